This design comes from an exercise in tuning for small area and few clock cycles per item on the open sky130 flow, not from production work. In this exercise RTL edits were held to simulation tests only and were not proved equivalent to the original. Runs are listed by start time; runs that overlapped did not see each other's results, and the first one shown may already differ from the original design. Not every run is shown, and edits may drop behaviour that the tests do not exercise.

===== flow/design.v =====
package lsag_pkg;
  localparam int FRAME_WIDTH    = 320;
  localparam int FRAME_HEIGHT   = 480;
  localparam int FRAME_LAST_ROW = FRAME_HEIGHT - 1;
  localparam int MAX_IMAGE_DIM  = 4096;
  localparam int DIM_W   = 13;
  localparam int COORD_W = 9;
  localparam int DRAW_W  = 21;
  localparam int OFF_W   = DRAW_W + 1;
  localparam int FIDX_W  = 18;
  localparam int SRC_W   = 12;
  localparam int LIN_W   = 24;
  localparam int ADDR_W  = 26;
  localparam int QUO_W   = 13;
  localparam int T_W     = 16;
  localparam int RECIP_W = 18;
  localparam int RECIP_SHIFT = 20;
  localparam int BPP_W   = 3;
  localparam int PADDR_W = 5;
  localparam int PDATA_W = 32;
  localparam logic [RECIP_W-1:0] RECIP_DIV5  = RECIP_W'(209716);
  localparam logic [RECIP_W-1:0] RECIP_DIV15 = RECIP_W'(69906);
  localparam logic [DIM_W-1:0] RESET_IMAGE_WIDTH  = DIM_W'(320);
  localparam logic [DIM_W-1:0] RESET_IMAGE_HEIGHT = DIM_W'(480);
  localparam logic [BPP_W-1:0] RESET_BPP          = BPP_W'(3);
  typedef enum logic [2:0] {
    REG_IMAGE_WIDTH     = 3'd0,
    REG_IMAGE_HEIGHT    = 3'd1,
    REG_BYTES_PER_PIXEL = 3'd2,
    REG_FILL_MODE       = 3'd3,
    REG_PORTRAIT        = 3'd4
  } reg_idx_e;
  typedef struct packed {
    logic [DIM_W-1:0] width;
    logic [DIM_W-1:0] height;
    logic [BPP_W-1:0] bpp;
    logic             fill;
    logic             portrait;
  } cfg_t;
  typedef struct packed {
    logic [DRAW_W-1:0] draw_w;
    logic [DRAW_W-1:0] draw_h;
    logic [OFF_W-1:0]  off_x;
    logic [OFF_W-1:0]  off_y;
    logic [DIM_W-1:0]  den;
    logic              num480;
  } geom_t;
endpackage
module lsag_regs (
  input  logic               clk_i,
  input  logic               rst_ni,
  input  logic               psel,
  input  logic               penable,
  input  logic               pwrite,
  input  logic [lsag_pkg::PADDR_W-1:0] paddr,
  input  logic [lsag_pkg::PDATA_W-1:0] pwdata,
  output logic [lsag_pkg::PDATA_W-1:0] prdata,
  output logic               pready,
  output lsag_pkg::cfg_t               cfg_o,
  output logic               wr_o
);
  logic [lsag_pkg::DIM_W-1:0] image_width_q;
  logic [lsag_pkg::DIM_W-1:0] image_height_q;
  logic [lsag_pkg::BPP_W-1:0] bpp_q;
  logic             fill_q;
  logic             portrait_q;
  lsag_pkg::reg_idx_e         idx;
  assign idx    = lsag_pkg::reg_idx_e'(paddr[4:2]);
  assign wr_o   = psel && penable && pwrite;
  assign pready = 1'b1;
  always_ff @(posedge clk_i or negedge rst_ni) begin
    if (!rst_ni) begin
      image_width_q  <= lsag_pkg::RESET_IMAGE_WIDTH;
      image_height_q <= lsag_pkg::RESET_IMAGE_HEIGHT;
      bpp_q          <= lsag_pkg::RESET_BPP;
      fill_q         <= 1'b0;
      portrait_q     <= 1'b0;
    end else if (wr_o) begin
      unique case (idx)
        lsag_pkg::REG_IMAGE_WIDTH:     image_width_q  <= pwdata[lsag_pkg::DIM_W-1:0];
        lsag_pkg::REG_IMAGE_HEIGHT:    image_height_q <= pwdata[lsag_pkg::DIM_W-1:0];
        lsag_pkg::REG_BYTES_PER_PIXEL: bpp_q          <= pwdata[lsag_pkg::BPP_W-1:0];
        lsag_pkg::REG_FILL_MODE:       fill_q         <= pwdata[0];
        lsag_pkg::REG_PORTRAIT:        portrait_q     <= pwdata[0];
        default: ;
      endcase
    end
  end
  always_comb begin
    unique case (idx)
      lsag_pkg::REG_IMAGE_WIDTH:     prdata = lsag_pkg::PDATA_W'(image_width_q);
      lsag_pkg::REG_IMAGE_HEIGHT:    prdata = lsag_pkg::PDATA_W'(image_height_q);
      lsag_pkg::REG_BYTES_PER_PIXEL: prdata = lsag_pkg::PDATA_W'(bpp_q);
      lsag_pkg::REG_FILL_MODE:       prdata = lsag_pkg::PDATA_W'(fill_q);
      lsag_pkg::REG_PORTRAIT:        prdata = lsag_pkg::PDATA_W'(portrait_q);
      default:             prdata = '0;
    endcase
  end
  always_comb begin
    if (image_width_q == '0) begin
      cfg_o.width = lsag_pkg::DIM_W'(1);
    end else if (image_width_q > lsag_pkg::DIM_W'(lsag_pkg::MAX_IMAGE_DIM)) begin
      cfg_o.width = lsag_pkg::DIM_W'(lsag_pkg::MAX_IMAGE_DIM);
    end else begin
      cfg_o.width = image_width_q;
    end
    if (image_height_q == '0) begin
      cfg_o.height = lsag_pkg::DIM_W'(1);
    end else if (image_height_q > lsag_pkg::DIM_W'(lsag_pkg::MAX_IMAGE_DIM)) begin
      cfg_o.height = lsag_pkg::DIM_W'(lsag_pkg::MAX_IMAGE_DIM);
    end else begin
      cfg_o.height = image_height_q;
    end
    if (bpp_q == '0) begin
      cfg_o.bpp = lsag_pkg::BPP_W'(1);
    end else if (bpp_q > lsag_pkg::BPP_W'(4)) begin
      cfg_o.bpp = lsag_pkg::BPP_W'(4);
    end else begin
      cfg_o.bpp = bpp_q;
    end
    cfg_o.fill     = fill_q;
    cfg_o.portrait = portrait_q;
  end
endmodule
module lsag_geom (
  input  logic  clk_i,
  input  logic  rst_ni,
  input  lsag_pkg::cfg_t  cfg_i,
  input  logic  start_i,
  output lsag_pkg::geom_t geom_o,
  output logic  busy_o
);
  localparam logic [2:0] ST_IDLE = 3'd0;
  localparam logic [2:0] ST_CMP  = 3'd1;
  localparam logic [2:0] ST_LOAD = 3'd2;
  localparam logic [2:0] ST_DIV  = 3'd3;
  localparam logic [2:0] ST_OFFS = 3'd4;
  localparam logic [4:0] LAST_STEP = 5'(lsag_pkg::DRAW_W - 1);
  logic [2:0]        state_q, state_d;
  logic [4:0]        cnt_q, cnt_d;
  logic              xs_q, xs_d;
  logic              use_x_q, use_x_d;
  logic              num480_q, num480_d;
  logic [lsag_pkg::DIM_W-1:0]  den_q, den_d;
  logic [lsag_pkg::DRAW_W-1:0] quo_q, quo_d;
  logic [11:0]       rem_q, rem_d;
  logic [lsag_pkg::DRAW_W-1:0] draw_w_q, draw_w_d, draw_h_q, draw_h_d;
  logic [lsag_pkg::OFF_W-1:0]  off_x_q, off_x_d, off_y_q, off_y_d;
  logic [lsag_pkg::COORD_W-1:0] dw, dh, num, other_disp;
  logic [lsag_pkg::DIM_W-1:0]   other;
  logic [21:0]        prod_a, prod_b, dvd;
  logic               use_x;
  logic [lsag_pkg::DIM_W-1:0]   trial;
  logic               ge;
  logic signed [lsag_pkg::OFF_W-1:0] diff_x, diff_y, adj_x, adj_y;
  assign dw = cfg_i.portrait ? lsag_pkg::COORD_W'(lsag_pkg::FRAME_WIDTH) : lsag_pkg::COORD_W'(lsag_pkg::FRAME_HEIGHT);
  assign dh = cfg_i.portrait ? lsag_pkg::COORD_W'(lsag_pkg::FRAME_HEIGHT) : lsag_pkg::COORD_W'(lsag_pkg::FRAME_WIDTH);
  always_comb begin
    state_d  = state_q;
    cnt_d    = cnt_q;
    xs_d     = xs_q;
    use_x_d  = use_x_q;
    num480_d = num480_q;
    den_d    = den_q;
    quo_d    = quo_q;
    rem_d    = rem_q;
    draw_w_d = draw_w_q;
    draw_h_d = draw_h_q;
    off_x_d  = off_x_q;
    off_y_d  = off_y_q;
    prod_a = dw * cfg_i.height;
    prod_b = dh * cfg_i.width;
    use_x  = cfg_i.fill ? !xs_q : xs_q;
    num    = use_x ? dw : dh;
    other  = use_x ? cfg_i.height : cfg_i.width;
    other_disp = use_x_q ? dw : dh;
    dvd    = other * num;
    trial  = {rem_q, quo_q[lsag_pkg::DRAW_W-1]};
    ge     = trial >= den_q;
    diff_x = '0;
    diff_y = '0;
    adj_x  = '0;
    adj_y  = '0;
    unique case (state_q)
      ST_IDLE: ;
      ST_CMP: begin
        xs_d    = prod_a <= prod_b;
        state_d = ST_LOAD;
      end
      ST_LOAD: begin
        use_x_d  = use_x;
        num480_d = num == lsag_pkg::COORD_W'(lsag_pkg::FRAME_HEIGHT);
        den_d    = use_x ? cfg_i.width : cfg_i.height;
        quo_d    = dvd[lsag_pkg::DRAW_W-1:0];
        rem_d    = '0;
        cnt_d    = '0;
        state_d  = ST_DIV;
      end
      ST_DIV: begin
        rem_d = ge ? 12'(trial - den_q) : trial[11:0];
        quo_d = {quo_q[lsag_pkg::DRAW_W-2:0], ge};
        cnt_d = cnt_q + 5'd1;
        if (cnt_q == LAST_STEP) begin
          state_d = ST_OFFS;
        end
      end
      ST_OFFS: begin
        draw_w_d = use_x_q ? lsag_pkg::DRAW_W'(other_disp) : quo_q;
        draw_h_d = use_x_q ? quo_q : lsag_pkg::DRAW_W'(other_disp);
        diff_x   = $signed({1'b0, lsag_pkg::DRAW_W'(dw)}) - $signed({1'b0, draw_w_d});
        diff_y   = $signed({1'b0, lsag_pkg::DRAW_W'(dh)}) - $signed({1'b0, draw_h_d});
        adj_x    = diff_x + $signed({{(lsag_pkg::OFF_W-1){1'b0}}, diff_x[lsag_pkg::OFF_W-1]});
        adj_y    = diff_y + $signed({{(lsag_pkg::OFF_W-1){1'b0}}, diff_y[lsag_pkg::OFF_W-1]});
        off_x_d  = adj_x >>> 1;
        off_y_d  = adj_y >>> 1;
        state_d  = ST_IDLE;
      end
      default: state_d = ST_IDLE;
    endcase
    if (start_i) begin
      state_d = ST_CMP;
    end
  end
  always_ff @(posedge clk_i or negedge rst_ni) begin
    if (!rst_ni) begin
      state_q <= ST_CMP;
      cnt_q   <= '0;
    end else begin
      state_q <= state_d;
      cnt_q   <= cnt_d;
    end
  end
  always_ff @(posedge clk_i) begin
    xs_q     <= xs_d;
    use_x_q  <= use_x_d;
    num480_q <= num480_d;
    den_q    <= den_d;
    quo_q    <= quo_d;
    rem_q    <= rem_d;
    draw_w_q <= draw_w_d;
    draw_h_q <= draw_h_d;
    off_x_q  <= off_x_d;
    off_y_q  <= off_y_d;
  end
  assign busy_o        = state_q != ST_IDLE;
  assign geom_o.draw_w = draw_w_q;
  assign geom_o.draw_h = draw_h_q;
  assign geom_o.off_x  = off_x_q;
  assign geom_o.off_y  = off_y_q;
  assign geom_o.den    = den_q;
  assign geom_o.num480 = num480_q;
endmodule
module lsag_pipe (
  input  logic               clk_i,
  input  logic               rst_ni,
  input  lsag_pkg::cfg_t               cfg_i,
  input  lsag_pkg::geom_t              geom_i,
  input  logic               busy_i,
  input  logic               in_valid_i,
  output logic               in_ready_o,
  input  logic [lsag_pkg::COORD_W-1:0] screen_x_i,
  input  logic [lsag_pkg::COORD_W-1:0] screen_y_i,
  output logic               out_valid_o,
  input  logic               out_ready_i,
  output logic               coord_ok_o,
  output logic               shows_image_o,
  output logic [lsag_pkg::FIDX_W-1:0]  frame_index_o,
  output logic [lsag_pkg::SRC_W-1:0]   source_x_o,
  output logic [lsag_pkg::SRC_W-1:0]   source_y_o,
  output logic [lsag_pkg::ADDR_W-1:0]  source_byte_address_o
);
  logic [5:0] v_q;
  logic [5:0] adv;
  logic       take;
  always_comb begin
    adv[5] = !v_q[5] || out_ready_i;
    for (int k = 4; k >= 0; k--) begin
      adv[k] = !v_q[k] || adv[k+1];
    end
  end
  assign in_ready_o = adv[0] && !busy_i;
  assign take       = in_valid_i && in_ready_o;
  always_ff @(posedge clk_i or negedge rst_ni) begin
    if (!rst_ni) begin
      v_q <= '0;
    end else begin
      if (adv[0]) begin
        v_q[0] <= take;
      end
      for (int k = 1; k < 6; k++) begin
        if (adv[k]) begin
          v_q[k] <= v_q[k-1];
        end
      end
    end
  end
  logic               s1_ok_d, s1_ok_q;
  logic [lsag_pkg::FIDX_W-1:0]  s1_fidx_d, s1_fidx_q;
  logic [lsag_pkg::OFF_W-1:0]   s1_dx_d, s1_dx_q, s1_dy_d, s1_dy_q;
  logic [lsag_pkg::COORD_W-1:0] row, col;
  always_comb begin
    if (cfg_i.portrait) begin
      s1_ok_d = screen_x_i < lsag_pkg::COORD_W'(lsag_pkg::FRAME_WIDTH) && screen_y_i < lsag_pkg::COORD_W'(lsag_pkg::FRAME_HEIGHT);
      row     = screen_y_i;
      col     = screen_x_i;
    end else begin
      s1_ok_d = screen_x_i < lsag_pkg::COORD_W'(lsag_pkg::FRAME_HEIGHT) && screen_y_i < lsag_pkg::COORD_W'(lsag_pkg::FRAME_WIDTH);
      row     = lsag_pkg::COORD_W'(lsag_pkg::FRAME_LAST_ROW) - screen_x_i;
      col     = screen_y_i;
    end
    s1_fidx_d = lsag_pkg::FIDX_W'({row, 8'b0}) + lsag_pkg::FIDX_W'({row, 6'b0}) + lsag_pkg::FIDX_W'(col);
    s1_dx_d   = lsag_pkg::OFF_W'($signed({13'b0, screen_x_i}) - $signed(geom_i.off_x));
    s1_dy_d   = lsag_pkg::OFF_W'($signed({13'b0, screen_y_i}) - $signed(geom_i.off_y));
  end
  always_ff @(posedge clk_i) begin
    if (adv[0]) begin
      s1_ok_q   <= s1_ok_d;
      s1_fidx_q <= s1_fidx_d;
      s1_dx_q   <= s1_dx_d;
      s1_dy_q   <= s1_dy_d;
    end
  end
  logic              s2_ok_q, s2_shows_d, s2_shows_q;
  logic [lsag_pkg::FIDX_W-1:0] s2_fidx_q;
  logic [33:0]       mx2, my2;
  logic [lsag_pkg::DRAW_W-1:0] s2_px_q, s2_py_q;
  always_comb begin
    s2_shows_d = s1_ok_q && !s1_dx_q[lsag_pkg::OFF_W-1] && !s1_dy_q[lsag_pkg::OFF_W-1] &&
                 s1_dx_q[lsag_pkg::DRAW_W-1:0] < geom_i.draw_w && s1_dy_q[lsag_pkg::DRAW_W-1:0] < geom_i.draw_h;
    mx2 = s1_dx_q[lsag_pkg::DRAW_W-1:0] * geom_i.den;
    my2 = s1_dy_q[lsag_pkg::DRAW_W-1:0] * geom_i.den;
  end
  always_ff @(posedge clk_i) begin
    if (adv[1]) begin
      s2_ok_q    <= s1_ok_q;
      s2_shows_q <= s2_shows_d;
      s2_fidx_q  <= s1_fidx_q;
      s2_px_q    <= mx2[lsag_pkg::DRAW_W-1:0];
      s2_py_q    <= my2[lsag_pkg::DRAW_W-1:0];
    end
  end
  logic               s3_ok_q, s3_shows_q;
  logic [lsag_pkg::FIDX_W-1:0]  s3_fidx_q;
  logic [lsag_pkg::T_W-1:0]     tx, ty;
  logic [lsag_pkg::RECIP_W-1:0] recip;
  logic [33:0]        mx3, my3;
  logic [lsag_pkg::QUO_W-1:0]   s3_qx_q, s3_qy_q;
  always_comb begin
    tx    = geom_i.num480 ? s2_px_q[lsag_pkg::DRAW_W-1:5] : lsag_pkg::T_W'(s2_px_q[lsag_pkg::DRAW_W-1:6]);
    ty    = geom_i.num480 ? s2_py_q[lsag_pkg::DRAW_W-1:5] : lsag_pkg::T_W'(s2_py_q[lsag_pkg::DRAW_W-1:6]);
    recip = geom_i.num480 ? lsag_pkg::RECIP_DIV15 : lsag_pkg::RECIP_DIV5;
    mx3   = tx * recip;
    my3   = ty * recip;
  end
  always_ff @(posedge clk_i) begin
    if (adv[2]) begin
      s3_ok_q    <= s2_ok_q;
      s3_shows_q <= s2_shows_q;
      s3_fidx_q  <= s2_fidx_q;
      s3_qx_q    <= mx3[lsag_pkg::RECIP_SHIFT+lsag_pkg::QUO_W-1:lsag_pkg::RECIP_SHIFT];
      s3_qy_q    <= my3[lsag_pkg::RECIP_SHIFT+lsag_pkg::QUO_W-1:lsag_pkg::RECIP_SHIFT];
    end
  end
  logic              s4_ok_q, s4_shows_q;
  logic [lsag_pkg::FIDX_W-1:0] s4_fidx_q;
  logic [lsag_pkg::SRC_W-1:0]  s4_sx_d, s4_sy_d, s4_sx_q, s4_sy_q;
  logic [lsag_pkg::DIM_W-1:0]  w_last, h_last;
  always_comb begin
    w_last  = cfg_i.width - lsag_pkg::DIM_W'(1);
    h_last  = cfg_i.height - lsag_pkg::DIM_W'(1);
    s4_sx_d = (s3_qx_q >= cfg_i.width) ? w_last[lsag_pkg::SRC_W-1:0] : s3_qx_q[lsag_pkg::SRC_W-1:0];
    s4_sy_d = (s3_qy_q >= cfg_i.height) ? h_last[lsag_pkg::SRC_W-1:0] : s3_qy_q[lsag_pkg::SRC_W-1:0];
  end
  always_ff @(posedge clk_i) begin
    if (adv[3]) begin
      s4_ok_q    <= s3_ok_q;
      s4_shows_q <= s3_shows_q;
      s4_fidx_q  <= s3_fidx_q;
      s4_sx_q    <= s4_sx_d;
      s4_sy_q    <= s4_sy_d;
    end
  end
  logic              s5_ok_q, s5_shows_q;
  logic [lsag_pkg::FIDX_W-1:0] s5_fidx_q;
  logic [lsag_pkg::SRC_W-1:0]  s5_sx_q, s5_sy_q;
  logic [24:0]       m5;
  logic [lsag_pkg::LIN_W-1:0]  s5_lin_q;
  assign m5 = s4_sy_q * cfg_i.width;
  always_ff @(posedge clk_i) begin
    if (adv[4]) begin
      s5_ok_q    <= s4_ok_q;
      s5_shows_q <= s4_shows_q;
      s5_fidx_q  <= s4_fidx_q;
      s5_sx_q    <= s4_sx_q;
      s5_sy_q    <= s4_sy_q;
      s5_lin_q   <= m5[lsag_pkg::LIN_W-1:0] + lsag_pkg::LIN_W'(s4_sx_q);
    end
  end
  logic [lsag_pkg::ADDR_W-1:0] lin_ext, addr;
  logic              s6_ok_q, s6_shows_q;
  logic [lsag_pkg::FIDX_W-1:0] s6_fidx_q;
  logic [lsag_pkg::SRC_W-1:0]  s6_sx_q, s6_sy_q;
  logic [lsag_pkg::ADDR_W-1:0] s6_addr_q;
  always_comb begin
    lin_ext = lsag_pkg::ADDR_W'(s5_lin_q);
    case (cfg_i.bpp)
      3'd1:    addr = lin_ext;
      3'd2:    addr = lin_ext << 1;
      3'd3:    addr = (lin_ext << 1) + lin_ext;
      default: addr = lin_ext << 2;
    endcase
  end
  always_ff @(posedge clk_i) begin
    if (adv[5]) begin
      s6_ok_q    <= s5_ok_q;
      s6_shows_q <= s5_shows_q;
      s6_fidx_q  <= s5_ok_q ? s5_fidx_q : '0;
      s6_sx_q    <= s5_shows_q ? s5_sx_q : '0;
      s6_sy_q    <= s5_shows_q ? s5_sy_q : '0;
      s6_addr_q  <= s5_shows_q ? addr : '0;
    end
  end
  assign out_valid_o           = v_q[5];
  assign coord_ok_o            = s6_ok_q;
  assign shows_image_o         = s6_shows_q;
  assign frame_index_o         = s6_fidx_q;
  assign source_x_o            = s6_sx_q;
  assign source_y_o            = s6_sy_q;
  assign source_byte_address_o = s6_addr_q;
endmodule
module letterbox_scaler_address_generator (
  input  logic               clk_i,
  input  logic               rst_ni,
  input  logic               psel,
  input  logic               penable,
  input  logic               pwrite,
  input  logic [lsag_pkg::PADDR_W-1:0] paddr,
  input  logic [lsag_pkg::PDATA_W-1:0] pwdata,
  output logic [lsag_pkg::PDATA_W-1:0] prdata,
  output logic               pready,
  input  logic               in_valid_i,
  output logic               in_ready_o,
  input  logic [lsag_pkg::COORD_W-1:0] screen_x_i,
  input  logic [lsag_pkg::COORD_W-1:0] screen_y_i,
  output logic               out_valid_o,
  input  logic               out_ready_i,
  output logic               coord_ok_o,
  output logic               shows_image_o,
  output logic [lsag_pkg::FIDX_W-1:0]  frame_index_o,
  output logic [lsag_pkg::SRC_W-1:0]   source_x_o,
  output logic [lsag_pkg::SRC_W-1:0]   source_y_o,
  output logic [lsag_pkg::ADDR_W-1:0]  source_byte_address_o
);
  lsag_pkg::cfg_t  cfg;
  lsag_pkg::geom_t geom;
  logic  cfg_wr;
  logic  busy;
  lsag_regs u_regs (
    .clk_i   (clk_i),
    .rst_ni  (rst_ni),
    .psel    (psel),
    .penable (penable),
    .pwrite  (pwrite),
    .paddr   (paddr),
    .pwdata  (pwdata),
    .prdata  (prdata),
    .pready  (pready),
    .cfg_o   (cfg),
    .wr_o    (cfg_wr)
  );
  lsag_geom u_geom (
    .clk_i   (clk_i),
    .rst_ni  (rst_ni),
    .cfg_i   (cfg),
    .start_i (cfg_wr),
    .geom_o  (geom),
    .busy_o  (busy)
  );
  lsag_pipe u_pipe (
    .clk_i                 (clk_i),
    .rst_ni                (rst_ni),
    .cfg_i                 (cfg),
    .geom_i                (geom),
    .busy_i                (busy),
    .in_valid_i            (in_valid_i),
    .in_ready_o            (in_ready_o),
    .screen_x_i            (screen_x_i),
    .screen_y_i            (screen_y_i),
    .out_valid_o           (out_valid_o),
    .out_ready_i           (out_ready_i),
    .coord_ok_o            (coord_ok_o),
    .shows_image_o         (shows_image_o),
    .frame_index_o         (frame_index_o),
    .source_x_o            (source_x_o),
    .source_y_o            (source_y_o),
    .source_byte_address_o (source_byte_address_o)
  );
endmodule

===== flow/run.sh =====
#!/bin/bash
# synth_recipe.tcl (not shown) runs the flow's synth.tcl, then flattens the netlist and writes it again
# the make line also repeats each setting of config.mk as NAME=value (left out here)
make -C /OpenROAD-flow-scripts/flow DESIGN_CONFIG=/design/flow/config.mk WORK_HOME=/design/flow/orfs CLKGATE_MAP_FILE= SYNTH_SCRIPT=/design/flow/synth_recipe.tcl finish

===== flow/config.mk =====
export PLATFORM = sky130hd
export DESIGN_NAME = letterbox_scaler_address_generator
export DESIGN_NICKNAME = letterbox_scaler_address_generator
export VERILOG_FILES = /design/flow/design.v
export SDC_FILE = /design/flow/constraint.sdc
export NUM_CORES = 4
export LEC_CHECK = 0
export CAP_MARGIN = 20
export CORE_MARGIN = 2
export CORE_UTILIZATION = 40
export SLEW_MARGIN = 20

===== flow/constraint.sdc =====
create_clock -name core_clock -period 7.0 [get_ports {clk_i}]
set_input_delay 1.4000 -clock core_clock [delete_from_list [all_inputs] [get_ports {clk_i}]]
set_output_delay 1.4000 -clock core_clock [all_outputs]
set_load 0.01 [all_outputs]

==> impl_metrics.yaml, run 1 <==
run_status:
  status: "complete, no violations"
sta:
  fin_crit_sh_pct: 93.7
  final.setup.tns_ns: 0
  setup_viol: 0
  max_freq_mhz: 152
  layout_setup_ws_ns: 0.441
  slew_viol_final: 0
  rsz0062_at_grt: "false"
  hold_violations: 0
  worst_slew_pin_slew_ns: 1.10
  fin_worst_skew_ns: 0.0622
  timing.slew.headroom_pct: 27.0
  fin_hold_ws_ns: 0.415
  period_needed_ns: 6.56
grt:
  met1_usage_pct: 25.7
  grt_start_max_net_pins: 84
  grt_remaining_overflow: 0
  met3_usage_pct: 2.38
  grt_usage_pct: 19.1
  antenna_found_initial: 1
  met2_usage_pct: 32.9
  grt-busiest-layer: "met2"
  grt_pass1_vias: 39400
  grt_pass1_wl_mm: 216
drt:
  first_pass_iters: 5
  drt-initial-drc-count: 2138
  drt-total-wl_mm: 134
  drtAntennaViolNets: 0
  avgViaCountPerCell: 5.01
  avgRoutedWirePerCell_um: 17.7
  vias: 38000
  drc_errors: 0
worst_setup_path:
  critPathLaunchType: "register"
  cp.arrival_ns: 6.97
  cp-endpoint: "u_geom.xs_q$_DFFE_PP_"
  worstSetupEndpointType: "register"
  r2r-end: "u_geom.xs_q$_DFFE_PP_"
  worst_r2r_startpoint: "u_regs.image_height_q[3]$_DFFE_PN0P_"
  rrSetupSlack_ns: 0.44
  worstRegToRegCells: 27
  critPathLaunch: "u_regs.image_height_q[3]$_DFFE_PN0P_"
  cp_max_fo: 5
  required_ns: 7.41
  setup.worst_path.class: "register to register"
place:
  io_buffers: 125
  place_congestion: 0.879
  place_hpwl_mm: 108
  place_ws_ns: 0.373
synth:
  synth_compound_area_share_pct: 7.45
  synth_flop_cell: "edfxtp_1"
  async_reset_ff_share_pct: 8.64
  synth_edf_count: 476
  synth_comb_area_leader: "adder cells"
  synth_cell_type_count: 90
  synthXorXnorAreaFrac_pct: 4.71
  synth_area_per_cell_um2: 10.1
  seq_area_frac_synth_pct: 27.6
  synthSimpleGateAreaFrac_pct: 12.6
  ys_ff_latch: 521
  synthAdderAreaFrac_pct: 37.5
  synth_cells: 5527
  synth.cell_area_um2: 55900
  yosys_warnings: 3
  synthMuxAreaShare_pct: 1.87
die:
  placement_rows: 137
  core-area_um2: 139000
  ios: 167
  dieWidth_um: 378
  initial_utilization_pct: 40.2
  die_h_um: 378
  dieArea_um2: 143000
cts:
  cts_max_level: 2
  hold_buffers: 0
  postCtsSetupBuffers: 0
  clk_latency_ns: 0.71
  cts_resized: 0
  cts_made_buffers: 58
  cts_tree: "built"
  clkSinkCount: 521
  cts_root_buffer: "clkbuf_16"
  clk_pin_slew_ns: 0.06
  clock_path_buffers: 3
finish:
  synthToLayoutAreaGrowth_pct: 10.4
  drive_gt1_share_pct: 5.72
  layout.nets: 7012
  fin_util_pct: 44.4
worst_hold_path:
  hp-class: "register to register"
job:
  drv_cap: 0
==> placed cells by master (no fill, tap or decap), drive strengths merged, types with 114 or more instances in the layout <==
cell / netlist / final
fa: 626 / 626
nor2: 248 / 248
buf: 46 / 114
edfxtp: 476 / 476
and2: 259 / 259
ha: 675 / 675
o21ai: 154 / 154
xnor2: 226 / 226
nand2: 576 / 576
inv: 978 / 981
clkdlybuf4s50: 0 / 124
a21oi: 165 / 165
==> critical path, cell delays in order, from the launching register on <==
cell	delay, ns
dfrtp_1	0.45
nor4_1	0.83
and3_1	0.27
o21ai_1	0.12
inv_1	0.25
fa_1	0.43
inv_1	0.08
fa_1	0.41
inv_1	0.07
ha_1	0.23
ha_1	0.20
ha_1	0.20
fa_1	0.41
a21oi_1	0.16
nor2_1	0.05
nor2_1	0.14
o21bai_1	0.10
a21oi_1	0.22
xnor2_1	0.17
ha_1	0.27
a21o_1	0.18
a21oi_1	0.15
nor2b_1	0.06
o21ai_0	0.15
nand2b_1	0.08
a221oi_1	0.28
o21ai_0	0.11
o211ai_1	0.22
==> cell type report <==
cell class              count  area [µm²]
inverters                 981        3680
clock inverters            30         434
repair buffers            238        2120
multi-input cells        3849       36100
diodes                      1        2.50
flip-flops and latches    521       15400
well taps                1876        2350
clock buffers              80        1620
fillers                 13200       77300
==> synth_stat cells, types with 61 or more instances <==
master / instances / area [µm²]
edfxtp_1: 476 / 14300
nor2b_1: 85 / 532
nand3_1: 68 / 340
ha_1: 675 / 8450
nor3_1: 61 / 305
inv_1: 978 / 3670
o21ai_0: 149 / 746
xnor2_1: 225 / 1970
nor2_1: 247 / 927
a21oi_1: 163 / 816
nand2_1: 576 / 2160
a21o_1: 75 / 563
fa_1: 626 / 12500
and2_1: 259 / 1620
clkbuf_1: 172 / 646
xor2_1: 74 / 648
==> state kept, by name (all words and copies together), names as in the netlist, 18 cells and up <==
register	count
u_geom.quo_q	21
u_pipe.s1_dx_q	22
u_pipe.s5_fidx_q	18
u_pipe.s4_fidx_q	18
u_pipe.s6_fidx_q	18
u_geom.draw_h_q	21
u_pipe.s2_fidx_q	18
u_pipe.s3_fidx_q	18
u_geom.off_x_q	21
u_pipe.s1_fidx_q	18
u_geom.off_y_q	21
u_pipe.s5_lin_q	24
u_geom.draw_w_q	21
u_pipe.s6_addr_q	26
u_pipe.s1_dy_q	22
==> logic make-up (layout without fill, tap and decap cells) <==
kind of cell    after synthesis  count (layout)
simple gates               1466            1466
flops                       521             521
mux                          98              98
compound gates              640             640
xor+xnor                    300             300
buf+inv                    1199            1329
other cells                   2              45
fa+ha+maj                  1301            1301
==> how the worst min path moves through the flow <==
stage | startpoint | endpoint | slack (ns) | depth (start not counted)
floorplan | u_pipe.s1_fidx_q[0]$_DFFE_PN_ | u_pipe.s2_fidx_q[0]$_DFFE_PP_ | 0.40 | 0
global placement | u_pipe.s3_fidx_q[5]$_DFFE_PP_ | u_pipe.s4_fidx_q[5]$_DFFE_PP_ | 0.40 | 0
detailed placement | u_pipe.s1_fidx_q[16]$_DFFE_PN_ | u_pipe.s2_fidx_q[16]$_DFFE_PP_ | 0.40 | 0
CTS | u_pipe.s4_fidx_q[1]$_DFFE_PP_ | u_pipe.s5_fidx_q[1]$_DFFE_PP_ | 0.42 | 0
global route | u_pipe.s1_fidx_q[14]$_DFFE_PN_ | u_pipe.s2_fidx_q[14]$_DFFE_PP_ | 0.42 | 0
finish | u_pipe.s4_fidx_q[1]$_DFFE_PP_ | u_pipe.s5_fidx_q[1]$_DFFE_PP_ | 0.41 | 0
==> through the flow <==
step,instance area [µm²],cells
floorplan,56100,5569
global placement,59600,7464
detailed placement,59600,7464
CTS,61700,7574
global route,61700,7575
finish,61700,7576
==> per-layer routing <==
| layer | wire length [µm] | up-vias |
|---|---|---|
| met3 | 5920 | 160 |
| met4 | 3010 | 2 |
| li1 | - | 18200 |
| met1 | 60700 | 18900 |
| met5 | 61 | - |
| met2 | 64400 | 778 |
Testbench counts, summed over its fixed seeds: cycles 14,080, items 12,800.
Power of run 1 is not shown: default switching activity piles up to over one toggle a cycle in this logic, so the estimate is an artifact.
--- run 2: outline of the changes from run 1 ---
flow/design.v: 498 -> 4970 lines; modules unchanged: 0
  lsag_scale_p: new, 970 lines, not shown
  lsag_scale_o: new, 1073 lines, not shown
  lsag_outmul: new, 1396 lines, shown in part
  lsag_fidx: new, 200 lines, not shown
  lsag_pickcmp: new, 198 lines, not shown
  lsag_add17: new, 206 lines, not shown
  lsag_add14: new, 167 lines, not shown
  lsag_add10: new, 119 lines
  lsag_add13r: new, 74 lines
  lsag_add14r: new, 79 lines
  lsag_add10r: new, 59 lines
  lsag_regs: edited, 76 -> 56 lines
  lsag_geom: edited, 128 -> 193 lines
  lsag_pipe: edited, 178 -> 115 lines
  letterbox_scaler_address_generator: edited, 68 -> 58 lines
  code outside the modules changed too, not shown
==> module lsag_outmul as of run 2, first 70 of 1396 lines <==
module lsag_outmul (
  input  logic [11:0] sy,
  input  logic [14:0] wb,
  input  logic [13:0] ra,
  input  logic [13:0] rb,
  output logic [25:0] p
);
  logic lsag_outmul_pp1;
  logic lsag_outmul_pp2;
  logic lsag_outmul_pp3;
  logic lsag_outmul_pp4;
  logic lsag_outmul_pp5;
  logic lsag_outmul_pp6;
  logic lsag_outmul_pp7;
  logic lsag_outmul_pp8;
  logic lsag_outmul_pp9;
  logic lsag_outmul_pp10;
  logic lsag_outmul_pp11;
  logic lsag_outmul_pp12;
  logic lsag_outmul_pp13;
  logic lsag_outmul_pp14;
  logic lsag_outmul_pp15;
  logic lsag_outmul_pp16;
  logic lsag_outmul_pp17;
  logic lsag_outmul_pp18;
  logic lsag_outmul_pp19;
  logic lsag_outmul_pp20;
  logic lsag_outmul_pp21;
  logic lsag_outmul_pp22;
  logic lsag_outmul_pp23;
  logic lsag_outmul_pp24;
  logic lsag_outmul_pp25;
  logic lsag_outmul_pp26;
  logic lsag_outmul_pp27;
  logic lsag_outmul_pp28;
  logic lsag_outmul_pp29;
  logic lsag_outmul_pp30;
  logic lsag_outmul_pp31;
  logic lsag_outmul_pp32;
  logic lsag_outmul_pp33;
  logic lsag_outmul_pp34;
  logic lsag_outmul_pp35;
  logic lsag_outmul_pp36;
  logic lsag_outmul_pp37;
  logic lsag_outmul_pp38;
  logic lsag_outmul_pp39;
  logic lsag_outmul_pp40;
  logic lsag_outmul_pp41;
  logic lsag_outmul_pp42;
  logic lsag_outmul_pp43;
  logic lsag_outmul_pp44;
  logic lsag_outmul_pp45;
  logic lsag_outmul_pp46;
  logic lsag_outmul_pp47;
  logic lsag_outmul_pp48;
  logic lsag_outmul_pp49;
  logic lsag_outmul_pp50;
  logic lsag_outmul_pp51;
  logic lsag_outmul_pp52;
  logic lsag_outmul_pp53;
  logic lsag_outmul_pp54;
  logic lsag_outmul_pp55;
  logic lsag_outmul_pp56;
  logic lsag_outmul_pp57;
  logic lsag_outmul_pp58;
  logic lsag_outmul_pp59;
  logic lsag_outmul_pp60;
  logic lsag_outmul_pp61;
  logic lsag_outmul_pp62;
  logic lsag_outmul_pp63;
==> module lsag_add10 as of run 2 <==
module lsag_add10 (
  input  logic [9:0] a,
  input  logic [9:0] b,
  input  logic ci,
  output logic [9:0] s,
  output logic co
);
  logic lsag_add10_g1;
  logic lsag_add10_p2;
  logic lsag_add10_g3;
  logic lsag_add10_p4;
  logic lsag_add10_g5;
  logic lsag_add10_p6;
  logic lsag_add10_g7;
  logic lsag_add10_p8;
  logic lsag_add10_g9;
  logic lsag_add10_p10;
  logic lsag_add10_g11;
  logic lsag_add10_p12;
  logic lsag_add10_g13;
  logic lsag_add10_p14;
  logic lsag_add10_g15;
  logic lsag_add10_p16;
  logic lsag_add10_g17;
  logic lsag_add10_p18;
  logic lsag_add10_g19;
  logic lsag_add10_p20;
  logic lsag_add10_k21;
  logic lsag_add10_k22;
  logic lsag_add10_k23;
  logic lsag_add10_a24;
  logic lsag_add10_k25;
  logic lsag_add10_a26;
  logic lsag_add10_k27;
  logic lsag_add10_a28;
  logic lsag_add10_k29;
  logic lsag_add10_a30;
  logic lsag_add10_k31;
  logic lsag_add10_k32;
  logic lsag_add10_a33;
  logic lsag_add10_k34;
  logic lsag_add10_k35;
  logic lsag_add10_k36;
  logic lsag_add10_k37;
  logic lsag_add10_k38;
  logic lsag_add10_k39;
  logic lsag_add10_k40;
  logic lsag_add10_o41;
  logic lsag_add10_o42;
  logic lsag_add10_o43;
  logic lsag_add10_o44;
  logic lsag_add10_o45;
  logic lsag_add10_o46;
  logic lsag_add10_o47;
  logic lsag_add10_o48;
  logic lsag_add10_o49;
  logic lsag_add10_o50;
  assign lsag_add10_g1 = a[0] & b[0];
  assign lsag_add10_p2 = a[0] ^ b[0];
  assign lsag_add10_g3 = a[1] & b[1];
  assign lsag_add10_p4 = a[1] ^ b[1];
  assign lsag_add10_g5 = a[2] & b[2];
  assign lsag_add10_p6 = a[2] ^ b[2];
  assign lsag_add10_g7 = a[3] & b[3];
  assign lsag_add10_p8 = a[3] ^ b[3];
  assign lsag_add10_g9 = a[4] & b[4];
  assign lsag_add10_p10 = a[4] ^ b[4];
  assign lsag_add10_g11 = a[5] & b[5];
  assign lsag_add10_p12 = a[5] ^ b[5];
  assign lsag_add10_g13 = a[6] & b[6];
  assign lsag_add10_p14 = a[6] ^ b[6];
  assign lsag_add10_g15 = a[7] & b[7];
  assign lsag_add10_p16 = a[7] ^ b[7];
  assign lsag_add10_g17 = a[8] & b[8];
  assign lsag_add10_p18 = a[8] ^ b[8];
  assign lsag_add10_g19 = a[9] & b[9];
  assign lsag_add10_p20 = a[9] ^ b[9];
  assign lsag_add10_k21 = lsag_add10_g1 | (lsag_add10_p2 & ci);
  assign lsag_add10_k22 = lsag_add10_g3 | (lsag_add10_p4 & lsag_add10_k21);
  assign lsag_add10_k23 = lsag_add10_g7 | (lsag_add10_p8 & lsag_add10_g5);
  assign lsag_add10_a24 = lsag_add10_p8 & lsag_add10_p6;
  assign lsag_add10_k25 = lsag_add10_g11 | (lsag_add10_p12 & lsag_add10_g9);
  assign lsag_add10_a26 = lsag_add10_p12 & lsag_add10_p10;
  assign lsag_add10_k27 = lsag_add10_g15 | (lsag_add10_p16 & lsag_add10_g13);
  assign lsag_add10_a28 = lsag_add10_p16 & lsag_add10_p14;
  assign lsag_add10_k29 = lsag_add10_g19 | (lsag_add10_p20 & lsag_add10_g17);
  assign lsag_add10_a30 = lsag_add10_p20 & lsag_add10_p18;
  assign lsag_add10_k31 = lsag_add10_k23 | (lsag_add10_a24 & lsag_add10_k22);
  assign lsag_add10_k32 = lsag_add10_k27 | (lsag_add10_a28 & lsag_add10_k25);
  assign lsag_add10_a33 = lsag_add10_a28 & lsag_add10_a26;
  assign lsag_add10_k34 = lsag_add10_k32 | (lsag_add10_a33 & lsag_add10_k31);
  assign lsag_add10_k35 = lsag_add10_k25 | (lsag_add10_a26 & lsag_add10_k31);
  assign lsag_add10_k36 = lsag_add10_k29 | (lsag_add10_a30 & lsag_add10_k34);
  assign lsag_add10_k37 = lsag_add10_g5 | (lsag_add10_p6 & lsag_add10_k22);
  assign lsag_add10_k38 = lsag_add10_g9 | (lsag_add10_p10 & lsag_add10_k31);
  assign lsag_add10_k39 = lsag_add10_g13 | (lsag_add10_p14 & lsag_add10_k35);
  assign lsag_add10_k40 = lsag_add10_g17 | (lsag_add10_p18 & lsag_add10_k34);
  assign lsag_add10_o41 = lsag_add10_p2 ^ ci;
  assign lsag_add10_o42 = lsag_add10_p4 ^ lsag_add10_k21;
  assign lsag_add10_o43 = lsag_add10_p6 ^ lsag_add10_k22;
  assign lsag_add10_o44 = lsag_add10_p8 ^ lsag_add10_k37;
  assign lsag_add10_o45 = lsag_add10_p10 ^ lsag_add10_k31;
  assign lsag_add10_o46 = lsag_add10_p12 ^ lsag_add10_k38;
  assign lsag_add10_o47 = lsag_add10_p14 ^ lsag_add10_k35;
  assign lsag_add10_o48 = lsag_add10_p16 ^ lsag_add10_k39;
  assign lsag_add10_o49 = lsag_add10_p18 ^ lsag_add10_k34;
  assign lsag_add10_o50 = lsag_add10_p20 ^ lsag_add10_k40;
  assign s[0] = lsag_add10_o41;
  assign s[1] = lsag_add10_o42;
  assign s[2] = lsag_add10_o43;
  assign s[3] = lsag_add10_o44;
  assign s[4] = lsag_add10_o45;
  assign s[5] = lsag_add10_o46;
  assign s[6] = lsag_add10_o47;
  assign s[7] = lsag_add10_o48;
  assign s[8] = lsag_add10_o49;
  assign s[9] = lsag_add10_o50;
  assign co = lsag_add10_k36;
endmodule
==> module lsag_add13r as of run 2 <==
module lsag_add13r (
  input  logic [12:0] a,
  input  logic [12:0] b,
  input  logic ci,
  output logic [12:0] s,
  output logic co
);
  logic lsag_add13r_s1;
  logic lsag_add13r_c2;
  logic lsag_add13r_s3;
  logic lsag_add13r_c4;
  logic lsag_add13r_s5;
  logic lsag_add13r_c6;
  logic lsag_add13r_s7;
  logic lsag_add13r_c8;
  logic lsag_add13r_s9;
  logic lsag_add13r_c10;
  logic lsag_add13r_s11;
  logic lsag_add13r_c12;
  logic lsag_add13r_s13;
  logic lsag_add13r_c14;
  logic lsag_add13r_s15;
  logic lsag_add13r_c16;
  logic lsag_add13r_s17;
  logic lsag_add13r_c18;
  logic lsag_add13r_s19;
  logic lsag_add13r_c20;
  logic lsag_add13r_s21;
  logic lsag_add13r_c22;
  logic lsag_add13r_s23;
  logic lsag_add13r_c24;
  logic lsag_add13r_s25;
  logic lsag_add13r_c26;
  assign lsag_add13r_s1 = a[0] ^ b[0] ^ ci;
  assign lsag_add13r_c2 = (a[0] & b[0]) | (a[0] & ci) | (b[0] & ci);
  assign lsag_add13r_s3 = a[1] ^ b[1] ^ lsag_add13r_c2;
  assign lsag_add13r_c4 = (a[1] & b[1]) | (a[1] & lsag_add13r_c2) | (b[1] & lsag_add13r_c2);
  assign lsag_add13r_s5 = a[2] ^ b[2] ^ lsag_add13r_c4;
  assign lsag_add13r_c6 = (a[2] & b[2]) | (a[2] & lsag_add13r_c4) | (b[2] & lsag_add13r_c4);
  assign lsag_add13r_s7 = a[3] ^ b[3] ^ lsag_add13r_c6;
  assign lsag_add13r_c8 = (a[3] & b[3]) | (a[3] & lsag_add13r_c6) | (b[3] & lsag_add13r_c6);
  assign lsag_add13r_s9 = a[4] ^ b[4] ^ lsag_add13r_c8;
  assign lsag_add13r_c10 = (a[4] & b[4]) | (a[4] & lsag_add13r_c8) | (b[4] & lsag_add13r_c8);
  assign lsag_add13r_s11 = a[5] ^ b[5] ^ lsag_add13r_c10;
  assign lsag_add13r_c12 = (a[5] & b[5]) | (a[5] & lsag_add13r_c10) | (b[5] & lsag_add13r_c10);
  assign lsag_add13r_s13 = a[6] ^ b[6] ^ lsag_add13r_c12;
  assign lsag_add13r_c14 = (a[6] & b[6]) | (a[6] & lsag_add13r_c12) | (b[6] & lsag_add13r_c12);
  assign lsag_add13r_s15 = a[7] ^ b[7] ^ lsag_add13r_c14;
  assign lsag_add13r_c16 = (a[7] & b[7]) | (a[7] & lsag_add13r_c14) | (b[7] & lsag_add13r_c14);
  assign lsag_add13r_s17 = a[8] ^ b[8] ^ lsag_add13r_c16;
  assign lsag_add13r_c18 = (a[8] & b[8]) | (a[8] & lsag_add13r_c16) | (b[8] & lsag_add13r_c16);
  assign lsag_add13r_s19 = a[9] ^ b[9] ^ lsag_add13r_c18;
  assign lsag_add13r_c20 = (a[9] & b[9]) | (a[9] & lsag_add13r_c18) | (b[9] & lsag_add13r_c18);
  assign lsag_add13r_s21 = a[10] ^ b[10] ^ lsag_add13r_c20;
  assign lsag_add13r_c22 = (a[10] & b[10]) | (a[10] & lsag_add13r_c20) | (b[10] & lsag_add13r_c20);
  assign lsag_add13r_s23 = a[11] ^ b[11] ^ lsag_add13r_c22;
  assign lsag_add13r_c24 = (a[11] & b[11]) | (a[11] & lsag_add13r_c22) | (b[11] & lsag_add13r_c22);
  assign lsag_add13r_s25 = a[12] ^ b[12] ^ lsag_add13r_c24;
  assign lsag_add13r_c26 = (a[12] & b[12]) | (a[12] & lsag_add13r_c24) | (b[12] & lsag_add13r_c24);
  assign s[0] = lsag_add13r_s1;
  assign s[1] = lsag_add13r_s3;
  assign s[2] = lsag_add13r_s5;
  assign s[3] = lsag_add13r_s7;
  assign s[4] = lsag_add13r_s9;
  assign s[5] = lsag_add13r_s11;
  assign s[6] = lsag_add13r_s13;
  assign s[7] = lsag_add13r_s15;
  assign s[8] = lsag_add13r_s17;
  assign s[9] = lsag_add13r_s19;
  assign s[10] = lsag_add13r_s21;
  assign s[11] = lsag_add13r_s23;
  assign s[12] = lsag_add13r_s25;
  assign co = lsag_add13r_c26;
endmodule
==> module lsag_add14r as of run 2 <==
module lsag_add14r (
  input  logic [13:0] a,
  input  logic [13:0] b,
  input  logic ci,
  output logic [13:0] s,
  output logic co
);
  logic lsag_add14r_s1;
  logic lsag_add14r_c2;
  logic lsag_add14r_s3;
  logic lsag_add14r_c4;
  logic lsag_add14r_s5;
  logic lsag_add14r_c6;
  logic lsag_add14r_s7;
  logic lsag_add14r_c8;
  logic lsag_add14r_s9;
  logic lsag_add14r_c10;
  logic lsag_add14r_s11;
  logic lsag_add14r_c12;
  logic lsag_add14r_s13;
  logic lsag_add14r_c14;
  logic lsag_add14r_s15;
  logic lsag_add14r_c16;
  logic lsag_add14r_s17;
  logic lsag_add14r_c18;
  logic lsag_add14r_s19;
  logic lsag_add14r_c20;
  logic lsag_add14r_s21;
  logic lsag_add14r_c22;
  logic lsag_add14r_s23;
  logic lsag_add14r_c24;
  logic lsag_add14r_s25;
  logic lsag_add14r_c26;
  logic lsag_add14r_s27;
  logic lsag_add14r_c28;
  assign lsag_add14r_s1 = a[0] ^ b[0] ^ ci;
  assign lsag_add14r_c2 = (a[0] & b[0]) | (a[0] & ci) | (b[0] & ci);
  assign lsag_add14r_s3 = a[1] ^ b[1] ^ lsag_add14r_c2;
  assign lsag_add14r_c4 = (a[1] & b[1]) | (a[1] & lsag_add14r_c2) | (b[1] & lsag_add14r_c2);
  assign lsag_add14r_s5 = a[2] ^ b[2] ^ lsag_add14r_c4;
  assign lsag_add14r_c6 = (a[2] & b[2]) | (a[2] & lsag_add14r_c4) | (b[2] & lsag_add14r_c4);
  assign lsag_add14r_s7 = a[3] ^ b[3] ^ lsag_add14r_c6;
  assign lsag_add14r_c8 = (a[3] & b[3]) | (a[3] & lsag_add14r_c6) | (b[3] & lsag_add14r_c6);
  assign lsag_add14r_s9 = a[4] ^ b[4] ^ lsag_add14r_c8;
  assign lsag_add14r_c10 = (a[4] & b[4]) | (a[4] & lsag_add14r_c8) | (b[4] & lsag_add14r_c8);
  assign lsag_add14r_s11 = a[5] ^ b[5] ^ lsag_add14r_c10;
  assign lsag_add14r_c12 = (a[5] & b[5]) | (a[5] & lsag_add14r_c10) | (b[5] & lsag_add14r_c10);
  assign lsag_add14r_s13 = a[6] ^ b[6] ^ lsag_add14r_c12;
  assign lsag_add14r_c14 = (a[6] & b[6]) | (a[6] & lsag_add14r_c12) | (b[6] & lsag_add14r_c12);
  assign lsag_add14r_s15 = a[7] ^ b[7] ^ lsag_add14r_c14;
  assign lsag_add14r_c16 = (a[7] & b[7]) | (a[7] & lsag_add14r_c14) | (b[7] & lsag_add14r_c14);
  assign lsag_add14r_s17 = a[8] ^ b[8] ^ lsag_add14r_c16;
  assign lsag_add14r_c18 = (a[8] & b[8]) | (a[8] & lsag_add14r_c16) | (b[8] & lsag_add14r_c16);
  assign lsag_add14r_s19 = a[9] ^ b[9] ^ lsag_add14r_c18;
  assign lsag_add14r_c20 = (a[9] & b[9]) | (a[9] & lsag_add14r_c18) | (b[9] & lsag_add14r_c18);
  assign lsag_add14r_s21 = a[10] ^ b[10] ^ lsag_add14r_c20;
  assign lsag_add14r_c22 = (a[10] & b[10]) | (a[10] & lsag_add14r_c20) | (b[10] & lsag_add14r_c20);
  assign lsag_add14r_s23 = a[11] ^ b[11] ^ lsag_add14r_c22;
  assign lsag_add14r_c24 = (a[11] & b[11]) | (a[11] & lsag_add14r_c22) | (b[11] & lsag_add14r_c22);
  assign lsag_add14r_s25 = a[12] ^ b[12] ^ lsag_add14r_c24;
  assign lsag_add14r_c26 = (a[12] & b[12]) | (a[12] & lsag_add14r_c24) | (b[12] & lsag_add14r_c24);
  assign lsag_add14r_s27 = a[13] ^ b[13] ^ lsag_add14r_c26;
  assign lsag_add14r_c28 = (a[13] & b[13]) | (a[13] & lsag_add14r_c26) | (b[13] & lsag_add14r_c26);
  assign s[0] = lsag_add14r_s1;
  assign s[1] = lsag_add14r_s3;
  assign s[2] = lsag_add14r_s5;
  assign s[3] = lsag_add14r_s7;
  assign s[4] = lsag_add14r_s9;
  assign s[5] = lsag_add14r_s11;
  assign s[6] = lsag_add14r_s13;
  assign s[7] = lsag_add14r_s15;
  assign s[8] = lsag_add14r_s17;
  assign s[9] = lsag_add14r_s19;
  assign s[10] = lsag_add14r_s21;
  assign s[11] = lsag_add14r_s23;
  assign s[12] = lsag_add14r_s25;
  assign s[13] = lsag_add14r_s27;
  assign co = lsag_add14r_c28;
endmodule
==> module lsag_add10r as of run 2 <==
module lsag_add10r (
  input  logic [9:0] a,
  input  logic [9:0] b,
  input  logic ci,
  output logic [9:0] s,
  output logic co
);
  logic lsag_add10r_s1;
  logic lsag_add10r_c2;
  logic lsag_add10r_s3;
  logic lsag_add10r_c4;
  logic lsag_add10r_s5;
  logic lsag_add10r_c6;
  logic lsag_add10r_s7;
  logic lsag_add10r_c8;
  logic lsag_add10r_s9;
  logic lsag_add10r_c10;
  logic lsag_add10r_s11;
  logic lsag_add10r_c12;
  logic lsag_add10r_s13;
  logic lsag_add10r_c14;
  logic lsag_add10r_s15;
  logic lsag_add10r_c16;
  logic lsag_add10r_s17;
  logic lsag_add10r_c18;
  logic lsag_add10r_s19;
  logic lsag_add10r_c20;
  assign lsag_add10r_s1 = a[0] ^ b[0] ^ ci;
  assign lsag_add10r_c2 = (a[0] & b[0]) | (a[0] & ci) | (b[0] & ci);
  assign lsag_add10r_s3 = a[1] ^ b[1] ^ lsag_add10r_c2;
  assign lsag_add10r_c4 = (a[1] & b[1]) | (a[1] & lsag_add10r_c2) | (b[1] & lsag_add10r_c2);
  assign lsag_add10r_s5 = a[2] ^ b[2] ^ lsag_add10r_c4;
  assign lsag_add10r_c6 = (a[2] & b[2]) | (a[2] & lsag_add10r_c4) | (b[2] & lsag_add10r_c4);
  assign lsag_add10r_s7 = a[3] ^ b[3] ^ lsag_add10r_c6;
  assign lsag_add10r_c8 = (a[3] & b[3]) | (a[3] & lsag_add10r_c6) | (b[3] & lsag_add10r_c6);
  assign lsag_add10r_s9 = a[4] ^ b[4] ^ lsag_add10r_c8;
  assign lsag_add10r_c10 = (a[4] & b[4]) | (a[4] & lsag_add10r_c8) | (b[4] & lsag_add10r_c8);
  assign lsag_add10r_s11 = a[5] ^ b[5] ^ lsag_add10r_c10;
  assign lsag_add10r_c12 = (a[5] & b[5]) | (a[5] & lsag_add10r_c10) | (b[5] & lsag_add10r_c10);
  assign lsag_add10r_s13 = a[6] ^ b[6] ^ lsag_add10r_c12;
  assign lsag_add10r_c14 = (a[6] & b[6]) | (a[6] & lsag_add10r_c12) | (b[6] & lsag_add10r_c12);
  assign lsag_add10r_s15 = a[7] ^ b[7] ^ lsag_add10r_c14;
  assign lsag_add10r_c16 = (a[7] & b[7]) | (a[7] & lsag_add10r_c14) | (b[7] & lsag_add10r_c14);
  assign lsag_add10r_s17 = a[8] ^ b[8] ^ lsag_add10r_c16;
  assign lsag_add10r_c18 = (a[8] & b[8]) | (a[8] & lsag_add10r_c16) | (b[8] & lsag_add10r_c16);
  assign lsag_add10r_s19 = a[9] ^ b[9] ^ lsag_add10r_c18;
  assign lsag_add10r_c20 = (a[9] & b[9]) | (a[9] & lsag_add10r_c18) | (b[9] & lsag_add10r_c18);
  assign s[0] = lsag_add10r_s1;
  assign s[1] = lsag_add10r_s3;
  assign s[2] = lsag_add10r_s5;
  assign s[3] = lsag_add10r_s7;
  assign s[4] = lsag_add10r_s9;
  assign s[5] = lsag_add10r_s11;
  assign s[6] = lsag_add10r_s13;
  assign s[7] = lsag_add10r_s15;
  assign s[8] = lsag_add10r_s17;
  assign s[9] = lsag_add10r_s19;
  assign co = lsag_add10r_c20;
endmodule
==> module lsag_regs as of run 2 <==
module lsag_regs (
  input  logic        clk_i,
  input  logic        rst_ni,
  input  logic        psel,
  input  logic        penable,
  input  logic        pwrite,
  input  logic [4:0]  paddr,
  input  logic [31:0] pwdata,
  output logic [31:0] prdata,
  output logic        pready,
  output logic [12:0] width_o,
  output logic [12:0] height_o,
  output logic [2:0]  bpp_o,
  output logic        fill_o,
  output logic        portrait_o,
  output logic        wr_o
);
  logic [12:0] width_q, height_q;
  logic [2:0]  bpp_q;
  logic        fill_q, portrait_q;
  assign wr_o   = psel && penable && pwrite;
  assign pready = 1'b1;
  always_ff @(posedge clk_i or negedge rst_ni) begin
    if (!rst_ni) begin
      width_q    <= 13'd320;
      height_q   <= 13'd480;
      bpp_q      <= 3'd3;
      fill_q     <= 1'b0;
      portrait_q <= 1'b0;
    end else if (wr_o) begin
      case (paddr[4:2])
        3'd0: width_q    <= pwdata[12:0];
        3'd1: height_q   <= pwdata[12:0];
        3'd2: bpp_q      <= pwdata[2:0];
        3'd3: fill_q     <= pwdata[0];
        3'd4: portrait_q <= pwdata[0];
        default: ;
      endcase
    end
  end
  always_comb begin
    case (paddr[4:2])
      3'd0: prdata = {19'd0, width_q};
      3'd1: prdata = {19'd0, height_q};
      3'd2: prdata = {29'd0, bpp_q};
      3'd3: prdata = {31'd0, fill_q};
      3'd4: prdata = {31'd0, portrait_q};
      default: prdata = '0;
    endcase
  end
  assign width_o  = width_q[12]  ? 13'd4096 : {12'd0, width_q[11:0] == 12'd0}  | width_q;
  assign height_o = height_q[12] ? 13'd4096 : {12'd0, height_q[11:0] == 12'd0} | height_q;
  assign bpp_o    = bpp_q[2] ? 3'd4 : {2'd0, bpp_q[1:0] == 2'd0} | bpp_q;
  assign fill_o     = fill_q;
  assign portrait_o = portrait_q;
endmodule
==> module lsag_geom as of run 2 <==
module lsag_geom (
  input  logic        clk_i,
  input  logic        rst_ni,
  input  logic [12:0] width_i,
  input  logic [12:0] height_i,
  input  logic [2:0]  bpp_i,
  input  logic        fill_i,
  input  logic        portrait_i,
  input  logic        start_i,
  output logic        busy_o,
  output logic        pick_x_o,    
  output logic [13:0] m_o,
  output logic [16:0] scale_o,
  output logic [14:0] wb_o,        
  output logic [8:0]  lo_o,        
  output logic [8:0]  dr_o,        
  output logic [23:0] g_o
);
  localparam logic [2:0] ST_IDLE = 3'd0;
  localparam logic [2:0] ST_PICK = 3'd1;
  localparam logic [2:0] ST_LOAD = 3'd2;
  localparam logic [2:0] ST_DIV  = 3'd3;
  localparam logic [2:0] ST_POST = 3'd4;
  localparam logic [2:0] ST_MUL  = 3'd5;
  localparam logic [2:0] ST_DIG  = 3'd6;
  logic [2:0]  state_q;
  logic [4:0]  cnt_q;
  logic        pick_q;
  logic [13:0] m_q;
  logic [16:0] s_q;
  logic [14:0] wb_q;
  logic [13:0] r_q;      
  logic [20:0] q_q;      
  logic [3:0]  dr_q;     
  logic        brw_q;    
  logic        neg, pick_c, eq;
  lsag_pickcmp u_pick (
    .a  (portrait_i ? width_i : height_i),
    .b  (portrait_i ? height_i : width_i),
    .ci (portrait_i),
    .neg(neg)
  );
  assign pick_c = neg ^ portrait_i ^ fill_i;
  assign eq = pick_q == portrait_i;
  logic [12:0] den, len, x3in;
  logic [13:0] x3;
  assign den  = pick_q ? width_i : height_i;
  assign len  = pick_q ? height_i : width_i;
  assign x3in = (state_q == ST_PICK) ? width_i : den;
  lsag_add14 u_x3 (.a({x3in, 1'b0}), .b({1'b0, x3in}), .ci(1'b0), .s(x3), .co());
  logic [16:0] lc;
  lsag_add17 u_lc (
    .a  (eq ? {1'b0, len, 3'b0} : {len, 4'b0}),
    .b  (eq ? {3'b0, len, 1'b0} : ~{4'b0, len}),
    .ci (!eq),
    .s  (lc),
    .co ()
  );
  logic [20:0] dvd;
  assign dvd = {lc[15:0], 5'b0};
  logic [12:0] trial, tdiff;
  logic        ge;
  assign trial = {r_q[11:0], fill_i ? q_q[20] : q_q[8]};
  lsag_add13r u_div (.a(trial), .b(~den), .ci(1'b1), .s(tdiff), .co(ge));
  logic [9:0] dmd;
  logic [8:0] dsz;
  assign dsz = eq ? 9'd480 : 9'd320;
  lsag_add10r u_post (.a({1'b0, dsz}), .b(~{1'b0, q_q[8:0]}), .ci(1'b1), .s(dmd), .co());
  logic dbit, dsub, mbit;
  logic [13:0] madd;
  logic [14:0] msum;
  always_comb begin
    case (cnt_q)
      5'd5, 5'd7: dbit = eq;
      5'd6, 5'd8: dbit = 1'b1;
      default:    dbit = 1'b0;
    endcase
  end
  assign dsub = q_q[0] ^ dbit ^ brw_q;
  assign mbit = dsub && cnt_q != 5'd0;
  assign madd = mbit ? m_q : 14'd0;
  lsag_add14r u_mul (.a(r_q), .b(madd), .ci(1'b0), .s(msum[13:0]), .co(msum[14]));
  logic [3:0] dig, dq, dr;
  logic [4:0] dsum;
  logic       dc;
  always_comb begin
    if (state_q == ST_DIG) begin
      dig = (cnt_q == 5'd6) ? 4'b1110 : {r_q[0], q_q[20:18]};
    end else begin
      case (cnt_q[2:0])
        3'd0:    dig = {3'b0, m_q[13]};
        3'd1:    dig = m_q[12:9];
        3'd2:    dig = m_q[8:5];
        3'd3:    dig = m_q[4:1];
        3'd4:    dig = {m_q[0], 3'b0};
        default: dig = 4'b1110;
      endcase
    end
    dsum = {1'b0, dr_q} + {1'b0, dig};
    dc   = dsum >= 5'd15;
    dr   = dc ? dsum[3:0] + 4'd1 : dsum[3:0];
    dq   = dr_q + {3'b0, dc};
  end
  always_ff @(posedge clk_i or negedge rst_ni) begin
    if (!rst_ni) begin
      state_q <= ST_PICK;
      cnt_q   <= '0;
    end else if (start_i) begin
      state_q <= ST_PICK;
      cnt_q   <= '0;
    end else begin
      case (state_q)
        ST_PICK: state_q <= ST_LOAD;
        ST_LOAD: begin
          state_q <= ST_DIV;
          cnt_q   <= '0;
        end
        ST_DIV: begin
          cnt_q <= cnt_q + 5'd1;
          if (cnt_q == (fill_i ? 5'd20 : 5'd8)) state_q <= ST_POST;
        end
        ST_POST: begin
          cnt_q   <= '0;
          state_q <= fill_i ? ST_MUL : ST_IDLE;
        end
        ST_MUL: begin
          cnt_q <= cnt_q + 5'd1;
          if (cnt_q == 5'd20) begin
            cnt_q   <= '0;
            state_q <= ST_DIG;
          end
        end
        ST_DIG: begin
          cnt_q <= cnt_q + 5'd1;
          if (cnt_q == 5'd6) state_q <= ST_IDLE;
        end
        default: state_q <= ST_IDLE;
      endcase
    end
  end
  always_ff @(posedge clk_i) begin
    case (state_q)
      ST_PICK: begin
        pick_q <= pick_c;
        case (bpp_i)
          3'd1:    wb_q <= {2'b0, width_i};
          3'd2:    wb_q <= {1'b0, width_i, 1'b0};
          3'd3:    wb_q <= {1'b0, x3};
          default: wb_q <= {width_i, 2'b0};
        endcase
      end
      ST_LOAD: begin
        m_q   <= eq ? x3 : {den, 1'b0};
        r_q   <= fill_i ? 14'd0 : {2'b0, dvd[20:9]};
        q_q   <= fill_i ? dvd : {12'b0, dvd[8:0]};
        dr_q  <= '0;
      end
      ST_DIV: begin
        r_q <= {2'b0, ge ? tdiff[11:0] : trial[11:0]};
        q_q <= {q_q[19:0], ge};
        if (cnt_q < 5'd6) begin
          dr_q <= dr;
          s_q  <= {s_q[12:0], dq};
        end
      end
      ST_POST: begin
        if (!fill_i) q_q <= {3'b0, dmd[9:1], q_q[8:0]};
        r_q   <= '0;
        dr_q  <= '0;
        brw_q <= 1'b0;
      end
      ST_MUL: begin
        brw_q <= (!q_q[0] && (dbit || brw_q)) || (dbit && brw_q);
        r_q   <= msum[14:1];
        q_q   <= {msum[0], q_q[20:1]};
      end
      ST_DIG: begin
        dr_q     <= dr;
        r_q[2:0] <= q_q[19:17];
        q_q      <= {q_q[16:0], dq};
      end
      default: ;
    endcase
  end
  assign busy_o   = state_q != ST_IDLE;
  assign pick_x_o = pick_q;
  assign m_o      = m_q;
  assign scale_o  = s_q;
  assign wb_o     = wb_q;
  assign lo_o     = fill_i ? 9'd0 : q_q[17:9];
  assign dr_o     = fill_i ? 9'h1ff : q_q[8:0];
  assign g_o      = fill_i ? {r_q[2:0], q_q} : 24'd0;
endmodule
==> module lsag_pipe as of run 2 <==
module lsag_pipe (
  input  logic        clk_i,
  input  logic        rst_ni,
  input  logic [2:0]  bpp_i,
  input  logic        portrait_i,
  input  logic        busy_i,
  input  logic        pick_x_i,
  input  logic [13:0] m_i,
  input  logic [16:0] scale_i,
  input  logic [14:0] wb_i,
  input  logic [8:0]  lo_i,
  input  logic [8:0]  dr_i,
  input  logic [23:0] g_i,
  input  logic        in_valid_i,
  output logic        in_ready_o,
  input  logic [8:0]  screen_x_i,
  input  logic [8:0]  screen_y_i,
  output logic        out_valid_o,
  input  logic        out_ready_i,
  output logic        coord_ok_o,
  output logic        shows_image_o,
  output logic [17:0] frame_index_o,
  output logic [11:0] source_x_o,
  output logic [11:0] source_y_o,
  output logic [25:0] source_byte_address_o
);
  function automatic logic [8:0] divmod15(input logic [8:0] c);
    logic [4:0] s;
    logic [1:0] f;
    logic [3:0] v;
    logic [4:0] u;
    s = {4'b0, c[8]} + {1'b0, c[7:4]} + {1'b0, c[3:0]};
    f = (s >= 5'd30) ? 2'd2 : (s >= 5'd15) ? 2'd1 : 2'd0;
    v = s[3:0] + {2'b0, f};
    u = {c[8], 4'b0} + {4'b0, c[8]} + {1'b0, c[7:4]} + {3'b0, f};
    divmod15 = {u, v};
  endfunction
  logic v0_q, v1_q, adv0, adv1, take;
  assign adv1       = !v1_q || out_ready_i;
  assign adv0       = !v0_q || adv1;
  assign in_ready_o = !busy_i && adv0;
  assign take       = in_valid_i && in_ready_o;
  always_ff @(posedge clk_i or negedge rst_ni) begin
    if (!rst_ni) begin
      v0_q <= 1'b0;
      v1_q <= 1'b0;
    end else begin
      if (adv0) v0_q <= take;
      if (adv1) v1_q <= v0_q;
    end
  end
  logic        ok_d, shows_d, ge_lo, lt_dr;
  logic [8:0]  row, col, cp, co;
  logic [17:0] fidx;
  logic [9:0]  xo;
  logic [8:0]  uvp, uvo;
  always_comb begin
    if (portrait_i) begin
      ok_d = screen_x_i < 9'd320 && screen_y_i < 9'd480;
      row  = screen_y_i;
      col  = screen_x_i;
    end else begin
      ok_d = screen_x_i < 9'd480 && screen_y_i < 9'd320;
      row  = {~screen_x_i[8:5] - 4'd1, ~screen_x_i[4:0]};    
      col  = screen_y_i;
    end
    cp = pick_x_i ? screen_x_i : screen_y_i;
    co = pick_x_i ? screen_y_i : screen_x_i;
  end
  lsag_fidx u_fidx (.row(row), .col(col), .f(fidx));
  lsag_add10 u_lo (.a({1'b0, co}), .b(~{1'b0, lo_i}), .ci(1'b1), .s(xo), .co(ge_lo));
  assign lt_dr   = xo[8:0] < dr_i;
  assign shows_d = ok_d && ge_lo && lt_dr;
  assign uvp     = divmod15(cp);
  assign uvo     = divmod15(xo[8:0]);
  logic        ok0_q, shows0_q;
  logic [17:0] fidx0_q;
  logic [8:0]  uvp_q, uvo_q;
  always_ff @(posedge clk_i) begin
    if (adv0) begin
      ok0_q    <= ok_d;
      shows0_q <= shows_d;
      fidx0_q  <= ok_d ? fidx : 18'd0;
      uvp_q    <= uvp;
      uvo_q    <= uvo;
    end
  end
  logic [11:0] vp, vo, sx_d, sy_d;
  lsag_scale_p u_sp (.u(uvp_q[8:4]), .v(uvp_q[3:0]), .m(m_i), .sc(scale_i), .q(vp));
  lsag_scale_o u_so (.u(uvo_q[8:4]), .v(uvo_q[3:0]), .m(m_i), .sc(scale_i), .gg(g_i), .q(vo));
  assign sx_d = shows0_q ? (pick_x_i ? vp : vo) : 12'd0;
  assign sy_d = shows0_q ? (pick_x_i ? vo : vp) : 12'd0;
  logic        ok1_q, shows1_q;
  logic [17:0] fidx1_q;
  logic [11:0] sx_q, sy_q;
  always_ff @(posedge clk_i) begin
    if (adv1) begin
      ok1_q    <= ok0_q;
      shows1_q <= shows0_q;
      fidx1_q  <= fidx0_q;
      sx_q     <= sx_d;
      sy_q     <= sy_d;
    end
  end
  logic [13:0] ra, rb;
  assign ra = ({14{bpp_i[0]}} & {2'b0, sx_q}) | ({14{bpp_i[2]}} & {sx_q, 2'b0});
  assign rb = {14{bpp_i[1]}} & {1'b0, sx_q, 1'b0};
  lsag_outmul u_om (.sy(sy_q), .wb(wb_i), .ra(ra), .rb(rb), .p(source_byte_address_o));
  assign out_valid_o   = v1_q;
  assign coord_ok_o    = ok1_q;
  assign shows_image_o = shows1_q;
  assign frame_index_o = fidx1_q;
  assign source_x_o    = sx_q;
  assign source_y_o    = sy_q;
endmodule
==> module letterbox_scaler_address_generator as of run 2 <==
module letterbox_scaler_address_generator (
  input  logic        clk_i,
  input  logic        rst_ni,
  input  logic        psel,
  input  logic        penable,
  input  logic        pwrite,
  input  logic [4:0]  paddr,
  input  logic [31:0] pwdata,
  output logic [31:0] prdata,
  output logic        pready,
  input  logic        in_valid_i,
  output logic        in_ready_o,
  input  logic [8:0]  screen_x_i,
  input  logic [8:0]  screen_y_i,
  output logic        out_valid_o,
  input  logic        out_ready_i,
  output logic        coord_ok_o,
  output logic        shows_image_o,
  output logic [17:0] frame_index_o,
  output logic [11:0] source_x_o,
  output logic [11:0] source_y_o,
  output logic [25:0] source_byte_address_o
);
  logic [12:0] width, height;
  logic [2:0]  bpp;
  logic        fill, portrait, cfg_wr, busy, pick_x;
  logic [13:0] m;
  logic [16:0] scale;
  logic [14:0] wb;
  logic [8:0]  lo, dr;
  logic [23:0] g;
  lsag_regs u_regs (
    .clk_i (clk_i), .rst_ni (rst_ni),
    .psel (psel), .penable (penable), .pwrite (pwrite), .paddr (paddr), .pwdata (pwdata),
    .prdata (prdata), .pready (pready),
    .width_o (width), .height_o (height), .bpp_o (bpp), .fill_o (fill), .portrait_o (portrait),
    .wr_o (cfg_wr)
  );
  lsag_geom u_geom (
    .clk_i (clk_i), .rst_ni (rst_ni),
    .width_i (width), .height_i (height), .bpp_i (bpp), .fill_i (fill), .portrait_i (portrait),
    .start_i (cfg_wr), .busy_o (busy),
    .pick_x_o (pick_x), .m_o (m), .scale_o (scale), .wb_o (wb), .lo_o (lo), .dr_o (dr),
    .g_o (g)
  );
  lsag_pipe u_pipe (
    .clk_i (clk_i), .rst_ni (rst_ni),
    .bpp_i (bpp), .portrait_i (portrait),
    .busy_i (busy), .pick_x_i (pick_x), .m_i (m), .scale_i (scale), .wb_i (wb), .lo_i (lo),
    .dr_i (dr), .g_i (g),
    .in_valid_i (in_valid_i), .in_ready_o (in_ready_o),
    .screen_x_i (screen_x_i), .screen_y_i (screen_y_i),
    .out_valid_o (out_valid_o), .out_ready_i (out_ready_i),
    .coord_ok_o (coord_ok_o), .shows_image_o (shows_image_o), .frame_index_o (frame_index_o),
    .source_x_o (source_x_o), .source_y_o (source_y_o),
    .source_byte_address_o (source_byte_address_o)
  );
endmodule
==> impl_metrics.yaml, run 2 <==
run_status:
  status: "failed layout checks"
  violations: "setup timing"
job:
  drv_cap: 0
sta:
  max_freq_mhz: 128
  rsz0062_at_grt: "true"
  fin_crit_sh_pct: 111
  slew_viol_final: 0
  layout_setup_ws_ns: -0.805
  period_needed_ns: 7.80
  setup_viol: 15
  hold_violations: 0
  worst_slew_pin_slew_ns: 1.02
  fin_worst_skew_ns: 0.0421
  timing.slew.headroom_pct: 31.1
worst_setup_path:
  worstRegToRegCells: 27
  crit_buf_inv: 6
  worstSetupEndpointType: "primary output"
  crit_top_cell: "fa_1"
  critPathLaunchType: "register"
  crit_family: "adder cells"
  path_depth: 25
  cp.arrival_ns: 6.40
  cp_max_fo: 4
  setup.worst_path.class: "register to primary output"
  slowest_stage: "fa_2"
  cp_slowest_stage_delay_ns: 0.55
  required_ns: 5.60
grt:
  grt_usage_pct: 21.6
  antenna_found_initial: 3
  grt_pass1_vias: 23600
  grt_remaining_overflow: 0
  grt_start_max_net_pins: 91
  grt_pass1_wl_mm: 132
cts:
  cts_root_buffer: "clkbuf_16"
  cts_max_level: 1
  clk_pin_slew_ns: 0.06
  clkSinkCount: 210
  cts_tree: "built"
  clk_latency_ns: 0.59
  cts_made_buffers: 26
  clock_path_buffers: 3
finish:
  mostFrequentLayoutCells: "inv_1 (531), fa_1 (397), and2_1 (340)"
  layout.cells.most_common: "inv_1"
  reg.largest.list: "u_geom.q_q: 21 flops, u_pipe.fidx0_q: 18 flops, u_pipe.fidx1_q: 18 flops"
  fillers: 7144
  fin_util_pct: 46.8
  regMostFlops: "u_geom.q_q"
  synthToLayoutAreaGrowth_pct: 15.6
  drive_gt1_share_pct: 13.4
  largest_reg_flops: 21
  layout.nets: 4156
synth:
  synth_cell_type_count: 71
  synth_cells: 3239
  yosys-top-cells-count: "inv_1 (552), fa_1 (447), and2_1 (342)"
  async_reset_ff_share_pct: 19.5
  seq_area_frac_synth_pct: 20.2
  synth_top_area_share_pct: 29.6
  synth.area.top_cells: "fa_1 (30%), edfxtp_1 (17%), ha_1 (8.5%)"
  ys_ff_latch: 210
  yosysTopAreaCell: "fa_1"
  synth_area_per_cell_um2: 9.34
  synth_flop_cell: "edfxtp_1"
  synth.cell_area_um2: 30300
  synth_most_common_cell: "inv_1"
  yosys_warnings: 3
  synth_edf_count: 169
drt:
  drc_errors: 0
  drt-total-wl_mm: 82.7
  avgRoutedWirePerCell_um: 18.7
  vias: 22600
  first_pass_iters: 6
  avgViaCountPerCell: 5.11
  drt-initial-drc-count: 1658
  drtAntennaViolNets: 0
worst_hold_path:
  hp-class: "register to register"
  hold_path_depth: 0
die:
  initial_utilization_pct: 40.5
  ios: 167
  dieArea_um2: 77900
  die_h_um: 279
  dieWidth_um: 279
  placement_rows: 100
  core-area_um2: 74700
place:
  place_congestion: 0.875
  io_buffers: 125
  place_hpwl_mm: 66.0
run 2: cell type report:
type	instances	area [µm²]	area share, %
antenna	1	2.50	0.00716
clock buffer	28	658	1.88
multi-input combinational	2301	21700	61.9
timing repair buffer	348	2940	8.39
inverter	554	2080	5.95
sequential	210	6110	17.5
clock inverter	19	305	0.873
tap	969	1210	3.47
run 2: path summary, 6_finish.rpt:
path	start	endpoint	slack [ns]
setup / recovery	u_pipe.sy_q[2]$_SDFFCE_PN0P_	source_byte_address_o[25]	-0.80
hold / removal	u_pipe.fidx0_q[0]$_SDFFCE_PN0P_	u_pipe.fidx1_q[0]$_DFFE_PP_	0.42
setup reg to reg	u_geom.cnt_q[0]$_DFFE_PN0P_	u_geom.r_q[12]$_DFFE_PP_	-0.12
hold reg to reg	u_pipe.fidx0_q[0]$_SDFFCE_PN0P_	u_pipe.fidx1_q[0]$_DFFE_PP_	0.42
max in group asynchronous	rst_ni	u_geom.cnt_q[1]$_DFFE_PN0P_	5.76
min in group asynchronous	rst_ni	u_regs.height_q[3]$_DFFE_PN0P_	0.81
run 2: logic make-up after synthesis:
group / Yosys count / synth area share (%)
multiplexers: 107 / 3.83
buffers and inverters: 746 / 9.83
flip-flops: 210 / 20.2
AND/OR/NAND/NOR: 997 / 16.3
XOR/XNOR: 75 / 2.17
other: 2 / 0.0248
adder cells (fa/ha/maj): 653 / 38.1
AO/OA/AOI/OAI: 449 / 9.56
run 2: what timing repair did:
action,4_1_cts,5_1_grt
endpoints found under the setup margin,33,33
hold buffers,0,0
cloned,1,0
pin swaps,35,38
resized for setup,139,40
setup buffers,15,7
run 2: worst register-to-register path: stages (launching register included):
cell and delay (ns):
dfrtp_1 0.42, inv_2 0.08, ha_4 0.16, nand2_2 0.06, nor2_1 0.04, a31oi_1 0.17
o21ai_2 0.09, fa_1 0.51, a31oi_4 0.21, and2_4 0.19, ha_4 0.12, inv_2 0.03
fa_2 0.33, inv_2 0.06, fa_2 0.18, inv_2 0.04, fa_2 0.33, fa_2 0.34
fa_2 0.34, fa_2 0.37, fa_2 0.37, fa_2 0.41, fa_2 0.40, fa_2 0.36
fa_2 0.35, fa_2 0.35, fa_2 0.53, nor2_2 0.04
run 2: layer usage:
metal	routed length, µm	vias up	track usage (%)
li1	-	10700	-
met1	37600	11200	30.7
met2	38000	633	35.0
met3	4880	110	2.53
met4	2230	0	5.78
met5	0	-	0
run 2: through the flow:
step                      hold WS [ns]  setup TNS, ns  worst slack (ns)  cells  instance area, µm²
after CTS                        0.415          -5.35            -0.865   4424               34800
after detailed placement         0.406         -10.11            -0.799   4361               33500
after floorplan                  0.400         -0.376            -0.185   3257               30500
after global placement           0.401         -10.24            -0.772   4361               33500
final                            0.416          -4.82            -0.805   4430               35000
after global routing             0.422          -7.99             -1.01   4429               35000
Testbench counts for the RTL of run 2, summed over its fixed seeds: cycles 13,888, items 12,800.
Power of run 2 is left out for the same reason.
==> inputs of run 3 (changes only) <==
--- a/flow/design.v
+++ b/flow/design.v
@@ -4673,3 +4673,2 @@
   logic dbit, dsub, mbit;
-  logic [13:0] madd;
   logic [14:0] msum;
@@ -4684,4 +4683,3 @@
   assign mbit = dsub && cnt_q != 5'd0;
-  assign madd = mbit ? m_q : 14'd0;
-  lsag_add14r u_mul (.a(r_q), .b(madd), .ci(1'b0), .s(msum[13:0]), .co(msum[14]));
+  lsag_add14r u_mul (.a(r_q), .b(m_q), .ci(1'b0), .s(msum[13:0]), .co(msum[14]));
   logic [3:0] dig, dq, dr;
@@ -4777,4 +4775,4 @@
         brw_q <= (!q_q[0] && (dbit || brw_q)) || (dbit && brw_q);
-        r_q   <= msum[14:1];
-        q_q   <= {msum[0], q_q[20:1]};
+        r_q   <= mbit ? msum[14:1] : {1'b0, r_q[13:1]};
+        q_q   <= {mbit ? msum[0] : r_q[0], q_q[20:1]};
       end
@@ -4834,4 +4832,5 @@
   endfunction
-  logic v0_q, v1_q, adv0, adv1, take;
-  assign adv1       = !v1_q || out_ready_i;
+  logic v0_q, v1_q, v2_q, adv0, adv1, adv2, take;
+  assign adv2       = !v2_q || out_ready_i;
+  assign adv1       = !v1_q || adv2;
   assign adv0       = !v0_q || adv1;
@@ -4843,2 +4842,3 @@
       v1_q <= 1'b0;
+      v2_q <= 1'b0;
     end else begin
@@ -4846,2 +4846,3 @@
       if (adv1) v1_q <= v0_q;
+      if (adv2) v2_q <= v1_q;
     end
@@ -4904,9 +4905,25 @@
   assign rb = {14{bpp_i[1]}} & {1'b0, sx_q, 1'b0};
-  lsag_outmul u_om (.sy(sy_q), .wb(wb_i), .ra(ra), .rb(rb), .p(source_byte_address_o));
-  assign out_valid_o   = v1_q;
-  assign coord_ok_o    = ok1_q;
-  assign shows_image_o = shows1_q;
-  assign frame_index_o = fidx1_q;
-  assign source_x_o    = sx_q;
-  assign source_y_o    = sy_q;
+  logic [25:0] addr;
+  lsag_outmul u_om (.sy(sy_q), .wb(wb_i), .ra(ra), .rb(rb), .p(addr));
+  logic        ok2_q, shows2_q;
+  logic [17:0] fidx2_q;
+  logic [11:0] sx2_q, sy2_q;
+  logic [25:0] addr_q;
+  always_ff @(posedge clk_i) begin
+    if (adv2) begin
+      ok2_q    <= ok1_q;
+      shows2_q <= shows1_q;
+      fidx2_q  <= fidx1_q;
+      sx2_q    <= sx_q;
+      sy2_q    <= sy_q;
+      addr_q   <= addr;
+    end
+  end
+  assign out_valid_o           = v2_q;
+  assign coord_ok_o            = ok2_q;
+  assign shows_image_o         = shows2_q;
+  assign frame_index_o         = fidx2_q;
+  assign source_x_o            = sx2_q;
+  assign source_y_o            = sy2_q;
+  assign source_byte_address_o = addr_q;
 endmodule
==> impl_metrics.yaml, run 3 <==
cts:
  cts_max_level: 2
  hold_buffers: 0
  clk_pin_slew_ns: 0.06
  cts_tree: "built"
  clock_path_buffers: 3
  clk_latency_ns: 0.55
  cts_made_buffers: 35
  cts_root_buffer: "clkbuf_16"
  clkSinkCount: 281
die:
  placement_rows: 104
  die_h_um: 289
  ios: 167
  initial_utilization_pct: 40.4
  core-area_um2: 80400
  dieArea_um2: 83500
  dieWidth_um: 289
finish:
  layout.nets: 4191
  stdcell_area_um2: 36500
  largest_reg_flops: 26
  reg.largest.list: "u_pipe.addr_q: 26 flops, u_geom.q_q: 21 flops"
  fillers: 7700
  mostFrequentLayoutCells: "inv_1 (567), fa_1 (436), and2_1 (333)"
  drive_gt1_share_pct: 7.25
  layout.cells.most_common: "inv_1"
  regMostFlops: "u_pipe.addr_q"
  synthToLayoutAreaGrowth_pct: 12.3
sta:
  slew_viol_final: 0
  fin_worst_skew_ns: 0.0120
  hold_violations: 0
  worst_slew_pin_slew_ns: 1.05
  fin_crit_sh_pct: 96.0
  timing.slew.headroom_pct: 29.5
  setup_viol: 0
  max_freq_mhz: 149
  period_needed_ns: 6.72
  rsz0062_at_grt: "false"
worst_setup_path:
  cp_max_fo: 8
  cp.arrival_ns: 7.10
  required_ns: 7.38
  setup.worst_path.class: "register to register"
  critPathLaunchType: "register"
  worstSetupEndpointType: "register"
synth:
  async_reset_ff_share_pct: 14.9
  synth_top_area_share_pct: 27.6
  yosys_warnings: 3
  yosys-top-cells-count: "inv_1 (568), fa_1 (447), and2_1 (333)"
  ys_ff_latch: 281
  synth_cell_type_count: 75
  yosysTopAreaCell: "fa_1"
  seq_area_frac_synth_pct: 25.4
  synth_edf_count: 239
  synth_cells: 3363
  synth.cell_area_um2: 32500
  synth_flop_cell: "edfxtp_1"
  synth.area.top_cells: "fa_1 (28%), edfxtp_1 (22%), ha_1 (7.9%)"
  synth_most_common_cell: "inv_1"
  synth_area_per_cell_um2: 9.66
worst_hold_path:
  hp-class: "register to register"
place:
  place_congestion: 0.903
  place_hpwl_mm: 70.3
  io_buffers: 125
  dpl-instance-area_um2: 35200
grt:
  grt_pass1_wl_mm: 140
  grt_remaining_overflow: 0
  grt_usage_pct: 21.7
  grt_start_max_net_pins: 85
  antenna_found_initial: 8
  grt_pass1_vias: 24400
drt:
  drc_errors: 0
  drt-initial-drc-count: 1657
  drt-total-wl_mm: 88.1
  avgRoutedWirePerCell_um: 19.3
  vias: 23500
  avgViaCountPerCell: 5.15
  drtAntennaViolNets: 0
  first_pass_iters: 7
run_status:
  status: "complete, no violations"
job:
  drv_cap: 0
## run 3: cell type report
class	instances	area, µm²	area share, %
sequential	281	8240	22.6
multi-input combinational	2361	21600	59.1
inverter	571	2140	5.87
clock buffer	48	997	2.73
clock inverter	15	154	0.422
timing repair buffer	226	2050	5.62
tap	1060	1330	3.63
antenna	5	12.5	0.0343
## run 3: repair_timing
action,4_1_cts,5_1_grt
gates cloned,1,0
pin swaps,3,3
setup buffers,1,1
endpoints found under the setup margin,13,13
gates resized for setup,9,14
## run 3: metal layers
metal	up-vias	wire length (µm)	GRT usage, %
met3	142	4400	2.87
li1	11000	-	-
met2	633	43300	37.4
met5	-	0	0
met4	0	3220	7.82
met1	11800	37100	28.1
## run 3: stage by stage
| step | hold slack, ns | setup WS [ns] | instances | util, % | setup TNS [ns] |
|---|---|---|---|---|---|
| 4_1_cts | 0.413 | 0.0285 | 4561 | 45.3 | 0 |
| 3_5_place_dp | 0.405 | -0.414 | 4496 | 43.8 | -4.46 |
| 6_report | 0.411 | 0.281 | 4567 | 45.4 | 0 |
| 5_1_grt | 0.418 | 0.0365 | 4565 | 45.4 | 0 |
| 2_1_floorplan | 0.400 | 0.0134 | 3381 | - | 0 |
| 3_3_place_gp | 0.402 | -0.309 | 4496 | 43.8 | -3.32 |
## run 3: cells by family (layout without fill, tap and decap cells)
kind of cell | Yosys count | in the layout | synth area share, %
AND/OR/NAND/NOR | 1035 | 1035 | 15.7
buffers and inverters | 739 | 860 | 8.80
adder cells (fa/ha/maj) | 653 | 653 | 35.5
AO/OA/AOI/OAI | 469 | 469 | 8.98
flip-flops | 281 | 281 | 25.4
multiplexers | 109 | 109 | 3.67
XOR/XNOR | 75 | 75 | 2.02
other | 2 | 25 | 0.0231
## run 3: path summary, 6_finish.rpt
path | startpoint | end | slack [ns] | cells after the start
worst max register to register | u_regs.width_q[8]$_DFFE_PN1P_ | u_geom.r_q[0]$_DFFE_PP_ | 0.28 | 25
worst min register to register | u_pipe.fidx1_q[7]$_DFFE_PP_ | u_pipe.fidx2_q[7]$_DFFE_PP_ | 0.41 | 0
worst min-delay path | u_pipe.fidx1_q[7]$_DFFE_PP_ | u_pipe.fidx2_q[7]$_DFFE_PP_ | 0.41 | 0
worst max-delay path | u_regs.width_q[8]$_DFFE_PN1P_ | u_geom.r_q[0]$_DFFE_PP_ | 0.28 | 25
min in group asynchronous | rst_ni | u_geom.cnt_q[2]$_DFFE_PN0P_ | 0.94 | 2
max in group asynchronous | rst_ni | u_regs.portrait_q$_DFFE_PN0P_ | 5.58 | 2
## run 3: critical path, stage by stage (launching register included)
cell and delay [ns]:
dfstp_2 0.52, nor3_1 0.06, a31oi_2 0.35, nor2_2 0.08, a21oi_2 0.21, inv_1 0.07, ha_1 0.22, fa_2 0.37
fa_2 0.37, fa_2 0.37, fa_2 0.37, fa_2 0.37, fa_2 0.37, fa_2 0.37, fa_2 0.37, fa_2 0.37
fa_2 0.37, fa_2 0.40, nand2_1 0.08, nand2_1 0.08, o21ai_4 0.13, buf_12 0.17, buf_12 0.11, mux2i_1 0.17
nand2_1 0.06, o2111ai_1 0.12
Testbench counts for the RTL of run 3, summed over its fixed seeds: cycles 13,920, items 12,800.
Power of run 3 is left out for the same reason.
==> inputs of run 4 (changes only) <==
--- a/flow/config.mk
+++ b/flow/config.mk
@@ -9,3 +9,3 @@
 export CORE_MARGIN = 2
-export CORE_UTILIZATION = 40
+export CORE_UTILIZATION = 60
 export SLEW_MARGIN = 20
==> impl_metrics.yaml, run 4 <==
run_status:
  status: "complete, no violations"
synth:
  synth.area.top_cells: "fa_1 (28%), edfxtp_1 (22%), ha_1 (7.9%)"
  yosysTopAreaCell: "fa_1"
  async_reset_ff_share_pct: 14.9
  synth_cells: 3363
  ys_ff_latch: 281
  synth_flop_cell: "edfxtp_1"
  synth.cell_area_um2: 32500
  yosys_warnings: 3
  seq_area_frac_synth_pct: 25.4
  synth_area_per_cell_um2: 9.66
  synth_edf_count: 239
  yosys-top-cells-count: "inv_1 (568), fa_1 (447), and2_1 (333)"
  synth_cell_type_count: 75
  synth_top_area_share_pct: 27.6
  synth_most_common_cell: "inv_1"
die:
  ios: 167
  placement_rows: 85
  die_h_um: 237
  dieArea_um2: 56000
  core-area_um2: 53700
  dieWidth_um: 237
  initial_utilization_pct: 60.5
worst_hold_path:
  hold_path_depth: 0
  hp-class: "register to register"
  min_from: "u_pipe.fidx0_q[11]$_SDFFCE_PN0P_"
  hold_end: "u_pipe.fidx1_q[11]$_DFFE_PP_"
sta:
  max_freq_mhz: 148
  fin_crit_sh_pct: 96.8
  worst_slew_pin_slew_ns: 1.13
  fin_hold_ws_ns: 0.409
  fin_worst_skew_ns: 0.0235
  layout_setup_ws_ns: 0.226
  hold_violations: 0
  setup_viol: 0
  timing.slew.headroom_pct: 23.8
  period_needed_ns: 6.77
  slew_viol_final: 0
worst_setup_path:
  critPathLaunchType: "register"
  crit_buf_inv: 4
  slowest_stage: "dfstp_2"
  crit_top_cell: "fa_2"
  cp.arrival_ns: 7.06
  cp_slowest_stage_delay_ns: 0.53
  required_ns: 7.28
  cp_max_fo: 4
  setup.worst_path.class: "register to register"
  crit_family: "adder cells"
  r2r-end: "u_geom.r_q[4]$_DFFE_PP_"
  worstRegToRegCells: 26
  worstSetupEndpointType: "register"
  worst_r2r_startpoint: "u_regs.width_q[8]$_DFFE_PN1P_"
  rrSetupSlack_ns: 0.23
finish:
  layout.cells.most_common: "inv_1"
  synthToLayoutAreaGrowth_pct: 11.5
  layout.nets: 4206
  regMostFlops: "u_pipe.addr_q"
  final_cells: 4214
  drive_gt1_share_pct: 7.67
  reg.largest.list: "u_pipe.addr_q: 26 flops, u_geom.q_q: 21 flops"
  mostFrequentLayoutCells: "inv_1 (567), fa_1 (436), and2_1 (333)"
  stdcell_area_um2: 36200
  antennaDiodeCount: 0
  largest_reg_flops: 26
grt:
  grt_pass1_wl_mm: 140
  grt_pass1_vias: 25100
  antenna_found_initial: 1
  grt_usage_pct: 32.6
  grt_start_max_net_pins: 84
  grt_remaining_overflow: 0
place:
  place_congestion: 0.939
  place_hpwl_mm: 70.7
  placedCellCount: 4142
  dpl-instance-area_um2: 34800
  place_ws_ns: -0.371
  io_buffers: 125
drt:
  vias: 24300
  avgViaCountPerCell: 5.76
  first_pass_iters: 5
  drt-initial-drc-count: 1947
  drtAntennaViolNets: 0
  drt-total-wl_mm: 89.5
  avgRoutedWirePerCell_um: 21.2
  drc_errors: 0
cts:
  cts_root_buffer: "clkbuf_16"
  cts_tree: "built"
  clk_latency_ns: 0.58
  clk_pin_slew_ns: 0.06
  cts_max_level: 2
  clock_path_buffers: 3
  clkSinkCount: 281
  cts_made_buffers: 36
job:
  drv_cap: 0
==> run 4: cell counts after synthesis <==
Identical to the previous run, type by type.
==> run 4: worst max path at each step <==
stage / startpoint / to / cells after the start
after floorplan: u_regs.width_q[8]$_DFFE_PN1P_ / u_geom.r_q[9]$_DFFE_PP_ / 24
after global placement: u_regs.height_q[7]$_DFFE_PN1P_ / u_geom.r_q[9]$_DFFE_PP_ / 26
after detailed placement: u_regs.height_q[6]$_DFFE_PN1P_ / u_geom.r_q[9]$_DFFE_PP_ / 26
after CTS: u_regs.width_q[8]$_DFFE_PN1P_ / u_geom.r_q[1]$_DFFE_PP_ / 26
after global routing: u_regs.width_q[8]$_DFFE_PN1P_ / u_geom.r_q[4]$_DFFE_PP_ / 26
final: u_regs.width_q[8]$_DFFE_PN1P_ / u_geom.r_q[4]$_DFFE_PP_ / 26
==> run 4: metal layers <==
layer  vias up  track usage [%]  wire length [µm]
li1      11000                -                 -
met1     12100             43.3             36500
met2       963             53.5             42700
met3       211             5.16              6280
met4         2             13.7              3940
met5         -                0                22
==> run 4: kinds of logic (layout without fill, tap and decap cells) <==
| family | count (synthesis) | count (layout) | share of synthesized area, % |
|---|---|---|---|
| xor gates and xnor gates | 75 | 75 | 2.02 |
| adders and majority gates | 653 | 653 | 35.5 |
| and+or+nand+nor | 1035 | 1035 | 15.7 |
| buffers and inverters | 739 | 876 | 8.80 |
| DFF | 281 | 281 | 25.4 |
| other | 2 | 20 | 0.0231 |
| AOI/OAI and AO/OA | 469 | 469 | 8.98 |
| muxes | 109 | 109 | 3.67 |
==> run 4: metrics by stage <==
stage          utilization [%]  TNS (ns)
2_1_floorplan                -         0
3_3_place_gp              64.8     -1.66
3_5_place_dp              64.8     -3.70
4_1_cts                   67.3         0
5_1_grt                   67.4    -0.108
6_report                  67.4         0
==> run 4: cell type report <==
class,count,area (µm²)
inverter,571,2140
timing repair buffer,240,2170
clock buffer,47,997
sequential,281,8240
multi-input combinational,2361,21500
tap,696,871
clock inverter,18,260
fill,4280,17500
==> run 4: repair_timing <==
action                                  4_1_cts  5_1_grt
resized for setup                            10        8
endpoints found under the setup margin       13       13
pin swaps                                     4        9
cloned                                        1        1
setup buffers                                 4        1
hold buffers                                  0        0
Power of run 4 is left out for the same reason.
==> inputs of run 5 (changes only) <==
--- a/flow/design.v
+++ b/flow/design.v
@@ -3844,375 +3844,2 @@
 endmodule
-module lsag_add17 (
-  input  logic [16:0] a,
-  input  logic [16:0] b,
-  input  logic ci,
-  output logic [16:0] s,
-  output logic co
-);
-  logic lsag_add17_g1;
-  logic lsag_add17_p2;
-  logic lsag_add17_g3;
-  logic lsag_add17_p4;
-  logic lsag_add17_g5;
-  logic lsag_add17_p6;
-  logic lsag_add17_g7;
-  logic lsag_add17_p8;
-  logic lsag_add17_g9;
-  logic lsag_add17_p10;
-  logic lsag_add17_g11;
-  logic lsag_add17_p12;
-  logic lsag_add17_g13;
-  logic lsag_add17_p14;
-  logic lsag_add17_g15;
-  logic lsag_add17_p16;
-  logic lsag_add17_g17;
-  logic lsag_add17_p18;
-  logic lsag_add17_g19;
-  logic lsag_add17_p20;
-  logic lsag_add17_g21;
-  logic lsag_add17_p22;
-  logic lsag_add17_g23;
-  logic lsag_add17_p24;
-  logic lsag_add17_g25;
-  logic lsag_add17_p26;
-  logic lsag_add17_g27;
-  logic lsag_add17_p28;
-  logic lsag_add17_g29;
-  logic lsag_add17_p30;
-  logic lsag_add17_g31;
-  logic lsag_add17_p32;
-  logic lsag_add17_g33;
-  logic lsag_add17_p34;
-  logic lsag_add17_k35;
-  logic lsag_add17_k36;
-  logic lsag_add17_k37;
-  logic lsag_add17_a38;
-  logic lsag_add17_k39;
-  logic lsag_add17_a40;
-  logic lsag_add17_k41;
-  logic lsag_add17_a42;
-  logic lsag_add17_k43;
-  logic lsag_add17_a44;
-  logic lsag_add17_k45;
-  logic lsag_add17_a46;
-  logic lsag_add17_k47;
-  logic lsag_add17_a48;
-  logic lsag_add17_k49;
-  logic lsag_add17_a50;
-  logic lsag_add17_k51;
-  logic lsag_add17_k52;
-  logic lsag_add17_a53;
-  logic lsag_add17_k54;
-  logic lsag_add17_a55;
-  logic lsag_add17_k56;
-  logic lsag_add17_a57;
-  logic lsag_add17_k58;
-  logic lsag_add17_k59;
-  logic lsag_add17_a60;
-  logic lsag_add17_k61;
-  logic lsag_add17_k62;
-  logic lsag_add17_k63;
-  logic lsag_add17_k64;
-  logic lsag_add17_k65;
-  logic lsag_add17_k66;
-  logic lsag_add17_k67;
-  logic lsag_add17_k68;
-  logic lsag_add17_k69;
-  logic lsag_add17_k70;
-  logic lsag_add17_k71;
-  logic lsag_add17_k72;
-  logic lsag_add17_k73;
-  logic lsag_add17_o74;
-  logic lsag_add17_o75;
-  logic lsag_add17_o76;
-  logic lsag_add17_o77;
-  logic lsag_add17_o78;
-  logic lsag_add17_o79;
-  logic lsag_add17_o80;
-  logic lsag_add17_o81;
-  logic lsag_add17_o82;
-  logic lsag_add17_o83;
-  logic lsag_add17_o84;
-  logic lsag_add17_o85;
-  logic lsag_add17_o86;
-  logic lsag_add17_o87;
-  logic lsag_add17_o88;
-  logic lsag_add17_o89;
-  logic lsag_add17_o90;
-  assign lsag_add17_g1 = a[0] & b[0];
-  assign lsag_add17_p2 = a[0] ^ b[0];
-  assign lsag_add17_g3 = a[1] & b[1];
-  assign lsag_add17_p4 = a[1] ^ b[1];
-  assign lsag_add17_g5 = a[2] & b[2];
-  assign lsag_add17_p6 = a[2] ^ b[2];
-  assign lsag_add17_g7 = a[3] & b[3];
-  assign lsag_add17_p8 = a[3] ^ b[3];
-  assign lsag_add17_g9 = a[4] & b[4];
-  assign lsag_add17_p10 = a[4] ^ b[4];
-  assign lsag_add17_g11 = a[5] & b[5];
-  assign lsag_add17_p12 = a[5] ^ b[5];
-  assign lsag_add17_g13 = a[6] & b[6];
-  assign lsag_add17_p14 = a[6] ^ b[6];
-  assign lsag_add17_g15 = a[7] & b[7];
-  assign lsag_add17_p16 = a[7] ^ b[7];
-  assign lsag_add17_g17 = a[8] & b[8];
-  assign lsag_add17_p18 = a[8] ^ b[8];
-  assign lsag_add17_g19 = a[9] & b[9];
-  assign lsag_add17_p20 = a[9] ^ b[9];
-  assign lsag_add17_g21 = a[10] & b[10];
-  assign lsag_add17_p22 = a[10] ^ b[10];
-  assign lsag_add17_g23 = a[11] & b[11];
-  assign lsag_add17_p24 = a[11] ^ b[11];
-  assign lsag_add17_g25 = a[12] & b[12];
-  assign lsag_add17_p26 = a[12] ^ b[12];
-  assign lsag_add17_g27 = a[13] & b[13];
-  assign lsag_add17_p28 = a[13] ^ b[13];
-  assign lsag_add17_g29 = a[14] & b[14];
-  assign lsag_add17_p30 = a[14] ^ b[14];
-  assign lsag_add17_g31 = a[15] & b[15];
-  assign lsag_add17_p32 = a[15] ^ b[15];
-  assign lsag_add17_g33 = a[16] & b[16];
-  assign lsag_add17_p34 = a[16] ^ b[16];
-  assign lsag_add17_k35 = lsag_add17_g1 | (lsag_add17_p2 & ci);
-  assign lsag_add17_k36 = lsag_add17_g3 | (lsag_add17_p4 & lsag_add17_k35);
-  assign lsag_add17_k37 = lsag_add17_g7 | (lsag_add17_p8 & lsag_add17_g5);
-  assign lsag_add17_a38 = lsag_add17_p8 & lsag_add17_p6;
-  assign lsag_add17_k39 = lsag_add17_g11 | (lsag_add17_p12 & lsag_add17_g9);
-  assign lsag_add17_a40 = lsag_add17_p12 & lsag_add17_p10;
-  assign lsag_add17_k41 = lsag_add17_g15 | (lsag_add17_p16 & lsag_add17_g13);
-  assign lsag_add17_a42 = lsag_add17_p16 & lsag_add17_p14;
-  assign lsag_add17_k43 = lsag_add17_g19 | (lsag_add17_p20 & lsag_add17_g17);
-  assign lsag_add17_a44 = lsag_add17_p20 & lsag_add17_p18;
-  assign lsag_add17_k45 = lsag_add17_g23 | (lsag_add17_p24 & lsag_add17_g21);
-  assign lsag_add17_a46 = lsag_add17_p24 & lsag_add17_p22;
-  assign lsag_add17_k47 = lsag_add17_g27 | (lsag_add17_p28 & lsag_add17_g25);
-  assign lsag_add17_a48 = lsag_add17_p28 & lsag_add17_p26;
-  assign lsag_add17_k49 = lsag_add17_g31 | (lsag_add17_p32 & lsag_add17_g29);
-  assign lsag_add17_a50 = lsag_add17_p32 & lsag_add17_p30;
-  assign lsag_add17_k51 = lsag_add17_k37 | (lsag_add17_a38 & lsag_add17_k36);
-  assign lsag_add17_k52 = lsag_add17_k41 | (lsag_add17_a42 & lsag_add17_k39);
-  assign lsag_add17_a53 = lsag_add17_a42 & lsag_add17_a40;
-  assign lsag_add17_k54 = lsag_add17_k45 | (lsag_add17_a46 & lsag_add17_k43);
-  assign lsag_add17_a55 = lsag_add17_a46 & lsag_add17_a44;
-  assign lsag_add17_k56 = lsag_add17_k49 | (lsag_add17_a50 & lsag_add17_k47);
-  assign lsag_add17_a57 = lsag_add17_a50 & lsag_add17_a48;
-  assign lsag_add17_k58 = lsag_add17_k52 | (lsag_add17_a53 & lsag_add17_k51);
-  assign lsag_add17_k59 = lsag_add17_k56 | (lsag_add17_a57 & lsag_add17_k54);
-  assign lsag_add17_a60 = lsag_add17_a57 & lsag_add17_a55;
-  assign lsag_add17_k61 = lsag_add17_k59 | (lsag_add17_a60 & lsag_add17_k58);
-  assign lsag_add17_k62 = lsag_add17_k54 | (lsag_add17_a55 & lsag_add17_k58);
-  assign lsag_add17_k63 = lsag_add17_k39 | (lsag_add17_a40 & lsag_add17_k51);
-  assign lsag_add17_k64 = lsag_add17_k43 | (lsag_add17_a44 & lsag_add17_k58);
-  assign lsag_add17_k65 = lsag_add17_k47 | (lsag_add17_a48 & lsag_add17_k62);
-  assign lsag_add17_k66 = lsag_add17_g5 | (lsag_add17_p6 & lsag_add17_k36);
-  assign lsag_add17_k67 = lsag_add17_g9 | (lsag_add17_p10 & lsag_add17_k51);
-  assign lsag_add17_k68 = lsag_add17_g13 | (lsag_add17_p14 & lsag_add17_k63);
-  assign lsag_add17_k69 = lsag_add17_g17 | (lsag_add17_p18 & lsag_add17_k58);
-  assign lsag_add17_k70 = lsag_add17_g21 | (lsag_add17_p22 & lsag_add17_k64);
-  assign lsag_add17_k71 = lsag_add17_g25 | (lsag_add17_p26 & lsag_add17_k62);
-  assign lsag_add17_k72 = lsag_add17_g29 | (lsag_add17_p30 & lsag_add17_k65);
-  assign lsag_add17_k73 = lsag_add17_g33 | (lsag_add17_p34 & lsag_add17_k61);
-  assign lsag_add17_o74 = lsag_add17_p2 ^ ci;
-  assign lsag_add17_o75 = lsag_add17_p4 ^ lsag_add17_k35;
-  assign lsag_add17_o76 = lsag_add17_p6 ^ lsag_add17_k36;
-  assign lsag_add17_o77 = lsag_add17_p8 ^ lsag_add17_k66;
-  assign lsag_add17_o78 = lsag_add17_p10 ^ lsag_add17_k51;
-  assign lsag_add17_o79 = lsag_add17_p12 ^ lsag_add17_k67;
-  assign lsag_add17_o80 = lsag_add17_p14 ^ lsag_add17_k63;
-  assign lsag_add17_o81 = lsag_add17_p16 ^ lsag_add17_k68;
-  assign lsag_add17_o82 = lsag_add17_p18 ^ lsag_add17_k58;
-  assign lsag_add17_o83 = lsag_add17_p20 ^ lsag_add17_k69;
-  assign lsag_add17_o84 = lsag_add17_p22 ^ lsag_add17_k64;
-  assign lsag_add17_o85 = lsag_add17_p24 ^ lsag_add17_k70;
-  assign lsag_add17_o86 = lsag_add17_p26 ^ lsag_add17_k62;
-  assign lsag_add17_o87 = lsag_add17_p28 ^ lsag_add17_k71;
-  assign lsag_add17_o88 = lsag_add17_p30 ^ lsag_add17_k65;
-  assign lsag_add17_o89 = lsag_add17_p32 ^ lsag_add17_k72;
-  assign lsag_add17_o90 = lsag_add17_p34 ^ lsag_add17_k61;
-  assign s[0] = lsag_add17_o74;
-  assign s[1] = lsag_add17_o75;
-  assign s[2] = lsag_add17_o76;
-  assign s[3] = lsag_add17_o77;
-  assign s[4] = lsag_add17_o78;
-  assign s[5] = lsag_add17_o79;
-  assign s[6] = lsag_add17_o80;
-  assign s[7] = lsag_add17_o81;
-  assign s[8] = lsag_add17_o82;
-  assign s[9] = lsag_add17_o83;
-  assign s[10] = lsag_add17_o84;
-  assign s[11] = lsag_add17_o85;
-  assign s[12] = lsag_add17_o86;
-  assign s[13] = lsag_add17_o87;
-  assign s[14] = lsag_add17_o88;
-  assign s[15] = lsag_add17_o89;
-  assign s[16] = lsag_add17_o90;
-  assign co = lsag_add17_k73;
-endmodule
-module lsag_add14 (
-  input  logic [13:0] a,
-  input  logic [13:0] b,
-  input  logic ci,
-  output logic [13:0] s,
-  output logic co
-);
-  logic lsag_add14_g1;
-  logic lsag_add14_p2;
-  logic lsag_add14_g3;
-  logic lsag_add14_p4;
-  logic lsag_add14_g5;
-  logic lsag_add14_p6;
-  logic lsag_add14_g7;
-  logic lsag_add14_p8;
-  logic lsag_add14_g9;
-  logic lsag_add14_p10;
-  logic lsag_add14_g11;
-  logic lsag_add14_p12;
-  logic lsag_add14_g13;
-  logic lsag_add14_p14;
-  logic lsag_add14_g15;
-  logic lsag_add14_p16;
-  logic lsag_add14_g17;
-  logic lsag_add14_p18;
-  logic lsag_add14_g19;
-  logic lsag_add14_p20;
-  logic lsag_add14_g21;
-  logic lsag_add14_p22;
-  logic lsag_add14_g23;
-  logic lsag_add14_p24;
-  logic lsag_add14_g25;
-  logic lsag_add14_p26;
-  logic lsag_add14_g27;
-  logic lsag_add14_p28;
-  logic lsag_add14_k29;
-  logic lsag_add14_k30;
-  logic lsag_add14_k31;
-  logic lsag_add14_a32;
-  logic lsag_add14_k33;
-  logic lsag_add14_a34;
-  logic lsag_add14_k35;
-  logic lsag_add14_a36;
-  logic lsag_add14_k37;
-  logic lsag_add14_a38;
-  logic lsag_add14_k39;
-  logic lsag_add14_a40;
-  logic lsag_add14_k41;
-  logic lsag_add14_a42;
-  logic lsag_add14_k43;
-  logic lsag_add14_k44;
-  logic lsag_add14_a45;
-  logic lsag_add14_k46;
-  logic lsag_add14_a47;
-  logic lsag_add14_k48;
-  logic lsag_add14_k49;
-  logic lsag_add14_k50;
-  logic lsag_add14_k51;
-  logic lsag_add14_k52;
-  logic lsag_add14_k53;
-  logic lsag_add14_k54;
-  logic lsag_add14_k55;
-  logic lsag_add14_k56;
-  logic lsag_add14_k57;
-  logic lsag_add14_k58;
-  logic lsag_add14_o59;
-  logic lsag_add14_o60;
-  logic lsag_add14_o61;
-  logic lsag_add14_o62;
-  logic lsag_add14_o63;
-  logic lsag_add14_o64;
-  logic lsag_add14_o65;
-  logic lsag_add14_o66;
-  logic lsag_add14_o67;
-  logic lsag_add14_o68;
-  logic lsag_add14_o69;
-  logic lsag_add14_o70;
-  logic lsag_add14_o71;
-  logic lsag_add14_o72;
-  assign lsag_add14_g1 = a[0] & b[0];
-  assign lsag_add14_p2 = a[0] ^ b[0];
-  assign lsag_add14_g3 = a[1] & b[1];
-  assign lsag_add14_p4 = a[1] ^ b[1];
-  assign lsag_add14_g5 = a[2] & b[2];
-  assign lsag_add14_p6 = a[2] ^ b[2];
-  assign lsag_add14_g7 = a[3] & b[3];
-  assign lsag_add14_p8 = a[3] ^ b[3];
-  assign lsag_add14_g9 = a[4] & b[4];
-  assign lsag_add14_p10 = a[4] ^ b[4];
-  assign lsag_add14_g11 = a[5] & b[5];
-  assign lsag_add14_p12 = a[5] ^ b[5];
-  assign lsag_add14_g13 = a[6] & b[6];
-  assign lsag_add14_p14 = a[6] ^ b[6];
-  assign lsag_add14_g15 = a[7] & b[7];
-  assign lsag_add14_p16 = a[7] ^ b[7];
-  assign lsag_add14_g17 = a[8] & b[8];
-  assign lsag_add14_p18 = a[8] ^ b[8];
-  assign lsag_add14_g19 = a[9] & b[9];
-  assign lsag_add14_p20 = a[9] ^ b[9];
-  assign lsag_add14_g21 = a[10] & b[10];
-  assign lsag_add14_p22 = a[10] ^ b[10];
-  assign lsag_add14_g23 = a[11] & b[11];
-  assign lsag_add14_p24 = a[11] ^ b[11];
-  assign lsag_add14_g25 = a[12] & b[12];
-  assign lsag_add14_p26 = a[12] ^ b[12];
-  assign lsag_add14_g27 = a[13] & b[13];
-  assign lsag_add14_p28 = a[13] ^ b[13];
-  assign lsag_add14_k29 = lsag_add14_g1 | (lsag_add14_p2 & ci);
-  assign lsag_add14_k30 = lsag_add14_g3 | (lsag_add14_p4 & lsag_add14_k29);
-  assign lsag_add14_k31 = lsag_add14_g7 | (lsag_add14_p8 & lsag_add14_g5);
-  assign lsag_add14_a32 = lsag_add14_p8 & lsag_add14_p6;
-  assign lsag_add14_k33 = lsag_add14_g11 | (lsag_add14_p12 & lsag_add14_g9);
-  assign lsag_add14_a34 = lsag_add14_p12 & lsag_add14_p10;
-  assign lsag_add14_k35 = lsag_add14_g15 | (lsag_add14_p16 & lsag_add14_g13);
-  assign lsag_add14_a36 = lsag_add14_p16 & lsag_add14_p14;
-  assign lsag_add14_k37 = lsag_add14_g19 | (lsag_add14_p20 & lsag_add14_g17);
-  assign lsag_add14_a38 = lsag_add14_p20 & lsag_add14_p18;
-  assign lsag_add14_k39 = lsag_add14_g23 | (lsag_add14_p24 & lsag_add14_g21);
-  assign lsag_add14_a40 = lsag_add14_p24 & lsag_add14_p22;
-  assign lsag_add14_k41 = lsag_add14_g27 | (lsag_add14_p28 & lsag_add14_g25);
-  assign lsag_add14_a42 = lsag_add14_p28 & lsag_add14_p26;
-  assign lsag_add14_k43 = lsag_add14_k31 | (lsag_add14_a32 & lsag_add14_k30);
-  assign lsag_add14_k44 = lsag_add14_k35 | (lsag_add14_a36 & lsag_add14_k33);
-  assign lsag_add14_a45 = lsag_add14_a36 & lsag_add14_a34;
-  assign lsag_add14_k46 = lsag_add14_k39 | (lsag_add14_a40 & lsag_add14_k37);
-  assign lsag_add14_a47 = lsag_add14_a40 & lsag_add14_a38;
-  assign lsag_add14_k48 = lsag_add14_k44 | (lsag_add14_a45 & lsag_add14_k43);
-  assign lsag_add14_k49 = lsag_add14_k46 | (lsag_add14_a47 & lsag_add14_k48);
-  assign lsag_add14_k50 = lsag_add14_k33 | (lsag_add14_a34 & lsag_add14_k43);
-  assign lsag_add14_k51 = lsag_add14_k37 | (lsag_add14_a38 & lsag_add14_k48);
-  assign lsag_add14_k52 = lsag_add14_k41 | (lsag_add14_a42 & lsag_add14_k49);
-  assign lsag_add14_k53 = lsag_add14_g5 | (lsag_add14_p6 & lsag_add14_k30);
-  assign lsag_add14_k54 = lsag_add14_g9 | (lsag_add14_p10 & lsag_add14_k43);
-  assign lsag_add14_k55 = lsag_add14_g13 | (lsag_add14_p14 & lsag_add14_k50);
-  assign lsag_add14_k56 = lsag_add14_g17 | (lsag_add14_p18 & lsag_add14_k48);
-  assign lsag_add14_k57 = lsag_add14_g21 | (lsag_add14_p22 & lsag_add14_k51);
-  assign lsag_add14_k58 = lsag_add14_g25 | (lsag_add14_p26 & lsag_add14_k49);
-  assign lsag_add14_o59 = lsag_add14_p2 ^ ci;
-  assign lsag_add14_o60 = lsag_add14_p4 ^ lsag_add14_k29;
-  assign lsag_add14_o61 = lsag_add14_p6 ^ lsag_add14_k30;
-  assign lsag_add14_o62 = lsag_add14_p8 ^ lsag_add14_k53;
-  assign lsag_add14_o63 = lsag_add14_p10 ^ lsag_add14_k43;
-  assign lsag_add14_o64 = lsag_add14_p12 ^ lsag_add14_k54;
-  assign lsag_add14_o65 = lsag_add14_p14 ^ lsag_add14_k50;
-  assign lsag_add14_o66 = lsag_add14_p16 ^ lsag_add14_k55;
-  assign lsag_add14_o67 = lsag_add14_p18 ^ lsag_add14_k48;
-  assign lsag_add14_o68 = lsag_add14_p20 ^ lsag_add14_k56;
-  assign lsag_add14_o69 = lsag_add14_p22 ^ lsag_add14_k51;
-  assign lsag_add14_o70 = lsag_add14_p24 ^ lsag_add14_k57;
-  assign lsag_add14_o71 = lsag_add14_p26 ^ lsag_add14_k49;
-  assign lsag_add14_o72 = lsag_add14_p28 ^ lsag_add14_k58;
-  assign s[0] = lsag_add14_o59;
-  assign s[1] = lsag_add14_o60;
-  assign s[2] = lsag_add14_o61;
-  assign s[3] = lsag_add14_o62;
-  assign s[4] = lsag_add14_o63;
-  assign s[5] = lsag_add14_o64;
-  assign s[6] = lsag_add14_o65;
-  assign s[7] = lsag_add14_o66;
-  assign s[8] = lsag_add14_o67;
-  assign s[9] = lsag_add14_o68;
-  assign s[10] = lsag_add14_o69;
-  assign s[11] = lsag_add14_o70;
-  assign s[12] = lsag_add14_o71;
-  assign s[13] = lsag_add14_o72;
-  assign co = lsag_add14_k52;
-endmodule
 module lsag_add10 (
@@ -4613,2 +4240,4 @@
   input  logic        start_i,
+  input  logic [15:0] prod_i,      
+  output logic [3:0]  op_o,        
   output logic        busy_o,
@@ -4622,10 +4251,12 @@
 );
-  localparam logic [2:0] ST_IDLE = 3'd0;
-  localparam logic [2:0] ST_PICK = 3'd1;
-  localparam logic [2:0] ST_LOAD = 3'd2;
-  localparam logic [2:0] ST_DIV  = 3'd3;
-  localparam logic [2:0] ST_POST = 3'd4;
-  localparam logic [2:0] ST_MUL  = 3'd5;
-  localparam logic [2:0] ST_DIG  = 3'd6;
-  logic [2:0]  state_q;
+  localparam logic [3:0] ST_IDLE = 4'd0;
+  localparam logic [3:0] ST_PICK = 4'd1;
+  localparam logic [3:0] ST_M1   = 4'd2;
+  localparam logic [3:0] ST_M2   = 4'd3;
+  localparam logic [3:0] ST_LOAD = 4'd4;
+  localparam logic [3:0] ST_DIV  = 4'd5;
+  localparam logic [3:0] ST_POST = 4'd6;
+  localparam logic [3:0] ST_MUL  = 4'd7;
+  localparam logic [3:0] ST_DIG  = 4'd8;
+  logic [3:0]  state_q;
   logic [4:0]  cnt_q;
@@ -4648,18 +4279,14 @@
   assign eq = pick_q == portrait_i;
-  logic [12:0] den, len, x3in;
-  logic [13:0] x3;
+  logic [12:0] den, len;
   assign den  = pick_q ? width_i : height_i;
   assign len  = pick_q ? height_i : width_i;
-  assign x3in = (state_q == ST_PICK) ? width_i : den;
-  lsag_add14 u_x3 (.a({x3in, 1'b0}), .b({1'b0, x3in}), .ci(1'b0), .s(x3), .co());
-  logic [16:0] lc;
-  lsag_add17 u_lc (
-    .a  (eq ? {1'b0, len, 3'b0} : {len, 4'b0}),
-    .b  (eq ? {3'b0, len, 1'b0} : ~{4'b0, len}),
-    .ci (!eq),
-    .s  (lc),
-    .co ()
-  );
+  always_comb begin
+    case (state_q)
+      ST_PICK: op_o = (pick_c == portrait_i) ? 4'd3 : 4'd2;
+      ST_M1:   op_o = eq ? 4'd10 : 4'd15;
+      default: op_o = {1'b0, bpp_i};
+    endcase
+  end
   logic [20:0] dvd;
-  assign dvd = {lc[15:0], 5'b0};
+  assign dvd = {prod_i[15:0], 5'b0};
   logic [12:0] trial, tdiff;
@@ -4714,3 +4341,5 @@
       case (state_q)
-        ST_PICK: state_q <= ST_LOAD;
+        ST_PICK: state_q <= ST_M1;
+        ST_M1:   state_q <= ST_M2;
+        ST_M2:   state_q <= ST_LOAD;
         ST_LOAD: begin
@@ -4746,11 +4375,12 @@
         pick_q <= pick_c;
-        case (bpp_i)
-          3'd1:    wb_q <= {2'b0, width_i};
-          3'd2:    wb_q <= {1'b0, width_i, 1'b0};
-          3'd3:    wb_q <= {1'b0, x3};
-          default: wb_q <= {width_i, 2'b0};
-        endcase
+        wb_q   <= {2'b0, pick_c ? width_i : height_i};
+      end
+      ST_M1: begin
+        wb_q <= {2'b0, len};
+      end
+      ST_M2: begin
+        m_q  <= prod_i[13:0];
+        wb_q <= {2'b0, width_i};
       end
       ST_LOAD: begin
-        m_q   <= eq ? x3 : {den, 1'b0};
         r_q   <= fill_i ? 14'd0 : {2'b0, dvd[20:9]};
@@ -4760,2 +4390,3 @@
       ST_DIV: begin
+        if (cnt_q == 5'd0) wb_q <= prod_i[14:0];
         r_q <= {2'b0, ge ? tdiff[11:0] : trial[11:0]};
@@ -4801,2 +4432,4 @@
   input  logic        busy_i,
+  input  logic [3:0]  op_i,        
+  output logic [15:0] prod_o,
   input  logic        pick_x_i,
@@ -4898,4 +4531,4 @@
       fidx1_q  <= fidx0_q;
-      sx_q     <= sx_d;
-      sy_q     <= sy_d;
+      sx_q     <= busy_i ? 12'd0 : sx_d;
+      sy_q     <= busy_i ? {8'd0, op_i} : sy_d;
     end
@@ -4907,2 +4540,3 @@
   lsag_outmul u_om (.sy(sy_q), .wb(wb_i), .ra(ra), .rb(rb), .p(addr));
+  assign prod_o = addr_q[15:0];
   logic        ok2_q, shows2_q;
@@ -4960,2 +4594,4 @@
   logic [23:0] g;
+  logic [15:0] prod;
+  logic [3:0]  op;
   lsag_regs u_regs (
@@ -4970,3 +4606,3 @@
     .width_i (width), .height_i (height), .bpp_i (bpp), .fill_i (fill), .portrait_i (portrait),
-    .start_i (cfg_wr), .busy_o (busy),
+    .start_i (cfg_wr), .prod_i (prod), .op_o (op), .busy_o (busy),
     .pick_x_o (pick_x), .m_o (m), .scale_o (scale), .wb_o (wb), .lo_o (lo), .dr_o (dr),
@@ -4977,3 +4613,3 @@
     .bpp_i (bpp), .portrait_i (portrait),
-    .busy_i (busy), .pick_x_i (pick_x), .m_i (m), .scale_i (scale), .wb_i (wb), .lo_i (lo),
+    .busy_i (busy), .op_i (op), .prod_o (prod), .pick_x_i (pick_x), .m_i (m), .scale_i (scale), .wb_i (wb), .lo_i (lo),
     .dr_i (dr), .g_i (g),
--- a/flow/config.mk
+++ b/flow/config.mk
@@ -9,3 +9,3 @@
 export CORE_MARGIN = 2
-export CORE_UTILIZATION = 60
+export CORE_UTILIZATION = 40
 export SLEW_MARGIN = 20
==> impl_metrics.yaml, run 5 <==
worst_setup_path:
  cp_max_fo: 5
  worst_r2r_startpoint: "u_regs.width_q[8]$_DFFE_PN1P_"
  critPathLaunchType: "register"
  crit_top_cell: "fa_2"
  worstPathCellList: "nor3_1 > a31oi_1 > nor2_1 > nand2_1 > o21ai_1 > ha_2 > fa_1 > fa_2 > fa_2 > fa_2 > fa_2 > fa_2 > fa_2 > fa_2 > fa_2 > fa_2 > fa_2 > o22ai_1 > a21oi_1 > a21oi_2 > buf_4 > buf_12 > mux2_2 > o221ai_1"
  critPathLaunch: "u_regs.width_q[8]$_DFFE_PN1P_"
  cp.arrival_ns: 7.13
  required_ns: 7.39
  worstSetupEndpointType: "register"
  setup.worst_path.class: "register to register"
  cp_slowest_stage_delay_ns: 0.53
  rrSetupSlack_ns: 0.25
  slowest_stage: "dfstp_2"
die:
  initial_utilization_pct: 40.4
  core-area_um2: 76100
  dieWidth_um: 281
  dieArea_um2: 79100
  ios: 167
  die_h_um: 281
  placement_rows: 101
synth:
  async_reset_ff_share_pct: 15.2
  synth_flop_cell: "edfxtp_1"
  synth_cell_type_count: 75
  synth_edf_count: 239
  synth.cell_area_um2: 30800
  seq_area_frac_synth_pct: 26.9
  ys_ff_latch: 282
  synth.area.top_cells: "fa_1 (28%), edfxtp_1 (23%), ha_1 (7.3%)"
  yosys_warnings: 3
  synth_area_per_cell_um2: 10.0
  synth_most_common_cell: "inv_1"
  synth_cells: 3071
  yosys-top-cells-count: "inv_1 (549), fa_1 (436), nand2_1 (331)"
  yosysTopAreaCell: "fa_1"
  synth_top_area_share_pct: 28.4
sta:
  fin_worst_skew_ns: 0.0315
  final.setup.tns_ns: 0
  worst_slew_pin_slew_ns: 1.09
  fin_crit_sh_pct: 96.4
  hold_violations: 0
  slew_viol_final: 0
  period_needed_ns: 6.75
  timing.slew.headroom_pct: 26.8
  setup_viol: 0
  max_freq_mhz: 148
drt:
  first_pass_iters: 9
  avgViaCountPerCell: 5.16
  avgRoutedWirePerCell_um: 19.8
  vias: 22000
  drc_errors: 0
  drt-total-wl_mm: 84.5
  drtAntennaViolNets: 0
  drt-initial-drc-count: 1947
place:
  io_buffers: 125
  place_hpwl_mm: 65.3
  place_congestion: 0.885
finish:
  layout.cells.most_common: "inv_1"
  fillers: 7318
  mostFrequentLayoutCells: "inv_1 (548), fa_1 (426), nand2_1 (330), and2_1 (330), edfxtp_1 (239)"
  layout.nets: 3882
  antennaDiodeCount: 0
  synthToLayoutAreaGrowth_pct: 12.7
  drive_gt1_share_pct: 7.46
  regArea_um2: 8270
  largest_reg_flops: 26
  multiInputGateArea_um2: 19900
  reg.largest.list: "u_pipe.addr_q: 26 flops, u_geom.q_q: 21 flops"
  regMostFlops: "u_pipe.addr_q"
grt:
  grt_remaining_overflow: 0
  grt_start_max_net_pins: 85
  grt_pass1_vias: 22500
  grt_usage_pct: 22.0
  antenna_found_initial: 4
  grt_pass1_wl_mm: 133
cts:
  cts_made_buffers: 34
  cts_tree: "built"
  clk_latency_ns: 0.57
  clock_path_buffers: 3
  clk_pin_slew_ns: 0.06
  cts_root_buffer: "clkbuf_16"
  cts_max_level: 2
  clkSinkCount: 282
run_status:
  status: "complete, no violations"
job:
  drv_cap: 0
worst_hold_path:
  hp-class: "register to register"
  min_from: "u_pipe.fidx1_q[5]$_DFFE_PP_"
[run 5: cell count changes in the layout (fill, tap and decap cells not counted), sizes merged, moves of 11 or more]
cell	before	now
inv	574	551
a211oi	30	12
a222oi	2	23
a21oi	146	89
fa	447	436
o221ai	2	13
o211ai	20	8
mux2i	65	86
a22oi	24	10
nor2	218	135
nand2b	33	6
ha	206	179
o21ai	134	90
[run 5: critical path: cells and delay by family, from the launching register on]
kind                     cells  cell delay (ns)
flip-flops                   1             0.53
buffers and inverters        2             0.24
AND/OR/NAND/NOR              3             0.23
multiplexers                 1             0.32
adder cells (fa/ha/maj)     12             4.42
AO/OA/AOI/OAI                6             0.81
[run 5: final cells by class]
class / count / area share [%]
clock inverters: 18 / 0.350
flip-flops and latches: 282 / 23.8
inverters: 551 / 5.97
clock buffers: 43 / 2.61
multi-input cells: 2105 / 57.4
well taps: 1030 / 3.72
repair buffers: 231 / 6.07
[run 5: logic make-up (layout without fill, tap and decap cells)]
kind of cell    count (synthesis)  count (layout)  synth area share [%]
compound gates                337             337                  7.24
xor+xnor                       62              62                  1.81
fa+ha+maj                     615             615                  35.7
buf+inv                       702             843                  8.84
flops                         282             282                  26.9
mux                           124             124                  4.19
other cells                     2              20                0.0244
simple gates                  947             947                  15.4
[run 5: per-stage QoR]
step	area, µm²	hold WS [ns]	utilization, %	setup slack, ns	instances
after floorplan	30900	0.400	-	0.00522	3089
after global placement	33500	0.402	44.1	-0.242	4195
after detailed placement	33500	0.405	44.1	-0.244	4195
after CTS	34600	0.418	45.5	0.0505	4257
after global routing	34700	0.422	45.6	-0.0132	4260
final	34700	0.415	45.6	0.253	4260
[run 5: path summary, 6_finish.rpt]
| kind | endpoint | depth (start not counted) |
|---|---|---|
| worst max register to register | u_geom.r_q[0]$_DFFE_PP_ | 24 |
| min in group asynchronous | u_regs.width_q[5]$_DFFE_PN0P_ | 1 |
| worst max-delay path | u_geom.r_q[0]$_DFFE_PP_ | 24 |
| worst min register to register | u_pipe.fidx2_q[5]$_DFFE_PP_ | 0 |
| worst min-delay path | u_pipe.fidx2_q[5]$_DFFE_PP_ | 0 |
| max in group asynchronous | u_regs.portrait_q$_DFFE_PN0P_ | 1 |
[run 5: per-layer routing]
metal	vias up	GRT usage (%)	wire, µm	part of all wire [%]
met3	118	3.91	6730	8.0
met5	-	0	13	0.015
li1	10000	-	-	-
met4	2	4.77	1730	2.0
met1	11000	32.0	38000	45
met2	809	34.4	38000	45
[run 5: what timing repair did]
| item | 4_1_cts | 5_1_grt |
|---|---|---|
| setup endpoints to repair | 13 | 13 |
| hold endpoints to repair | 0 | 0 |
| hold buffers | 0 | 0 |
| resized for setup | 6 | 6 |
| pin swaps | 1 | 1 |
| setup buffers | 0 | 2 |
| gates cloned | 1 | 1 |
Testbench counts for the RTL of run 5, summed over its fixed seeds: cycles 13,984, items 12,800.
Power of run 5 is left out for the same reason.
--- run 6: outline of the changes from run 5 ---
flow/design.v: 4623 -> 4196 lines; modules unchanged: 9
  lsag_outmul: edited, 1396 -> 977 lines, shown in part
  lsag_geom: edited, 195 -> 202 lines
  lsag_pipe: edited, 137 -> 121 lines
  letterbox_scaler_address_generator: edited, 60 -> 61 lines
==> module lsag_outmul as of run 6, first 70 of 977 lines <==
module lsag_outmul (
  input  logic [11:0] sy,
  input  logic [14:0] wb,
  input  logic [15:0] wb3,
  input  logic [13:0] ra,
  input  logic [13:0] rb,
  output logic [25:0] p
);
  logic lsag_outmul_d11;
  logic lsag_outmul_d22;
  logic lsag_outmul_d33;
  logic lsag_outmul_rp4;
  logic lsag_outmul_rp5;
  logic lsag_outmul_rp6;
  logic lsag_outmul_rp7;
  logic lsag_outmul_rp8;
  logic lsag_outmul_rp9;
  logic lsag_outmul_rp10;
  logic lsag_outmul_rp11;
  logic lsag_outmul_rp12;
  logic lsag_outmul_rp13;
  logic lsag_outmul_rp14;
  logic lsag_outmul_rp15;
  logic lsag_outmul_rp16;
  logic lsag_outmul_rp17;
  logic lsag_outmul_rp18;
  logic lsag_outmul_rp19;
  logic lsag_outmul_d120;
  logic lsag_outmul_d221;
  logic lsag_outmul_d322;
  logic lsag_outmul_rp23;
  logic lsag_outmul_rp24;
  logic lsag_outmul_rp25;
  logic lsag_outmul_rp26;
  logic lsag_outmul_rp27;
  logic lsag_outmul_rp28;
  logic lsag_outmul_rp29;
  logic lsag_outmul_rp30;
  logic lsag_outmul_rp31;
  logic lsag_outmul_rp32;
  logic lsag_outmul_rp33;
  logic lsag_outmul_rp34;
  logic lsag_outmul_rp35;
  logic lsag_outmul_rp36;
  logic lsag_outmul_rp37;
  logic lsag_outmul_rp38;
  logic lsag_outmul_d139;
  logic lsag_outmul_d240;
  logic lsag_outmul_d341;
  logic lsag_outmul_rp42;
  logic lsag_outmul_rp43;
  logic lsag_outmul_rp44;
  logic lsag_outmul_rp45;
  logic lsag_outmul_rp46;
  logic lsag_outmul_rp47;
  logic lsag_outmul_rp48;
  logic lsag_outmul_rp49;
  logic lsag_outmul_rp50;
  logic lsag_outmul_rp51;
  logic lsag_outmul_rp52;
  logic lsag_outmul_rp53;
  logic lsag_outmul_rp54;
  logic lsag_outmul_rp55;
  logic lsag_outmul_rp56;
  logic lsag_outmul_rp57;
  logic lsag_outmul_d158;
  logic lsag_outmul_d259;
  logic lsag_outmul_d360;
  logic lsag_outmul_rp61;
  logic lsag_outmul_rp62;
==> module lsag_geom, changes in run 6 <==
@@ -9,3 +9,3 @@
   input  logic        start_i,
-  input  logic [15:0] prod_i,      
+  input  logic [16:0] prod_i,      
   output logic [3:0]  op_o,        
@@ -16,2 +16,3 @@
   output logic [14:0] wb_o,        
+  output logic [15:0] wb3_o,       
   output logic [8:0]  lo_o,        
@@ -24,3 +25,3 @@
   localparam logic [3:0] ST_M2   = 4'd3;
-  localparam logic [3:0] ST_LOAD = 4'd4;
+  localparam logic [3:0] ST_LOAD = 4'd4;   
   localparam logic [3:0] ST_DIV  = 4'd5;
@@ -35,2 +36,3 @@
   logic [14:0] wb_q;
+  logic [15:0] wb3_q;
   logic [13:0] r_q;      
@@ -53,5 +55,7 @@
     case (state_q)
-      ST_PICK: op_o = (pick_c == portrait_i) ? 4'd3 : 4'd2;
-      ST_M1:   op_o = eq ? 4'd10 : 4'd15;
-      default: op_o = {1'b0, bpp_i};
+      ST_PICK: op_o = (pick_c == portrait_i) ? 4'd6 : 4'd4;
+      ST_M1:   op_o = 4'd5;
+      ST_M2:   op_o = eq ? 4'd4 : 4'd6;
+      ST_LOAD: op_o = {bpp_i, 1'b0};
+      default: op_o = 4'd6;
     endcase
@@ -59,3 +63,3 @@
   logic [20:0] dvd;
-  assign dvd = {prod_i[15:0], 5'b0};
+  assign dvd = {prod_i[16:1], 5'b0};
   logic [12:0] trial, tdiff;
@@ -147,2 +151,3 @@
       ST_M1: begin
+        m_q  <= prod_i[14:1];
         wb_q <= {2'b0, len};
@@ -150,6 +155,6 @@
       ST_M2: begin
-        m_q  <= prod_i[13:0];
-        wb_q <= {2'b0, width_i};
+        wb_q <= prod_i[14:0];
       end
       ST_LOAD: begin
+        wb_q  <= {2'b0, width_i};
         r_q   <= fill_i ? 14'd0 : {2'b0, dvd[20:9]};
@@ -159,3 +164,4 @@
       ST_DIV: begin
-        if (cnt_q == 5'd0) wb_q <= prod_i[14:0];
+        if (cnt_q == 5'd0) wb_q <= prod_i[15:1];
+        if (cnt_q == 5'd1) wb3_q <= prod_i[16:1];
         r_q <= {2'b0, ge ? tdiff[11:0] : trial[11:0]};
@@ -191,2 +197,3 @@
   assign wb_o     = wb_q;
+  assign wb3_o    = wb3_q;
   assign lo_o     = fill_i ? 9'd0 : q_q[17:9];
==> module lsag_pipe, changes in run 6 <==
@@ -7,3 +7,3 @@
   input  logic [3:0]  op_i,        
-  output logic [15:0] prod_o,
+  output logic [16:0] prod_o,
   input  logic        pick_x_i,
@@ -12,2 +12,3 @@
   input  logic [14:0] wb_i,
+  input  logic [15:0] wb3_i,
   input  logic [8:0]  lo_i,
@@ -39,5 +40,4 @@
   endfunction
-  logic v0_q, v1_q, v2_q, adv0, adv1, adv2, take;
-  assign adv2       = !v2_q || out_ready_i;
-  assign adv1       = !v1_q || adv2;
+  logic v0_q, v1_q, adv0, adv1, take;
+  assign adv1       = !v1_q || out_ready_i;
   assign adv0       = !v0_q || adv1;
@@ -49,3 +49,2 @@
       v1_q <= 1'b0;
-      v2_q <= 1'b0;
     end else begin
@@ -53,3 +52,2 @@
       if (adv1) v1_q <= v0_q;
-      if (adv2) v2_q <= v1_q;
     end
@@ -110,28 +108,14 @@
   logic [13:0] ra, rb;
+  logic [25:0] addr;
   assign ra = ({14{bpp_i[0]}} & {2'b0, sx_q}) | ({14{bpp_i[2]}} & {sx_q, 2'b0});
   assign rb = {14{bpp_i[1]}} & {1'b0, sx_q, 1'b0};
-  logic [25:0] addr;
-  lsag_outmul u_om (.sy(sy_q), .wb(wb_i), .ra(ra), .rb(rb), .p(addr));
-  assign prod_o = addr_q[15:0];
-  logic        ok2_q, shows2_q;
-  logic [17:0] fidx2_q;
-  logic [11:0] sx2_q, sy2_q;
-  logic [25:0] addr_q;
-  always_ff @(posedge clk_i) begin
-    if (adv2) begin
-      ok2_q    <= ok1_q;
-      shows2_q <= shows1_q;
-      fidx2_q  <= fidx1_q;
-      sx2_q    <= sx_q;
-      sy2_q    <= sy_q;
-      addr_q   <= addr;
-    end
-  end
-  assign out_valid_o           = v2_q;
-  assign coord_ok_o            = ok2_q;
-  assign shows_image_o         = shows2_q;
-  assign frame_index_o         = fidx2_q;
-  assign source_x_o            = sx2_q;
-  assign source_y_o            = sy2_q;
-  assign source_byte_address_o = addr_q;
+  lsag_outmul u_om (.sy(sy_q), .wb(wb_i), .wb3(wb3_i), .ra(ra), .rb(rb), .p(addr));
+  assign prod_o = addr[16:0];
+  assign out_valid_o           = v1_q;
+  assign coord_ok_o            = ok1_q;
+  assign shows_image_o         = shows1_q;
+  assign frame_index_o         = fidx1_q;
+  assign source_x_o            = sx_q;
+  assign source_y_o            = sy_q;
+  assign source_byte_address_o = addr;
 endmodule
==> module letterbox_scaler_address_generator, changes in run 6 <==
@@ -31,3 +31,4 @@
   logic [23:0] g;
-  logic [15:0] prod;
+  logic [16:0] prod;
+  logic [15:0] wb3;
   logic [3:0]  op;
@@ -44,3 +45,3 @@
     .start_i (cfg_wr), .prod_i (prod), .op_o (op), .busy_o (busy),
-    .pick_x_o (pick_x), .m_o (m), .scale_o (scale), .wb_o (wb), .lo_o (lo), .dr_o (dr),
+    .pick_x_o (pick_x), .m_o (m), .scale_o (scale), .wb_o (wb), .wb3_o (wb3), .lo_o (lo), .dr_o (dr),
     .g_o (g)
@@ -50,3 +51,3 @@
     .bpp_i (bpp), .portrait_i (portrait),
-    .busy_i (busy), .op_i (op), .prod_o (prod), .pick_x_i (pick_x), .m_i (m), .scale_i (scale), .wb_i (wb), .lo_i (lo),
+    .busy_i (busy), .op_i (op), .prod_o (prod), .pick_x_i (pick_x), .m_i (m), .scale_i (scale), .wb_i (wb), .wb3_i (wb3), .lo_i (lo),
     .dr_i (dr), .g_i (g),
==> impl_metrics.yaml, run 6 <==
drt:
  vias: 22200
  avgViaCountPerCell: 5.44
  drtAntennaViolNets: 0
  drt-initial-drc-count: 1802
  drt-total-wl_mm: 86.0
  first_pass_iters: 8
  drc_errors: 0
  avgRoutedWirePerCell_um: 21.1
finish:
  drive_gt1_share_pct: 15.4
  mostFrequentLayoutCells: "inv_1 (473), fa_1 (326), nand2_1 (226)"
  regMostFlops: "u_geom.q_q"
  reg.largest.list: "u_geom.q_q: 21 flops, u_pipe.fidx0_q: 18 flops, u_pipe.fidx1_q: 18 flops"
  antennaDiodeCount: 0
  layout.cells.most_common: "inv_1"
  synthToLayoutAreaGrowth_pct: 14.8
  layout.nets: 3699
  largest_reg_flops: 21
  fin_util_pct: 46.5
worst_setup_path:
  path_depth: 22
  worstSetupEndpointType: "primary output"
  cp-endpoint: "source_byte_address_o[25]"
  critPathLaunch: "u_pipe.sy_q[2]$_DFFE_PP_"
  cp_slowest_stage_delay_ns: 0.56
  cp_max_fo: 7
  worstRegToRegCells: 20
  cp.arrival_ns: 5.62
  setup.worst_path.class: "register to primary output"
  required_ns: 5.60
  crit_buf_inv: 6
  r2r-end: "u_geom.r_q[0]$_DFFE_PP_"
  crit_top_cell: "a21o_1"
  crit_family: "adder cells"
  critPathLaunchType: "register"
  worst_r2r_startpoint: "u_regs.width_q[8]$_DFFE_PN1P_"
  rrSetupSlack_ns: 0.24
  slowest_stage: "fa_2"
  worstPathCellList: "buf_6 > buf_6 > mux2_2 > a22o_1 > ha_1 > inv_1 > fa_1 > fa_1 > inv_1 > fa_2 > ha_4 > a21o_1 > a21o_1 > a21oi_4 > a21oi_4 > buf_12 > o311ai_4 > a31oi_4 > a21o_1 > a21oi_2 > xor2_1 > buf_2"
sta:
  rsz0062_at_grt: "true"
  fin_worst_skew_ns: 0.0227
  final.setup.tns_ns: -0.0160
  hold_violations: 0
  fin_crit_sh_pct: 100
  max_freq_mhz: 143
  period_needed_ns: 7.02
  slew_viol_final: 0
  layout_setup_ws_ns: -0.0160
  worst_slew_pin_slew_ns: 1.11
  setup_viol: 1
  timing.slew.headroom_pct: 26.0
synth:
  synth.cell_area_um2: 28500
  async_reset_ff_share_pct: 18.5
  synth_top_area_share_pct: 24.3
  synth_most_common_cell: "inv_1"
  seq_area_frac_synth_pct: 23.3
  synth_edf_count: 185
  synth_flop_cell: "edfxtp_1"
  yosys-top-cells-count: "inv_1 (478), fa_1 (345), nand2_1 (227)"
  ys_ff_latch: 227
  yosysTopAreaCell: "fa_1"
  synth.area.top_cells: "fa_1 (24%), edfxtp_1 (20%), ha_1 (7.9%)"
  yosys_warnings: 3
  synth_cell_type_count: 80
  synth_area_per_cell_um2: 9.66
  synth_cells: 2945
die:
  dieArea_um2: 73300
  dieWidth_um: 271
  placement_rows: 97
  initial_utilization_pct: 40.5
  ios: 167
  die_h_um: 271
  core-area_um2: 70300
grt:
  grt_pass1_vias: 23400
  grt_usage_pct: 23.5
  grt_start_max_net_pins: 57
  antenna_found_initial: 0
  grt_remaining_overflow: 0
  grt_pass1_wl_mm: 136
place:
  place_hpwl_mm: 68.4
  io_buffers: 125
  place_congestion: 0.941
cts:
  clk_pin_slew_ns: 0.06
  clock_path_buffers: 3
  hold_buffers: 0
  clk_latency_ns: 0.59
  cts_root_buffer: "clkbuf_16"
  cts_max_level: 1
  cts_tree: "built"
  cts_made_buffers: 29
  clkSinkCount: 227
run_status:
  violations: "setup timing"
  status: "failed layout checks"
worst_hold_path:
  hp-class: "register to register"
job:
  drv_cap: 0
## run 6: cell types whose count changed in the layout (fill, tap and decap cells not counted), sizes merged, moves of 24 or more
cell / delta
nand2b: +24
o21ai: +25
nand2: -103
inv: -69
and2: -116
a22o: +39
buf: +91
a22oi: +54
mux2: +98
edfxtp: -54
fa: -91
## run 6: final cells by class
| type | count | area [µm²] |
|---|---|---|
| Clock buffer | 40 | 787 |
| Clock inverter | 13 | 78.8 |
| Fill cell | 6658 | 37600 |
| Inverter | 482 | 1810 |
| Multi-Input combinational cell | 2063 | 19600 |
| Sequential cell | 227 | 6620 |
| Tap cell | 940 | 1180 |
| Timing Repair Buffer | 310 | 2630 |
## run 6: metrics by stage
stage / area [µm²] / std cells / hold WS, ns / worst slack (ns)
final: 32700 / 4075 / 0.410 / -0.0160
after global routing: 32700 / 4075 / 0.417 / -0.194
after CTS: 32500 / 4065 / 0.415 / -0.0601
after detailed placement: 31300 / 3997 / 0.406 / -0.421
after global placement: 31300 / 3997 / 0.403 / -0.355
after floorplan: 28500 / 2963 / 0.400 / 0.00191
## run 6: worst min-delay path by stage
stage | end | slack, ns | startpoint | depth (start not counted)
floorplan | u_pipe.fidx1_q[0]$_DFFE_PP_ | 0.40 | u_pipe.fidx0_q[0]$_SDFFCE_PN0N_ | 0
global placement | u_pipe.fidx1_q[13]$_DFFE_PP_ | 0.40 | u_pipe.fidx0_q[13]$_SDFFCE_PN0N_ | 0
detailed placement | u_pipe.fidx1_q[3]$_DFFE_PP_ | 0.41 | u_pipe.fidx0_q[3]$_SDFFCE_PN0N_ | 0
CTS | u_pipe.fidx1_q[9]$_DFFE_PP_ | 0.42 | u_pipe.fidx0_q[9]$_SDFFCE_PN0N_ | 0
global route | u_pipe.fidx1_q[9]$_DFFE_PP_ | 0.42 | u_pipe.fidx0_q[9]$_SDFFCE_PN0N_ | 0
finish | u_pipe.fidx1_q[9]$_DFFE_PP_ | 0.41 | u_pipe.fidx0_q[9]$_SDFFCE_PN0N_ | 0
## run 6: worst reg2reg max path, delay by kind of cell, from the launching register on
family	cells	cell delay [ns]
adders and majority gates	13	4.73
muxes	2	0.56
DFF	1	0.53
AOI/OAI and AO/OA	2	0.43
and+or+nand+nor	2	0.17
buffers and inverters	1	0.16
## run 6: cells by family after synthesis
family / count (synthesis) / share of synthesized area (%)
and+or+nand+nor: 759 / 13.4
buffers and inverters: 675 / 9.56
adders and majority gates: 525 / 32.2
AOI/OAI and AO/OA: 482 / 11.4
DFF: 227 / 23.3
muxes: 208 / 7.91
xor gates and xnor gates: 67 / 2.19
other: 2 / 0.0264
## run 6: per-layer routing
layer | track usage (%) | vias to the layer above | part of all wire, %
met5 | 0 | - | 0
met4 | 6.18 | 0 | 2.6
met3 | 3.70 | 136 | 7.3
met2 | 38.0 | 830 | 46
met1 | 32.8 | 11200 | 44
li1 | - | 10000 | -
## run 6: repair_timing
action / CTS / global route
setup buffers: 13 / 10
endpoints found under the hold margin: 0 / 0
pin swaps: 30 / 16
endpoints found under the setup margin: 31 / 32
gates cloned: 2 / 0
gates resized for setup: 98 / 51
Testbench counts for the RTL of run 6, summed over its fixed seeds: cycles 13,952, items 12,800.
Power of run 6 is left out for the same reason.
## Run 7: large edit since run 6, in outline
flow/design.v: 4196 -> 4171 lines; modules unchanged: 10
  lsag_outmul: edited, 977 -> 941 lines, shown in part
  lsag_geom: edited, 202 -> 199 lines
  lsag_pipe: edited, 121 -> 135 lines
==> module lsag_outmul, changes in run 7, first 69 of 1152 lines <==
@@ -1,3 +1,3 @@
 module lsag_outmul (
-  input  logic [11:0] sy,
+  input  logic [17:0] sel,
   input  logic [14:0] wb,
@@ -8,5 +8,5 @@
 );
-  logic lsag_outmul_d11;
-  logic lsag_outmul_d22;
-  logic lsag_outmul_d33;
+  logic lsag_outmul_rp1;
+  logic lsag_outmul_rp2;
+  logic lsag_outmul_rp3;
   logic lsag_outmul_rp4;
@@ -27,5 +27,5 @@
   logic lsag_outmul_rp19;
-  logic lsag_outmul_d120;
-  logic lsag_outmul_d221;
-  logic lsag_outmul_d322;
+  logic lsag_outmul_rp20;
+  logic lsag_outmul_rp21;
+  logic lsag_outmul_rp22;
   logic lsag_outmul_rp23;
@@ -46,5 +46,5 @@
   logic lsag_outmul_rp38;
-  logic lsag_outmul_d139;
-  logic lsag_outmul_d240;
-  logic lsag_outmul_d341;
+  logic lsag_outmul_rp39;
+  logic lsag_outmul_rp40;
+  logic lsag_outmul_rp41;
   logic lsag_outmul_rp42;
@@ -65,5 +65,5 @@
   logic lsag_outmul_rp57;
-  logic lsag_outmul_d158;
-  logic lsag_outmul_d259;
-  logic lsag_outmul_d360;
+  logic lsag_outmul_rp58;
+  logic lsag_outmul_rp59;
+  logic lsag_outmul_rp60;
   logic lsag_outmul_rp61;
@@ -84,5 +84,5 @@
   logic lsag_outmul_rp76;
-  logic lsag_outmul_d177;
-  logic lsag_outmul_d278;
-  logic lsag_outmul_d379;
+  logic lsag_outmul_rp77;
+  logic lsag_outmul_rp78;
+  logic lsag_outmul_rp79;
   logic lsag_outmul_rp80;
@@ -103,21 +103,21 @@
   logic lsag_outmul_rp95;
-  logic lsag_outmul_d196;
-  logic lsag_outmul_d297;
-  logic lsag_outmul_d398;
-  logic lsag_outmul_rp99;
-  logic lsag_outmul_rp100;
-  logic lsag_outmul_rp101;
-  logic lsag_outmul_rp102;
-  logic lsag_outmul_rp103;
-  logic lsag_outmul_rp104;
-  logic lsag_outmul_rp105;
-  logic lsag_outmul_rp106;
-  logic lsag_outmul_rp107;
-  logic lsag_outmul_rp108;
-  logic lsag_outmul_rp109;
-  logic lsag_outmul_rp110;
-  logic lsag_outmul_rp111;
-  logic lsag_outmul_rp112;
==> module lsag_geom, changes in run 7 <==
@@ -24,4 +24,3 @@
   localparam logic [3:0] ST_M1   = 4'd2;
-  localparam logic [3:0] ST_M2   = 4'd3;
-  localparam logic [3:0] ST_LOAD = 4'd4;   
+  localparam logic [3:0] ST_LOAD = 4'd4;
   localparam logic [3:0] ST_DIV  = 4'd5;
@@ -55,7 +54,6 @@
     case (state_q)
-      ST_PICK: op_o = (pick_c == portrait_i) ? 4'd6 : 4'd4;
-      ST_M1:   op_o = 4'd5;
-      ST_M2:   op_o = eq ? 4'd4 : 4'd6;
-      ST_LOAD: op_o = {bpp_i, 1'b0};
-      default: op_o = 4'd6;
+      ST_PICK: op_o = 4'd10;
+      ST_M1:   op_o = eq ? 4'd4 : 4'd6;
+      ST_LOAD: op_o = eq ? 4'd6 : 4'd4;
+      default: op_o = (cnt_q == 5'd0) ? {bpp_i, 1'b0} : 4'd6;
     endcase
@@ -92,7 +90,7 @@
       case (cnt_q[2:0])
-        3'd0:    dig = {3'b0, m_q[13]};
-        3'd1:    dig = m_q[12:9];
-        3'd2:    dig = m_q[8:5];
-        3'd3:    dig = m_q[4:1];
-        3'd4:    dig = {m_q[0], 3'b0};
+        3'd1:    dig = {3'b0, m_q[13]};
+        3'd2:    dig = m_q[12:9];
+        3'd3:    dig = m_q[8:5];
+        3'd4:    dig = m_q[4:1];
+        3'd5:    dig = {m_q[0], 3'b0};
         default: dig = 4'b1110;
@@ -115,4 +113,3 @@
         ST_PICK: state_q <= ST_M1;
-        ST_M1:   state_q <= ST_M2;
-        ST_M2:   state_q <= ST_LOAD;
+        ST_M1:   state_q <= ST_LOAD;
         ST_LOAD: begin
@@ -148,13 +145,9 @@
         pick_q <= pick_c;
-        wb_q   <= {2'b0, pick_c ? width_i : height_i};
+        wb_q   <= {2'b0, pick_c ? height_i : width_i};
       end
       ST_M1: begin
-        m_q  <= prod_i[14:1];
-        wb_q <= {2'b0, len};
-      end
-      ST_M2: begin
-        wb_q <= prod_i[14:0];
+        wb_q <= prod_i[15:1];
       end
       ST_LOAD: begin
-        wb_q  <= {2'b0, width_i};
+        wb_q  <= {2'b0, den};
         r_q   <= fill_i ? 14'd0 : {2'b0, dvd[20:9]};
@@ -164,7 +157,11 @@
       ST_DIV: begin
-        if (cnt_q == 5'd0) wb_q <= prod_i[15:1];
-        if (cnt_q == 5'd1) wb3_q <= prod_i[16:1];
+        if (cnt_q == 5'd0) begin
+          m_q  <= prod_i[14:1];
+          wb_q <= {2'b0, width_i};
+        end
+        if (cnt_q == 5'd1) wb_q <= prod_i[15:1];
+        if (cnt_q == 5'd2) wb3_q <= prod_i[16:1];
         r_q <= {2'b0, ge ? tdiff[11:0] : trial[11:0]};
         q_q <= {q_q[19:0], ge};
-        if (cnt_q < 5'd6) begin
+        if (cnt_q != 5'd0 && cnt_q < 5'd7) begin
           dr_q <= dr;
==> module lsag_pipe, changes in run 7 <==
@@ -39,2 +39,9 @@
     divmod15 = {u, v};
+  endfunction
+  function automatic logic [17:0] digits(input logic [11:0] a);
+    for (int i = 0; i < 6; i++) begin
+      digits[3*i]   = !a[2*i+1] &&  a[2*i];
+      digits[3*i+1] =  a[2*i+1] && !a[2*i];
+      digits[3*i+2] =  a[2*i+1] &&  a[2*i];
+    end
   endfunction
@@ -98,2 +105,3 @@
   logic [11:0] sx_q, sy_q;
+  logic [17:0] syd_q;      
   always_ff @(posedge clk_i) begin
@@ -104,3 +112,9 @@
       sx_q     <= busy_i ? 12'd0 : sx_d;
-      sy_q     <= busy_i ? {8'd0, op_i} : sy_d;
+      syd_q    <= digits(busy_i ? {8'd0, op_i} : sy_d);
+    end
+  end
+  always_comb begin
+    for (int i = 0; i < 6; i++) begin
+      sy_q[2*i]   = syd_q[3*i] || syd_q[3*i+2];
+      sy_q[2*i+1] = syd_q[3*i+1] || syd_q[3*i+2];
     end
@@ -111,3 +125,3 @@
   assign rb = {14{bpp_i[1]}} & {1'b0, sx_q, 1'b0};
-  lsag_outmul u_om (.sy(sy_q), .wb(wb_i), .wb3(wb3_i), .ra(ra), .rb(rb), .p(addr));
+  lsag_outmul u_om (.sel(syd_q), .wb(wb_i), .wb3(wb3_i), .ra(ra), .rb(rb), .p(addr));
   assign prod_o = addr[16:0];
==> impl_metrics.yaml, run 7 <==
finish:
  stdcell_area_um2: 31700
  layout.cells.most_common: "inv_1"
  antennaDiodeCount: 0
  fin_util_pct: 46.2
  regMostFlops: "u_geom.q_q"
  mostFrequentLayoutCells: "inv_1 (513), fa_1 (331), nand2_1 (243)"
  synthToLayoutAreaGrowth_pct: 14.3
  largest_reg_flops: 21
  layout.nets: 3594
  drive_gt1_share_pct: 11.7
cts:
  clock_path_buffers: 3
  clk_latency_ns: 0.58
  cts_tree: "built"
  cts_max_level: 1
  cts_root_buffer: "clkbuf_16"
  cts_made_buffers: 29
  clk_pin_slew_ns: 0.06
  hold_buffers: 0
  clkSinkCount: 233
synth:
  synth_top_area_share_pct: 24.9
  synth_area_per_cell_um2: 9.66
  synth_cells: 2872
  synth_cell_type_count: 74
  yosysTopAreaCell: "fa_1"
  synth_most_common_cell: "inv_1"
  synth_edf_count: 191
  synthMuxAreaShare_pct: 3.95
  synth.area.top_cells: "fa_1 (25%), edfxtp_1 (21%), ha_1 (8.1%)"
  seq_area_frac_synth_pct: 24.5
  synth_comb_area_leader: "adder cells"
  synth_flop_cell: "edfxtp_1"
  synthSimpleGateAreaFrac_pct: 13.9
  ys_ff_latch: 233
  synth_compound_area_share_pct: 12.4
  synthXorXnorAreaFrac_pct: 2.05
  synthAdderAreaFrac_pct: 33.0
  yosys-top-cells-count: "inv_1 (518), fa_1 (345), nand2_1 (245)"
  synth.cell_area_um2: 27800
  async_reset_ff_share_pct: 18.0
  yosys_warnings: 3
sta:
  fin_crit_sh_pct: 102
  final.setup.tns_ns: -0.231
  max_freq_mhz: 140
  timing.slew.headroom_pct: 28.3
  period_needed_ns: 7.13
  hold_violations: 0
  slew_viol_final: 0
  rsz0062_at_grt: "true"
  setup_viol: 4
  fin_worst_skew_ns: 0.0103
  layout_setup_ws_ns: -0.130
  worst_slew_pin_slew_ns: 1.07
worst_hold_path:
  hold_end: "u_pipe.fidx1_q[0]$_DFFE_PP_"
  hp-class: "register to register"
  min_from: "u_pipe.fidx0_q[0]$_SDFFCE_PN0N_"
  hold_path_depth: 0
worst_setup_path:
  crit_top_cell: "fa_1"
  r2r-end: "u_geom.r_q[2]$_DFFE_PP_"
  rrSetupSlack_ns: 0.26
  cp.arrival_ns: 5.73
  worst_r2r_startpoint: "u_regs.width_q[8]$_DFFE_PN1P_"
  critPathLaunchType: "register"
  cp_slowest_stage_delay_ns: 0.61
  critPathLaunch: "u_geom.wb_q[5]$_DFFE_PP_"
  worstRegToRegCells: 22
  slowest_stage: "fa_1"
  worstPathCellList: "a222oi_1 > inv_1 > fa_1 > inv_2 > fa_1 > fa_1 > inv_1 > fa_1 > ha_4 > a21oi_2 > nand2_2 > a211oi_4 > buf_6 > a21oi_4 > o211ai_2 > a31oi_2 > or3_1 > a31oi_1 > xor2_1 > buf_2"
  cp_max_fo: 3
  required_ns: 5.60
  setup.worst_path.class: "register to primary output"
  worstSetupEndpointType: "primary output"
grt:
  grt_start_max_net_pins: 70
  grt_remaining_overflow: 0
  grt_usage_pct: 23.2
  antenna_found_initial: 2
  grt_pass1_wl_mm: 129
  grt_pass1_vias: 22400
die:
  dieWidth_um: 267
  placement_rows: 96
  core-area_um2: 68600
  ios: 167
  dieArea_um2: 71500
  initial_utilization_pct: 40.5
  die_h_um: 267
place:
  place_hpwl_mm: 64.9
  dpl-instance-area_um2: 30400
  place_congestion: 0.947
  io_buffers: 125
job:
  drv_cap: 0
drt:
  first_pass_iters: 14
  avgRoutedWirePerCell_um: 20.8
  vias: 21500
  drc_errors: 0
  drt-initial-drc-count: 2341
  avgViaCountPerCell: 5.43
  drt-total-wl_mm: 82.3
  drtAntennaViolNets: 0
run_status:
  status: "failed layout checks"
  violations: "setup timing"
[run 7: cell count changes after synthesis, sizes merged, moves of 17 or more]
| cell | delta |
|---|---|
| a22o | -28 |
| a222oi | +93 |
| inv | +39 |
| a22oi | -42 |
| o21ai | -20 |
| mux2 | -92 |
| nand2 | +17 |
[run 7: area by class of cell]
class / instances / area [µm²]
fill: 6504 / 36900
multi-input combinational: 1949 / 18500
sequential: 233 / 6800
timing repair buffer: 276 / 2370
inverter: 519 / 1950
tap: 931 / 1160
clock buffer: 37 / 776
clock inverter: 17 / 171
[run 7: metrics by stage]
step,worst slack [ns],instances,hold WS (ns)
after floorplan,0.0288,2890,0.400
after global placement,-0.253,3893,0.405
after detailed placement,-0.305,3893,0.406
after CTS,-0.166,3950,0.423
after global routing,-0.357,3962,0.432
final,-0.130,3962,0.420
[run 7: per-layer routing]
metal	global-route usage (%)	vias up	wire length (µm)
li1	-	9774	-
met5	0	-	0
met4	5.98	0	1990
met3	3.88	108	6760
met1	31.6	10800	34700
met2	38.5	858	38900
[run 7: worst max path at each step]
| stage | slack, ns | end | depth (start not counted) |
|---|---|---|---|
| after floorplan | 0.03 | u_geom.r_q[1]$_DFFE_PP_ | 23 |
| after global placement | -0.25 | u_geom.r_q[2]$_DFFE_PP_ | 21 |
| after detailed placement | -0.31 | u_geom.r_q[1]$_DFFE_PP_ | 21 |
| after CTS | -0.17 | source_byte_address_o[25] | 19 |
| after global routing | -0.36 | source_byte_address_o[25] | 20 |
| final | -0.13 | source_byte_address_o[25] | 20 |
[run 7: repair_timing]
item | CTS | global route
gates cloned | 1 | 0
pin swaps | 24 | 34
gates resized for setup | 69 | 49
endpoints found under the setup margin | 30 | 35
setup buffers | 2 | 13
[run 7: worst max-delay path, delay by kind of cell, from the launching register on]
kind	cells	cell delay, ns
fa+ha+maj	5	2.32
compound gates	7	1.33
buf+inv	5	0.52
simple gates	2	0.43
flops	1	0.40
xor+xnor	1	0.15
[run 7: cell families after synthesis]
logic type                 after synthesis
muxes                                  104
and+or+nand+nor                        769
AOI/OAI and AO/OA                      467
adders and majority gates              524
buffers and inverters                  709
other                                    2
xor gates and xnor gates                64
DFF                                    233
Testbench counts for the RTL of run 7, summed over its fixed seeds: cycles 13,920, items 12,800.
Power of run 7 is left out for the same reason.
==> inputs of run 8 (changes only) <==
--- a/flow/config.mk
+++ b/flow/config.mk
@@ -10,2 +10,3 @@
 export CORE_UTILIZATION = 40
+export PLACE_DENSITY = 0.75
 export SLEW_MARGIN = 20
==> impl_metrics.yaml, run 8 <==
drt:
  drt-initial-drc-count: 3076
  avgRoutedWirePerCell_um: 19.8
  avgViaCountPerCell: 5.51
  drc_errors: 0
  drt-total-wl_mm: 78.7
  vias: 21900
  first_pass_iters: 12
  drtAntennaViolNets: 0
cts:
  clkSinkCount: 233
  cts_made_buffers: 25
  hold_buffers: 0
  clk_latency_ns: 0.59
  cts_max_level: 1
  cts_root_buffer: "clkbuf_16"
  clock_path_buffers: 3
  cts_tree: "built"
  clk_pin_slew_ns: 0.07
place:
  place_ws_ns: -0.263
  place_congestion: 1.00
  place_hpwl_mm: 61.9
  io_buffers: 125
sta:
  fin_crit_sh_pct: 104
  period_needed_ns: 7.25
  setup_viol: 9
  timing.slew.headroom_pct: 32.6
  slew_viol_final: 0
  hold_violations: 0
  layout_setup_ws_ns: -0.249
  rsz0062_at_grt: "true"
  worst_slew_pin_slew_ns: 1.01
  max_freq_mhz: 138
  final.setup.tns_ns: -1.11
  fin_worst_skew_ns: 0.0446
synth:
  synth_flop_cell: "edfxtp_1"
  synth_area_per_cell_um2: 9.66
  synth_most_common_cell: "inv_1"
  yosys_warnings: 3
  yosysTopAreaCell: "fa_1"
  synth_cell_type_count: 74
  synth_cells: 2872
  synth.area.top_cells: "fa_1 (25%), edfxtp_1 (21%), ha_1 (8.1%)"
  yosys-top-cells-count: "inv_1 (518), fa_1 (345), nand2_1 (245)"
  synth.cell_area_um2: 27800
  synth_edf_count: 191
  synth_top_area_share_pct: 24.9
  seq_area_frac_synth_pct: 24.5
  ys_ff_latch: 233
  async_reset_ff_share_pct: 18.0
worst_setup_path:
  cp-endpoint: "source_byte_address_o[25]"
  required_ns: 5.60
  r2r-end: "u_geom.r_q[0]$_DFFE_PP_"
  setup.worst_path.class: "register to primary output"
  cp_max_fo: 3
  worstRegToRegCells: 22
  rrSetupSlack_ns: 0.24
  worst_r2r_startpoint: "u_regs.width_q[8]$_DFFE_PN1P_"
  cp.arrival_ns: 5.85
  critPathLaunch: "u_geom.wb_q[8]$_DFFE_PP_"
  critPathLaunchType: "register"
  worstSetupEndpointType: "primary output"
grt:
  grt_remaining_overflow: 0
  grt_pass1_vias: 21900
  grt_usage_pct: 21.9
  grt_pass1_wl_mm: 123
  grt_start_max_net_pins: 56
  antenna_found_initial: 1
run_status:
  status: "failed layout checks"
  violations: "setup timing"
finish:
  multiInputGateArea_um2: 18500
  regMostFlops: "u_geom.q_q"
  fillers: 6355
  antennaDiodeCount: 0
  mostFrequentLayoutCells: "inv_1 (512), fa_1 (332), nand2_1 (244)"
  largest_reg_flops: 21
  drive_gt1_share_pct: 12.0
  regArea_um2: 6800
  layout.cells.most_common: "inv_1"
  layout.nets: 3603
  synthToLayoutAreaGrowth_pct: 14.5
die:
  die_h_um: 267
  initial_utilization_pct: 40.5
  dieArea_um2: 71500
  placement_rows: 96
  dieWidth_um: 267
  core-area_um2: 68600
  ios: 167
worst_hold_path:
  hp-class: "register to register"
job:
  drv_cap: 0
==> run 8: cell types whose count changed in the layout (fill, tap and decap cells not counted), sizes merged, moves of 2 or more <==
cell	delta
bufinv	+2
buf	+13
clkbuf	-8
clkinv	-4
dlymetal6s2s	+2
clkdlybuf4s50	-2
==> run 8: worst min path at each step <==
| stage | startpoint | to | slack (ns) | cells after the start |
|---|---|---|---|---|
| after detailed placement | u_pipe.fidx0_q[4]$_SDFFCE_PN0N_ | u_pipe.fidx1_q[4]$_DFFE_PP_ | 0.41 | 0 |
| final | u_pipe.fidx0_q[4]$_SDFFCE_PN0N_ | u_pipe.fidx1_q[4]$_DFFE_PP_ | 0.42 | 0 |
| after CTS | u_pipe.fidx0_q[5]$_SDFFCE_PN0N_ | u_pipe.fidx1_q[5]$_DFFE_PP_ | 0.42 | 0 |
| after global routing | u_pipe.fidx0_q[5]$_SDFFCE_PN0N_ | u_pipe.fidx1_q[5]$_DFFE_PP_ | 0.42 | 0 |
| after floorplan | u_pipe.fidx0_q[0]$_SDFFCE_PN0N_ | u_pipe.fidx1_q[0]$_DFFE_PP_ | 0.40 | 0 |
| after global placement | u_pipe.ok0_q$_DFFE_PN_ | u_pipe.ok1_q$_DFFE_PP_ | 0.40 | 0 |
==> run 8: cell type report <==
class                   instances  area share [%]
clock buffers                  29            2.08
clock inverters                17           0.767
inverters                     519            6.14
multi-input cells            1948            58.1
flip-flops and latches        233            21.4
well taps                     931            3.66
repair buffers                290            7.83
==> run 8: kinds of logic after synthesis <==
family / synth area share (%)
AOI/OAI and AO/OA: 12.4
xor gates and xnor gates: 2.05
adders and majority gates: 33.0
buffers and inverters: 10.3
DFF: 24.5
muxes: 3.95
other: 0.0271
and+or+nand+nor: 13.9
==> run 8: per-layer routing <==
| metal | part of all wire [%] | track usage [%] |
|---|---|---|
| met1 | 40 | 29.5 |
| met2 | 47 | 36.0 |
| met3 | 9.5 | 3.57 |
| met4 | 3.5 | 7.34 |
| met5 | 0 | 0 |
==> run 8: timing repair <==
item,CTS,global route
setup endpoints to repair,29,29
setup buffers,10,9
gates resized for setup,67,50
pin swaps,31,28
==> run 8: through the flow <==
step | cells | area (µm²) | hold WS, ns | util [%]
after floorplan | 2890 | 27900 | 0.400 | -
after global placement | 3902 | 30500 | 0.405 | 44.5
after detailed placement | 3902 | 30500 | 0.408 | 44.5
after CTS | 3958 | 31600 | 0.423 | 46.0
after global routing | 3967 | 31800 | 0.422 | 46.4
final | 3967 | 31800 | 0.420 | 46.4
==> run 8: critical path, stage by stage (launching register included) <==
cell and delay, ns:
edfxtp_1 0.44, a222oi_1 0.38, inv_1 0.11, fa_1 0.56, inv_2 0.04, fa_1 0.50, fa_1 0.53, inv_2 0.05
fa_1 0.59, ha_4 0.23, a21oi_4 0.12, nand2_2 0.09, a211oi_4 0.31, a21oi_4 0.14, o211ai_4 0.25, a31oi_4 0.12
or3_4 0.36, a31oi_4 0.17, xor2_1 0.14, buf_2 0.14
Power of run 8 is left out for the same reason.
==> inputs of run 9 (changes only) <==
--- a/flow/design.v
+++ b/flow/design.v
@@ -3800,2 +3800,4 @@
   localparam logic [3:0] ST_M1   = 4'd2;
+  localparam logic [3:0] ST_M2   = 4'd3;
+  localparam logic [3:0] ST_M3   = 4'd9;
   localparam logic [3:0] ST_LOAD = 4'd4;
@@ -3825,5 +3827,4 @@
   assign eq = pick_q == portrait_i;
-  logic [12:0] den, len;
+  logic [12:0] den;
   assign den  = pick_q ? width_i : height_i;
-  assign len  = pick_q ? height_i : width_i;
   always_comb begin
@@ -3831,5 +3832,6 @@
       ST_PICK: op_o = 4'd10;
-      ST_M1:   op_o = eq ? 4'd4 : 4'd6;
-      ST_LOAD: op_o = eq ? 4'd6 : 4'd4;
-      default: op_o = (cnt_q == 5'd0) ? {bpp_i, 1'b0} : 4'd6;
+      ST_M1:   op_o = eq ? 4'd6 : 4'd4;
+      ST_M2:   op_o = eq ? 4'd4 : 4'd6;
+      ST_M3:   op_o = {bpp_i, 1'b0};
+      default: op_o = 4'd6;
     endcase
@@ -3889,3 +3891,5 @@
         ST_PICK: state_q <= ST_M1;
-        ST_M1:   state_q <= ST_LOAD;
+        ST_M1:   state_q <= ST_M2;
+        ST_M2:   state_q <= ST_M3;
+        ST_M3:   state_q <= ST_LOAD;
         ST_LOAD: begin
@@ -3924,6 +3928,12 @@
       ST_M1: begin
+        wb_q <= {2'b0, den};
+      end
+      ST_M2: begin
         wb_q <= prod_i[15:1];
       end
+      ST_M3: begin
+        m_q  <= prod_i[14:1];
+        wb_q <= {2'b0, width_i};
+      end
       ST_LOAD: begin
-        wb_q  <= {2'b0, den};
         r_q   <= fill_i ? 14'd0 : {2'b0, dvd[20:9]};
@@ -3933,7 +3943,3 @@
       ST_DIV: begin
-        if (cnt_q == 5'd0) begin
-          m_q  <= prod_i[14:1];
-          wb_q <= {2'b0, width_i};
-        end
-        if (cnt_q == 5'd1) wb_q <= prod_i[15:1];
+        if (cnt_q == 5'd0) wb_q <= prod_i[15:1];
         if (cnt_q == 5'd2) wb3_q <= prod_i[16:1];
@@ -4022,4 +4028,5 @@
   endfunction
-  logic v0_q, v1_q, adv0, adv1, take;
-  assign adv1       = !v1_q || out_ready_i;
+  logic v0_q, v1_q, v2_q, adv0, adv1, adv2, take;
+  assign adv2       = !v2_q || out_ready_i;
+  assign adv1       = !v1_q || adv2;
   assign adv0       = !v0_q || adv1;
@@ -4031,2 +4038,3 @@
       v1_q <= 1'b0;
+      v2_q <= 1'b0;
     end else begin
@@ -4034,2 +4042,3 @@
       if (adv1) v1_q <= v0_q;
+      if (adv2) v2_q <= v1_q;
     end
@@ -4101,10 +4110,24 @@
   lsag_outmul u_om (.sel(syd_q), .wb(wb_i), .wb3(wb3_i), .ra(ra), .rb(rb), .p(addr));
-  assign prod_o = addr[16:0];
-  assign out_valid_o           = v1_q;
-  assign coord_ok_o            = ok1_q;
-  assign shows_image_o         = shows1_q;
-  assign frame_index_o         = fidx1_q;
-  assign source_x_o            = sx_q;
-  assign source_y_o            = sy_q;
-  assign source_byte_address_o = addr;
+  logic        ok2_q, shows2_q;
+  logic [17:0] fidx2_q;
+  logic [11:0] sx2_q, sy2_q;
+  logic [25:0] addr_q;
+  always_ff @(posedge clk_i) begin
+    if (adv2) begin
+      ok2_q    <= ok1_q;
+      shows2_q <= shows1_q;
+      fidx2_q  <= fidx1_q;
+      sx2_q    <= sx_q;
+      sy2_q    <= sy_q;
+      addr_q   <= addr;
+    end
+  end
+  assign prod_o = addr_q[16:0];
+  assign out_valid_o           = v2_q;
+  assign coord_ok_o            = ok2_q;
+  assign shows_image_o         = shows2_q;
+  assign frame_index_o         = fidx2_q;
+  assign source_x_o            = sx2_q;
+  assign source_y_o            = sy2_q;
+  assign source_byte_address_o = addr_q;
 endmodule
--- a/flow/config.mk
+++ b/flow/config.mk
@@ -10,3 +10,2 @@
 export CORE_UTILIZATION = 40
-export PLACE_DENSITY = 0.75
 export SLEW_MARGIN = 20
==> impl_metrics.yaml, run 9 <==
sta:
  period_needed_ns: 6.64
  hold_violations: 0
  timing.slew.headroom_pct: 29.0
  worst_slew_pin_slew_ns: 1.06
  rsz0062_at_grt: "false"
  setup_viol: 0
  layout_setup_ws_ns: 0.356
  fin_crit_sh_pct: 94.9
  max_freq_mhz: 151
  fin_worst_skew_ns: 0.0259
  slew_viol_final: 0
synth:
  synth_cell_type_count: 71
  synth_flop_cell: "edfxtp_1"
  yosys_warnings: 3
  yosysTopAreaCell: "edfxtp_1"
  seq_area_frac_synth_pct: 29.9
  synth_edf_count: 261
  synth_area_per_cell_um2: 10.1
  synth_cells: 2945
  synth_most_common_cell: "inv_1"
  ys_ff_latch: 304
  synth.cell_area_um2: 29800
  synth_top_area_share_pct: 26.3
  yosys-top-cells-count: "inv_1 (519), fa_1 (345), edfxtp_1 (261)"
  synth.area.top_cells: "edfxtp_1 (26%), fa_1 (23%), ha_1 (7.5%)"
  async_reset_ff_share_pct: 14.1
grt:
  antenna_found_initial: 7
  grt_usage_pct: 22.6
  grt_start_max_net_pins: 54
  grt_pass1_wl_mm: 135
  grt_remaining_overflow: 0
  grt_pass1_vias: 23300
finish:
  largest_reg_flops: 26
  reg.largest.list: "u_pipe.addr_q: 26 flops, u_geom.q_q: 21 flops"
  mostFrequentLayoutCells: "inv_1 (518), fa_1 (338), edfxtp_1 (261)"
  synthToLayoutAreaGrowth_pct: 12.5
  fillers: 6915
  drive_gt1_share_pct: 7.99
  fin_util_pct: 45.2
  layout.cells.most_common: "inv_1"
  layout.nets: 3626
  regMostFlops: "u_pipe.addr_q"
worst_hold_path:
  min_from: "u_pipe.fidx1_q[11]$_DFFE_PP_"
  hold_path_depth: 0
  hold_end: "u_pipe.fidx2_q[11]$_DFFE_PP_"
  hp-class: "register to register"
run_status:
  status: "complete, no violations"
place:
  place_hpwl_mm: 66.9
  place_ws_ns: -0.113
  place_congestion: 0.948
  io_buffers: 125
cts:
  clkSinkCount: 304
  clock_path_buffers: 3
  cts_max_level: 2
  hold_buffers: 0
  postCtsSetupBuffers: 0
  cts_made_buffers: 36
  clk_pin_slew_ns: 0.06
  cts_tree: "built"
  cts_root_buffer: "clkbuf_16"
  clk_latency_ns: 0.57
drt:
  avgViaCountPerCell: 5.51
  drt-total-wl_mm: 85.6
  drt-initial-drc-count: 2666
  first_pass_iters: 14
  vias: 22300
  avgRoutedWirePerCell_um: 21.2
  drtAntennaViolNets: 0
  drc_errors: 0
worst_setup_path:
  worstSetupEndpointType: "register"
  setup.worst_path.class: "register to register"
  slowest_stage: "dfstp_2"
  worstRegToRegCells: 23
  r2r-end: "u_geom.r_q[0]$_DFFE_PN_"
  required_ns: 7.38
  cp_max_fo: 10
  crit_top_cell: "fa_2"
  critPathLaunchType: "register"
  worst_r2r_startpoint: "u_regs.width_q[6]$_DFFE_PN1P_"
  cp_slowest_stage_delay_ns: 0.53
  cp.arrival_ns: 7.02
  rrSetupSlack_ns: 0.36
  worstPathCellList: "nor4_1 > a31oi_1 > nor2_1 > nand2_1 > o21ai_1 > ha_2 > fa_1 > fa_2 > fa_2 > fa_2 > fa_2 > fa_2 > fa_2 > fa_1 > fa_2 > fa_1 > fa_1 > inv_1 > maj3_2 > buf_6 > mux2i_1 > nand2_1 > o211ai_1"
job:
  drv_cap: 0
die:
  ios: 167
  die_h_um: 277
  core-area_um2: 74200
  dieArea_um2: 76800
  placement_rows: 100
  initial_utilization_pct: 40.2
  dieWidth_um: 277
[run 9: cell count changes after synthesis, sizes merged, moves of 8 or more]
cell | previous run | this run
clkbuf | 127 | 138
nand2 | 245 | 253
nand3 | 22 | 35
nor2b | 46 | 35
mux2i | 60 | 76
o221ai | 11 | 2
edfxtp | 191 | 261
nor2 | 129 | 118
a211oi | 14 | 30
and2b | 0 | 18
o21ai | 95 | 104
buf | 63 | 30
[run 9: routing by layer]
metal / vias to the layer above / track usage (%) / share of wire [%]
met5: - / 0 / 0.011
met4: 2 / 5.87 / 2.3
met3: 119 / 4.33 / 9.4
met2: 1001 / 35.2 / 45
met1: 11200 / 32.2 / 43
li1: 9972 / - / -
[run 9: logic make-up after synthesis]
| family | Yosys count | synth area share (%) |
|---|---|---|
| fa+ha+maj | 525 | 30.7 |
| simple gates | 773 | 13.2 |
| xor+xnor | 69 | 2.05 |
| mux | 114 | 3.98 |
| compound gates | 471 | 11.2 |
| flops | 304 | 29.9 |
| buf+inv | 687 | 8.93 |
| other cells | 2 | 0.0252 |
[run 9: per-stage QoR]
stage	instance area (µm²)	hold slack, ns	cells	setup TNS (ns)
floorplan	29900	0.400	2963	0
global placement	32300	0.400	3971	-1.06
detailed placement	32300	0.405	3971	-0.675
CTS	33500	0.412	4035	0
global route	33600	0.423	4035	0
finish	33600	0.418	4036	0
[run 9: worst max path at each step]
stage                     slack (ns)                       end                     startpoint  cells past startpoint
after floorplan                 0.07   u_geom.r_q[3]$_DFFE_PP_        u_geom.pick_q$_DFFE_PP_                     22
after global placement         -0.14  u_geom.r_q[10]$_DFFE_PP_  u_regs.width_q[8]$_DFFE_PN1P_                     23
after detailed placement       -0.11  u_geom.r_q[10]$_DFFE_PP_  u_regs.width_q[6]$_DFFE_PN1P_                     23
after CTS                      0.005  u_geom.r_q[10]$_DFFE_PP_  u_regs.width_q[6]$_DFFE_PN1P_                     23
after global routing            0.04  u_geom.r_q[10]$_DFFE_PP_  u_regs.width_q[6]$_DFFE_PN1P_                     23
final                           0.36   u_geom.r_q[0]$_DFFE_PN_  u_regs.width_q[6]$_DFFE_PN1P_                     23
[run 9: what timing repair did]
action | 4_1_cts | 5_1_grt
pin swaps | 1 | 1
resized for setup | 6 | 6
endpoints found under the setup margin | 12 | 13
[run 9: cell type report]
class	count	area (µm²)	share of cell area, %
multi-input combinational	1972	18400	54.8
sequential	304	8930	26.6
inverter	519	1950	5.80
timing repair buffer	207	1870	5.57
tap	969	1210	3.61
clock buffer	38	908	2.71
clock inverter	26	319	0.950
antenna	1	2.50	0.00745
[run 9: critical path: cells and delay by family (launching register included)]
kind	cells	cell delay, ns
multiplexers	1	0.18
buffers and inverters	2	0.22
adder cells (fa/ha/maj)	13	4.76
flip-flops	1	0.53
AND/OR/NAND/NOR	4	0.30
AO/OA/AOI/OAI	3	0.48
Testbench counts for the RTL of run 9, summed over its fixed seeds: cycles 14,016, items 12,800.
Power of run 9 is left out for the same reason.
==> inputs of run 10 (changes only) <==
--- a/flow/config.mk
+++ b/flow/config.mk
@@ -10,2 +10,3 @@
 export CORE_UTILIZATION = 40
+export GPL_TIMING_DRIVEN = 0
 export SLEW_MARGIN = 20
==> impl_metrics.yaml, run 10 <==
worst_setup_path:
  rrSetupSlack_ns: 0.27
  critPathLaunchType: "register"
  worstSetupEndpointType: "register"
  setup.worst_path.class: "register to register"
  cp_max_fo: 10
  cp.arrival_ns: 7.02
  required_ns: 7.29
  worstRegToRegCells: 23
  r2r-end: "u_geom.r_q[3]$_DFFE_PP_"
  worst_r2r_startpoint: "u_regs.width_q[8]$_DFFE_PN1P_"
die:
  initial_utilization_pct: 40.2
  dieWidth_um: 277
  ios: 167
  placement_rows: 100
  core-area_um2: 74200
  dieArea_um2: 76800
  die_h_um: 277
worst_hold_path:
  hold_end: "u_pipe.fidx1_q[4]$_DFFE_PP_"
  hp-class: "register to register"
  hold_path_depth: 0
  min_from: "u_pipe.fidx0_q[4]$_SDFFCE_PN0N_"
cts:
  cts_tree: "built"
  clkSinkCount: 304
  clk_pin_slew_ns: 0.06
  clk_latency_ns: 0.58
  cts_made_buffers: 36
  cts_root_buffer: "clkbuf_16"
  clock_path_buffers: 3
  hold_buffers: 0
  cts_max_level: 2
finish:
  synthToLayoutAreaGrowth_pct: 13.2
  final_cells: 4134
  layout.nets: 3723
  reg.largest.list: "u_pipe.addr_q: 26 flops, u_geom.q_q: 21 flops"
  drive_gt1_share_pct: 6.98
  mostFrequentLayoutCells: "inv_1 (518), fa_1 (336), edfxtp_1 (261)"
  largest_reg_flops: 26
  layout.cells.most_common: "inv_1"
  regMostFlops: "u_pipe.addr_q"
  fillers: 7072
sta:
  fin_crit_sh_pct: 96.2
  period_needed_ns: 6.73
  hold_violations: 0
  worst_slew_pin_slew_ns: 1.14
  fin_worst_skew_ns: 0.0262
  slew_viol_final: 0
  timing.slew.headroom_pct: 23.9
  max_freq_mhz: 149
  setup_viol: 0
grt:
  grt_remaining_overflow: 0
  grt_pass1_wl_mm: 140
  grt_start_max_net_pins: 44
  grt_usage_pct: 23.9
  grt_pass1_vias: 22900
  antenna_found_initial: 5
synth:
  synth_area_per_cell_um2: 10.1
  yosys_warnings: 3
  synth_top_area_share_pct: 26.3
  synth.cell_area_um2: 29800
  synth_cell_type_count: 71
  yosysTopAreaCell: "edfxtp_1"
  yosys-top-cells-count: "inv_1 (519), fa_1 (345), edfxtp_1 (261)"
  async_reset_ff_share_pct: 14.1
  synth_flop_cell: "edfxtp_1"
  ys_ff_latch: 304
  synth_cells: 2945
  synth.area.top_cells: "edfxtp_1 (26%), fa_1 (23%), ha_1 (7.5%)"
  seq_area_frac_synth_pct: 29.9
  synth_edf_count: 261
  synth_most_common_cell: "inv_1"
drt:
  avgRoutedWirePerCell_um: 22.0
  vias: 22500
  avgViaCountPerCell: 5.45
  drc_errors: 0
  first_pass_iters: 22
  drt-total-wl_mm: 91.1
  drt-initial-drc-count: 2531
  drtAntennaViolNets: 0
place:
  placedCellCount: 4061
  place_congestion: 0.984
  io_buffers: 122
  place_hpwl_mm: 71.8
job:
  drv_cap: 0
run_status:
  status: "complete, no violations"
-- run 10: cell counts after synthesis --
Identical to the previous run, type by type.
-- run 10: cells by family (layout without fill, tap and decap cells) --
family          Yosys count  after routing  synth area share (%)
simple gates            773            773                  13.2
buf+inv                 687            888                  8.93
fa+ha+maj               525            525                  30.7
compound gates          471            471                  11.2
flops                   304            304                  29.9
mux                     114            114                  3.98
xor+xnor                 69             69                  2.05
other cells               2             21                0.0252
-- run 10: layer usage --
layer  GRT usage [%]  vias up  share of wire (%)  routed length (µm)
li1                -    10200                  -                   -
met1            35.0    11200                 44               40300
met2            35.6     1025                 43               38900
met3            5.94      148                 11                9710
met4            5.30        6                2.3                2070
met5               0        -              0.049                  45
-- run 10: final cells by class --
class	count	area, µm²	share of cell area (%)
Antenna cell	1	2.50	0.00741
Buffer	165	769	2.28
Clock buffer	44	962	2.85
Clock inverter	21	186	0.552
Inverter	519	1950	5.78
Multi-Input combinational cell	1972	18400	54.4
Sequential cell	304	8930	26.4
Tap cell	969	1210	3.59
Timing Repair Buffer	139	1390	4.12
-- run 10: timing repair --
item                                   in CTS  in global routing
resized for setup                          24                 25
setup buffers                               8                  1
setup endpoints to repair                  23                 34
pin swaps                                   2                  2
endpoints found under the hold margin       0                  0
-- run 10: how the worst max path moves through the flow --
stage	from	end	slack (ns)	cells past startpoint
after floorplan	u_geom.pick_q$_DFFE_PP_	u_geom.r_q[3]$_DFFE_PP_	0.07	22
after global placement	u_geom.pick_q$_DFFE_PP_	u_geom.r_q[3]$_DFFE_PP_	-1.32	22
after detailed placement	u_geom.pick_q$_DFFE_PP_	u_geom.r_q[3]$_DFFE_PP_	-1.34	22
after CTS	u_geom.m_q[4]$_DFFE_PP_	u_pipe.syd_q[7]$_DFFE_PP_	0.003	22
after global routing	u_regs.width_q[8]$_DFFE_PN1P_	u_geom.r_q[10]$_DFFE_PP_	-0.02	23
final	u_regs.width_q[8]$_DFFE_PN1P_	u_geom.r_q[3]$_DFFE_PP_	0.27	23
-- run 10: worst max-delay path, cell delays in order, from the launching register on --
cell and delay, ns:
dfstp_2 0.58, nor4_1 0.07, a31oi_1 0.27, nor2_2 0.10
nand2_1 0.08, o21ai_0 0.12, ha_2 0.22, fa_1 0.42
fa_2 0.40, fa_2 0.39, fa_2 0.38, fa_2 0.38
fa_2 0.38, fa_2 0.37, fa_2 0.38, fa_2 0.37
fa_1 0.42, fa_1 0.39, inv_1 0.06, maj3_2 0.26
clkbuf_8 0.21, nand2_1 0.06, o21ai_0 0.06, o21ai_0 0.08
-- run 10: metrics by stage --
stage | setup WS [ns] | TNS, ns | instance area, µm² | utilization (%) | hold slack (ns)
after floorplan | 0.0717 | 0 | 29900 | - | 0.400
after global placement | -1.32 | -21.71 | 32300 | 43.6 | 0.401
after detailed placement | -1.34 | -22.58 | 32400 | 43.7 | 0.405
after CTS | 0.00348 | 0 | 33700 | 45.4 | 0.416
after global routing | -0.0203 | -0.0203 | 33800 | 45.5 | 0.416
final | 0.268 | 0 | 33800 | 45.5 | 0.417
Power of run 10 is left out for the same reason.
==> inputs of run 11 (changes only) <==
--- a/flow/config.mk
+++ b/flow/config.mk
@@ -10,3 +10,3 @@
 export CORE_UTILIZATION = 40
-export GPL_TIMING_DRIVEN = 0
+export CTS_BUF_LIST = sky130_fd_sc_hd__clkbuf_4 sky130_fd_sc_hd__clkbuf_8
 export SLEW_MARGIN = 20
==> impl_metrics.yaml, run 11 <==
run_status:
  status: "complete, no violations"
synth:
  synth_top_area_share_pct: 26.3
  yosysTopAreaCell: "edfxtp_1"
  yosys_warnings: 3
  yosys-top-cells-count: "inv_1 (519), fa_1 (345), edfxtp_1 (261)"
  synth_edf_count: 261
  synth.cell_area_um2: 29800
  ys_ff_latch: 304
  synth_most_common_cell: "inv_1"
  synth_flop_cell: "edfxtp_1"
  synth_cell_type_count: 71
  synth_cells: 2945
  async_reset_ff_share_pct: 14.1
  synth.area.top_cells: "edfxtp_1 (26%), fa_1 (23%), ha_1 (7.5%)"
  seq_area_frac_synth_pct: 29.9
  synth_area_per_cell_um2: 10.1
cts:
  clkSinkCount: 304
  clock_path_buffers: 3
  postCtsSetupBuffers: 0
  clk_latency_ns: 0.68
  clk_pin_slew_ns: 0.06
  cts_max_level: 2
  cts_tree: "built"
  cts_root_buffer: "clkbuf_8"
  cts_made_buffers: 54
sta:
  slew_viol_final: 0
  layout_setup_ws_ns: 0.306
  rsz0062_at_grt: "false"
  hold_violations: 0
  fin_crit_sh_pct: 95.6
  period_needed_ns: 6.69
  fin_worst_skew_ns: 0.0436
  max_freq_mhz: 149
  setup_viol: 0
  worst_slew_pin_slew_ns: 1.04
  timing.slew.headroom_pct: 30.4
die:
  initial_utilization_pct: 40.2
  placement_rows: 100
  dieWidth_um: 277
  ios: 167
  dieArea_um2: 76800
  die_h_um: 277
  core-area_um2: 74200
worst_setup_path:
  worstSetupEndpointType: "register"
  cp_max_fo: 12
  worst_r2r_startpoint: "u_regs.width_q[6]$_DFFE_PN1P_"
  cp.arrival_ns: 7.06
  worstRegToRegCells: 23
  rrSetupSlack_ns: 0.31
  critPathLaunchType: "register"
  required_ns: 7.37
  r2r-end: "u_geom.r_q[10]$_DFFE_PP_"
  setup.worst_path.class: "register to register"
drt:
  drtAntennaViolNets: 0
  avgRoutedWirePerCell_um: 21.1
  drt-total-wl_mm: 85.8
  first_pass_iters: 14
  vias: 22300
  drc_errors: 0
  avgViaCountPerCell: 5.48
  drt-initial-drc-count: 2584
finish:
  multiInputGateArea_um2: 18400
  largest_reg_flops: 26
  reg.largest.list: "u_pipe.addr_q: 26 flops, u_geom.q_q: 21 flops"
  regArea_um2: 8930
  mostFrequentLayoutCells: "inv_1 (518), fa_1 (339), edfxtp_1 (261)"
  layout.nets: 3644
  regMostFlops: "u_pipe.addr_q"
  drive_gt1_share_pct: 8.94
  layout.cells.most_common: "inv_1"
  synthToLayoutAreaGrowth_pct: 12.4
  fillers: 6946
worst_hold_path:
  hold_path_depth: 0
  min_from: "u_pipe.fidx0_q[16]$_SDFFCE_PN0N_"
  hp-class: "register to register"
  hold_end: "u_pipe.fidx1_q[16]$_DFFE_PP_"
grt:
  grt_remaining_overflow: 0
  antenna_found_initial: 7
  grt_usage_pct: 22.6
  met1_usage_pct: 31.7
  grt_pass1_wl_mm: 134
  met2_usage_pct: 34.6
  grt-busiest-layer: "met2"
  grt_pass1_vias: 23300
  met3_usage_pct: 5.05
  grt_start_max_net_pins: 54
job:
  drv_cap: 0
place:
  place_congestion: 0.948
  io_buffers: 125
  place_ws_ns: -0.113
  place_hpwl_mm: 66.9
-- run 11: cell types whose count changed in the layout (fill, tap and decap cells not counted), sizes merged --
cell	delta
inv	-2
buf	+33
bufinv	+4
clkinvlp	-1
clkbuf	-105
clkinv	+4
diode	+4
clkdlybuf4s50	+3
-- run 11: cell type report --
cell class | instances | share of cell area [%]
clock buffers | 72 | 2.66
well taps | 969 | 3.62
diodes | 5 | 0.0373
repair buffers | 207 | 5.58
clock inverters | 26 | 0.851
multi-input cells | 1972 | 54.8
inverters | 519 | 5.81
flip-flops and latches | 304 | 26.6
-- run 11: kinds of logic (layout without fill, tap and decap cells) --
logic type	after synthesis	after routing	share of synthesized area, %
buffers and inverters	687	824	8.93
and+or+nand+nor	773	773	13.2
AOI/OAI and AO/OA	471	471	11.2
other	2	25	0.0252
DFF	304	304	29.9
xor gates and xnor gates	69	69	2.05
muxes	114	114	3.98
adders and majority gates	525	525	30.7
-- run 11: worst max-delay path, stage by stage (launching register included) --
cell and delay, ns:
dfstp_2 0.52, nor4_1 0.05, a31oi_1 0.29, nor2_1 0.10, nand2_1 0.08, o21ai_1 0.10
ha_2 0.21, fa_1 0.42, fa_2 0.38, fa_2 0.38, fa_2 0.38, fa_2 0.38
fa_2 0.38, fa_2 0.38, fa_1 0.42, fa_1 0.43, fa_1 0.42, fa_1 0.39
inv_1 0.06, maj3_2 0.22, buf_6 0.15, nand2_1 0.06, o21ai_0 0.07, o221ai_1 0.15
-- run 11: worst max-delay path by stage --
| stage | startpoint | endpoint | slack (ns) | cells past startpoint |
|---|---|---|---|---|
| 6_report | u_regs.width_q[6]$_DFFE_PN1P_ | u_geom.r_q[10]$_DFFE_PP_ | 0.31 | 23 |
| 3_5_place_dp | u_regs.width_q[6]$_DFFE_PN1P_ | u_geom.r_q[10]$_DFFE_PP_ | -0.11 | 23 |
| 3_3_place_gp | u_regs.width_q[8]$_DFFE_PN1P_ | u_geom.r_q[10]$_DFFE_PP_ | -0.14 | 23 |
| 5_1_grt | u_regs.width_q[6]$_DFFE_PN1P_ | u_geom.r_q[10]$_DFFE_PP_ | 0.01 | 23 |
| 4_1_cts | u_regs.width_q[6]$_DFFE_PN1P_ | u_geom.r_q[10]$_DFFE_PP_ | 0.05 | 23 |
| 2_1_floorplan | u_geom.pick_q$_DFFE_PP_ | u_geom.r_q[3]$_DFFE_PP_ | 0.07 | 22 |
-- run 11: repair_timing --
| item | in CTS | in global routing |
|---|---|---|
| hold buffers | 0 | 0 |
| pin swaps | 1 | 1 |
| gates resized for setup | 6 | 5 |
| gates cloned | 0 | 0 |
| endpoints found under the setup margin | 12 | 13 |
-- run 11: routing by layer --
layer  part of all wire [%]  wire length (µm)  vias up
li1                       -                 -    10000
met1                     44             37300    11200
met2                     44             37800      985
met3                    9.3              7940      158
met4                    3.1              2670        0
met5                      0                 0        -
-- run 11: stage by stage --
step	setup TNS (ns)	std cells	instance area [µm²]	hold slack (ns)	utilization [%]
2_1_floorplan	0	2963	29900	0.400	-
3_3_place_gp	-1.06	3971	32300	0.400	43.5
3_5_place_dp	-0.675	3971	32300	0.405	43.5
4_1_cts	0	4069	33500	0.417	45.1
5_1_grt	0	4071	33500	0.423	45.2
6_report	0	4074	33500	0.418	45.2
Power of run 11 is left out for the same reason.
==> inputs of run 12 (changes only) <==
--- a/flow/config.mk
+++ b/flow/config.mk
@@ -10,3 +10,3 @@
 export CORE_UTILIZATION = 40
-export CTS_BUF_LIST = sky130_fd_sc_hd__clkbuf_4 sky130_fd_sc_hd__clkbuf_8
+export CTS_BUF_LIST = sky130_fd_sc_hd__clkbuf_4
 export SLEW_MARGIN = 20
==> impl_metrics.yaml, run 12 <==
die:
  die_h_um: 277
  core-area_um2: 74200
  dieWidth_um: 277
  dieArea_um2: 76800
  ios: 167
  placement_rows: 100
  initial_utilization_pct: 40.2
worst_setup_path:
  critPathLaunchType: "register"
  slowest_stage: "dfstp_2"
  worstPathCellList: "nor4_1 > a31oi_1 > nor2_1 > nand2_1 > o21ai_1 > ha_2 > fa_1 > fa_1 > fa_2 > fa_2 > fa_2 > fa_2 > fa_2 > fa_1 > fa_2 > fa_1 > fa_1 > inv_1 > maj3_2 > buf_6 > nand2_1 > o21ai_0 > o221ai_1"
  required_ns: 7.56
  crit_top_cell: "fa_2"
  worstSetupEndpointType: "register"
  cp_slowest_stage_delay_ns: 0.53
  cp.arrival_ns: 7.26
  setup.worst_path.class: "register to register"
  cp_max_fo: 12
drt:
  avgRoutedWirePerCell_um: 20.8
  drt-total-wl_mm: 86.0
  avgViaCountPerCell: 5.46
  drt-initial-drc-count: 2611
  first_pass_iters: 13
  vias: 22500
  drtAntennaViolNets: 0
  drc_errors: 0
cts:
  cts_tree: "built"
  clk_latency_ns: 0.88
  postCtsSetupBuffers: 0
  cts_max_level: 3
  clock_path_buffers: 3
  cts_made_buffers: 89
  cts_root_buffer: "clkbuf_4"
  clk_pin_slew_ns: 0.06
  clkSinkCount: 304
grt:
  grt_remaining_overflow: 0
  grt_start_max_net_pins: 54
  grt_pass1_vias: 23700
  grt_usage_pct: 22.7
  grt_pass1_wl_mm: 136
  antenna_found_initial: 9
place:
  io_buffers: 125
  place_congestion: 0.948
  place_hpwl_mm: 66.9
sta:
  hold_violations: 0
  setup_viol: 0
  period_needed_ns: 6.70
  slew_viol_final: 0
  fin_hold_ws_ns: 0.416
  timing.slew.headroom_pct: 30.3
  fin_crit_sh_pct: 95.7
  rsz0062_at_grt: "false"
  fin_worst_skew_ns: 0.116
  max_freq_mhz: 149
  worst_slew_pin_slew_ns: 1.04
finish:
  reg.largest.list: "u_pipe.addr_q: 26 flops, u_geom.q_q: 21 flops"
  fin_util_pct: 45.1
  largest_reg_flops: 26
  regMostFlops: "u_pipe.addr_q"
  synthToLayoutAreaGrowth_pct: 12.3
  fillers: 6973
  mostFrequentLayoutCells: "inv_1 (518), fa_1 (339), edfxtp_1 (261)"
  layout.nets: 3679
  layout.cells.most_common: "inv_1"
  drive_gt1_share_pct: 10.4
synth:
  ys_ff_latch: 304
  seq_area_frac_synth_pct: 29.9
  synth_area_per_cell_um2: 10.1
  synth_top_area_share_pct: 26.3
  synth.area.top_cells: "edfxtp_1 (26%), fa_1 (23%), ha_1 (7.5%)"
  yosys_warnings: 3
  synth_most_common_cell: "inv_1"
  synth_edf_count: 261
  yosys-top-cells-count: "inv_1 (519), fa_1 (345), edfxtp_1 (261)"
  yosysTopAreaCell: "edfxtp_1"
  synth_cells: 2945
  synth_cell_type_count: 71
  synth_flop_cell: "edfxtp_1"
  synth.cell_area_um2: 29800
  async_reset_ff_share_pct: 14.1
worst_hold_path:
  hp-class: "register to register"
run_status:
  status: "complete, no violations"
job:
  drv_cap: 0
run 12: per-stage QoR:
step / cell area [µm²] / std cells / TNS [ns] / setup slack [ns]
floorplan: 29900 / 2963 / 0 / 0.0717
global placement: 32300 / 3971 / -1.06 / -0.144
detailed placement: 32300 / 3971 / -0.675 / -0.113
CTS: 33400 / 4128 / 0 / 0.0197
global route: 33500 / 4129 / 0 / 0.0311
finish: 33500 / 4132 / 0 / 0.304
run 12: what timing repair did:
| action | in CTS | in global routing |
|---|---|---|
| hold buffers | 0 | 0 |
| pin swaps | 1 | 1 |
| resized for setup | 5 | 6 |
| setup endpoints to repair | 12 | 13 |
run 12: cell families after synthesis:
group | after synthesis | share of synthesized area (%)
AO/OA/AOI/OAI | 471 | 11.2
XOR/XNOR | 69 | 2.05
adder cells (fa/ha/maj) | 525 | 30.7
buffers and inverters | 687 | 8.93
flip-flops | 304 | 29.9
multiplexers | 114 | 3.98
other | 2 | 0.0252
AND/OR/NAND/NOR | 773 | 13.2
run 12: critical path: cells and delay by family, from the launching register on:
family / cells / cell delay, ns
simple gates: 4 / 0.28
compound gates: 4 / 0.60
fa+ha+maj: 13 / 4.82
flops: 1 / 0.53
buf+inv: 2 / 0.21
run 12: path summary, 6_finish.rpt:
path / from / cells after the start / slack, ns / to
worst min-delay path: u_pipe.fidx1_q[8]$_DFFE_PP_ / 0 / 0.42 / u_pipe.fidx2_q[8]$_DFFE_PP_
min in group asynchronous: rst_ni / 2 / 0.65 / u_geom.cnt_q[2]$_DFFE_PN0P_
worst min register to register: u_pipe.fidx1_q[8]$_DFFE_PP_ / 0 / 0.42 / u_pipe.fidx2_q[8]$_DFFE_PP_
max in group asynchronous: rst_ni / 2 / 5.83 / u_regs.portrait_q$_DFFE_PN0P_
worst max-delay path: u_regs.width_q[8]$_DFFE_PN1P_ / 23 / 0.30 / u_geom.r_q[10]$_DFFE_PP_
worst max register to register: u_regs.width_q[8]$_DFFE_PN1P_ / 23 / 0.30 / u_geom.r_q[10]$_DFFE_PP_
run 12: per-layer routing:
metal | global-route usage, % | up-vias | part of all wire [%]
li1 | - | 10100 | -
met4 | 7.09 | 4 | 2.4
met3 | 4.86 | 148 | 9.0
met2 | 35.0 | 986 | 45
met1 | 31.9 | 11300 | 44
met5 | 0 | - | 0.019
run 12: final cells by class:
cell class,count,area (µm²),share of cell area (%)
Multi-Input combinational cell,1972,18400,54.9
Sequential cell,304,8930,26.7
Inverter,519,1950,5.82
Timing Repair Buffer,207,1870,5.58
Tap cell,969,1210,3.62
Clock buffer,127,953,2.85
Clock inverter,30,186,0.557
Antenna cell,4,10.0,0.0299
Power of run 12 is left out for the same reason.

re-timing with driven ports:
In the flow no input, the clock included, has a driving cell. The finished layouts below were timed again as built, in two steps. Step 1: set_driving_cell puts a clkbuf_16 on clk_i and a buf_2 on each other input, an assumption about the parent block. Step 2, shift: input delay + t, output delay - t, t = (earliest + latest rising clock arrival at the registers) / 2. This alone moves slack from input paths to output paths. a / b / c = no drivers / after step 1 / after step 2; a / b = the first two.
run	shift t [ns]	setup WS [ns]	hold slack, ns	clock arrival spread, ns	cell pins on the clock port's net
run 1	0.752	0.441 / 0.441 / 0.441	0.415 / 0.415 / 0.415	0.067 / 0.067	1
run 2	0.632	-0.805 / -0.863 / -0.231	0.416 / 0.416 / 0.416	0.042 / 0.042	1
run 3	0.610	0.281 / 0.281 / 0.219	0.411 / 0.411 / 0.411	0.012 / 0.012	1
run 4	0.635	0.226 / 0.226 / 0.226	0.409 / 0.409 / 0.409	0.024 / 0.023	1
run 5	0.621	0.253 / 0.253 / 0.190	0.415 / 0.415 / 0.415	0.032 / 0.031	1
run 6	0.633	-0.016 / -0.073 / 0.156	0.410 / 0.410 / 0.410	0.022 / 0.023	1
run 7	0.629	-0.130 / -0.189 / 0.096	0.420 / 0.420 / 0.420	0.010 / 0.011	1
run 8	0.620	-0.249 / -0.307 / 0.140	0.420 / 0.420 / 0.420	0.048 / 0.048	1
run 9	0.619	0.356 / 0.356 / 0.084	0.418 / 0.418 / 0.418	0.031 / 0.031	1
run 10	0.623	0.268 / 0.268 / -0.281	0.417 / 0.417 / 0.417	0.032 / 0.032	1
run 11	0.720	0.306 / 0.306 / 0.046	0.418 / 0.418 / 0.418	0.044 / 0.043	1
run 12	0.884	0.304 / 0.304 / 0.079	0.416 / 0.416 / 0.416	0.116 / 0.115	1
With both steps, setup timing fails in run 10, where it was met with ideal ports. For run 10, which loses most, drivers alone change the setup slack by 0.000 ns; drivers and shift together by -0.549 ns.
